Context: an optimization exercise on an open-source flow, tuned for small area, a short achievable clock period and few clock cycles. The choices shown serve that exercise and are no tape-out recipe.
In this exercise RTL edits were held to simulation tests only and were not proved equivalent to the original.
Order is by start time. A run may have started before the one above it ended, and the first run may already hold edits.
Not every run is shown, and edits may drop behaviour that the tests do not exercise.
Power figures rest on the tool's default switching activity, not on a simulated workload.

[design/flow/run.sh]
#!/bin/bash
# synth_recipe.tcl (not shown) runs the flow's synth.tcl, then flattens the netlist and writes it again
# the make line also repeats each setting of config.mk as NAME=value (left out here)
make -C /OpenROAD-flow-scripts/flow DESIGN_CONFIG=/design/flow/config.mk WORK_HOME=/design/flow/orfs CLKGATE_MAP_FILE= SYNTH_SCRIPT=/design/flow/synth_recipe.tcl finish
[design/flow/config.mk]
export PLATFORM = sky130hd
export DESIGN_NAME = imd_top
export DESIGN_NICKNAME = imd_top
export VERILOG_FILES = /design/flow/design.v
export SDC_FILE = /design/flow/constraint.sdc
export NUM_CORES = 4
export LEC_CHECK = 0
export CAP_MARGIN = 20
export CORE_MARGIN = 2
export CORE_UTILIZATION = 40
export SLEW_MARGIN = 20
[design/flow/constraint.sdc]
create_clock -name core_clock -period 6.5 [get_ports {clk}]
set_input_delay 1.3000 -clock core_clock [delete_from_list [all_inputs] [get_ports {clk}]]
set_output_delay 1.3000 -clock core_clock [all_outputs]
set_load 0.01 [all_outputs]
[design/flow/design.v]
package imd_pkg;
	localparam int IMD_REG_WIDTH_DEF = 32;	 
	typedef enum logic [3:0] {
		IMD_NOP   = 4'd0,	 
		IMD_MFHI  = 4'd1,	 
		IMD_MFLO  = 4'd2,	 
		IMD_MTHI  = 4'd3,	 
		IMD_MTLO  = 4'd4,	 
		IMD_MULT  = 4'd5,	 
		IMD_MULTU = 4'd6,	 
		IMD_DIV   = 4'd7,	 
		IMD_DIVU  = 4'd8	 
	} imd_op_t;
	typedef enum logic [1:0] {
		SEQ_IDLE = 2'd0,	 
		SEQ_RUN  = 2'd1,	 
		SEQ_DONE = 2'd2		 
	} imd_seq_state_t;
endpackage
`timescale 1ns/1ps
module imd_control #(
	parameter int REG_WIDTH = imd_pkg::IMD_REG_WIDTH_DEF
) (
	input  logic			clk,
	input  logic			nrst,
	input  imd_pkg::imd_op_t	i_imuldiv_op,		 
	input  logic [REG_WIDTH-1:0]	i_rs_val,		 
	input  logic [REG_WIDTH-1:0]	i_rt_val,		 
	input  logic			i_mem_stall,		 
	input  logic			i_fetch_stall,		 
	input  logic			i_nullify_execute,	 
	input  logic			i_nullify_mem,		 
	input  logic			i_nullify_wb,		 
	output logic			o_exec_stall,		 
	output logic [REG_WIDTH-1:0]	o_rd_val,		 
	output logic			o_rd_valid,		 
	output logic			o_mul_start,		 
	output logic			o_div_start,		 
	output logic			o_signed,		 
	output logic [REG_WIDTH-1:0]	o_op_a,			 
	output logic [REG_WIDTH-1:0]	o_op_b,			 
	input  logic			i_mul_ready,		 
	input  logic [2*REG_WIDTH-1:0]	i_mul_result,		 
	input  logic			i_div_ready,		 
	input  logic [2*REG_WIDTH-1:0]	i_div_result		 
);
	typedef logic [REG_WIDTH-1:0] word_t;
	typedef logic [2*REG_WIDTH-1:0] pair_t;
	logic	core_stall;	 
	logic	interlock_op;	 
	logic	seq_busy;	 
	logic	accept;		 
	logic	mul_running;	 
	logic	div_running;	 
	logic	mul_done;	 
	logic	div_done;	 
	pair_t	hilo;		 
	word_t	hi_val;
	word_t	lo_val;
	assign hi_val = hilo[2*REG_WIDTH-1:REG_WIDTH];
	assign lo_val = hilo[REG_WIDTH-1:0];
	assign interlock_op = (i_imuldiv_op == imd_pkg::IMD_MFHI) || (i_imuldiv_op == imd_pkg::IMD_MFLO) ||
		(i_imuldiv_op == imd_pkg::IMD_MULT) || (i_imuldiv_op == imd_pkg::IMD_MULTU) ||
		(i_imuldiv_op == imd_pkg::IMD_DIV) || (i_imuldiv_op == imd_pkg::IMD_DIVU);
	assign seq_busy = mul_running || div_running;
	assign o_exec_stall = !i_mem_stall && !i_fetch_stall && seq_busy && interlock_op;
	assign core_stall = o_exec_stall || i_mem_stall || i_fetch_stall;
	assign accept = !core_stall && !i_nullify_execute;
	assign mul_done = mul_running && i_mul_ready && !o_mul_start;
	assign div_done = div_running && i_div_ready && !o_div_start;
	logic	mthi_m;		 
	logic	mtlo_m;		 
	word_t	mt_val_m;	 
	always_ff @(posedge clk or negedge nrst)
	begin
		if (!nrst)
		begin
			mthi_m <= 1'b0;
			mtlo_m <= 1'b0;
			o_rd_valid <= 1'b0;
			o_mul_start <= 1'b0;
			o_div_start <= 1'b0;
			mul_running <= 1'b0;
			div_running <= 1'b0;
		end
		else
		begin
			o_mul_start <= 1'b0;		 
			o_div_start <= 1'b0;
			if (mul_done)
				mul_running <= 1'b0;	 
			if (div_done)
				div_running <= 1'b0;
			if (!core_stall)
			begin
				mthi_m <= 1'b0;
				mtlo_m <= 1'b0;
				o_rd_valid <= 1'b0;	 
				if (!i_nullify_execute)
				begin
					case (i_imuldiv_op)
					imd_pkg::IMD_MFHI, imd_pkg::IMD_MFLO:
						o_rd_valid <= 1'b1;
					imd_pkg::IMD_MTHI:
						mthi_m <= 1'b1;
					imd_pkg::IMD_MTLO:
						mtlo_m <= 1'b1;
					imd_pkg::IMD_MULT, imd_pkg::IMD_MULTU:
					begin
						o_mul_start <= 1'b1;
						mul_running <= 1'b1;
					end
					imd_pkg::IMD_DIV, imd_pkg::IMD_DIVU:
					begin
						o_div_start <= 1'b1;
						div_running <= 1'b1;
					end
					default: ;
					endcase
				end
			end
		end
	end
	always_ff @(posedge clk)
	begin
		if (accept)
		begin
			case (i_imuldiv_op)
			imd_pkg::IMD_MFHI:
				o_rd_val <= hi_val;
			imd_pkg::IMD_MFLO:
				o_rd_val <= lo_val;
			imd_pkg::IMD_MTHI, imd_pkg::IMD_MTLO:
				mt_val_m <= i_rs_val;
			imd_pkg::IMD_MULT, imd_pkg::IMD_DIV:
			begin
				o_op_a <= i_rs_val;
				o_op_b <= i_rt_val;
				o_signed <= 1'b1;
			end
			imd_pkg::IMD_MULTU, imd_pkg::IMD_DIVU:
			begin
				o_op_a <= i_rs_val;
				o_op_b <= i_rt_val;
				o_signed <= 1'b0;
			end
			default: ;
			endcase
		end
	end
	logic	mthi_w;		 
	logic	mtlo_w;		 
	word_t	mt_val_w;
	always_ff @(posedge clk or negedge nrst)
	begin
		if (!nrst)
		begin
			mthi_w <= 1'b0;
			mtlo_w <= 1'b0;
		end
		else if (!core_stall)
		begin
			mthi_w <= mthi_m && !i_nullify_mem;	 
			mtlo_w <= mtlo_m && !i_nullify_mem;
		end
	end
	always_ff @(posedge clk)
	begin
		if (!core_stall)
			mt_val_w <= mt_val_m;
	end
	always_ff @(posedge clk or negedge nrst)
	begin
		if (!nrst)
			hilo <= '0;
		else if (mul_done)
			hilo <= i_mul_result;		 
		else if (div_done)
			hilo <= i_div_result;
		else if (!core_stall && !i_nullify_wb)
		begin
			if (mthi_w)
				hilo[2*REG_WIDTH-1:REG_WIDTH] <= mt_val_w;
			if (mtlo_w)
				hilo[REG_WIDTH-1:0] <= mt_val_w;
		end
	end
endmodule
`timescale 1ns/1ps
module imd_seq_mul #(
	parameter int REG_WIDTH = imd_pkg::IMD_REG_WIDTH_DEF
) (
	input  logic			clk,
	input  logic			nrst,
	input  logic			i_start,	 
	input  logic			i_signed,	 
	input  logic [REG_WIDTH-1:0]	i_a,		 
	input  logic [REG_WIDTH-1:0]	i_b,		 
	output logic			o_ready,	 
	output logic [2*REG_WIDTH-1:0]	o_result	 
);
	localparam int CNT_WIDTH = $clog2(REG_WIDTH);
	typedef logic [REG_WIDTH-1:0] word_t;
	typedef logic [2*REG_WIDTH-1:0] pair_t;
	typedef logic [CNT_WIDTH-1:0] cnt_t;
	imd_pkg::imd_seq_state_t		state;
	cnt_t			cnt;		 
	logic			neg;		 
	word_t			mag_a;
	word_t			mag_b;
	word_t			mcand;		 
	pair_t			prod;		 
	logic [REG_WIDTH:0]	acc;		 
	assign mag_a = (i_signed && i_a[REG_WIDTH-1]) ? -i_a : i_a;
	assign mag_b = (i_signed && i_b[REG_WIDTH-1]) ? -i_b : i_b;
	assign acc = {1'b0, prod[2*REG_WIDTH-1:REG_WIDTH]} + (prod[0] ? {1'b0, mcand} : '0);
	always_ff @(posedge clk or negedge nrst)
	begin
		if (!nrst)
		begin
			state <= imd_pkg::SEQ_IDLE;
			cnt <= '0;
			neg <= 1'b0;
		end
		else
		begin
			case (state)
			imd_pkg::SEQ_IDLE:
				if (i_start)
				begin
					state <= imd_pkg::SEQ_RUN;
					cnt <= '0;
					neg <= i_signed && (i_a[REG_WIDTH-1] ^ i_b[REG_WIDTH-1]);
				end
			imd_pkg::SEQ_RUN:
			begin
				cnt <= cnt + 1'b1;
				if (cnt == cnt_t'(REG_WIDTH - 1))
					state <= imd_pkg::SEQ_DONE;	 
			end
			imd_pkg::SEQ_DONE:
				state <= imd_pkg::SEQ_IDLE;
			default:
				state <= imd_pkg::SEQ_IDLE;
			endcase
		end
	end
	always_ff @(posedge clk)
	begin
		case (state)
		imd_pkg::SEQ_IDLE:
			if (i_start)
			begin
				mcand <= mag_a;
				prod <= {{REG_WIDTH{1'b0}}, mag_b};
			end
		imd_pkg::SEQ_RUN:
			prod <= {acc, prod[REG_WIDTH-1:1]};	 
		imd_pkg::SEQ_DONE:
			if (neg)
				prod <= ~prod + 1'b1;		 
		default: ;
		endcase
	end
	assign o_ready = (state == imd_pkg::SEQ_IDLE);
	assign o_result = prod;
endmodule
`timescale 1ns/1ps
module imd_seq_div #(
	parameter int REG_WIDTH = imd_pkg::IMD_REG_WIDTH_DEF
) (
	input  logic			clk,
	input  logic			nrst,
	input  logic			i_start,	 
	input  logic			i_signed,	 
	input  logic [REG_WIDTH-1:0]	i_a,		 
	input  logic [REG_WIDTH-1:0]	i_b,		 
	output logic			o_ready,	 
	output logic [2*REG_WIDTH-1:0]	o_result	 
);
	localparam int CNT_WIDTH = $clog2(REG_WIDTH + 1);
	typedef logic [REG_WIDTH-1:0] word_t;
	typedef logic [CNT_WIDTH-1:0] cnt_t;
	imd_pkg::imd_seq_state_t		state;
	cnt_t			cnt;		 
	logic			a_neg;		 
	logic			b_neg;		 
	word_t			quo;		 
	word_t			rem;		 
	word_t			dvs;		 
	logic [REG_WIDTH:0]	trial;		 
	assign trial = {rem, quo[REG_WIDTH-1]} - {1'b0, dvs};
	always_ff @(posedge clk or negedge nrst)
	begin
		if (!nrst)
		begin
			state <= imd_pkg::SEQ_IDLE;
			cnt <= '0;
			a_neg <= 1'b0;
			b_neg <= 1'b0;
		end
		else
		begin
			case (state)
			imd_pkg::SEQ_IDLE:
				if (i_start)
				begin
					state <= imd_pkg::SEQ_RUN;
					cnt <= '0;
					a_neg <= i_signed && i_a[REG_WIDTH-1];
					b_neg <= i_signed && i_b[REG_WIDTH-1];
				end
			imd_pkg::SEQ_RUN:
			begin
				cnt <= cnt + 1'b1;
				if (cnt == cnt_t'(REG_WIDTH))
					state <= imd_pkg::SEQ_DONE;	 
			end
			imd_pkg::SEQ_DONE:
				state <= imd_pkg::SEQ_IDLE;
			default:
				state <= imd_pkg::SEQ_IDLE;
			endcase
		end
	end
	always_ff @(posedge clk)
	begin
		case (state)
		imd_pkg::SEQ_IDLE:
			if (i_start)
			begin
				quo <= i_a;			 
				dvs <= i_b;
				rem <= '0;
			end
		imd_pkg::SEQ_RUN:
			if (cnt == '0)
			begin
				quo <= a_neg ? -quo : quo;	 
				dvs <= b_neg ? -dvs : dvs;
			end
			else if (!trial[REG_WIDTH])
			begin
				rem <= trial[REG_WIDTH-1:0];	 
				quo <= {quo[REG_WIDTH-2:0], 1'b1};
			end
			else
			begin
				rem <= {rem[REG_WIDTH-2:0], quo[REG_WIDTH-1]};	 
				quo <= {quo[REG_WIDTH-2:0], 1'b0};
			end
		imd_pkg::SEQ_DONE:
		begin
			if (a_neg ^ b_neg)
				quo <= -quo;
			if (a_neg)
				rem <= -rem;			 
		end
		default: ;
		endcase
	end
	assign o_ready = (state == imd_pkg::SEQ_IDLE);
	assign o_result = {rem, quo};
endmodule
`timescale 1ns/1ps
module imd_top #(
	parameter int REG_WIDTH = imd_pkg::IMD_REG_WIDTH_DEF
) (
	input  logic			clk,
	input  logic			nrst,
	input  logic [3:0]		i_imuldiv_op,		 
	input  logic [REG_WIDTH-1:0]	i_rs_val,
	input  logic [REG_WIDTH-1:0]	i_rt_val,
	input  logic			i_mem_stall,
	input  logic			i_fetch_stall,
	input  logic			i_nullify_execute,
	input  logic			i_nullify_mem,
	input  logic			i_nullify_wb,
	output logic			o_exec_stall,		 
	output logic [REG_WIDTH-1:0]	o_rd_val,
	output logic			o_rd_valid
);
	logic				mul_start;	 
	logic				div_start;	 
	logic				op_signed;
	logic [REG_WIDTH-1:0]		op_a;
	logic [REG_WIDTH-1:0]		op_b;
	logic				mul_ready;
	logic				div_ready;
	logic [2*REG_WIDTH-1:0]		mul_result;
	logic [2*REG_WIDTH-1:0]		div_result;
	imd_control #(
		.REG_WIDTH(REG_WIDTH)
	) u_control (
		.clk(clk),
		.nrst(nrst),
		.i_imuldiv_op(imd_pkg::imd_op_t'(i_imuldiv_op)),
		.i_rs_val(i_rs_val),
		.i_rt_val(i_rt_val),
		.i_mem_stall(i_mem_stall),
		.i_fetch_stall(i_fetch_stall),
		.i_nullify_execute(i_nullify_execute),
		.i_nullify_mem(i_nullify_mem),
		.i_nullify_wb(i_nullify_wb),
		.o_exec_stall(o_exec_stall),
		.o_rd_val(o_rd_val),
		.o_rd_valid(o_rd_valid),
		.o_mul_start(mul_start),
		.o_div_start(div_start),
		.o_signed(op_signed),
		.o_op_a(op_a),
		.o_op_b(op_b),
		.i_mul_ready(mul_ready),
		.i_mul_result(mul_result),
		.i_div_ready(div_ready),
		.i_div_result(div_result)
	);
	imd_seq_mul #(
		.REG_WIDTH(REG_WIDTH)
	) u_seq_mul (
		.clk(clk),
		.nrst(nrst),
		.i_start(mul_start),
		.i_signed(op_signed),
		.i_a(op_a),
		.i_b(op_b),
		.o_ready(mul_ready),
		.o_result(mul_result)
	);
	imd_seq_div #(
		.REG_WIDTH(REG_WIDTH)
	) u_seq_div (
		.clk(clk),
		.nrst(nrst),
		.i_start(div_start),
		.i_signed(op_signed),
		.i_a(op_a),
		.i_b(op_b),
		.o_ready(div_ready),
		.o_result(div_result)
	);
endmodule
==> results of run 1 <==
-- final timing paths --
kind,from,cells past startpoint,slack [ps],endpoint
min reg2reg,u_control.mt_val_m[9],0,410,u_control.mt_val_w[9]
min,u_control.mt_val_m[9],0,410,u_control.mt_val_w[9]
max in group asynchronous,nrst,2,5010,u_control.hilo[53]
max,u_seq_div.quo[31],14,1910,u_seq_div.rem[6]
max reg2reg,u_seq_div.quo[31],14,1910,u_seq_div.rem[6]
min in group asynchronous,nrst,1,550,u_seq_div.cnt[5]
-- final cells by class --
type	instances	area, sq um
Clock buffer	63	1390
Clock inverter	28	220
Fill cell	6023	34700
Inverter	79	297
Multi-Input combinational cell	1873	12300
Sequential cell	444	12900
Tap cell	855	1070
Timing Repair Buffer	140	1340
-- power by group through the flow --
stage | Clock (uW) | Sequential, uW | Combinational, uW
6_report | 2800 | 4600 | 3790
2_1_floorplan | 0 | 4320 | 2910
3_3_place_gp | 0 | 4620 | 3670
5_1_grt | 2970 | 4660 | 4190
4_1_cts | 2860 | 4590 | 3760
3_5_place_dp | 0 | 4640 | 3740
-- routing by layer --
metal / wire length, microns / vias up / global-route usage
met5: 16 / - / 0
met4: 2420 / 2 / 0.0697
met3: 5390 / 116 / 0.0342
met2: 33600 / 724 / 0.343
met1: 35800 / 9645 / 0.340
li1: - / 9420 / -
-- layout by cell type, fill, tap and decap left out, types with 8 or more instances in the layout --
cell type	count
xnor2_1	145
nor4_1	40
nand2b_1	35
a32oi_1	8
o22ai_1	43
o31ai_1	19
a21o_1	48
mux2_2	60
clkdlybuf4s50_1	107
clkbuf_16	52
a21oi_1	276
a22oi_1	39
nand3_1	37
xor2_1	99
nor2b_1	56
edfxtp_1	353
ha_1	78
nand4_1	11
or4_1	16
nand2_1	170
or3_1	19
mux2i_1	35
nor2_1	211
a221oi_1	26
o21bai_1	9
and3_1	9
o21ai_0	143
buf_4	30
clkinv_2	10
inv_1	78
dfrtp_1	91
and2_1	46
nor3_1	63
a31oi_1	16
-- cell families after synthesis --
kind of cell | Yosys count
flops | 444
compound gates | 694
xor+xnor | 244
mux | 95
fa+ha+maj | 83
simple gates | 757
buf+inv | 209
-- registers in the layout, indices dropped and copies added, names as in the netlist, 2 cells and up --
signal,cells
u_seq_div.state,2
u_seq_mul.state,2
u_control.hilo,64
u_control.o_rd_val,32
u_seq_div.cnt,6
u_seq_mul.cnt,5
u_seq_mul.prod,64
u_seq_mul.mcand,32
u_seq_div.rem,32
u_seq_div.dvs,32
u_control.o_op_b,32
u_control.o_op_a,32
u_control.mt_val_m,32
u_seq_div.quo,32
u_control.mt_val_w,32
-- through the flow --
step                power, uW  area [sq um]  hold slack [ps]  setup slack (ps)   util
floorplan                7230         25900              400               107      -
global placement         8290         27900              402              1460  0.434
detailed placement       8380         27900              405              1320  0.434
CTS                     11200         29500              416              1910  0.459
global route            11800         29500              424              1630  0.459
finish                  11200         29500              413              1910  0.459
-- Yosys cell counts (41+ instances only) --
| master | n | area, sq um |
|---|---|---|
| xnor2_1 | 145 | 1270 |
| nor2_1 | 213 | 800 |
| and2_1 | 48 | 300 |
| edfxtp_1 | 353 | 10600 |
| ha_1 | 81 | 1010 |
| a21oi_1 | 277 | 1390 |
| inv_1 | 78 | 293 |
| xor2_1 | 99 | 867 |
| mux2_2 | 60 | 676 |
| nor2b_1 | 56 | 350 |
| nand2_1 | 170 | 638 |
| nor4_1 | 41 | 257 |
| dfrtp_1 | 91 | 2280 |
| a21o_1 | 48 | 360 |
| clkbuf_1 | 113 | 424 |
| o22ai_1 | 43 | 269 |
| o21ai_0 | 143 | 716 |
| nor3_1 | 64 | 320 |
-- worst reg2reg max path, stage by stage (launching register included) --
cell and delay, ps:
edfxtp_1 410, inv_1 130, ha_1 260, fa_1 420, nor2b_1 200, o2111ai_1 160
a211oi_1 410, o311ai_0 260, a41o_1 330, a21oi_1 370, nand4b_1 150, nand4_1 120
buf_4 490, mux2_2 430, a32o_1 200
==> run summary, run 1 <==
status=no timing/DRC/antenna violations; ratio of cells with drive above 1 in the final layout=0.0815; number of max-cap violations=0; drt total wl=77200 microns; hold buffers post-CTS=0; Fmax=approximately 220 MHz; vias in the first global route=approximately 19000; Cell Area, Synth=25900 sq um; post-synthesis compound-gate area fraction=0.162; largest delay contributor family on the critical path=compound AO/OA/AOI/OAI gates; Mean Syn Cell Area=between 10 and 15 sq um; power per cell area=approximately 380 nW/um^2; Post-synth EDFFs=between 300 and 400; RSZ-0062 raised after global routing=no; routed vias=19900; Layout Cells excl Fill=3482; Crit Path Class=reg2reg; boundary pin count=~110; HP Class=reg2reg; Die ar.=66800 sq um; clk sinks=between 400 and 500; fin crit share=0.705; Final Hold Vio Count=0; die span in x=between 200 and 300 microns; Worst EP required=a little under 7000 ps; CTS root buffer=clkbuf_16; switch share=0.374; Via density=roughly 5.7; Ys Warns=3; Sw Pwr=~4200 uW; clock latency on the worst-skew pair=approximately 600 ps; xor and xnor area share after synthesis=0.0826; global-route wire length before repair=approximately 120000 microns; Clock power frac=0.250; num rows=93; area grow syn2layout=13.9%; Comb pwr share=0.338; WP buf/inv=2; Slew @ Worst Pin=1160 ps; Inst Count DP=between 3000 and 4000; Ant. Diodes=0; Core Footprint=approximately 64000 sq um; slowest stage delay, CP=490 ps; largest family of logic cells by synthesized area=compound AO/OA/AOI/OAI gates; remaining antenna violation count=0; Num CTS Buffers=50; Starting Density=0.403; most used flip-flop cell after synthesis=edfxtp_1; post-layout min period=about 4600 ps; Slew Limit Headroom=0.222; # DRC=0; worst path arrival time=4930 ps; clock slew at reported path FFs=60 ps; CP Capture Type=register; syn_nets=between 2000 and 3000; sequential share of power=0.412; First DRT Iteration DRCs=between 1500 and 2000; Leakage=around 0.011 uW; Placer Congestion=approximately 0.95; largest net degree at the start of global routing=84; multiplexer share of the synthesized area=0.0396; Setup TNS Final=0 ps; CP startpoint kind=register; Peak VDD IR=191 uV; sequential share of the synthesized area=0.497; crit path max-delay cell type=buf_4; clock skew=~17 ps; initial antenna violation count=1; global route overflow=0; fin nets=2746; post-synth cell types=a little under 80; Adder-Cell Fraction of Synth Area=0.0407; #FFs+latches synth=~440; post-DP HPWL=58200 microns; Die Height=approximately 260 microns; post-synthesis cell count=around 2500; H-Tree Depth=2; CTS resizes=0; count of final setup violators=0; Tot GR Track Use=0.229; internal power=7010 uW; wire per inst=roughly 22 microns; ys async rst share=0.205; Simple-Gate Fraction of Synth Area=0.146; setup bufs post-CTS=0; Max Slew Vio Count=0; crit-path cells=inv_1 > ha_1 > fa_1 > nor2b_1 > o2111ai_1 > a211oi_1 > o311ai_0 > a41o_1 > a21oi_1 > nand4b_1 > nand4_1 > buf_4 > mux2_2 > a32o_1; CTS Buffer Depth=3; router iterations before antenna repair=8; CTS tree=built; Port Buffers=approximately 110; Crit Path Max Fanout=37
Testbench counts, summed over its fixed seeds: cycles 102,674.
==> run 2: changes to the inputs <==
==> design/flow/design.v (replaced) <==
package imd_pkg;
	localparam int IMD_REG_WIDTH_DEF = 32;	 
	typedef enum logic [3:0] {
		IMD_NOP   = 4'd0,	 
		IMD_MFHI  = 4'd1,	 
		IMD_MFLO  = 4'd2,	 
		IMD_MTHI  = 4'd3,	 
		IMD_MTLO  = 4'd4,	 
		IMD_MULT  = 4'd5,	 
		IMD_MULTU = 4'd6,	 
		IMD_DIV   = 4'd7,	 
		IMD_DIVU  = 4'd8	 
	} imd_op_t;
	typedef enum logic [1:0] {
		SEQ_IDLE = 2'd0,	 
		SEQ_RUN  = 2'd1,	 
		SEQ_DONE = 2'd2		 
	} imd_seq_state_t;
endpackage
`timescale 1ns/1ps
module imd_top #(
	parameter int REG_WIDTH = imd_pkg::IMD_REG_WIDTH_DEF
) (
	input  logic			clk,
	input  logic			nrst,
	input  logic [3:0]		i_imuldiv_op,		 
	input  logic [REG_WIDTH-1:0]	i_rs_val,
	input  logic [REG_WIDTH-1:0]	i_rt_val,
	input  logic			i_mem_stall,
	input  logic			i_fetch_stall,
	input  logic			i_nullify_execute,
	input  logic			i_nullify_mem,
	input  logic			i_nullify_wb,
	output logic			o_exec_stall,		 
	output logic [REG_WIDTH-1:0]	o_rd_val,
	output logic			o_rd_valid
);
	localparam int W = REG_WIDTH;
	localparam int CW = $clog2(W);
	typedef enum logic [2:0] {
		ST_IDLE = 3'd0,
		ST_MUL  = 3'd1,		 
		ST_NORM = 3'd2,		 
		ST_DIV  = 3'd3,		 
		ST_FIX  = 3'd4		 
	} state_t;
	logic		op_mf, op_mfhi, op_mthi, op_mtlo, op_mul, op_div, op_signed;
	logic		core_stall, adv, accept;
	state_t		state;
	logic		fin;		 
	logic		busy;
	assign op_mfhi = (i_imuldiv_op == imd_pkg::IMD_MFHI);
	assign op_mf = op_mfhi || (i_imuldiv_op == imd_pkg::IMD_MFLO);
	assign op_mthi = (i_imuldiv_op == imd_pkg::IMD_MTHI);
	assign op_mtlo = (i_imuldiv_op == imd_pkg::IMD_MTLO);
	assign op_mul = (i_imuldiv_op == imd_pkg::IMD_MULT) || (i_imuldiv_op == imd_pkg::IMD_MULTU);
	assign op_div = (i_imuldiv_op == imd_pkg::IMD_DIV) || (i_imuldiv_op == imd_pkg::IMD_DIVU);
	assign op_signed = (i_imuldiv_op == imd_pkg::IMD_MULT) || (i_imuldiv_op == imd_pkg::IMD_DIV);
	assign busy = (state != ST_IDLE);
	assign o_exec_stall = !i_mem_stall && !i_fetch_stall && op_mf && busy && !fin;
	assign core_stall = i_mem_stall || i_fetch_stall || o_exec_stall;
	assign adv = !core_stall;
	assign accept = adv && !i_nullify_execute;
	logic [W-1:0]	hi, lo;		 
	logic [W-1:0]	d;		 
	logic [W-1:0]	m;		 
	logic [CW-1:0]	cnt;
	logic		sg;		 
	logic		q_neg, r_neg;	 
	logic		mthi_m, mtlo_m, mthi_w, mtlo_w;
	logic		rd_hi;		 
	logic signed [W:0]	m_acc;		 
	logic signed [W:0]	m_cand;
	logic signed [8:0]	m_dig;
	logic signed [W+8:0]	m_sum;
	logic			m_last;
	assign m_last = (cnt == CW'(W / 8 - 1));
	assign m_acc = (cnt == '0) ? '0 : {sg && hi[W-1], hi};
	assign m_cand = {sg && d[W-1], d};
	assign m_dig = {sg && m_last && lo[7], lo[7:0]};
	assign m_sum = m_acc + m_cand * m_dig;
	function automatic logic [CW:0] clz(input logic [W-1:0] v);
		clz = CW'(W);
		for (int i = 0; i < W; i++)
			if (v[i])
				clz = (CW+1)'(W - 1 - i);
	endfunction
	logic [CW:0]	za, zb;
	logic [CW:0]	sh;
	logic		d_zero, q_zero;
	logic [W:0]	trial;
	assign za = clz(hi);
	assign zb = clz(d);
	assign d_zero = (d == '0);
	assign q_zero = (zb < za);		 
	assign sh = zb - za;
	assign trial = {1'b0, hi} - {1'b0, d};
	logic		a_neg, b_neg;
	logic [W-1:0]	a_mag, b_mag;
	assign a_neg = op_signed && i_rs_val[W-1];
	assign b_neg = op_signed && i_rt_val[W-1];
	assign a_mag = a_neg ? -i_rs_val : i_rs_val;
	assign b_mag = b_neg ? -i_rt_val : i_rt_val;
	always_comb
	begin
		case (state)
		ST_MUL:  fin = m_last;
		ST_DIV:  fin = (cnt == '0) && !q_neg && !r_neg;
		ST_FIX:  fin = 1'b1;
		default: fin = 1'b0;
		endcase
	end
	always_ff @(posedge clk or negedge nrst)
	begin
		if (!nrst)
		begin
			state <= ST_IDLE;
			o_rd_valid <= 1'b0;
			mthi_m <= 1'b0;
			mtlo_m <= 1'b0;
			mthi_w <= 1'b0;
			mtlo_w <= 1'b0;
		end
		else
		begin
			if (adv)
			begin
				o_rd_valid <= accept && op_mf;
				mthi_m <= accept && op_mthi;
				mtlo_m <= accept && op_mtlo;
				mthi_w <= mthi_m && !i_nullify_mem;
				mtlo_w <= mtlo_m && !i_nullify_mem;
			end
			if (accept && op_mul)
				state <= ST_MUL;
			else if (accept && op_div)
				state <= ST_NORM;
			else
			begin
				case (state)
				ST_MUL:
					if (m_last)
						state <= ST_IDLE;
				ST_NORM:
					if (d_zero || q_zero)
						state <= (q_neg || r_neg) ? ST_FIX : ST_IDLE;
					else
						state <= ST_DIV;
				ST_DIV:
					if (cnt == '0)
						state <= (q_neg || r_neg) ? ST_FIX : ST_IDLE;
				ST_FIX:
					state <= ST_IDLE;
				default:
					state <= ST_IDLE;
				endcase
			end
		end
	end
	always_ff @(posedge clk)
	begin
		if (accept && op_mf)
			rd_hi <= op_mfhi;
		if (accept && (op_mthi || op_mtlo))
			m <= i_rs_val;
		if (accept && op_mul)
		begin
			d <= i_rs_val;
			sg <= op_signed;
			cnt <= '0;
		end
		else if (accept && op_div)
		begin
			d <= b_mag;
			q_neg <= a_neg ^ b_neg;
			r_neg <= a_neg;
		end
		else if (adv && (mthi_m || mtlo_m))
			d <= m;
		else
		begin
			case (state)
			ST_MUL:
				cnt <= cnt + 1'b1;
			ST_NORM:
			begin
				d <= d << sh;
				cnt <= sh[CW-1:0];
				if (d_zero)
					q_neg <= r_neg;	 
			end
			ST_DIV:
			begin
				d <= d >> 1;
				cnt <= cnt - 1'b1;
			end
			default: ;
			endcase
		end
	end
	always_ff @(posedge clk or negedge nrst)
	begin
		if (!nrst)
		begin
			hi <= '0;
			lo <= '0;
		end
		else if (accept && op_mul)
		begin
			lo <= i_rt_val;
		end
		else if (accept && op_div)
		begin
			hi <= a_mag;
			lo <= '0;
		end
		else if (adv && !i_nullify_wb && (mthi_w || mtlo_w))
		begin
			if (mthi_w)
				hi <= d;
			if (mtlo_w)
				lo <= d;
		end
		else
		begin
			case (state)
			ST_MUL:
			begin
				hi <= m_sum[W+7:8];
				lo <= {m_sum[7:0], lo[W-1:8]};
			end
			ST_NORM:
				if (d_zero)
					lo <= '1;
			ST_DIV:
			begin
				if (!trial[W])
					hi <= trial[W-1:0];
				lo <= {lo[W-2:0], !trial[W]};
			end
			ST_FIX:
			begin
				if (q_neg)
					lo <= -lo;
				if (r_neg)
					hi <= -hi;
			end
			default: ;
			endcase
		end
	end
	assign o_rd_val = rd_hi ? hi : lo;
endmodule
==> run 2 against run 1 <==
Effect of this change:
- now fails the layout checks on setup timing
- core utilization grew 2.0 points
- wire length grew 56%
- sequential share of layout area is 31 points lower
- critical path type unchanged
- critical endpoint is now hi[11]
==> run summary, run 2 <==
Final Hold Vio Count=0; RSZ-0062 raised after global routing=yes; Ys Warns=1; xor and xnor area share after synthesis=0.0566; Post-synth top cells=nand2_1, inv_1, fa_1, a21oi_1, o21ai_0; Worst EP required=a little under 7000 ps; Crit Path Class=reg2reg; global route overflow=0; area grow syn2layout=18.4%; dominant cells by area after synthesis=fa_1, edfxtp_1, dfrtp_1; count leader, synth=nand2_1; most frequent cells in the layout=nand2_1, inv_1, buf_4, fa_1, a21oi_1; # DRC=0; post-synthesis cell count=3191; crit-path most repeated cell=fa_1; hold buffers post-CTS=0; CTS root buffer=clkbuf_16; status=failed layout checks; syn_nets=roughly 3700; remaining antenna violation count=0; boundary pin count=between 100 and 150; largest family of logic cells by synthesized area=adder cells; dpl ws=-311 ps; Slew @ Worst Pin=~1100 ps; global-route wire length before repair=~170000 microns; commonest non-fill, non-tap cell in the layout=nand2_1; Port Buffers=roughly 110; Placer Congestion=approximately 1.1; slowest stage delay, CP=about 520 ps; num rows=between 90 and 100; Yosys top cell area share=0.207; Post-synth EDFFs=just under 70; Tot GR Track Use=0.353; router iterations before antenna repair=7; Core Footprint=64300 sq um; CP startpoint kind=register; CP Capture Type=register; sequential share of the synthesized area=0.152; First DRT Iteration DRCs=roughly 3000; ys async rst share=0.497; crit path max-delay cell type=fa_1; fin crit share=1.00; post-DP HPWL=94500 microns; Simple-Gate Fraction of Synth Area=0.190; Via density=6.32; worst path arrival time=6850 ps; layout check failures=setup timing; multiplexer share of the synthesized area=0.0492; Mean Syn Cell Area=slightly above 8 sq um; Crit Path Max Fanout=5; wire per inst=28.4 microns; die span in x=roughly 260 microns; most used flip-flop cell after synthesis=dfrtp_1; Cell Area, Synth=around 26000 sq um; number of max-cap violations=0; clk sinks=about 150; largest delay contributor family on the critical path=adder cells; post-synth top area cell=fa_1; Die ar.=approximately 67000 sq um; largest net degree at the start of global routing=77; HP Class=reg2reg; Adder-Cell Fraction of Synth Area=0.273; count of final setup violators=1; fin nets=~3800; Die Height=approximately 260 microns; Starting Density=0.404; Fmax=154 MHz; WP buf/inv=7; clock skew=15.2 ps; initial antenna violation count=12; CTS Buffer Depth=2; post-synth cell types=between 80 and 90; vias in the first global route=25600; Max Slew Vio Count=0; #FFs+latches synth=between 100 and 150; post-synthesis compound-gate area fraction=0.199; ratio of cells with drive above 1 in the final layout=0.148; Slew Limit Headroom=0.251; H-Tree Depth=4; Num CTS Buffers=17; drt total wl=approximately 120000 microns; CTS tree=built; routed vias=~27000; clock latency on the worst-skew pair=470 ps; clock slew at reported path FFs=roughly 70 ps; post-layout min period=~6500 ps; Final WS setup=-0.0759 ps
run 2: cell count changes after synthesis, moves of 41 or more:
cell | previous run | this run
edfxtp_1 | 353 | 68
and2_1 | 48 | 133
ha_1 | 81 | 137
o21ai_0 | 143 | 192
clkbuf_1 | 113 | 188
fa_1 | 2 | 269
a21oi_1 | 277 | 223
inv_1 | 78 | 295
xnor2_1 | 145 | 87
nor2b_1 | 56 | 15
nand2_1 | 170 | 361
run 2: kinds of logic (layout without fill, tap and decap cells):
logic type                 after synthesis  count (layout)
and+or+nand+nor                       1017            1017
AOI/OAI and AO/OA                      811             811
buffers and inverters                  549             735
adders and majority gates              406             406
xor gates and xnor gates               165             165
DFF                                    145             145
muxes                                   98              98
other                                    0               5
run 2: repair_timing:
action,in CTS,in global routing
setup endpoints to repair,15,25
cloned,1,0
pin swaps,28,71
resized for setup,35,82
setup buffers,5,14
run 2: area by class of cell:
class,instances,area [sq um]
Timing Repair Buffer,403,3570
Clock inverter,12,119
Tap cell,855,1070
Clock buffer,20,468
Multi-Input combinational cell,2497,20500
Fill cell,6288,33500
Inverter,300,1130
Sequential cell,145,3950
Antenna cell,5,12.5
run 2: metal layers:
layer,vias to the layer above,global-route usage,share of wire
li1,11400,-,-
met2,1720,0.532,0.43
met5,-,0,0.00029
met3,444,0.0867,0.11
met4,6,0.232,0.077
met1,13200,0.449,0.38
run 2: final timing paths:
kind                            cells after the start         end  slack [ps]  startpoint
worst min register to register                      1  o_rd_valid         490  o_rd_valid
worst max-delay path                               25      hi[11]       -0.08      cnt[4]
max in group asynchronous                           2       lo[6]        4570        nrst
worst min-delay path                                1  o_rd_valid         490  o_rd_valid
worst max register to register                     25      hi[11]       -0.08      cnt[4]
min in group asynchronous                           1      mthi_m         650        nrst
run 2: through the flow:
| stage | setup TNS [ps] | utilization | hold WS (ps) | cells | instance area, sq um |
|---|---|---|---|---|---|
| after floorplan | -43.6 | - | 467 | 3191 | 26000 |
| after global placement | -1120 | 0.458 | 463 | 4181 | 29500 |
| after detailed placement | -1940 | 0.458 | 469 | 4181 | 29500 |
| after CTS | 0 | 0.471 | 489 | 4218 | 30300 |
| after global routing | -982 | 0.479 | 518 | 4233 | 30800 |
| final | -0.0759 | 0.479 | 487 | 4237 | 30800 |
Testbench counts for the RTL of run 2, summed over its fixed seeds: cycles 27,327.
Power of run 2 is left out: the tool's default activity adds up to more than one toggle a clock period on the data nets, which glitch-free logic cannot reach.
==> run 3: changes to the inputs <==
==> design/flow/design.v (replaced) <==
package imd_pkg;
	localparam int IMD_REG_WIDTH_DEF = 32;	 
	typedef enum logic [3:0] {
		IMD_NOP   = 4'd0,	 
		IMD_MFHI  = 4'd1,	 
		IMD_MFLO  = 4'd2,	 
		IMD_MTHI  = 4'd3,	 
		IMD_MTLO  = 4'd4,	 
		IMD_MULT  = 4'd5,	 
		IMD_MULTU = 4'd6,	 
		IMD_DIV   = 4'd7,	 
		IMD_DIVU  = 4'd8	 
	} imd_op_t;
	typedef enum logic [1:0] {
		SEQ_IDLE = 2'd0,	 
		SEQ_RUN  = 2'd1,	 
		SEQ_DONE = 2'd2		 
	} imd_seq_state_t;
endpackage
`timescale 1ns/1ps
module imd_top #(
	parameter int REG_WIDTH = imd_pkg::IMD_REG_WIDTH_DEF
) (
	input  logic			clk,
	input  logic			nrst,
	input  logic [3:0]		i_imuldiv_op,		 
	input  logic [REG_WIDTH-1:0]	i_rs_val,
	input  logic [REG_WIDTH-1:0]	i_rt_val,
	input  logic			i_mem_stall,
	input  logic			i_fetch_stall,
	input  logic			i_nullify_execute,
	input  logic			i_nullify_mem,
	input  logic			i_nullify_wb,
	output logic			o_exec_stall,		 
	output logic [REG_WIDTH-1:0]	o_rd_val,
	output logic			o_rd_valid
);
	localparam int W = REG_WIDTH;
	localparam int CW = $clog2(W);
	localparam int K = 4;			 
	localparam int NSTEP = W / K;
	typedef enum logic [2:0] {
		ST_IDLE = 3'd0,
		ST_MUL  = 3'd1,		 
		ST_MFIN = 3'd2,		 
		ST_NORM = 3'd3,		 
		ST_DIV  = 3'd4,		 
		ST_NEG  = 3'd5		 
	} state_t;
	logic		op_mf, op_mfhi, op_mthi, op_mtlo, op_mul, op_div, op_signed;
	logic		core_stall, adv, accept;
	state_t		state;
	logic		fin;		 
	assign op_mfhi = (i_imuldiv_op == imd_pkg::IMD_MFHI);
	assign op_mf = op_mfhi || (i_imuldiv_op == imd_pkg::IMD_MFLO);
	assign op_mthi = (i_imuldiv_op == imd_pkg::IMD_MTHI);
	assign op_mtlo = (i_imuldiv_op == imd_pkg::IMD_MTLO);
	assign op_mul = (i_imuldiv_op == imd_pkg::IMD_MULT) || (i_imuldiv_op == imd_pkg::IMD_MULTU);
	assign op_div = (i_imuldiv_op == imd_pkg::IMD_DIV) || (i_imuldiv_op == imd_pkg::IMD_DIVU);
	assign op_signed = (i_imuldiv_op == imd_pkg::IMD_MULT) || (i_imuldiv_op == imd_pkg::IMD_DIV);
	assign o_exec_stall = !i_mem_stall && !i_fetch_stall && op_mf && (state != ST_IDLE) && !fin;
	assign core_stall = i_mem_stall || i_fetch_stall || o_exec_stall;
	assign adv = !core_stall;
	assign accept = adv && !i_nullify_execute;
	logic [W-1:0]	hi, lo;		 
	logic [W-1:0]	d;		 
	logic [W-1:0]	m;		 
	logic [CW-1:0]	cnt;
	logic		cy;		 
	logic		md;		 
	logic		neg_l, neg_h;	 
	logic		mthi_m, mtlo_m, mthi_w, mtlo_w;
	logic		rd_hi;		 
	logic		a_neg, b_neg;
	logic [W-1:0]	a_mag, b_mag;
	assign a_neg = op_signed && i_rs_val[W-1];
	assign b_neg = op_signed && i_rt_val[W-1];
	assign a_mag = a_neg ? -i_rs_val : i_rs_val;
	assign b_mag = b_neg ? -i_rt_val : i_rt_val;
	logic [W+K-1:0]	cs_s, cs_c;	 
	logic [K:0]	cs_lo;		 
	always_comb
	begin
		logic [W+K-1:0] pp, t;
		cs_s = {{K{1'b0}}, hi};
		cs_c = {{K{1'b0}}, m};
		for (int i = 0; i < K; i++)
		begin
			pp = {{K{1'b0}}, d & {W{lo[i]}}} << i;
			t = cs_s ^ cs_c ^ pp;
			cs_c = ((cs_s & cs_c) | (cs_s & pp) | (cs_c & pp)) << 1;
			cs_s = t;
		end
	end
	assign cs_lo = {1'b0, cs_s[K-1:0]} + {1'b0, cs_c[K-1:0]} + {{K{1'b0}}, cy};
	logic [W:0]	sum;
	assign sum = {1'b0, hi} + {1'b0, m} + {{W{1'b0}}, md || cy};
	function automatic logic [CW:0] clz(input logic [W-1:0] v);
		clz = CW'(W);
		for (int i = 0; i < W; i++)
			if (v[i])
				clz = (CW+1)'(W - 1 - i);
	endfunction
	logic [CW:0]	za, zb, sh;
	logic		d_zero, q_zero;
	assign za = clz(lo);
	assign zb = clz(d);
	assign d_zero = (d == '0);
	assign q_zero = (zb < za);		 
	assign sh = zb - za;
	logic [W-1:0]	lo_neg, hi_neg;
	assign lo_neg = ~lo + 1'b1;
	assign hi_neg = ~hi + {{(W-1){1'b0}}, md || (lo == '0)};
	always_comb
	begin
		case (state)
		ST_MFIN: fin = !neg_l;
		ST_DIV:  fin = (cnt == '0) && !neg_l && !neg_h;
		ST_NEG:  fin = 1'b1;
		default: fin = 1'b0;
		endcase
	end
	always_ff @(posedge clk or negedge nrst)
	begin
		if (!nrst)
		begin
			state <= ST_IDLE;
			o_rd_valid <= 1'b0;
			mthi_m <= 1'b0;
			mtlo_m <= 1'b0;
			mthi_w <= 1'b0;
			mtlo_w <= 1'b0;
		end
		else
		begin
			if (adv)
			begin
				o_rd_valid <= accept && op_mf;
				mthi_m <= accept && op_mthi;
				mtlo_m <= accept && op_mtlo;
				mthi_w <= mthi_m && !i_nullify_mem;
				mtlo_w <= mtlo_m && !i_nullify_mem;
			end
			if (accept && op_mul)
				state <= ST_MUL;
			else if (accept && op_div)
				state <= ST_NORM;
			else
			begin
				case (state)
				ST_MUL:
					if (cnt == CW'(NSTEP - 1))
						state <= ST_MFIN;
				ST_MFIN:
					state <= neg_l ? ST_NEG : ST_IDLE;
				ST_NORM:
					if (d_zero || q_zero)
						state <= (neg_l || neg_h) ? ST_NEG : ST_IDLE;
					else
						state <= ST_DIV;
				ST_DIV:
					if (cnt == '0)
						state <= (neg_l || neg_h) ? ST_NEG : ST_IDLE;
				default:
					state <= ST_IDLE;
				endcase
			end
		end
	end
	always_ff @(posedge clk)
	begin
		if (accept && op_mf)
			rd_hi <= op_mfhi;
		if (accept && (op_mul || op_div))
		begin
			d <= b_mag;
			md <= op_div;
			neg_l <= a_neg ^ b_neg;
			neg_h <= op_div ? a_neg : (a_neg ^ b_neg);
			cnt <= '0;
			cy <= 1'b0;
		end
		else if (adv && (mthi_m || mtlo_m))
			d <= m;
		else
		begin
			case (state)
			ST_MUL:
			begin
				cnt <= cnt + 1'b1;
				cy <= cs_lo[K];
			end
			ST_NORM:
				cnt <= sh[CW-1:0];
			ST_DIV:
				cnt <= cnt - 1'b1;
			default: ;
			endcase
		end
		if (accept && (op_mthi || op_mtlo))
			m <= i_rs_val;
		else if (accept && op_mul)
			m <= '0;
		else
		begin
			case (state)
			ST_MUL:
				m <= cs_c[W+K-1:K];
			ST_NORM:
				m <= ~(d << sh[CW-1:0]);
			ST_DIV:
				m <= {1'b1, m[W-1:1]};
			default: ;
			endcase
		end
	end
	always_ff @(posedge clk or negedge nrst)
	begin
		if (!nrst)
		begin
			hi <= '0;
			lo <= '0;
		end
		else if (accept && (op_mul || op_div))
		begin
			lo <= a_mag;
			hi <= '0;
		end
		else if (adv && !i_nullify_wb && (mthi_w || mtlo_w))
		begin
			if (mthi_w)
				hi <= d;
			if (mtlo_w)
				lo <= d;
		end
		else
		begin
			case (state)
			ST_MUL:
			begin
				hi <= cs_s[W+K-1:K];
				lo <= {cs_lo[K-1:0], lo[W-1:K]};
			end
			ST_MFIN:
				hi <= sum[W-1:0];
			ST_NORM:
			begin
				hi <= lo;
				lo <= d_zero ? '1 : '0;
			end
			ST_DIV:
			begin
				if (sum[W])
					hi <= sum[W-1:0];
				lo <= {lo[W-2:0], sum[W]};
			end
			ST_NEG:
			begin
				if (neg_l)
					lo <= lo_neg;
				if (neg_h)
					hi <= hi_neg;
			end
			default: ;
			endcase
		end
	end
	assign o_rd_val = rd_hi ? hi : lo;
endmodule
==> run 3 against run 2 <==
Effect of this change:
- now clean on timing, DRC and antenna
- first-iteration DRC count decreased by 13%
- wire length decreased by 28%
- hold slack got worse by 16 ps
- global-route usage decreased by 0.91 points
- die area decreased by 24%
- highest routed layer unchanged
==> run summary, run 3 <==
router iterations before antenna repair=6; CTS Buffer Depth=2; remaining antenna violation count=0; syn_nets=approximately 2700; Final WS setup=between 900 and 1000 ps; worst-case reg-to-reg path depth=22; crit path max-delay cell type=fa_2; Yosys top cell area share=0.131; H-Tree Depth=4; worst min-delay path startpoint=cnt[4]; Port Buffers=108; largest delay contributor family on the critical path=compound AO/OA/AOI/OAI gates; die span in x=226 microns; CTS tree=built; CP Capture Type=register; crit-path cells=buf_4 > ha_1 > o21bai_1 > a21oi_1 > o21bai_1 > a221oi_1 > o21ai_0 > a21oi_1 > o21ai_0 > a311oi_1 > o31a_1 > ha_1 > fa_2 > buf_4 > mux2_2 > o21ai_0 > mux2i_1 > nor2_1 > nor3_1 > a211oi_1 > a221oi_1 > o21ai_0; global route overflow=0; sequential share of the synthesized area=0.201; First DRT Iteration DRCs=about 2600; dpl ws=approximately 1100 ps; wire per inst=roughly 28 microns; post-synth top area cell=fa_1; Tot GR Track Use=0.343; initial antenna violation count=3; post-synth cell types=90; Placer Congestion=between 0.9 and 1; Worst EP required=6830 ps; Slew @ Worst Pin=approximately 1200 ps; Reg-to-Reg Start=lo[0]; CP startpoint kind=register; Post-synth EDFFs=about 70; CTS resizes=0; Num CTS Buffers=17; Ys Warns=1; last element of the critical path=m[25]; Cell Area, Synth=approximately 20000 sq um; Via density=between 6 and 7; WP buf/inv=2; HP Class=reg2reg; Layout Cells excl Fill=roughly 3100; drt total wl=between 80000 and 90000 microns; slowest stage delay, CP=980 ps; Die ar.=about 51000 sq um; CTS root buffer=clkbuf_16; count leader, synth=nand2_1; hold buffers post-CTS=0; commonest non-fill, non-tap cell in the layout=nand2_1; clock slew at reported path FFs=70 ps; reg2reg end=m[25]; Post-synth top cells=nand2_1, nor2_1, o21ai_0, a21oi_1, inv_1; Core Footprint=just under 50000 sq um; largest net degree at the start of global routing=63; post-DP HPWL=65700 microns; ratio of cells with drive above 1 in the final layout=0.0841; # DRC=0; post-synthesis cell count=between 2000 and 2500; number of max-cap violations=0; routed vias=~20000; Max Slew Vio Count=0; most used flip-flop cell after synthesis=dfrtp_1; worst path arrival time=between 5000 and 6000 ps; clock skew=14.0 ps; Setup TNS Final=0 ps; crit-path most repeated cell=o21ai_0; Fmax=about 180 MHz; Crit Path Max Fanout=21; Slew Limit Headroom=0.207; Crit path depth=22; dominant cells by area after synthesis=fa_1, edfxtp_1, dfrtp_1; ys async rst share=0.493; clock latency on the worst-skew pair=510 ps; post-layout min period=between 5000 and 6000 ps; fin nets=between 2000 and 3000; RSZ-0062 raised after global routing=no; status=no timing/DRC/antenna violations; Die Height=roughly 230 microns; Critical Path Source=lo[0]; Final Hold Vio Count=0; Mean Syn Cell Area=roughly 8 sq um; area grow syn2layout=11.5%; count of final setup violators=0; Inst Count DP=between 3000 and 4000; num rows=81; most frequent cells in the layout=nand2_1, nor2_1, o21ai_0, a21oi_1, inv_1; Starting Density=0.404; boundary pin count=109; fin crit share=0.857; vias in the first global route=slightly below 20000; setup bufs post-CTS=0; R2R setup slack=between 900 and 1000 ps; global-route wire length before repair=between 100000 and 150000 microns; #FFs+latches synth=146; Crit Path Class=reg2reg; clk sinks=roughly 150
run 3: through the flow:
step	util	hold WS, ps	area, sq um
after floorplan	-	450	19700
after global placement	0.438	461	21400
after detailed placement	0.438	467	21400
after CTS	0.451	476	22000
after global routing	0.451	499	22000
final	0.451	472	22000
run 3: kinds of logic (layout without fill, tap and decap cells):
family	Yosys count	after routing	synth area share
multiplexers	80	80	0.0534
other	0	1	0
AND/OR/NAND/NOR	824	824	0.203
buffers and inverters	378	377	0.0752
XOR/XNOR	134	134	0.0600
flip-flops	146	146	0.201
adder cells (fa/ha/maj)	180	180	0.163
AO/OA/AOI/OAI	721	721	0.244
run 3: cell type report:
class	count	area (sq um)
fillers	4874	26800
repair buffers	175	1610
diodes	1	2.50
multi-input cells	1939	14300
well taps	664	831
flip-flops and latches	146	3960
clock buffers	17	425
inverters	170	639
clock inverters	15	168
run 3: per-layer routing:
layer / vias up / global-route usage / part of all wire
met5: - / 0 / 0.00024
met4: 2 / 0.137 / 0.044
met3: 224 / 0.116 / 0.12
met2: 1214 / 0.509 / 0.43
met1: 9791 / 0.459 / 0.41
li1: 8719 / - / -
run 3: how the worst min path moves through the flow:
| stage | endpoint | slack (ps) | cells after the start |
|---|---|---|---|
| floorplan | cnt[4] | 450 | 2 |
| global placement | cnt[4] | 460 | 2 |
| detailed placement | cnt[4] | 470 | 2 |
| CTS | cnt[4] | 480 | 2 |
| global route | cnt[4] | 500 | 2 |
| finish | cnt[4] | 470 | 2 |
run 3: worst min-delay path, cell delays in order, from the launching register on:
cell and delay (ps):
dfxtp_1 320, nand2_1 50, a21oi_1 50
Testbench counts for the RTL of run 3, summed over its fixed seeds: cycles 33,537.
Power of run 3 is not shown: the default activity estimate is doubtful for this run.
==> run 4: changes to the inputs <==
--- a/design/flow/design.v
+++ b/design/flow/design.v
@@ -70,4 +70,5 @@
 	logic		md;		 
 	logic		neg_l, neg_h;	 
+	logic		short_m;	 
 	logic		mthi_m, mtlo_m, mthi_w, mtlo_w;
 	logic		rd_hi;		 
@@ -78,4 +79,15 @@
 	assign a_mag = a_neg ? -i_rs_val : i_rs_val;
 	assign b_mag = b_neg ? -i_rt_val : i_rt_val;
+	function automatic logic is_small(input logic [W-1:0] v, input logic sgn);
+		is_small = (v[W-1:W/2] == '0) ||
+			(sgn && (v[W-1:W/2] == '1) && (v[W/2-1:0] != '0));
+	endfunction
+	logic		rs_small, rt_small, swap;
+	logic [W-1:0]	lo_in, d_in;
+	assign rs_small = is_small(i_rs_val, op_signed);
+	assign rt_small = is_small(i_rt_val, op_signed);
+	assign swap = op_mul && !rs_small && rt_small;
+	assign lo_in = swap ? b_mag : a_mag;
+	assign d_in = swap ? a_mag : b_mag;
 	logic [W+K-1:0]	cs_s, cs_c;	 
 	logic [K:0]	cs_lo;		 
@@ -150,5 +162,5 @@
 				case (state)
 				ST_MUL:
-					if (cnt == CW'(NSTEP - 1))
+					if (cnt == CW'(short_m ? NSTEP / 2 - 1 : NSTEP - 1))
 						state <= ST_MFIN;
 				ST_MFIN:
@@ -174,6 +186,7 @@
 		if (accept && (op_mul || op_div))
 		begin
-			d <= b_mag;
+			d <= d_in;
 			md <= op_div;
+			short_m <= rs_small || rt_small;
 			neg_l <= a_neg ^ b_neg;
 			neg_h <= op_div ? a_neg : (a_neg ^ b_neg);
@@ -224,5 +237,5 @@
 		else if (accept && (op_mul || op_div))
 		begin
-			lo <= a_mag;
+			lo <= lo_in;
 			hi <= '0;
 		end
@@ -243,5 +256,11 @@
 			end
 			ST_MFIN:
-				hi <= sum[W-1:0];
+				if (short_m)
+				begin
+					hi <= {{(W/2){1'b0}}, sum[W-1:W/2]};
+					lo <= {sum[W/2-1:0], lo[W-1:W/2]};
+				end
+				else
+					hi <= sum[W-1:0];
 			ST_NORM:
 			begin
==> run 4 against run 3 <==
Effect of this change:
- die area grew 5.1%
- global-route usage grew 5.1 points
- register-to-register slack improved by 120 ps
- worst setup slack improved by 120 ps
- clock-buffer cell count grew 3
- synthesized cell count grew 7.1%
- hold slack gained 8.0 ps
- cell area grew 5.3%
- core utilization about the same
- critical path depth down 6
- clock skew shrank 0.60 ps
- critical endpoint is now hi[30]
- non-clock buffer count up 31
==> run summary, run 4 <==
fin nets=a little under 3000; post-layout instance area=about 23000 sq um; placed instance area=approximately 23000 sq um; post-synthesis cell count=2637; remaining antenna violation count=0; syn_nets=just under 3000; Final Hold Vio Count=0; CTS resizes=0; largest net degree at the start of global routing=approximately 110; boundary pin count=between 100 and 150; Worst EP required=approximately 6900 ps; global route overflow=0; vias in the first global route=21200; routing usage on met1=0.535; reg2reg end=hi[30]; Post-synth top cells=nand2_1, o21ai_0, nor2_1, a21oi_1, clkbuf_1; wire per inst=31.6 microns; ratio of cells with drive above 1 in the final layout=0.0888; area grow syn2layout=11.7%; Yosys top cell area share=0.125; Reg-to-Reg Start=lo[6]; last element of the critical path=hi[30]; CP startpoint kind=register; clk sinks=roughly 150; Slew @ Worst Pin=between 1000 and 1500 ps; Crit Path Class=reg2reg; sequential share of the synthesized area=0.193; GR peak layer=met2; Port Buffers=~110; Mean Syn Cell Area=around 8 sq um; R2R setup slack=about 1000 ps; Slew Limit Headroom=0.221; slowest stage delay, CP=620 ps; most frequent cells in the layout=nand2_1, o21ai_0, nor2_1, a21oi_1, inv_1; Ys Warns=1; crit path max-delay cell type=nor4_1; HP Class=reg2reg; post-layout min period=about 5500 ps; fill count=5297; M3 GR Usage=0.116; CTS tree=built; Max Slew Vio Count=0; RSZ-0062 raised after global routing=no; number of max-cap violations=0; drt total wl=106000 microns; # DRC=0; met2 Track Usage GR=0.584; Num CTS Buffers=17; CP Capture Type=register; commonest non-fill, non-tap cell in the layout=nand2_1; crit-path cells=nor4_1 > and4_1 > nor2b_1 > a31o_2 > ha_1 > ha_1 > nor4b_2 > nand3_1 > buf_4 > or3_1 > nor4_2 > nand3b_1 > xor2_1 > a21oi_1 > nand3_1 > a32o_1; router iterations before antenna repair=6; count of final setup violators=0; Core Footprint=between 50000 and 60000 sq um; post-synth cell types=slightly below 100; clock latency on the worst-skew pair=around 500 ps; post-DP HPWL=82200 microns; count leader, synth=nand2_1; Fmax=183 MHz; setup bufs post-CTS=0; Cell Area, Synth=between 20000 and 25000 sq um; worst min-delay path startpoint=o_rd_valid; Critical Path Source=lo[6]; dominant cells by area after synthesis=fa_1, edfxtp_1, dfrtp_1; Placer Congestion=1.08; Setup TNS Final=0 ps; Crit Path Max Fanout=11; post-synth top area cell=fa_1; die span in x=232 microns; global-route wire length before repair=roughly 150000 microns; Via density=around 6.6; worst-case reg-to-reg path depth=16; worst path arrival time=between 5000 and 6000 ps; Tot GR Track Use=0.395; hold buffers post-CTS=0; ys async rst share=0.490; Starting Density=0.404; CTS root buffer=clkbuf_16; First DRT Iteration DRCs=between 3000 and 4000; clock slew at reported path FFs=70 ps; most used flip-flop cell after synthesis=dfrtp_1; H-Tree Depth=4; fin crit share=0.839; #FFs+latches synth=about 150; status=no timing/DRC/antenna violations; num rows=a little over 80; CTS Buffer Depth=2; routed vias=around 22000; initial antenna violation count=4; clock skew=13.4 ps; Post-synth EDFFs=69; Die Height=around 230 microns; Die ar.=53600 sq um
run 4: cell count changes in the layout (fill, tap and decap cells not counted), sizes merged, moves of 16 or more:
cell and change:
o221ai +16, buf +31, o21ai +48, nor2 +22, a211oi -32, o22ai +19, o211ai +26, nand2 +21
run 4: layout make-up:
class / instances / area (sq um) / area share
flip-flops and latches: 147 / 3990 / 0.173
clock inverters: 12 / 119 / 0.00514
multi-input cells: 2113 / 15300 / 0.660
well taps: 680 / 851 / 0.0368
inverters: 160 / 601 / 0.0260
clock buffers: 20 / 478 / 0.0207
repair buffers: 206 / 1830 / 0.0789
diodes: 1 / 2.50 / 0.000108
run 4: cell families after synthesis:
family          share of synthesized area
fa+ha+maj                           0.155
mux                                0.0527
flops                               0.193
xor+xnor                           0.0596
buf+inv                            0.0733
compound gates                      0.261
simple gates                        0.205
run 4: how the worst min path moves through the flow:
stage,cells past startpoint,to
after CTS,1,o_rd_valid
after global placement,1,o_rd_valid
final,1,o_rd_valid
after global routing,1,o_rd_valid
after floorplan,2,mtlo_m
after detailed placement,1,o_rd_valid
run 4: stage by stage:
step | utilization | worst slack, ps | hold WS (ps) | instances
2_1_floorplan | - | 1570 | 472 | 2637
3_3_place_gp | 0.439 | 945 | 464 | 3306
3_5_place_dp | 0.439 | 866 | 470 | 3306
4_1_cts | 0.451 | 1260 | 486 | 3338
5_1_grt | 0.451 | 956 | 529 | 3338
6_report | 0.451 | 1050 | 480 | 3339
run 4: layer usage:
| metal | share of wire | routed length, microns |
|---|---|---|
| met1 | 0.41 | 43400 |
| met4 | 0.048 | 5030 |
| met5 | 0.00027 | 29 |
| met2 | 0.43 | 45100 |
| met3 | 0.11 | 12000 |
run 4: worst max-delay path, delay by kind of cell (launching register included):
family	cells	cell delay (ps)
fa+ha+maj	2	430
flops	1	530
compound gates	3	670
xor+xnor	1	170
simple gates	9	3330
buf+inv	1	200
Testbench counts for the RTL of run 4, summed over its fixed seeds: cycles 30,520.
Power of run 4 is not shown: the default activity estimate is doubtful for this run.
==> run 5: changes to the inputs <==
--- a/design/flow/config.mk
+++ b/design/flow/config.mk
@@ -6,6 +6,8 @@
 export NUM_CORES = 4
 export LEC_CHECK = 0
+export ABC_CLOCK_PERIOD_IN_PS = 4000
 export CAP_MARGIN = 20
 export CORE_MARGIN = 2
 export CORE_UTILIZATION = 40
+export SETUP_SLACK_MARGIN = 2.5
 export SLEW_MARGIN = 20
==> run 5 against run 4 <==
Effect of this change:
- hold slack improved by 1.3 ps
- sequential share of layout area down 1.4 points
- clock-buffer cell count decreased by 2
- via count increased by 4.3%
- largest cell class unchanged
- critical endpoint is now m[14]
==> run summary, run 5 <==
Setup TNS Final=0 ps; Yosys top cell area share=0.125; Post-synth top cells=nand2_1, o21ai_0, nor2_1, a21oi_1, clkbuf_1; CTS tree=built; Simple-Gate Fraction of Synth Area=0.205; clock latency on the worst-skew pair=roughly 500 ps; Slew Limit Headroom=0.154; largest family of logic cells by synthesized area=compound AO/OA/AOI/OAI gates; die span in x=232 microns; global-route wire length before repair=between 150000 and 200000 microns; most frequent cells in the layout=nand2_1, nor2_1, o21ai_0, a21oi_1, buf_4; post-synth top area cell=fa_1; xor and xnor area share after synthesis=0.0596; First DRT Iteration DRCs=3091; fill count=roughly 5000; Critical Path Source=d[2]; commonest non-fill, non-tap cell in the layout=nand2_1; Crit Path Max Fanout=17; Hold Slack=between 400 and 500 ps; count leader, synth=nand2_1; most used flip-flop cell after synthesis=dfrtp_1; Port Buffers=108; ys async rst share=0.490; Fmax=~210 MHz; sequential share of the synthesized area=0.193; fin crit share=0.717; Slew @ Worst Pin=1270 ps; Max Slew Vio Count=0; clk sinks=147; Mean Syn Cell Area=about 7.9 sq um; number of max-cap violations=0; Worst EP required=6880 ps; R2R setup slack=between 1500 and 2000 ps; Via density=approximately 6.7; router iterations before antenna repair=8; dominant cells by area after synthesis=fa_1, edfxtp_1, dfrtp_1; CP Capture Type=register; global route overflow=0; num rows=between 80 and 90; Post-synth EDFFs=69; Die ar.=roughly 54000 sq um; initial antenna violation count=3; hold buffers post-CTS=0; largest delay contributor family on the critical path=compound AO/OA/AOI/OAI gates; area grow syn2layout=22.1%; status=no timing/DRC/antenna violations; clock slew at reported path FFs=70 ps; Crit path depth=18; Tot GR Track Use=0.404; Placer Congestion=1.05; ratio of cells with drive above 1 in the final layout=0.190; HP Class=reg2reg; Final Hold Vio Count=0; count of final setup violators=0; post-synthesis cell count=2637; Core Footprint=51300 sq um; Adder-Cell Fraction of Synth Area=0.155; Starting Density=0.404; clock skew=~14 ps; post-layout min period=4660 ps; worst-case reg-to-reg path depth=18; slowest stage delay, CP=~610 ps; worst min-delay path startpoint=o_rd_valid; crit path max-delay cell type=fa_2; remaining antenna violation count=0; largest net degree at the start of global routing=between 100 and 150; # DRC=0; CTS root buffer=clkbuf_16; post-synthesis compound-gate area fraction=0.261; CTS Buffer Depth=2; RSZ-0062 raised after global routing=yes; syn_nets=2892; crit-path cells=o31ai_4 > a211oi_2 > o31ai_2 > a211oi_1 > o31ai_1 > a211oi_2 > nor3_2 > buf_4 > o31ai_4 > fa_2 > buf_12 > mux4_2 > mux2i_2 > nand2_1 > a21oi_4 > o22ai_1 > o21ai_1 > a22o_1; H-Tree Depth=4; vias in the first global route=21500; multiplexer share of the synthesized area=0.0527; wire per inst=about 32 microns; fin nets=2999; Ys Warns=1; boundary pin count=around 110; WP buf/inv=2; #FFs+latches synth=147; Num CTS Buffers=17; Cell Area, Synth=~21000 sq um; drt total wl=110000 microns; post-DP HPWL=between 80000 and 90000 microns; Reg area=between 4000 and 5000 sq um; Die Height=232 microns; Reg-to-Reg Start=d[2]; post-synth cell types=97; routed vias=23100; area of the multi-input gates=approximately 16000 sq um; Crit Path Class=reg2reg; last element of the critical path=m[14]; reg2reg end=m[14]; CP startpoint kind=register; worst path arrival time=5040 ps
## run 5: cell counts after synthesis
No cell type changed its count.
## run 5: repair_timing
action | in CTS | in global routing
pin swaps | 34 | 83
setup buffers | 50 | 48
cloned | 3 | 3
gates resized for setup | 162 | 187
endpoints found under the setup margin | 175 | 113
## run 5: through the flow
stage | utilization | setup slack, ps | area [sq um] | std cells
CTS | 0.472 | 1930 | 24200 | 3386
floorplan | - | 2360 | 20900 | 2637
detailed placement | 0.440 | 969 | 22600 | 3301
global route | 0.493 | 1670 | 25300 | 3437
finish | 0.493 | 1840 | 25300 | 3440
global placement | 0.440 | 1000 | 22600 | 3301
## run 5: final cells by class
class / count / share of cell area
antenna: 3 / 0.000297
inverter: 160 / 0.0241
timing repair buffer: 303 / 0.113
sequential: 147 / 0.158
tap: 680 / 0.0336
clock buffer: 18 / 0.0170
clock inverter: 14 / 0.00613
multi-input combinational: 2115 / 0.648
## run 5: worst register-to-register path: cells and delay by family, from the launching register on
family                   cells  cell delay [ps]
AO/OA/AOI/OAI               11             2000
multiplexers                 2              770
adder cells (fa/ha/maj)      1              620
flip-flops                   1              510
AND/OR/NAND/NOR              2              320
buffers and inverters        2              320
## run 5: logic make-up (layout without fill, tap and decap cells)
| family | Yosys count | after routing |
|---|---|---|
| mux | 86 | 86 |
| other cells | 0 | 3 |
| xor+xnor | 141 | 141 |
| buf+inv | 377 | 495 |
| simple gates | 883 | 884 |
| fa+ha+maj | 180 | 180 |
| compound gates | 823 | 824 |
| flops | 147 | 147 |
## run 5: metal layers
layer / part of all wire / routed length, microns / GRT usage / vias up
li1: - / - / - / 9707
met1: 0.39 / 43400 / 0.531 / 11400
met2: 0.43 / 47000 / 0.601 / 1616
met3: 0.12 / 13500 / 0.136 / 324
met4: 0.057 / 6230 / 0.178 / 4
met5: 0.00025 / 28 / 0 / -
## run 5: worst min-delay path by stage
stage | slack (ps) | to | cells past startpoint
floorplan | 470 | mtlo_m | 2
global placement | 470 | o_rd_valid | 1
detailed placement | 470 | o_rd_valid | 1
CTS | 480 | o_rd_valid | 1
global route | 510 | o_rd_valid | 1
finish | 480 | o_rd_valid | 1
Power of run 5 is not shown: the default activity estimate is doubtful for this run.
==> run 6: changes to the inputs <==
==> design/flow/design.v (replaced) <==
package imd_pkg;
	localparam int IMD_REG_WIDTH_DEF = 32;	 
	typedef enum logic [3:0] {
		IMD_NOP   = 4'd0,	 
		IMD_MFHI  = 4'd1,	 
		IMD_MFLO  = 4'd2,	 
		IMD_MTHI  = 4'd3,	 
		IMD_MTLO  = 4'd4,	 
		IMD_MULT  = 4'd5,	 
		IMD_MULTU = 4'd6,	 
		IMD_DIV   = 4'd7,	 
		IMD_DIVU  = 4'd8	 
	} imd_op_t;
	typedef enum logic [1:0] {
		SEQ_IDLE = 2'd0,	 
		SEQ_RUN  = 2'd1,	 
		SEQ_DONE = 2'd2		 
	} imd_seq_state_t;
endpackage
`timescale 1ns/1ps
module imd_top #(
	parameter int REG_WIDTH = imd_pkg::IMD_REG_WIDTH_DEF
) (
	input  logic			clk,
	input  logic			nrst,
	input  logic [3:0]		i_imuldiv_op,		 
	input  logic [REG_WIDTH-1:0]	i_rs_val,
	input  logic [REG_WIDTH-1:0]	i_rt_val,
	input  logic			i_mem_stall,
	input  logic			i_fetch_stall,
	input  logic			i_nullify_execute,
	input  logic			i_nullify_mem,
	input  logic			i_nullify_wb,
	output logic			o_exec_stall,		 
	output logic [REG_WIDTH-1:0]	o_rd_val,
	output logic			o_rd_valid
);
	localparam int W = REG_WIDTH;
	localparam int CW = $clog2(W);
	localparam int K = 4;			 
	localparam int NSTEP = W / K;
	logic		st_prep;	 
	logic		st_mul;		 
	logic		st_mfin;	 
	logic		st_norm;	 
	logic		st_div;		 
	logic		st_neg;		 
	logic [W-1:0]	hi, lo;		 
	logic [W-1:0]	d;		 
	logic [W-1:0]	m;		 
	logic [CW-1:0]	cnt;		 
	logic [CW:0]	za, zb;		 
	logic		cy;		 
	logic		md;		 
	logic		short_m;	 
	logic		nl, nd;		 
	logic		neg_l, neg_h;	 
	logic		mthi_m, mtlo_m, mthi_w, mtlo_w;
	logic		rd_hi;		 
	logic		op_mf, op_mfhi, op_mthi, op_mtlo, op_mul, op_div, op_signed;
	logic		busy, last, fin, stallable;
	logic		free;		 
	logic		adv, ld_arith, ld_mt, wr_mt;
	assign op_mfhi = (i_imuldiv_op == imd_pkg::IMD_MFHI);
	assign op_mf = op_mfhi || (i_imuldiv_op == imd_pkg::IMD_MFLO);
	assign op_mthi = (i_imuldiv_op == imd_pkg::IMD_MTHI);
	assign op_mtlo = (i_imuldiv_op == imd_pkg::IMD_MTLO);
	assign op_mul = (i_imuldiv_op == imd_pkg::IMD_MULT) || (i_imuldiv_op == imd_pkg::IMD_MULTU);
	assign op_div = (i_imuldiv_op == imd_pkg::IMD_DIV) || (i_imuldiv_op == imd_pkg::IMD_DIVU);
	assign op_signed = (i_imuldiv_op == imd_pkg::IMD_MULT) || (i_imuldiv_op == imd_pkg::IMD_DIV);
	assign busy = st_prep || st_mul || st_mfin || st_norm || st_div || st_neg;
	assign last = (cnt == '0);
	assign fin = (st_mfin && !neg_l) || (st_div && last && !neg_l && !neg_h) || st_neg;
	assign stallable = busy && !fin;
	assign free = !i_mem_stall && !i_fetch_stall;
	assign o_exec_stall = free && op_mf && stallable;
	assign adv = free && !(op_mf && stallable);
	assign ld_arith = free && !i_nullify_execute && (op_mul || op_div);
	assign ld_mt = free && !i_nullify_execute && (op_mthi || op_mtlo);
	assign wr_mt = adv && !i_nullify_wb;
	logic		a_neg, b_neg;
	assign a_neg = op_signed && i_rs_val[W-1];
	assign b_neg = op_signed && i_rt_val[W-1];
	function automatic logic is_small(input logic [W-1:0] v, input logic sgn);
		is_small = (v[W-1:W/2] == '0) ||
			(sgn && (v[W-1:W/2] == '1) && (v[W/2-1:0] != '0));
	endfunction
	logic		rs_small, rt_small, swap;
	logic [W-1:0]	lo_in, d_in;
	assign rs_small = is_small(i_rs_val, op_signed);
	assign rt_small = is_small(i_rt_val, op_signed);
	assign swap = op_mul && !rs_small && rt_small;
	assign lo_in = swap ? i_rt_val : i_rs_val;
	assign d_in = swap ? i_rs_val : i_rt_val;
	localparam int CSW = W + K;
	function automatic logic [2*CSW-1:0] csa(input logic [CSW-1:0] x, input logic [CSW-1:0] y,
		input logic [CSW-1:0] z);
		logic [CSW-1:0] s, c;
		s = x ^ y ^ z;
		c = ((x & y) | (x & z) | (y & z)) << 1;
		csa = {c, s};
	endfunction
	logic [CSW-1:0]	pp [K];
	logic [CSW-1:0]	s1, c1, s2, c2, s3, c3, cs_s, cs_c;
	logic [K:0]	cs_lo;		 
	always_comb
		for (int i = 0; i < K; i++)
			pp[i] = {{K{1'b0}}, d & {W{lo[i]}}} << i;
	assign {c1, s1} = csa({{K{1'b0}}, hi}, {{K{1'b0}}, m}, pp[0]);
	assign {c2, s2} = csa(pp[1], pp[2], pp[3]);
	assign {c3, s3} = csa(s1, c1, s2);
	assign {cs_c, cs_s} = csa(s3, c3, c2);
	assign cs_lo = {1'b0, cs_s[K-1:0]} + {1'b0, cs_c[K-1:0]} + {{K{1'b0}}, cy};
	logic [W:0]	sum;
	assign sum = {1'b0, hi} + {1'b0, m} + {{W{1'b0}}, md || cy};
	logic [W-1:0]	lo_neg, hi_neg, lo_mag, d_mag;
	assign lo_neg = ~lo + 1'b1;
	assign hi_neg = ~hi + {{(W-1){1'b0}}, md || !st_neg || (lo == '0)};
	assign lo_mag = nl ? lo_neg : lo;
	assign d_mag = nd ? hi_neg : d;
	function automatic logic [CW:0] clz(input logic [W-1:0] v);
		logic [CW-1:0]	n [W];
		logic		z [W];
		for (int i = 0; i < W; i++)
		begin
			z[i] = !v[W - 1 - i];
			n[i] = '0;
		end
		for (int l = 0; l < CW; l++)
		begin
			for (int i = 0; i < (W >> (l + 1)); i++)
			begin
				n[i] = z[2*i] ? (n[2*i+1] | CW'(1 << l)) : n[2*i];
				z[i] = z[2*i] && z[2*i+1];
			end
		end
		clz = {z[0], z[0] ? '0 : n[0]};
	endfunction
	logic [CW:0]	sh;
	logic		d_zero, q_zero;
	assign d_zero = zb[CW];
	assign q_zero = (zb < za);		 
	assign sh = zb - za;
	logic		end_div;	 
	assign end_div = (st_norm && (d_zero || q_zero)) || (st_div && last);
	always_ff @(posedge clk or negedge nrst)
	begin
		if (!nrst)
		begin
			st_prep <= 1'b0;
			st_mul <= 1'b0;
			st_mfin <= 1'b0;
			st_norm <= 1'b0;
			st_div <= 1'b0;
			st_neg <= 1'b0;
			o_rd_valid <= 1'b0;
			mthi_m <= 1'b0;
			mtlo_m <= 1'b0;
			mthi_w <= 1'b0;
			mtlo_w <= 1'b0;
		end
		else
		begin
			if (adv)
			begin
				o_rd_valid <= !i_nullify_execute && op_mf;
				mthi_m <= ld_mt && op_mthi;
				mtlo_m <= ld_mt && op_mtlo;
				mthi_w <= mthi_m && !i_nullify_mem;
				mtlo_w <= mtlo_m && !i_nullify_mem;
			end
			if (ld_arith)
			begin
				st_prep <= a_neg || b_neg || op_div;
				st_mul <= op_mul && !a_neg && !b_neg;
				st_mfin <= 1'b0;
				st_norm <= 1'b0;
				st_div <= 1'b0;
				st_neg <= 1'b0;
			end
			else
			begin
				st_prep <= 1'b0;
				st_mul <= (st_prep && !md) || (st_mul && !last);
				st_mfin <= st_mul && last;
				st_norm <= st_prep && md;
				st_div <= (st_norm && !d_zero && !q_zero) || (st_div && !last);
				st_neg <= ((st_mfin || end_div) && (neg_l || neg_h));
			end
		end
	end
	always_ff @(posedge clk)
	begin
		if (adv && !i_nullify_execute && op_mf)
			rd_hi <= op_mfhi;
		if (ld_arith)
		begin
			md <= op_div;
			short_m <= rs_small || rt_small;
			nl <= swap ? b_neg : a_neg;
			nd <= swap ? a_neg : b_neg;
			neg_l <= a_neg ^ b_neg;
			neg_h <= op_div ? a_neg : (a_neg ^ b_neg);
			cy <= 1'b0;
		end
		else if (st_mul)
			cy <= cs_lo[K];
		if (ld_arith)
			cnt <= CW'((rs_small || rt_small) ? NSTEP / 2 - 1 : NSTEP - 1);
		else if (st_norm)
			cnt <= sh[CW-1:0];
		else if (st_mul || st_div)
			cnt <= cnt - 1'b1;
		if (st_prep)
		begin
			za <= clz(lo_mag);
			zb <= clz(d_mag);
		end
		if (ld_arith)
			d <= d_in;
		else if (adv && (mthi_m || mtlo_m))
			d <= m;
		else if (st_prep)
			d <= d_mag;
		if (ld_mt)
			m <= i_rs_val;
		else if (ld_arith)
			m <= '0;
		else if (st_mul)
			m <= cs_c[CSW-1:K];
		else if (st_norm)
			m <= ~(d << sh[CW-1:0]);
		else if (st_div)
			m <= {1'b1, m[W-1:1]};
	end
	logic [W-1:0]	hi_seq, lo_seq;		 
	always_comb
	begin
		hi_seq = hi;
		lo_seq = lo;
		if (st_prep)
		begin
			hi_seq = '0;
			lo_seq = lo_mag;
		end
		if (st_mul)
		begin
			hi_seq = cs_s[CSW-1:K];
			lo_seq = {cs_lo[K-1:0], lo[W-1:K]};
		end
		if (st_mfin)
		begin
			if (short_m)
			begin
				hi_seq = {{(W/2){1'b0}}, sum[W-1:W/2]};
				lo_seq = {sum[W/2-1:0], lo[W-1:W/2]};
			end
			else
				hi_seq = sum[W-1:0];
		end
		if (st_norm)
		begin
			hi_seq = lo;
			lo_seq = {W{d_zero}};
		end
		if (st_div)
		begin
			if (sum[W])
				hi_seq = sum[W-1:0];
			lo_seq = {lo[W-2:0], sum[W]};
		end
		if (st_neg)
		begin
			if (neg_l)
				lo_seq = lo_neg;
			if (neg_h)
				hi_seq = hi_neg;
		end
	end
	always_ff @(posedge clk or negedge nrst)
	begin
		if (!nrst)
		begin
			hi <= '0;
			lo <= '0;
		end
		else if (ld_arith)
		begin
			lo <= lo_in;
			hi <= (a_neg || b_neg) ? d_in : '0;
		end
		else if (wr_mt && mthi_w)
			hi <= d;
		else if (wr_mt && mtlo_w)
			lo <= d;
		else
		begin
			hi <= hi_seq;
			lo <= lo_seq;
		end
	end
	assign o_rd_val = rd_hi ? hi : lo;
endmodule
--- a/design/flow/config.mk
+++ b/design/flow/config.mk
@@ -6,8 +6,8 @@
 export NUM_CORES = 4
 export LEC_CHECK = 0
-export ABC_CLOCK_PERIOD_IN_PS = 4000
+export ABC_CLOCK_PERIOD_IN_PS = 3500
 export CAP_MARGIN = 20
 export CORE_MARGIN = 2
 export CORE_UTILIZATION = 40
-export SETUP_SLACK_MARGIN = 2.5
+export SETUP_SLACK_MARGIN = 3.0
 export SLEW_MARGIN = 20
==> run 6 against run 5 <==
Effect of this change:
- cell area up 19%
- hold slack better by 15 ps
- wire length up 32%
- largest cell class unchanged
- still clean
==> run summary, run 6 <==
vias in the first global route=around 26000; dominant cells by area after synthesis=edfxtp_1, fa_1, dfrtp_1; global route overflow=0; Cell Area, Synth=roughly 23000 sq um; sequential share of the synthesized area=0.193; Core Footprint=~58000 sq um; Yosys top cell area share=0.113; initial antenna violation count=9; final core occ=0.521; Fmax=slightly above 200 MHz; Die Height=between 200 and 250 microns; Max Slew Vio Count=0; boundary pin count=around 110; status=no timing/DRC/antenna violations; Slew Limit Headroom=0.168; Crit Path Max Fanout=4; #FFs+latches synth=roughly 160; syn_nets=approximately 3300; post-synthesis cell count=approximately 3000; post-synth cell types=99; count of final setup violators=0; Starting Density=0.406; most used flip-flop cell after synthesis=edfxtp_1; area grow syn2layout=28.3%; remaining antenna violation count=0; commonest non-fill, non-tap cell in the layout=nand2_1; fin crit share=0.749; post-DP HPWL=slightly above 100000 microns; hold buffers post-CTS=0; RSZ-0062 raised after global routing=yes; placed instance area=approximately 26000 sq um; Ys Warns=6; post-layout instance area=30100 sq um; Leakage=between 0.01 and 0.015 uW; number of max-cap violations=0; largest net degree at the start of global routing=66; # DRC=0; most frequent cells in the layout=nand2_1, buf_4, nor2_1, a21oi_1, o21ai_0; post-synth top area cell=edfxtp_1; CP Capture Type=register; HP Class=reg2reg; worst path arrival time=between 5000 and 6000 ps; Setup TNS Final=0 ps; Worst EP required=between 6000 and 7000 ps; ratio of cells with drive above 1 in the final layout=0.260; CTS root buffer=clkbuf_16; Crit Path Class=reg2reg; Peak VDD IR=~860 uV; First DRT Iteration DRCs=about 4000; routed vias=28200; clock slew at reported path FFs=80 ps; post-layout min period=between 4000 and 5000 ps; CTS Buffer Depth=2; H-Tree Depth=4; CP startpoint kind=register; Final Hold Vio Count=0; Tot GR Track Use=0.468; die span in x=246 microns; count leader, synth=nand2_1; Num CTS Buffers=17; Via density=7.13; Mean Syn Cell Area=7.78 sq um; Die ar.=~60000 sq um; router iterations before antenna repair=9; clock skew=~22 ps; fin nets=about 3400; Post-synth top cells=nand2_1, nor2_1, clkbuf_1, a21oi_1, o21ai_0; num rows=88; global-route wire length before repair=between 150000 and 200000 microns; drt total wl=145000 microns; Post-synth EDFFs=between 80 and 90; Placer Congestion=approximately 1.1; power per cell area=slightly below 600 nW/um^2; Slew @ Worst Pin=~1200 ps; CTS tree=built; ys async rst share=0.457; Port Buffers=108; wire per inst=approximately 37 microns; clk sinks=164; clock latency on the worst-skew pair=530 ps
## run 6: layout make-up
type | count | area [sq um]
sequential | 164 | 4560
clock inverter | 11 | 105
timing repair buffer | 420 | 4010
inverter | 119 | 459
multi-input combinational | 2449 | 19600
tap | 765 | 957
fill | 5553 | 27700
antenna | 7 | 17.5
clock buffer | 21 | 440
## run 6: critical path, stage by stage, from the launching register on
cell and delay (ps):
dfrtp_2 410, or4_4 530, or3_4 370, nor4_4 200, nand4b_1 150, nand3b_1 240, ha_4 200, ha_4 130
or3b_4 390, or4_4 440, or3_4 360, a31oi_4 240, nand4_4 140, nor3_4 250, o2111ai_4 170, and4_1 260
o2bb2ai_1 130
## run 6: final timing paths
| kind | start | endpoint | slack (ps) | cells after the start |
|---|---|---|---|---|
| setup reg to reg | lo[9] | zb[0] | 1630 | 16 |
| min in group asynchronous | nrst | st_div | 730 | 1 |
| setup / recovery | lo[9] | zb[0] | 1630 | 16 |
| hold reg to reg | o_rd_valid | o_rd_valid | 500 | 1 |
| max in group asynchronous | nrst | hi[6] | 4550 | 2 |
| hold / removal | o_rd_valid | o_rd_valid | 500 | 1 |
## run 6: routing by layer
metal,track usage,part of all wire,vias up
met3,0.148,0.14,494
met1,0.620,0.38,13900
met5,0,0.00025,-
met4,0.244,0.070,6
li1,-,-,11400
met2,0.679,0.41,2368
## run 6: through the flow
| step | std cells | hold WS (ps) | power (uW) | setup WS [ps] |
|---|---|---|---|---|
| after floorplan | 3015 | 462 | 9150 | 1610 |
| after global placement | 3720 | 470 | 13900 | 928 |
| after detailed placement | 3720 | 474 | 14000 | 912 |
| after CTS | 3891 | 490 | 16200 | 1700 |
| after global routing | 3952 | 498 | 18100 | 1550 |
| final | 3956 | 496 | 17400 | 1630 |
## run 6: what timing repair did
item,4_1_cts,5_1_grt
pin swaps,84,81
gates resized for setup,545,233
cloned,9,6
setup endpoints to repair,249,153
setup buffers,130,52
## run 6: cell families (layout without fill, tap and decap cells)
logic type | count (synthesis) | count (layout) | share of synthesized area
AND/OR/NAND/NOR | 1057 | 1062 | 0.218
adder cells (fa/ha/maj) | 177 | 177 | 0.135
XOR/XNOR | 101 | 101 | 0.0377
other | 0 | 7 | 0
buffers and inverters | 407 | 571 | 0.0668
multiplexers | 174 | 174 | 0.0836
AO/OA/AOI/OAI | 935 | 935 | 0.266
flip-flops | 164 | 164 | 0.193
## run 6: report_power, final
group	switching, uW	total, uW	internal [uW]
logic	8420	13700	5330
clock network	554	1080	527
registers	961	2590	1630
Testbench counts for the RTL of run 6, summed over its fixed seeds: cycles 31,303.
==> run 7: changes to the inputs <==
--- a/design/flow/config.mk
+++ b/design/flow/config.mk
@@ -6,8 +6,7 @@
 export NUM_CORES = 4
 export LEC_CHECK = 0
-export ABC_CLOCK_PERIOD_IN_PS = 3500
 export CAP_MARGIN = 20
 export CORE_MARGIN = 2
 export CORE_UTILIZATION = 40
-export SETUP_SLACK_MARGIN = 3.0
+export SETUP_SLACK_MARGIN = 2.0
 export SLEW_MARGIN = 20
==> run 7 against run 6 <==
Effect of this change:
- worst setup slack got worse by 28 ps
- core utilization decreased by 5.5 points
- critical path depth unchanged
- critical endpoint is now zb[1]
- largest cell class unchanged
- highest routed layer unchanged
==> run summary, run 7 <==
count leader, synth=nand2_1; global route overflow=0; final core occ=0.466; post-layout instance area=26900 sq um; Yosys top cell area share=0.113; global-route wire length before repair=about 190000 microns; fin crit share=0.754; Peak VDD IR=386 uV; internal power=~6800 uW; Sw Pwr=slightly above 9000 uW; Worst EP required=~6800 ps; Fmax=204 MHz; drt total wl=about 140000 microns; most used flip-flop cell after synthesis=edfxtp_1; CTS Buffer Depth=2; area grow syn2layout=14.8%; # DRC=0; power per cell area=around 600 nW/um^2; Port Buffers=approximately 110; Mean Syn Cell Area=~7.8 sq um; reg2reg end=zb[1]; total power=16100 uW; post-synth cell types=just under 100; CTS root buffer=clkbuf_16; HP Class=reg2reg; number of max-cap violations=0; worst path arrival time=5170 ps; fill count=~5900; First DRT Iteration DRCs=around 4300; CP Capture Type=register; Leakage=0.0105 uW; die span in x=roughly 250 microns; placed instance area=25500 sq um; Placer Congestion=approximately 1.1; Adder-Cell Fraction of Synth Area=0.135; Post-synth EDFFs=roughly 90; ratio of cells with drive above 1 in the final layout=0.133; routed vias=about 27000; Post-synth top cells=nand2_1, nor2_1, clkbuf_1, a21oi_1, o21ai_0; Simple-Gate Fraction of Synth Area=0.218; Hold Crit Endpoint=o_rd_valid; routing usage on met1=0.576; sequential share of power=0.155; boundary pin count=109; R2R setup slack=roughly 1600 ps; count of final setup violators=0; syn_nets=between 3000 and 4000; router iterations before antenna repair=13; Crit Path Max Fanout=4; GR peak layer=met2; worst-case reg-to-reg path depth=16; ys async rst share=0.457; status=no timing/DRC/antenna violations; post-DP HPWL=approximately 100000 microns; clock latency on the worst-skew pair=between 500 and 600 ps; Crit Path Class=reg2reg; Starting Density=0.406; Slew @ Worst Pin=between 1000 and 1500 ps; clock skew=23.9 ps; met2 Track Usage GR=0.646; hold buffers post-CTS=0; Ys Warns=6; dominant cells by area after synthesis=edfxtp_1, fa_1, dfrtp_1; H-Tree Depth=4; Setup TNS Final=0 ps; M3 GR Usage=0.152; Die ar.=between 60000 and 70000 sq um; Core Footprint=between 50000 and 60000 sq um; switch share=0.578; clk sinks=between 150 and 200; initial antenna violation count=10; most frequent cells in the layout=nand2_1, nor2_1, a21oi_1, o21ai_0, buf_4; worst min-delay path startpoint=o_rd_valid; CP startpoint kind=register; CTS tree=built; Final Hold Vio Count=0; post-synth top area cell=edfxtp_1; multiplexer share of the synthesized area=0.0836; sequential share of the synthesized area=0.193; Tot GR Track Use=0.442; xor and xnor area share after synthesis=0.0377; num rows=between 80 and 90; worst hold stages=1; post-layout min period=~4900 ps; Cell Area, Synth=23500 sq um; area of the multi-input gates=between 15000 and 20000 sq um; Num CTS Buffers=17; Comb pwr share=0.774; largest family of logic cells by synthesized area=compound AO/OA/AOI/OAI gates; Slew Limit Headroom=0.207; clock slew at reported path FFs=around 80 ps; RSZ-0062 raised after global routing=yes; post-synthesis cell count=3015; remaining antenna violation count=0; post-synthesis compound-gate area fraction=0.266; fin nets=about 3300; vias in the first global route=roughly 25000; Reg area=4550 sq um; #FFs+latches synth=roughly 160; Clock power frac=0.070; Die Height=246 microns; Reg-to-Reg Start=lo[9]; commonest non-fill, non-tap cell in the layout=nand2_1; wire per inst=35.4 microns; Via density=7.06; largest net degree at the start of global routing=74; Max Slew Vio Count=0
==> run 7: changes by cell type in the layout (fill, tap and decap cells not counted), sizes merged, moves of 3 or more <==
cell | before | now
clkbuf | 41 | 22
clkdlybuf4s50 | 36 | 96
clkinvlp | 4 | 1
buf | 337 | 178
dlymetal6s2s | 1 | 7
clkdlybuf4s15 | 11 | 0
inv | 119 | 122
dlygate4sd2 | 13 | 3
==> run 7: worst max path at each step <==
stage	startpoint	end	slack, ps	cells after the start
5_1_grt	lo[9]	zb[1]	1390	16
3_3_place_gp	lo[24]	zb[2]	980	16
4_1_cts	lo[9]	zb[1]	1620	16
6_report	lo[9]	zb[1]	1600	16
3_5_place_dp	lo[24]	zb[2]	890	16
2_1_floorplan	lo[6]	zb[2]	1610	18
==> run 7: layer usage <==
| layer | routed length (microns) | vias up |
|---|---|---|
| li1 | - | 11100 |
| met1 | 51700 | 13300 |
| met2 | 56900 | 2140 |
| met3 | 18200 | 423 |
| met4 | 8300 | 12 |
| met5 | 82 | - |
==> run 7: metrics by stage <==
| stage | hold slack, ps | setup WS [ps] | instances |
|---|---|---|---|
| after floorplan | 464 | 1610 | 3015 |
| after global placement | 469 | 980 | 3727 |
| after detailed placement | 469 | 890 | 3727 |
| after CTS | 487 | 1620 | 3788 |
| after global routing | 518 | 1390 | 3812 |
| final | 488 | 1600 | 3817 |
==> run 7: repair_timing <==
item                                    in CTS  in global routing
endpoints found under the setup margin      87                 42
pin swaps                                   12                 22
cloned                                       1                  1
resized for setup                           34                 55
setup buffers                               28                 21
==> run 7: critical path, stage by stage (launching register included) <==
cell and delay (ps):
dfrtp_2 400, or4_4 560, or3_4 360, nor4_4 270, nand4b_1 150, nand3b_1 250, ha_4 210, ha_4 140
or3b_4 420, or4_4 470, or3_4 370, a31oi_4 230, nand4_4 130, nor3_4 160, o2111ai_2 170, and4_1 240
o2bb2ai_1 130
==> run 7: kinds of logic after synthesis <==
logic type | after synthesis
buffers and inverters | 407
multiplexers | 174
adder cells (fa/ha/maj) | 177
flip-flops | 164
XOR/XNOR | 101
AND/OR/NAND/NOR | 1057
AO/OA/AOI/OAI | 935
==> run 7: area by class of cell <==
class | instances | share of cell area
diodes | 7 | 0.000650
clock buffers | 21 | 0.0187
clock inverters | 11 | 0.00320
inverters | 119 | 0.0167
multi-input cells | 2445 | 0.665
flip-flops and latches | 164 | 0.169
well taps | 765 | 0.0355
repair buffers | 285 | 0.0919
==> run 7: power by group through the flow <==
stage               sequential (uW)  clock, uW  combinational [uW]
floorplan                      1980          0                7150
global placement               2430          0               11600
detailed placement             2440          0               11700
CTS                            2420       1140               11900
global route                   2510       1170               13200
finish                         2510       1140               12500
==> run 8: changes to the inputs <==
--- a/design/flow/design.v
+++ b/design/flow/design.v
@@ -43,4 +43,5 @@
 	logic		st_mul;		 
 	logic		st_mfin;	 
+	logic		st_size;	 
 	logic		st_norm;	 
 	logic		st_div;		 
@@ -56,6 +57,9 @@
 	logic		nl, nd;		 
 	logic		neg_l, neg_h;	 
+	logic		zl;		 
+	logic		hz, lz;		 
 	logic		mthi_m, mtlo_m, mthi_w, mtlo_w;
 	logic		rd_hi;		 
+	logic [W-1:0]	hi_seq, lo_seq;	 
 	logic		op_mf, op_mfhi, op_mthi, op_mtlo, op_mul, op_div, op_signed;
 	logic		busy, last, fin, stallable;
@@ -69,5 +73,5 @@
 	assign op_div = (i_imuldiv_op == imd_pkg::IMD_DIV) || (i_imuldiv_op == imd_pkg::IMD_DIVU);
 	assign op_signed = (i_imuldiv_op == imd_pkg::IMD_MULT) || (i_imuldiv_op == imd_pkg::IMD_DIV);
-	assign busy = st_prep || st_mul || st_mfin || st_norm || st_div || st_neg;
+	assign busy = st_prep || st_mul || st_mfin || st_size || st_norm || st_div || st_neg;
 	assign last = (cnt == '0);
 	assign fin = (st_mfin && !neg_l) || (st_div && last && !neg_l && !neg_h) || st_neg;
@@ -116,5 +120,5 @@
 	logic [W-1:0]	lo_neg, hi_neg, lo_mag, d_mag;
 	assign lo_neg = ~lo + 1'b1;
-	assign hi_neg = ~hi + {{(W-1){1'b0}}, md || !st_neg || (lo == '0)};
+	assign hi_neg = ~hi + {{(W-1){1'b0}}, md || !st_neg || zl};
 	assign lo_mag = nl ? lo_neg : lo;
 	assign d_mag = nd ? hi_neg : d;
@@ -151,7 +155,10 @@
 			st_mul <= 1'b0;
 			st_mfin <= 1'b0;
+			st_size <= 1'b0;
 			st_norm <= 1'b0;
 			st_div <= 1'b0;
 			st_neg <= 1'b0;
+			hz <= 1'b1;
+			lz <= 1'b1;
 			o_rd_valid <= 1'b0;
 			mthi_m <= 1'b0;
@@ -170,9 +177,14 @@
 				mtlo_w <= mtlo_m && !i_nullify_mem;
 			end
+			if (ld_arith || (wr_mt && mthi_w))
+				hz <= 1'b0;
+			if (ld_arith || (wr_mt && mtlo_w))
+				lz <= 1'b0;
 			if (ld_arith)
 			begin
-				st_prep <= a_neg || b_neg || op_div;
+				st_prep <= a_neg || b_neg;
 				st_mul <= op_mul && !a_neg && !b_neg;
 				st_mfin <= 1'b0;
+				st_size <= op_div && !a_neg && !b_neg;
 				st_norm <= 1'b0;
 				st_div <= 1'b0;
@@ -184,5 +196,6 @@
 				st_mul <= (st_prep && !md) || (st_mul && !last);
 				st_mfin <= st_mul && last;
-				st_norm <= st_prep && md;
+				st_size <= st_prep && md;
+				st_norm <= st_size;
 				st_div <= (st_norm && !d_zero && !q_zero) || (st_div && !last);
 				st_neg <= ((st_mfin || end_div) && (neg_l || neg_h));
@@ -206,4 +219,6 @@
 		else if (st_mul)
 			cy <= cs_lo[K];
+		if (st_mfin)
+			zl <= (lo_seq == '0);
 		if (ld_arith)
 			cnt <= CW'((rs_small || rt_small) ? NSTEP / 2 - 1 : NSTEP - 1);
@@ -212,8 +227,8 @@
 		else if (st_mul || st_div)
 			cnt <= cnt - 1'b1;
-		if (st_prep)
+		if (st_size)
 		begin
-			za <= clz(lo_mag);
-			zb <= clz(d_mag);
+			za <= clz(lo);
+			zb <= clz(d);
 		end
 		if (ld_arith)
@@ -234,5 +249,4 @@
 			m <= {1'b1, m[W-1:1]};
 	end
-	logic [W-1:0]	hi_seq, lo_seq;		 
 	always_comb
 	begin
@@ -278,12 +292,7 @@
 		end
 	end
-	always_ff @(posedge clk or negedge nrst)
+	always_ff @(posedge clk)
 	begin
-		if (!nrst)
-		begin
-			hi <= '0;
-			lo <= '0;
-		end
-		else if (ld_arith)
+		if (ld_arith)
 		begin
 			lo <= lo_in;
@@ -300,4 +309,4 @@
 		end
 	end
-	assign o_rd_val = rd_hi ? hi : lo;
+	assign o_rd_val = (hi & {W{rd_hi && !hz}}) | (lo & {W{!rd_hi && !lz}});
 endmodule
--- a/design/flow/config.mk
+++ b/design/flow/config.mk
@@ -9,4 +9,4 @@
 export CORE_MARGIN = 2
 export CORE_UTILIZATION = 40
-export SETUP_SLACK_MARGIN = 2.0
+export SETUP_SLACK_MARGIN = 2.5
 export SLEW_MARGIN = 20
==> run 8 against run 7 <==
Effect of this change:
- still clean on timing, DRC and antenna
- sequential share of layout area up 3.2 points
- first-iteration DRC count down 5.7%
- non-clock buffer count down 52
==> run summary, run 8 <==
status=no timing/DRC/antenna violations; global route overflow=0; area grow syn2layout=14.7%; crit-path cells=clkinv_2 > buf_4 > ha_1 > nor3b_2 > buf_4 > and4_2 > nand3_1 > mux2_1 > a21oi_1 > a21oi_1 > nor4_2 > nand4_1 > nor4_4; global-route wire length before repair=around 160000 microns; multiplexer share of the synthesized area=0.0548; post-synth cell types=98; crit path max-delay cell type=edfxtp_1; CP startpoint kind=register; boundary pin count=109; Die ar.=~56000 sq um; router iterations before antenna repair=6; Worst EP required=around 6800 ps; Crit Path Max Fanout=15; clock latency on the worst-skew pair=roughly 470 ps; syn_nets=around 2800; Core Footprint=approximately 54000 sq um; Inst Count DP=~3200; initial antenna violation count=1; Num CTS Buffers=17; fin crit share=0.638; Post-synth EDFFs=about 150; number of max-cap violations=0; Starting Density=0.403; #FFs+latches synth=between 150 and 200; post-layout instance area=24800 sq um; ratio of cells with drive above 1 in the final layout=0.119; post-DP HPWL=between 80000 and 90000 microns; Ys Warns=6; Placer Congestion=1.07; Final WS setup=between 2000 and 2500 ps; clock skew=around 11 ps; CTS Buffer Depth=2; H-Tree Depth=4; ys async rst share=0.0833; post-synthesis cell count=roughly 2600; Layout Cells excl Fill=roughly 3300; # DRC=0; most frequent cells in the layout=a21oi_1, nand2_1, nor2_1, edfxtp_1, o21ai_0; sequential share of the synthesized area=0.230; count of final setup violators=0; Crit Path Class=reg2reg; Post-synth top cells=a21oi_1, nand2_1, nor2_1, clkbuf_1, edfxtp_1; Setup TNS Final=0 ps; Adder-Cell Fraction of Synth Area=0.147; RSZ-0062 raised after global routing=yes; fill count=approximately 5300; clock slew at reported path FFs=roughly 70 ps; wire per inst=around 35 microns; hold buffers post-CTS=0; post-synthesis compound-gate area fraction=0.272; fin nets=~2900; post-synth top area cell=edfxtp_1; vias in the first global route=around 22000; CTS tree=built; Simple-Gate Fraction of Synth Area=0.196; CTS root buffer=clkbuf_16; CP Capture Type=register; placed instance area=between 20000 and 25000 sq um; Final Hold Vio Count=0; Fmax=~240 MHz; worst path arrival time=between 4000 and 5000 ps; clk sinks=between 150 and 200; Slew Limit Headroom=0.196; Via density=7.10; Slew @ Worst Pin=1200 ps; remaining antenna violation count=0; commonest non-fill, non-tap cell in the layout=a21oi_1; Mean Syn Cell Area=8.35 sq um; Yosys top cell area share=0.213; Max Slew Vio Count=0; Die Height=about 240 microns; Port Buffers=108; dpl ws=roughly 1400 ps; num rows=85; largest net degree at the start of global routing=just under 80; drt total wl=~110000 microns; slowest stage delay, CP=450 ps; largest family of logic cells by synthesized area=compound AO/OA/AOI/OAI gates; post-layout min period=around 4100 ps; xor and xnor area share after synthesis=0.0409; Tot GR Track Use=0.400; routed vias=23500; HP Class=reg2reg; dominant cells by area after synthesis=edfxtp_1, fa_1, a21oi_1; First DRT Iteration DRCs=about 4000; most used flip-flop cell after synthesis=edfxtp_1; die span in x=~240 microns; Cell Area, Synth=around 22000 sq um
## run 8: cell count changes after synthesis, moves of 36 or more
cell / delta
dfrtp_1: -63
inv_1: -38
o21ai_0: -65
edfxtp_1: +65
nand2_1: -176
and2_1: +58
o211ai_1: -36
## run 8: area by class of cell
class | instances | area (sq um) | share of cell area
clock inverter | 14 | 115 | 0.00464
clock buffer | 18 | 439 | 0.0177
multi-input combinational | 2098 | 15900 | 0.642
antenna | 1 | 2.50 | 0.000101
sequential | 168 | 4970 | 0.200
tap | 696 | 871 | 0.0351
inverter | 82 | 319 | 0.0129
timing repair buffer | 233 | 2150 | 0.0868
## run 8: path summary, 6_finish.rpt
path / start / end / slack (ps) / cells past startpoint
worst max-delay path: lo[0] / zl / 2350 / 13
worst min-delay path: lz / lz / 510 / 1
worst max register to register: lo[0] / zl / 2350 / 13
worst min register to register: lz / lz / 510 / 1
max in group asynchronous: nrst / st_norm / 4680 / 1
min in group asynchronous: nrst / st_prep / 1280 / 1
## run 8: kinds of logic (layout without fill, tap and decap cells)
logic type	count (synthesis)	in the layout
AOI/OAI and AO/OA	865	865
xor gates and xnor gates	101	101
adders and majority gates	177	177
buffers and inverters	324	347
DFF	168	168
muxes	110	110
other	0	1
and+or+nand+nor	844	845
## run 8: timing repair
item                       4_1_cts  5_1_grt
gates cloned                     1        0
resized for setup               67       79
setup buffers                   31       15
pin swaps                       13       10
setup endpoints to repair      233      147
## run 8: critical path, delay by kind of cell, from the launching register on
kind                     cells  cell delay [ps]
AO/OA/AOI/OAI                2              350
adder cells (fa/ha/maj)      1              270
buffers and inverters        3              720
flip-flops                   1              450
multiplexers                 1              350
AND/OR/NAND/NOR              6             1760
## run 8: per-stage QoR
step	hold WS, ps	util
2_1_floorplan	473	-
3_3_place_gp	498	0.434
3_5_place_dp	498	0.434
4_1_cts	511	0.454
5_1_grt	521	0.462
6_report	505	0.462
## run 8: metal layers
layer	track usage	wire (microns)	vias to the layer above
li1	-	-	9632
met1	0.536	42900	11400
met2	0.553	45300	2103
met3	0.154	18700	369
met4	0.211	7500	4
met5	0.0121	208	-
Testbench counts for the RTL of run 8, summed over its fixed seeds: cycles 31,557.
Power of run 8 is not shown: the default activity estimate is doubtful for this run.
==> run 9: changes to the inputs <==
--- a/design/flow/config.mk
+++ b/design/flow/config.mk
@@ -9,4 +9,4 @@
 export CORE_MARGIN = 2
 export CORE_UTILIZATION = 40
-export SETUP_SLACK_MARGIN = 2.5
+export SETUP_SLACK_MARGIN = 1.5
 export SLEW_MARGIN = 20
==> run 9 against run 8 <==
Effect of this change:
- register-to-register slack got worse by 950 ps
- worst setup slack worse by 950 ps
- sequential share of layout area up 0.76 points
- flip-flop and latch count unchanged
- largest cell class unchanged
==> run summary, run 9 <==
Core Footprint=53600 sq um; Crit Path Max Fanout=8; ys async rst share=0.0833; placed instance area=~23000 sq um; post-synthesis cell count=2589; Port Buffers=108; reg2reg end=zl; CTS Buffer Depth=2; Slew Limit Headroom=0.206; num rows=85; Hold Crit Endpoint=o_rd_valid; post-layout min period=between 5000 and 6000 ps; area grow syn2layout=10.5%; router iterations before antenna repair=6; Cell Area, Synth=21600 sq um; boundary pin count=109; Post-synth top cells=a21oi_1, nand2_1, nor2_1, clkbuf_1, edfxtp_1; crit path max-delay cell type=a221oi_1; worst-case reg-to-reg path depth=14; Hold Slack=around 500 ps; wire per inst=about 35 microns; Post-synth EDFFs=approximately 150; Die Height=between 200 and 250 microns; CP Capture Type=register; HP Class=reg2reg; Ys Warns=6; worst min-delay path startpoint=o_rd_valid; worst path arrival time=around 5300 ps; post-synthesis compound-gate area fraction=0.272; CTS root buffer=clkbuf_16; global-route wire length before repair=about 160000 microns; most frequent cells in the layout=nand2_1, a21oi_1, nor2_1, edfxtp_1, o21ai_0; global route overflow=0; crit-path cells=clkinv_1 > buf_4 > nor2_1 > fa_1 > inv_1 > fa_1 > inv_1 > ha_1 > xor2_1 > o31ai_1 > a21oi_1 > a221oi_1 > nand4_1 > nor4_2; ratio of cells with drive above 1 in the final layout=0.0751; fin nets=roughly 2800; Worst EP required=6710 ps; post-DP HPWL=around 87000 microns; First DRT Iteration DRCs=between 4000 and 5000; post-synth cell types=just under 100; xor and xnor area share after synthesis=0.0409; status=no timing/DRC/antenna violations; most used flip-flop cell after synthesis=edfxtp_1; Die ar.=55900 sq um; Critical Path Source=lo[0]; Num CTS Buffers=17; number of max-cap violations=0; Inst Count DP=about 3200; vias in the first global route=roughly 22000; #FFs+latches synth=~170; post-synth top area cell=edfxtp_1; Mean Syn Cell Area=~8.3 sq um; die span in x=236 microns; worst hold stages=1; multiplexer share of the synthesized area=0.0548; clk sinks=168; CTS tree=built; largest net degree at the start of global routing=65; slowest stage delay, CP=~910 ps; R2R setup slack=approximately 1400 ps; Placer Congestion=1.09; Tot GR Track Use=0.398; commonest non-fill, non-tap cell in the layout=nand2_1; post-layout instance area=between 20000 and 25000 sq um; CP startpoint kind=register; Layout Cells excl Fill=around 3300; Yosys top cell area share=0.213; Fmax=around 200 MHz; Crit Path Class=reg2reg; largest family of logic cells by synthesized area=compound AO/OA/AOI/OAI gates; hold buffers post-CTS=0; Adder-Cell Fraction of Synth Area=0.147; Via density=~7.2; syn_nets=about 2800; count of final setup violators=0; clock slew at reported path FFs=~80 ps; fin crit share=0.784; Setup TNS Final=0 ps; Reg-to-Reg Start=lo[0]; H-Tree Depth=4; remaining antenna violation count=0; Slew @ Worst Pin=between 1000 and 1500 ps; clock skew=17.7 ps; dominant cells by area after synthesis=edfxtp_1, fa_1, a21oi_1; RSZ-0062 raised after global routing=yes; sequential share of the synthesized area=0.230; # DRC=0; Max Slew Vio Count=0; Starting Density=0.403; clock latency on the worst-skew pair=around 470 ps; Simple-Gate Fraction of Synth Area=0.196; routed vias=approximately 23000; drt total wl=114000 microns; initial antenna violation count=4; Final Hold Vio Count=0
run 9: final cells by class:
class                   instances  area, sq um
repair buffers                190         1700
clock buffers                  18          429
clock inverters                14          151
fillers                      5348        29700
inverters                      82          309
multi-input cells            2097        15400
flip-flops and latches        168         4970
well taps                     696          871
diodes                          2         5.00
run 9: cells by family after synthesis:
| group | Yosys count |
|---|---|
| AOI/OAI and AO/OA | 865 |
| DFF | 168 |
| xor gates and xnor gates | 101 |
| and+or+nand+nor | 844 |
| buffers and inverters | 324 |
| adders and majority gates | 177 |
| muxes | 110 |
run 9: how the worst max path moves through the flow:
stage                  to  slack (ps)  cells after the start
floorplan              zl        2310                     15
global placement       zl        1570                     12
detailed placement  m[25]        1540                     10
CTS                    zl        1530                     12
global route           zl        1430                     15
finish                 zl        1400                     14
run 9: routing by layer:
| metal | share of wire | global-route usage | vias up | wire, microns |
|---|---|---|---|---|
| met1 | 0.38 | 0.533 | 11400 | 43500 |
| met2 | 0.40 | 0.556 | 2104 | 45200 |
| met4 | 0.061 | 0.198 | 6 | 6900 |
| met5 | 0.00036 | 0 | - | 41 |
| met3 | 0.16 | 0.155 | 404 | 18200 |
| li1 | - | - | 9564 | - |
run 9: through the flow:
stage           util  setup slack [ps]
6_report       0.445              1400
5_1_grt        0.445              1430
4_1_cts        0.445              1530
3_5_place_dp   0.434              1540
3_3_place_gp   0.434              1570
2_1_floorplan      -              2310
run 9: timing repair:
action,4_1_cts,5_1_grt
resized for setup,0,2
setup buffers,0,2
setup endpoints to repair,0,6
run 9: critical path: cells and delay by family (launching register included):
kind | cells | cell delay, ps
simple gates | 3 | 770
buf+inv | 4 | 510
fa+ha+maj | 3 | 1340
flops | 1 | 550
compound gates | 3 | 1440
xor+xnor | 1 | 230
Power of run 9 is not shown: the default activity estimate is doubtful for this run.
==> run 10: changes to the inputs <==
--- a/design/flow/config.mk
+++ b/design/flow/config.mk
@@ -9,4 +9,4 @@
 export CORE_MARGIN = 2
 export CORE_UTILIZATION = 40
-export SETUP_SLACK_MARGIN = 1.5
+export SETUP_SLACK_MARGIN = 3.5
 export SLEW_MARGIN = 20
==> run 10 against run 9 <==
Effect of this change:
- first-iteration DRC count fell by 10%
- synthesized cell count did not move
- hold slack improved by 0.80 ps
- clock-buffer cell count rose by 3
- non-clock buffer count rose by 233
- synthesized area did not move
- critical path depth rose by 2
- wire length rose by 12%
- clock skew rose by 2.0 ps
- cell area rose by 24%
- fmax rose by 22%
- highest routed layer unchanged
==> run summary, run 10 <==
status=no timing/DRC/antenna violations; clk sinks=168; ys async rst share=0.0833; Layout Cells excl Fill=~3500; Yosys top cell area share=0.213; Core Footprint=between 50000 and 60000 sq um; worst min-delay path startpoint=o_rd_valid; Crit Path Class=reg2reg; CTS root buffer=clkbuf_16; # DRC=0; R2R setup slack=roughly 2300 ps; Cell Area, Synth=between 20000 and 25000 sq um; worst hold stages=1; dpl ws=around 1500 ps; drt total wl=127000 microns; Crit Path Max Fanout=4; clock latency on the worst-skew pair=480 ps; commonest non-fill, non-tap cell in the layout=nand2_1; global route overflow=0; clock slew at reported path FFs=about 70 ps; count of final setup violators=0; post-synth cell types=between 90 and 100; boundary pin count=about 110; post-layout instance area=approximately 30000 sq um; Die Height=236 microns; Die ar.=55900 sq um; clock skew=a little under 20 ps; post-synthesis cell count=2589; worst-case reg-to-reg path depth=16; Final WS setup=2330 ps; CP Capture Type=register; worst path arrival time=4420 ps; sequential share of the synthesized area=0.230; area grow syn2layout=37.4%; hold buffers post-CTS=0; CP startpoint kind=register; Starting Density=0.403; syn_nets=2841; dominant cells by area after synthesis=edfxtp_1, fa_1, a21oi_1; die span in x=~240 microns; #FFs+latches synth=between 150 and 200; Post-synth EDFFs=approximately 150; wire per inst=roughly 36 microns; Mean Syn Cell Area=between 8 and 9 sq um; post-synth top area cell=edfxtp_1; Port Buffers=108; RSZ-0062 raised after global routing=yes; reg2reg end=zl; Setup TNS Final=0 ps; Num CTS Buffers=17; post-DP HPWL=87800 microns; Tot GR Track Use=0.426; Slew Limit Headroom=0.190; Slew @ Worst Pin=between 1000 and 1500 ps; global-route wire length before repair=about 170000 microns; Ys Warns=6; HP Class=reg2reg; most frequent cells in the layout=nand2_1, buf_4, nor2_1, a21oi_1, edfxtp_1; Fmax=240 MHz; number of max-cap violations=0; num rows=85; Inst Count DP=around 3200; CTS Buffer Depth=2; vias in the first global route=between 20000 and 25000; router iterations before antenna repair=11; CTS tree=built; Hold Crit Endpoint=o_rd_valid; fill count=~4700; largest net degree at the start of global routing=between 90 and 100; initial antenna violation count=5; Final Hold Vio Count=0; most used flip-flop cell after synthesis=edfxtp_1; placed instance area=23600 sq um; remaining antenna violation count=0; Reg-to-Reg Start=lo[0]; First DRT Iteration DRCs=approximately 4200; Max Slew Vio Count=0; post-layout min period=4170 ps; fin nets=3053; fin crit share=0.641; Post-synth top cells=a21oi_1, nand2_1, nor2_1, clkbuf_1, edfxtp_1; ratio of cells with drive above 1 in the final layout=0.352; Via density=about 7.3; Placer Congestion=roughly 1.1; routed vias=about 26000; H-Tree Depth=4; Worst EP required=6750 ps
## run 10: cells by family (layout without fill, tap and decap cells)
group,after synthesis,in the layout,synth area share
AO/OA/AOI/OAI,865,865,0.272
XOR/XNOR,101,101,0.0409
adder cells (fa/ha/maj),177,177,0.147
buffers and inverters,324,540,0.0594
flip-flops,168,168,0.230
multiplexers,110,110,0.0548
other,0,5,0
AND/OR/NAND/NOR,844,853,0.196
## run 10: timing repair
action / 4_1_cts / 5_1_grt
pin swaps: 182 / 150
gates resized for setup: 700 / 503
cloned: 22 / 7
setup buffers: 106 / 116
setup endpoints to repair: 313 / 301
## run 10: cell type report
type	instances	area [sq um]	share of cell area
clock inverter	11	82.6	0.00278
tap	696	871	0.0293
timing repair inverter	3	22.5	0.000758
sequential	168	4970	0.167
inverter	82	343	0.0115
clock buffer	21	440	0.0148
multi-input combinational	2106	18700	0.629
timing repair buffer	423	4280	0.144
antenna	5	12.5	0.000421
## run 10: metrics by stage
stage	util	hold slack, ps
global placement	0.439	467
finish	0.554	499
detailed placement	0.439	487
global route	0.554	527
floorplan	-	473
CTS	0.504	510
## run 10: layer usage
layer	global-route usage	share of wire	wire, microns
met5	0.0225	0.0015	190
met4	0.215	0.081	10300
met3	0.170	0.16	20800
met2	0.604	0.40	50700
met1	0.556	0.36	45100
## run 10: worst max-delay path by stage
stage	startpoint	to	slack (ps)
after floorplan	lo[0]	zl	2840
after global placement	i_rs_val[26]	hi[19]	1460
after detailed placement	i_rs_val[18]	hi[19]	1450
after CTS	lo[0]	zl	2270
after global routing	lo[0]	zl	2280
final	lo[0]	zl	2330
## run 10: critical path: stages, from the launching register on
cell and delay [ps]:
edfxtp_1 440, buf_6 170, clkinv_4 50, buf_12 130
nor2_4 50, fa_1 490, inv_1 50, fa_2 340
fa_1 540, inv_2 60, ha_4 290, xor2_4 200
o21ai_4 100, a21oi_2 140, o211ai_1 170, or3b_4 450
nor4_4 260
Power of run 10 is not shown: the default activity estimate is doubtful for this run.
==> run 11: changes to the inputs <==
==> design/flow/flow/run.sh (new file) <==
#!/bin/bash
# Standard layout, with the resizer free to change a cell's footprint
# (the platform default pins repairs to the original footprint, which keeps
# the delay-cell port buffers that buffer_ports places).
set -euo pipefail
bash standard.sh MATCH_CELL_FOOTPRINT=0 finish > standard_make.log 2>&1
==> design/flow/standard.sh (new file) <==
#!/bin/bash
# synth_recipe.tcl (not shown) runs the flow's synth.tcl, then flattens the netlist and writes it again
# the make line also repeats each setting of config.mk as NAME=value (left out here)
make -C /OpenROAD-flow-scripts/flow DESIGN_CONFIG=/design/flow/config.mk WORK_HOME=/design/flow/orfs CLKGATE_MAP_FILE= SYNTH_SCRIPT=/design/flow/synth_recipe.tcl "${@:-finish}"
--- a/design/flow/config.mk
+++ b/design/flow/config.mk
@@ -9,4 +9,4 @@
 export CORE_MARGIN = 2
 export CORE_UTILIZATION = 40
-export SETUP_SLACK_MARGIN = 3.5
+export SETUP_SLACK_MARGIN = 2.5
 export SLEW_MARGIN = 20
removed: design/flow/run.sh
==> run 11 against run 10 <==
Effect of this change:
- clock skew fell by 6.9 ps
- first-iteration DRC count is 5.1% lower
- wire length shrank 6.6%
- register-to-register slack worse by 70 ps
- core utilization is 9.0 points lower
- critical path type unchanged
- highest routed layer is now met4
==> run summary, run 11 <==
status=no timing/DRC/antenna violations; CP startpoint kind=register; First DRT Iteration DRCs=3961; area of the multi-input gates=around 16000 sq um; clock skew=12.8 ps; Slew Limit Headroom=0.279; global-route wire length before repair=approximately 170000 microns; wire per inst=35.7 microns; CTS Buffer Depth=2; boundary pin count=about 110; ratio of cells with drive above 1 in the final layout=0.123; #FFs+latches synth=168; count of final setup violators=0; crit-path cells=inv_1 > nor2_1 > fa_1 > inv_1 > fa_1 > inv_1 > ha_1 > xor2_1 > o31ai_2 > a21oi_1 > a221oi_2 > buf_4 > nand4_1 > nor4_4; post-DP HPWL=88900 microns; Max Slew Vio Count=0; dpl ws=around 1400 ps; router iterations before antenna repair=11; fin nets=2868; # DRC=0; reg2reg end=zl; Final WS setup=between 2000 and 2500 ps; largest delay contributor family on the critical path=adder cells; met3 WL=~18000 microns; uppermost layer routed=met4; Slew @ Worst Pin=between 1000 and 1500 ps; syn_nets=2841; sequential share of the synthesized area=0.230; final core occ=0.464; Hold Slack=around 510 ps; Post-synth top cells=a21oi_1, nand2_1, nor2_1, clkbuf_1, edfxtp_1; Met1 Wirelength=roughly 45000 microns; HP Class=reg2reg; Tot GR Track Use=0.413; global route overflow=0; Yosys top cell area share=0.213; Crit Path Class=reg2reg; Via density=between 7 and 8; crit-path most repeated cell=inv_1; worst-case reg-to-reg path depth=14; post-layout min period=approximately 4200 ps; post-synth cell types=98; dominant cells by area after synthesis=edfxtp_1, fa_1, a21oi_1; most frequent cells in the layout=nand2_1, a21oi_1, nor2_1, edfxtp_1, o21ai_0; Cell Area, Synth=21600 sq um; CTS tree=built; post-synth top area cell=edfxtp_1; Setup TNS Final=0 ps; clk sinks=168; Fmax=approximately 240 MHz; Die Height=approximately 240 microns; Final Hold Vio Count=0; Hold Crit Endpoint=mtlo_m; largest net degree at the start of global routing=86; initial antenna violation count=5; fill count=5334; Ys Warns=6; area grow syn2layout=15.2%; clock latency on the worst-skew pair=roughly 460 ps; most used flip-flop cell after synthesis=edfxtp_1; CTS root buffer=clkbuf_16; Reg-to-Reg Start=d[2]; H-Tree Depth=4; slowest stage delay, CP=540 ps; Crit Path Max Fanout=5; Worst EP required=6730 ps; remaining antenna violation count=0; RSZ-0062 raised after global routing=yes; Mean Syn Cell Area=8.35 sq um; Reg area=between 4000 and 5000 sq um; R2R setup slack=approximately 2300 ps; Num CTS Buffers=17; WP buf/inv=4; length of routed met2 wiring=48000 microns; post-synthesis cell count=between 2000 and 3000; crit path max-delay cell type=edfxtp_1; drt total wl=around 120000 microns; worst path arrival time=~4500 ps; routed vias=between 20000 and 25000; Placer Congestion=1.07; Starting Density=0.403; worst hold stages=2; vias in the first global route=between 20000 and 25000; ys async rst share=0.0833; worst min-delay path startpoint=mtlo_m; die span in x=236 microns; number of max-cap violations=0; CP Capture Type=register; fin crit share=0.652; Die ar.=55900 sq um; Port Buffers=around 110; num rows=85; Post-synth EDFFs=between 150 and 200; Core Footprint=about 54000 sq um; clock slew at reported path FFs=80 ps
[run 11: cell counts after synthesis]
No cell type changed its count.
[run 11: layout make-up]
class,count,area share
flip-flops and latches,168,0.200
well taps,696,0.0350
clock inverters,15,0.00473
repair buffers,249,0.0919
inverters,82,0.0129
diodes,3,0.000302
clock buffers,17,0.0171
multi-input cells,2098,0.638
[run 11: logic make-up (layout without fill, tap and decap cells)]
kind of cell | Yosys count | count (layout) | synth area share
compound gates | 865 | 865 | 0.272
simple gates | 844 | 845 | 0.196
buf+inv | 324 | 363 | 0.0594
other cells | 0 | 3 | 0
flops | 168 | 168 | 0.230
fa+ha+maj | 177 | 177 | 0.147
xor+xnor | 101 | 101 | 0.0409
mux | 110 | 110 | 0.0548
[run 11: worst max-delay path by stage]
| stage | slack [ps] | start | end | depth (start not counted) |
|---|---|---|---|---|
| floorplan | 2510 | lo[3] | zl | 15 |
| global placement | 1420 | i_rs_val[18] | hi[31] | 9 |
| detailed placement | 1370 | i_imuldiv_op[0] | hi[10] | 10 |
| CTS | 2310 | lo[0] | zl | 13 |
| global route | 2230 | lo[0] | zl | 13 |
| finish | 2260 | d[2] | zl | 14 |
[run 11: per-stage QoR]
stage,std cells,cell area [sq um]
2_1_floorplan,2589,21600
3_3_place_gp,3231,23300
3_5_place_dp,3232,23300
4_1_cts,3299,24400
5_1_grt,3326,24900
6_report,3328,24900
[run 11: timing repair]
| item | in CTS | in global routing |
|---|---|---|
| gates cloned | 1 | 1 |
| resized for setup | 69 | 63 |
| pin swaps | 16 | 10 |
| hold buffers | 0 | 0 |
| setup endpoints to repair | 256 | 152 |
| setup buffers | 34 | 25 |
[run 11: worst register-to-register path, stage by stage, from the launching register on]
cell and delay (ps):
edfxtp_1 540, inv_1 220, nor2_1 80, fa_1 490, inv_1 50, fa_1 530
inv_1 60, ha_1 330, xor2_1 230, o31ai_2 320, a21oi_1 140, a221oi_2 270
buf_4 180, nand4_1 140, nor4_4 440
[run 11: metal layers]
| layer | up-vias | GRT usage |
|---|---|---|
| li1 | 9696 | - |
| met1 | 11700 | 0.545 |
| met2 | 2150 | 0.587 |
| met3 | 395 | 0.155 |
| met4 | 0 | 0.216 |
| met5 | - | 0 |
Power of run 11 is not shown: the default activity estimate is doubtful for this run.
==> run 12: changes to the inputs <==
--- a/design/flow/design.v
+++ b/design/flow/design.v
@@ -87,6 +87,5 @@
 	assign b_neg = op_signed && i_rt_val[W-1];
 	function automatic logic is_small(input logic [W-1:0] v, input logic sgn);
-		is_small = (v[W-1:W/2] == '0) ||
-			(sgn && (v[W-1:W/2] == '1) && (v[W/2-1:0] != '0));
+		is_small = (v[W-1:W/2] == '0) || (sgn && (v[W-1:W/2-1] == '1));
 	endfunction
 	logic		rs_small, rt_small, swap;
@@ -220,5 +219,5 @@
 			cy <= cs_lo[K];
 		if (st_mfin)
-			zl <= (lo_seq == '0);
+			zl <= (lo[W-1:W/2] == '0) && (short_m ? (sum[W/2-1:0] == '0) : (lo[W/2-1:0] == '0));
 		if (ld_arith)
 			cnt <= CW'((rs_small || rt_small) ? NSTEP / 2 - 1 : NSTEP - 1);
==> design/flow/run.sh (new file) <==
#!/bin/bash
# synth_recipe.tcl (not shown) runs the flow's synth.tcl, then flattens the netlist and writes it again
# the make line also repeats each setting of config.mk as NAME=value (left out here)
make -C /OpenROAD-flow-scripts/flow DESIGN_CONFIG=/design/flow/config.mk WORK_HOME=/design/flow/orfs CLKGATE_MAP_FILE= SYNTH_SCRIPT=/design/flow/synth_recipe.tcl finish
removed: design/flow/flow/run.sh
removed: design/flow/standard.sh
==> run 12 against run 11 <==
Effect of this change:
- sequential share of layout area increased by 0.47 points
- critical path depth is 3 lower
- die area fell by 2.8%
- first-iteration DRC count fell by 8.5%
- cell area decreased by 2.3%
- hold slack got worse by 20 ps
- clock skew is 4.8 ps higher
- global-route usage decreased by 2.6 points
- synthesized area is 2.8% lower
- still clean
- wire length decreased by 11%
==> run summary, run 12 <==
clock slew at reported path FFs=around 80 ps; placed instance area=approximately 23000 sq um; die span in x=about 230 microns; fill count=between 5000 and 6000; ratio of cells with drive above 1 in the final layout=0.112; Post-synth EDFFs=~150; clk sinks=168; reg2reg end=hi[26]; Num CTS Buffers=17; sequential share of the synthesized area=0.236; Adder-Cell Fraction of Synth Area=0.151; boundary pin count=about 110; count of final setup violators=0; #FFs+latches synth=between 150 and 200; commonest non-fill, non-tap cell in the layout=nand2_1; Reg area=~5000 sq um; post-synth cell types=79; Die Height=around 230 microns; # DRC=0; largest family of logic cells by synthesized area=compound AO/OA/AOI/OAI gates; routed vias=23000; Slew Limit Headroom=0.301; number of max-cap violations=0; RSZ-0062 raised after global routing=yes; post-DP HPWL=a little under 80000 microns; Hold Crit Endpoint=o_rd_valid; HP Class=reg2reg; Starting Density=0.407; most used flip-flop cell after synthesis=edfxtp_1; post-synthesis compound-gate area fraction=0.246; worst-case reg-to-reg path depth=11; multiplexer share of the synthesized area=0.0508; Yosys top cell area share=0.219; Placer Congestion=about 1; Port Buffers=around 110; CP Capture Type=register; area grow syn2layout=15.8%; First DRT Iteration DRCs=3626; global-route wire length before repair=152000 microns; Crit Path Class=reg2reg; initial antenna violation count=4; xor and xnor area share after synthesis=0.0504; Die ar.=approximately 54000 sq um; syn_nets=between 2000 and 3000; fin nets=~2900; area of the multi-input gates=~15000 sq um; most frequent cells in the layout=nand2_1, a21oi_1, nor2_1, edfxtp_1, o21ai_0; vias in the first global route=about 21000; Hold Slack=~490 ps; remaining antenna violation count=0; CP startpoint kind=register; R2R setup slack=between 2000 and 2500 ps; Via density=6.85; Slew @ Worst Pin=1050 ps; CTS Buffer Depth=2; num rows=83; post-layout min period=slightly above 4000 ps; Fmax=between 200 and 250 MHz; Crit Path Max Fanout=18; Setup TNS Final=0 ps; Mean Syn Cell Area=~8.0 sq um; CTS tree=built; Worst EP required=around 6800 ps; global route overflow=0; post-layout instance area=~24000 sq um; Ys Warns=6; worst hold stages=1; Simple-Gate Fraction of Synth Area=0.200; worst min-delay path startpoint=o_rd_valid; largest net degree at the start of global routing=75; dominant cells by area after synthesis=edfxtp_1, fa_1, nand2_1; Layout Cells excl Fill=around 3400; Max Slew Vio Count=0; Cell Area, Synth=21000 sq um; clock latency on the worst-skew pair=520 ps; clock skew=between 15 and 20 ps; Inst Count DP=around 3300; Final Hold Vio Count=0; count leader, synth=nand2_1; worst path arrival time=between 4000 and 5000 ps; Tot GR Track Use=0.388; post-synthesis cell count=roughly 2600; status=no timing/DRC/antenna violations; ys async rst share=0.0833; drt total wl=between 100000 and 150000 microns; Reg-to-Reg Start=lo[3]; Post-synth top cells=nand2_1, a21oi_1, nor2_1, clkbuf_1, edfxtp_1; fin crit share=0.625; wire per inst=31.6 microns; router iterations before antenna repair=7; Core Footprint=roughly 52000 sq um; post-synth top area cell=edfxtp_1; CTS root buffer=clkbuf_16; H-Tree Depth=4; Ant. Diodes=0
[run 12: changes by cell type after synthesis, moves of 20 or more]
cell,previous run,this run
inv_1,78,121
and2_1,119,43
a221oi_1,44,20
o221ai_1,45,21
a32o_1,5,25
nand2_1,229,417
[run 12: through the flow]
step	utilization	setup WS [ps]
3_5_place_dp	0.439	1620
3_3_place_gp	0.439	1310
2_1_floorplan	-	2520
6_report	0.471	2440
5_1_grt	0.471	2340
4_1_cts	0.462	2490
[run 12: final cells by class]
cell class	instances	share of cell area
Timing Repair Buffer	250	0.0951
Tap cell	680	0.0350
Inverter	124	0.0194
Sequential cell	168	0.204
Clock inverter	14	0.00592
Multi-Input combinational cell	2100	0.623
Clock buffer	18	0.0176
[run 12: how the worst max path moves through the flow]
| stage | from | to | slack, ps | cells after the start |
|---|---|---|---|---|
| after global routing | md | hi[28] | 2340 | 18 |
| after floorplan | i_imuldiv_op[0] | hi[0] | 2520 | 9 |
| final | lo[3] | hi[26] | 2440 | 11 |
| after CTS | md | hi[26] | 2490 | 16 |
| after detailed placement | i_imuldiv_op[0] | d[10] | 1620 | 7 |
| after global placement | i_imuldiv_op[0] | lo[14] | 1310 | 11 |
[run 12: repair_timing]
item | CTS | global route
endpoints found under the hold margin | 0 | 0
endpoints found under the setup margin | 81 | 70
setup buffers | 39 | 26
gates cloned | 2 | 1
resized for setup | 77 | 56
hold buffers | 0 | 0
pin swaps | 17 | 24
[run 12: critical path: stages, from the launching register on]
cell	delay, ps
edfxtp_1	370
buf_6	230
buf_4	280
nand2_1	110
fa_1	560
fa_1	570
fa_1	540
nor2_1	70
a211oi_1	440
a21oi_1	140
a221oi_4	290
o221ai_1	160
[run 12: cells by family after synthesis]
logic type,Yosys count
compound gates,777
xor+xnor,121
fa+ha+maj,177
buf+inv,364
flops,168
mux,93
simple gates,932
[run 12: metal layers]
metal | track usage | vias up | wire (microns)
li1 | - | 9559 | -
met1 | 0.518 | 11300 | 40700
met2 | 0.561 | 1737 | 44800
met3 | 0.138 | 324 | 15400
met4 | 0.166 | 4 | 5230
met5 | 0.0165 | - | 127
Testbench counts for the RTL of run 12, summed over its fixed seeds: cycles 31,558.
Power of run 12 is not shown: the default activity estimate is doubtful for this run.
==> run 13: changes to the inputs <==
==> design/flow/flow/run.sh (new file) <==
#!/bin/bash
# Standard layout with two placement/repair knobs changed:
#  - port buffers are plain sky130 buffers (buf_1) instead of the delay cell
#    buffer_ports picks by default; every port still gets its own buffer;
#  - the resizer may change a cell's footprint when it repairs timing.
set -euo pipefail
bash standard.sh MATCH_CELL_FOOTPRINT=0 "BUFFER_PORTS_ARGS=-buffer_cell sky130_fd_sc_hd__buf_1" finish > standard_make.log 2>&1
==> design/flow/standard.sh (new file) <==
#!/bin/bash
# synth_recipe.tcl (not shown) runs the flow's synth.tcl, then flattens the netlist and writes it again
# the make line also repeats each setting of config.mk as NAME=value (left out here)
make -C /OpenROAD-flow-scripts/flow DESIGN_CONFIG=/design/flow/config.mk WORK_HOME=/design/flow/orfs CLKGATE_MAP_FILE= SYNTH_SCRIPT=/design/flow/synth_recipe.tcl "${@:-finish}"
removed: design/flow/run.sh
==> run 13 against run 12 <==
Effect of this change:
- via count shrank 0.33%
- synthesized cell count is the same
- highest routed layer unchanged
- global-route usage fell by 0.39 points
- synthesized area is the same
- flip-flop and latch count unchanged
==> run summary, run 13 <==
status=no timing/DRC/antenna violations; Placer Congestion=just over 1; commonest non-fill, non-tap cell in the layout=nand2_1; remaining antenna violation count=0; CP Capture Type=register; post-synth top area cell=edfxtp_1; Slew @ Worst Pin=1040 ps; Reg-to-Reg Start=lo[1]; Via density=~6.9; sequential share of the synthesized area=0.236; boundary pin count=109; Setup TNS Final=0 ps; First DRT Iteration DRCs=~3500; Worst EP required=roughly 6800 ps; # DRC=0; Die Height=about 230 microns; routed vias=approximately 23000; Core Footprint=51600 sq um; number of max-cap violations=0; syn_nets=approximately 2900; worst-case reg-to-reg path depth=13; #FFs+latches synth=between 150 and 200; hold buffers post-CTS=0; Max Slew Vio Count=0; H-Tree Depth=4; ys async rst share=0.0833; Num CTS Buffers=17; Final Hold Vio Count=0; worst path arrival time=4270 ps; post-DP HPWL=78900 microns; area grow syn2layout=10.9%; clock latency on the worst-skew pair=around 520 ps; CP startpoint kind=register; post-synthesis cell count=2632; largest net degree at the start of global routing=85; count leader, synth=nand2_1; clock slew at reported path FFs=roughly 80 ps; global route overflow=0; HP Class=reg2reg; CTS Buffer Depth=2; Starting Density=0.407; wire per inst=about 32 microns; dominant cells by area after synthesis=edfxtp_1, fa_1, nand2_1; Fmax=roughly 250 MHz; initial antenna violation count=2; final core occ=0.451; num rows=between 80 and 90; global-route wire length before repair=approximately 150000 microns; most used flip-flop cell after synthesis=edfxtp_1; Tot GR Track Use=0.384; ratio of cells with drive above 1 in the final layout=0.0948; Crit Path Max Fanout=30; Ys Warns=6; post-layout min period=4010 ps; worst min-delay path startpoint=o_rd_valid; CTS root buffer=clkbuf_16; Die ar.=54400 sq um; Yosys top cell area share=0.219; CTS tree=built; Slew Limit Headroom=0.304; RSZ-0062 raised after global routing=yes; Cell Area, Synth=roughly 21000 sq um; clock skew=about 19 ps; Post-synth EDFFs=153; router iterations before antenna repair=9; Crit Path Class=reg2reg; die span in x=approximately 230 microns; count of final setup violators=0; reg2reg end=lo[31]; R2R setup slack=2490 ps; post-synth cell types=79; worst hold stages=1; Mean Syn Cell Area=between 7 and 8 sq um; drt total wl=between 100000 and 150000 microns; Port Buffers=~110; Hold Crit Endpoint=o_rd_valid; vias in the first global route=between 20000 and 25000; fin nets=between 2000 and 3000; clk sinks=~170; most frequent cells in the layout=nand2_1, a21oi_1, nor2_1, edfxtp_1, o21ai_0; fin crit share=0.616; Post-synth top cells=nand2_1, a21oi_1, nor2_1, clkbuf_1, edfxtp_1
==> run 13: cell types whose count changed in the layout (fill, tap and decap cells not counted), moves of 5 or more <==
cell,change
clkdlybuf4s50_1,-88
buf_1,+108
o21ai_0,+5
buf_4,-15
dlygate4sd2_1,-11
dlymetal6s2s_1,-8
==> run 13: how the worst max path moves through the flow <==
stage                               start  endpoint  slack [ps]
final                               lo[1]    lo[31]        2490
after global routing                lo[1]    lo[31]        2380
after CTS                           lo[2]    lo[31]        2500
after detailed placement               md    hi[13]        1550
after global placement                 md    hi[13]        1620
after floorplan           i_imuldiv_op[0]     hi[0]        2520
==> run 13: through the flow <==
step           worst slack (ps)  cell area (sq um)  hold WS [ps]  std cells
4_1_cts                    2500              22900           503       3305
2_1_floorplan              2520              21000           463       2632
3_3_place_gp               1620              21900           466       3248
5_1_grt                    2380              23300           522       3338
3_5_place_dp               1550              21900           485       3248
6_report                   2490              23300           492       3339
==> run 13: area by class of cell <==
| class | count | area (sq um) |
|---|---|---|
| Fill cell | 5172 | 28300 |
| Inverter | 124 | 473 |
| Clock inverter | 14 | 153 |
| Antenna cell | 1 | 2.50 |
| Tap cell | 680 | 851 |
| Sequential cell | 168 | 4970 |
| Multi-Input combinational cell | 2102 | 15000 |
| Clock buffer | 18 | 429 |
| Timing Repair Buffer | 232 | 1440 |
==> run 13: worst max-delay path, cell delays in order, from the launching register on <==
cell	delay (ps)
edfxtp_1	520
buf_8	280
nand2_1	110
fa_1	470
fa_1	510
fa_1	560
inv_1	110
ha_1	330
xor2_1	170
nand2_1	80
o211ai_2	100
nand3_1	110
a22oi_2	280
o21ai_0	120
==> run 13: logic make-up (layout without fill, tap and decap cells) <==
kind of cell | count (synthesis) | in the layout | share of synthesized area
flops | 168 | 168 | 0.236
simple gates | 932 | 934 | 0.200
xor+xnor | 121 | 121 | 0.0504
compound gates | 777 | 777 | 0.246
buf+inv | 364 | 388 | 0.0657
fa+ha+maj | 177 | 177 | 0.151
other cells | 0 | 1 | 0
mux | 93 | 93 | 0.0508
==> run 13: timing repair <==
item,4_1_cts,5_1_grt
setup buffers,25,30
resized for setup,37,30
gates cloned,0,3
endpoints found under the setup margin,90,90
pin swaps,4,9
==> run 13: layer usage <==
metal	global-route usage	up-vias	share of wire
met5	0	-	0.000085
met4	0.177	2	0.052
met3	0.107	302	0.14
li1	-	9539	-
met2	0.546	1815	0.41
met1	0.536	11200	0.40
Power of run 13 is not shown: the default activity estimate is doubtful for this run.
==> run 14: changes to the inputs <==
--- a/design/flow/config.mk
+++ b/design/flow/config.mk
@@ -8,5 +8,5 @@
 export CAP_MARGIN = 20
 export CORE_MARGIN = 2
-export CORE_UTILIZATION = 40
+export CORE_UTILIZATION = 60
 export SETUP_SLACK_MARGIN = 2.5
 export SLEW_MARGIN = 20
==> run 14 against run 13 <==
Effect of this change:
- synthesized area did not move
- fmax fell by 1.4%
- non-clock buffer count rose by 5
- via count rose by 2.8%
- synthesized cell count did not move
- sequential share of layout area rose by 0.14 points
- hold slack got worse by 17 ps
- core utilization rose by 22 points
- worst setup slack got worse by 57 ps
- largest cell class unchanged
==> run summary, run 14 <==
ratio of cells with drive above 1 in the final layout=0.105; HP Class=reg2reg; Placer Congestion=around 1.0; clock slew at reported path FFs=~80 ps; Slew Limit Headroom=0.346; #FFs+latches synth=168; global route overflow=0; dominant cells by area after synthesis=edfxtp_1, fa_1, nand2_1; Die ar.=between 30000 and 40000 sq um; drt total wl=~100000 microns; post-synthesis cell count=approximately 2600; clock skew=12.8 ps; Post-synth EDFFs=153; fin nets=between 2000 and 3000; Crit Path Max Fanout=6; Slew @ Worst Pin=around 1000 ps; count of final setup violators=0; area grow syn2layout=10.2%; remaining antenna violation count=0; post-synth cell types=79; count leader, synth=nand2_1; global-route wire length before repair=140000 microns; Cell Area, Synth=21000 sq um; Max Slew Vio Count=0; CP Capture Type=register; fill count=approximately 2900; post-synth top area cell=edfxtp_1; Die Height=~190 microns; clk sinks=approximately 170; post-DP HPWL=71500 microns; Core Footprint=approximately 35000 sq um; Reg area=between 4000 and 5000 sq um; area of the multi-input gates=approximately 15000 sq um; CP startpoint kind=register; post-layout min period=slightly above 4000 ps; die span in x=~190 microns; Worst EP required=6710 ps; # DRC=0; largest net degree at the start of global routing=61; wire per inst=31.3 microns; num rows=between 60 and 70; Num CTS Buffers=17; Hold Slack=~480 ps; Port Buffers=approximately 110; Setup TNS Final=0 ps; initial antenna violation count=2; most frequent cells in the layout=nand2_1, a21oi_1, nor2_1, edfxtp_1, o21ai_0; Tot GR Track Use=0.528; H-Tree Depth=4; Crit Path Class=reg2reg; First DRT Iteration DRCs=about 4600; CTS root buffer=clkbuf_16; CTS Buffer Depth=2; sequential share of the synthesized area=0.236; syn_nets=2884; Starting Density=0.608; worst path arrival time=between 4000 and 5000 ps; status=no timing/DRC/antenna violations; Ys Warns=6; most used flip-flop cell after synthesis=edfxtp_1; clock latency on the worst-skew pair=approximately 460 ps; Mean Syn Cell Area=7.98 sq um; Post-synth top cells=nand2_1, a21oi_1, nor2_1, clkbuf_1, edfxtp_1; router iterations before antenna repair=14; ys async rst share=0.0833; Fmax=246 MHz; Final Hold Vio Count=0; fin crit share=0.625; Via density=about 7.5; routed vias=~24000; commonest non-fill, non-tap cell in the layout=nand2_1; vias in the first global route=between 20000 and 25000; number of max-cap violations=0; RSZ-0062 raised after global routing=yes; CTS tree=built; Yosys top cell area share=0.219; boundary pin count=109
run 14: changes by cell type in the layout (fill, tap and decap cells not counted), sizes merged:
cell,previous run,this run
diode,1,2
buf,231,232
nand2,418,417
nor2,217,216
clkbuf,19,25
clkinv,6,4
run 14: path summary, 6_finish.rpt:
kind                            startpoint    endpoint  slack, ps  depth (start not counted)
worst min register to register  o_rd_valid  o_rd_valid        480                          1
max in group asynchronous             nrst     st_norm       5040                          1
min in group asynchronous             nrst     st_prep        910                          1
worst max-delay path                 hi[3]      hi[11]       2440                         11
worst max register to register       hi[3]      hi[11]       2440                         11
worst min-delay path            o_rd_valid  o_rd_valid        480                          1
run 14: what timing repair did:
action                                 4_1_cts  5_1_grt
gates resized for setup                     31       81
setup buffers                                9       53
pin swaps                                   10       37
hold buffers                                 0        0
gates cloned                                 0        2
setup endpoints to repair                   74       90
endpoints found under the hold margin        0        0
run 14: kinds of logic after synthesis:
family	synth area share
mux	0.0508
fa+ha+maj	0.151
buf+inv	0.0657
simple gates	0.200
xor+xnor	0.0504
compound gates	0.246
flops	0.236
run 14: cell type report:
cell class	count	area share
clock inverter	12	0.00427
sequential	168	0.215
multi-input combinational	2100	0.651
inverter	124	0.0205
antenna	2	0.000216
tap	455	0.0246
clock buffer	20	0.0198
timing repair buffer	237	0.0651
run 14: critical path: stages (launching register included):
cell	delay, ps
edfxtp_1	580
ha_1	450
a21o_1	180
a21o_1	190
o21ai_0	380
nand3_1	310
a21o_1	310
a311oi_1	340
xnor2_1	270
a21oi_1	390
o31ai_2	110
a221o_1	300
run 14: stage by stage:
step / utilization / instance area, sq um / std cells / setup WS (ps)
after floorplan: - / 21000 / 2632 / 2520
after global placement: 0.626 / 21600 / 3020 / 1820
after detailed placement: 0.626 / 21600 / 3020 / 1680
after CTS: 0.648 / 22400 / 3061 / 2400
after global routing: 0.670 / 23100 / 3116 / 2370
final: 0.670 / 23100 / 3118 / 2440
run 14: layer usage:
metal | routed length (microns) | share of wire | vias up | global-route usage
met5 | 0 | 0 | - | 0
met4 | 6800 | 0.070 | 0 | 0.282
met3 | 17700 | 0.18 | 516 | 0.224
met2 | 39600 | 0.41 | 2361 | 0.741
met1 | 33600 | 0.34 | 11100 | 0.688
li1 | - | - | 9549 | -
Power of run 14 is not shown: the default activity estimate is doubtful for this run.
==> run 15: changes to the inputs <==
--- a/design/flow/config.mk
+++ b/design/flow/config.mk
@@ -8,5 +8,5 @@
 export CAP_MARGIN = 20
 export CORE_MARGIN = 2
-export CORE_UTILIZATION = 60
-export SETUP_SLACK_MARGIN = 2.5
+export CORE_UTILIZATION = 40
+export SETUP_SLACK_MARGIN = 3.0
 export SLEW_MARGIN = 20
==> run 15 against run 14 <==
Effect of this change:
- clock skew increased by 1.2 ps
- core utilization decreased by 18 points
- critical path depth increased by 2
- still clean on timing, DRC and antenna
- highest routed layer is now met5
- critical path type unchanged
- first-iteration DRC count decreased by 24%
- via count increased by 0.16%
- worst setup slack improved by 190 ps
- critical endpoint is now hi[8]
==> run summary, run 15 <==
status=no timing/DRC/antenna violations; length of routed met2 wiring=44700 microns; CP startpoint kind=register; Final Hold Vio Count=0; largest delay contributor family on the critical path=compound AO/OA/AOI/OAI gates; HP Class=reg2reg; RSZ-0062 raised after global routing=yes; CP Capture Type=register; Ys Warns=6; Core Footprint=51600 sq um; count leader, synth=nand2_1; post-synth cell types=between 70 and 80; ys async rst share=0.0833; Via density=approximately 7; Starting Density=0.407; initial antenna violation count=3; Slew Limit Headroom=0.245; Tot GR Track Use=0.386; most used flip-flop cell after synthesis=edfxtp_1; Die Height=about 230 microns; number of max-cap violations=0; sequential share of the synthesized area=0.236; # DRC=0; #FFs+latches synth=168; num rows=just over 80; Fmax=258 MHz; Cell Area, Synth=roughly 21000 sq um; commonest non-fill, non-tap cell in the layout=nand2_1; Crit Path Max Fanout=3; crit path max-delay cell type=xnor2_1; slowest stage delay, CP=~630 ps; final core occ=0.489; most frequent cells in the layout=nand2_1, a21oi_1, nor2_1, buf_4, edfxtp_1; vias in the first global route=roughly 22000; global-route wire length before repair=~150000 microns; drt total wl=roughly 110000 microns; clock slew at reported path FFs=80 ps; placed instance area=~22000 sq um; Post-synth EDFFs=about 150; post-layout instance area=about 25000 sq um; Crit Path Class=reg2reg; syn_nets=just under 3000; CTS tree=built; H-Tree Depth=4; Setup TNS Final=0 ps; crit-path cells=nor2_2 > fa_2 > inv_2 > fa_2 > a211oi_2 > o21ai_2 > o2111ai_2 > a21boi_2 > a41o_2 > xnor2_1 > o221ai_1 > o211ai_1 > o211ai_1; clk sinks=around 170; CTS Buffer Depth=2; worst path arrival time=around 4100 ps; Die ar.=around 54000 sq um; clock skew=around 14 ps; hold buffers post-CTS=0; Yosys top cell area share=0.219; post-layout min period=3870 ps; routed vias=23600; largest net degree at the start of global routing=between 60 and 70; wire per inst=about 31 microns; die span in x=roughly 230 microns; area grow syn2layout=20.1%; clock latency on the worst-skew pair=approximately 500 ps; router iterations before antenna repair=9; Met1 Wirelength=40200 microns; count of final setup violators=0; dominant cells by area after synthesis=edfxtp_1, fa_1, nand2_1; Slew @ Worst Pin=between 1000 and 1500 ps; uppermost layer routed=met5; Placer Congestion=1.05; Post-synth top cells=nand2_1, a21oi_1, nor2_1, clkbuf_1, edfxtp_1; post-synthesis cell count=around 2600; CTS root buffer=clkbuf_16; Mean Syn Cell Area=approximately 8 sq um; remaining antenna violation count=0; fin crit share=0.596; Worst EP required=approximately 6700 ps; fin nets=between 3000 and 4000; Num CTS Buffers=17; global route overflow=0; WP buf/inv=1; ratio of cells with drive above 1 in the final layout=0.182; post-synth top area cell=edfxtp_1; post-DP HPWL=77100 microns; Port Buffers=roughly 110; boundary pin count=about 110; First DRT Iteration DRCs=3503; met3 WL=15400 microns; Hold Slack=485 ps; Max Slew Vio Count=0
run 15: per-layer routing:
| metal | GRT usage | vias up |
|---|---|---|
| met3 | 0.133 | 409 |
| met1 | 0.508 | 11600 |
| met5 | 0 | - |
| met2 | 0.562 | 1809 |
| met4 | 0.189 | 2 |
| li1 | - | 9760 |
run 15: area by class of cell:
class	count	area (sq um)
fillers	4988	26400
inverters	124	479
clock inverters	15	175
well taps	680	851
clock buffers	17	425
repair inverters	1	7.51
flip-flops and latches	168	4970
diodes	2	5.00
repair buffers	340	2500
multi-input cells	2103	15800
run 15: path summary, 6_finish.rpt:
| kind | startpoint | end | slack [ps] | depth (start not counted) |
|---|---|---|---|---|
| max | md | hi[8] | 2630 | 13 |
| min | o_rd_valid | o_rd_valid | 480 | 1 |
| max reg2reg | md | hi[8] | 2630 | 13 |
| min reg2reg | o_rd_valid | o_rd_valid | 480 | 1 |
| max in group asynchronous | nrst | st_mfin | 5080 | 1 |
| min in group asynchronous | nrst | o_rd_valid | 860 | 1 |
run 15: logic make-up (layout without fill, tap and decap cells):
| family | Yosys count | in the layout | synth area share |
|---|---|---|---|
| compound gates | 777 | 777 | 0.246 |
| xor+xnor | 121 | 121 | 0.0504 |
| fa+ha+maj | 177 | 177 | 0.151 |
| buf+inv | 364 | 497 | 0.0657 |
| flops | 168 | 168 | 0.236 |
| mux | 93 | 93 | 0.0508 |
| other cells | 0 | 2 | 0 |
| simple gates | 932 | 935 | 0.200 |
run 15: what timing repair did:
action	4_1_cts	5_1_grt
setup buffers	91	78
cloned	7	2
endpoints found under the setup margin	218	91
resized for setup	156	131
pin swaps	52	49
run 15: per-stage QoR:
step	std cells	setup slack (ps)
2_1_floorplan	2632	2980
3_3_place_gp	3238	1780
3_5_place_dp	3238	1760
4_1_cts	3368	2710
5_1_grt	3448	2580
6_report	3450	2630
Power of run 15 is not shown: the default activity estimate is doubtful for this run.
==> run 16: changes to the inputs <==
--- a/design/flow/design.v
+++ b/design/flow/design.v
@@ -53,4 +53,5 @@
 	logic [CW:0]	za, zb;		 
 	logic		cy;		 
+	logic [K-1:0]	ps, pc;		 
 	logic		md;		 
 	logic		short_m;	 
@@ -106,5 +107,5 @@
 	logic [CSW-1:0]	pp [K];
 	logic [CSW-1:0]	s1, c1, s2, c2, s3, c3, cs_s, cs_c;
-	logic [K:0]	cs_lo;		 
+	logic [K:0]	pend;		 
 	always_comb
 		for (int i = 0; i < K; i++)
@@ -114,7 +115,7 @@
 	assign {c3, s3} = csa(s1, c1, s2);
 	assign {cs_c, cs_s} = csa(s3, c3, c2);
-	assign cs_lo = {1'b0, cs_s[K-1:0]} + {1'b0, cs_c[K-1:0]} + {{K{1'b0}}, cy};
+	assign pend = {1'b0, ps} + {1'b0, pc} + {{K{1'b0}}, cy};
 	logic [W:0]	sum;
-	assign sum = {1'b0, hi} + {1'b0, m} + {{W{1'b0}}, md || cy};
+	assign sum = {1'b0, hi} + {1'b0, m} + {{W{1'b0}}, md || pend[K]};
 	logic [W-1:0]	lo_neg, hi_neg, lo_mag, d_mag;
 	assign lo_neg = ~lo + 1'b1;
@@ -215,9 +216,16 @@
 			neg_h <= op_div ? a_neg : (a_neg ^ b_neg);
 			cy <= 1'b0;
+			ps <= '0;
+			pc <= '0;
 		end
 		else if (st_mul)
-			cy <= cs_lo[K];
+		begin
+			cy <= pend[K];
+			ps <= cs_s[K-1:0];
+			pc <= cs_c[K-1:0];
+		end
 		if (st_mfin)
-			zl <= (lo[W-1:W/2] == '0) && (short_m ? (sum[W/2-1:0] == '0) : (lo[W/2-1:0] == '0));
+			zl <= (pend[K-1:0] == '0) && (short_m ?
+				((sum[W/2-1:0] == '0) && (lo[W-1:W/2+K] == '0)) : (lo[W-1:K] == '0));
 		if (ld_arith)
 			cnt <= CW'((rs_small || rt_small) ? NSTEP / 2 - 1 : NSTEP - 1);
@@ -260,5 +268,5 @@
 		begin
 			hi_seq = cs_s[CSW-1:K];
-			lo_seq = {cs_lo[K-1:0], lo[W-1:K]};
+			lo_seq = {pend[K-1:0], lo[W-1:K]};
 		end
 		if (st_mfin)
@@ -267,8 +275,11 @@
 			begin
 				hi_seq = {{(W/2){1'b0}}, sum[W-1:W/2]};
-				lo_seq = {sum[W/2-1:0], lo[W-1:W/2]};
+				lo_seq = {sum[W/2-1:0], pend[K-1:0], lo[W-1:W/2+K]};
 			end
 			else
+			begin
 				hi_seq = sum[W-1:0];
+				lo_seq = {pend[K-1:0], lo[W-1:K]};
+			end
 		end
 		if (st_norm)
--- a/design/flow/config.mk
+++ b/design/flow/config.mk
@@ -9,4 +9,4 @@
 export CORE_MARGIN = 2
 export CORE_UTILIZATION = 40
-export SETUP_SLACK_MARGIN = 3.0
+export SETUP_SLACK_MARGIN = 2.5
 export SLEW_MARGIN = 20
==> run 16 against run 15 <==
Effect of this change:
- wire length rose by 6.1%
- non-clock buffer count down 128
- worst setup slack worse by 200 ps
- core utilization down 3.9 points
- hold slack improved by 1.6 ps
- die area is 0.12% higher
- first-iteration DRC count up 5.4%
- critical path type is now in2reg
==> run summary, run 16 <==
count leader, synth=o21ai_0; Setup TNS Final=0 ps; most frequent cells in the layout=nand2_1, nor2_1, o21ai_0, a21oi_1, edfxtp_1; Tot GR Track Use=0.415; Die Height=233 microns; routed vias=22800; boundary pin count=109; number of max-cap violations=0; wire per inst=between 30 and 40 microns; CTS root buffer=clkbuf_16; CP startpoint kind=input port; count of final setup violators=0; initial antenna violation count=2; last element of the critical path=hi[14]; Worst EP required=around 6700 ps; Post-synth EDFFs=153; Crit Path Class=in2reg; post-synth top area cell=edfxtp_1; Reg area=around 5000 sq um; clock latency on the worst-skew pair=530 ps; clock skew=roughly 23 ps; fin nets=roughly 2800; syn_nets=~2800; status=no timing/DRC/antenna violations; CTS Buffer Depth=2; post-synthesis cell count=2501; HP Class=reg2reg; dominant cells by area after synthesis=edfxtp_1, fa_1, o21ai_0; post-synth cell types=80; Starting Density=0.403; First DRT Iteration DRCs=~3700; Port Buffers=108; worst hold stages=1; drt total wl=~110000 microns; R2R setup slack=roughly 2500 ps; Ys Warns=6; most used flip-flop cell after synthesis=edfxtp_1; ratio of cells with drive above 1 in the final layout=0.120; RSZ-0062 raised after global routing=yes; worst min-delay path startpoint=o_rd_valid; Via density=7.12; largest delay contributor family on the critical path=simple AND/OR/NAND/NOR gates; Max Slew Vio Count=0; Cell Area, Synth=21000 sq um; Post-synth top cells=o21ai_0, nand2_1, clkbuf_1, nor2_1, a21oi_1; worst path arrival time=between 4000 and 5000 ps; Crit Path Max Fanout=45; Num CTS Buffers=17; post-DP HPWL=86400 microns; CTS tree=built; slowest stage delay, CP=around 480 ps; router iterations before antenna repair=6; num rows=84; Placer Congestion=about 1.1; crit-path cells=buf_1 > nand4_1 > nor4_1 > a21oi_1 > nand3b_1 > buf_12 > mux2i_1 > nor2_1 > a221oi_1 > o221ai_1; H-Tree Depth=4; Yosys top cell area share=0.218; Fmax=~250 MHz; commonest non-fill, non-tap cell in the layout=nand2_1; global route overflow=0; clock slew at reported path FFs=roughly 70 ps; area of the multi-input gates=around 15000 sq um; vias in the first global route=~21000; ys async rst share=0.0809; WP buf/inv=2; sequential share of the synthesized area=0.241; #FFs+latches synth=about 170; Slew Limit Headroom=0.232; fin crit share=0.627; Critical Path Source=i_rs_val[18]; Slew @ Worst Pin=1140 ps; die span in x=between 200 and 250 microns; Core Footprint=52200 sq um; worst-case reg-to-reg path depth=12; Die ar.=about 54000 sq um; Mean Syn Cell Area=8.41 sq um; post-layout min period=4070 ps; CP Capture Type=register; clk sinks=between 150 and 200; reg2reg end=d[30]; area grow syn2layout=11.7%; remaining antenna violation count=0; Hold Slack=between 400 and 500 ps; fill count=between 5000 and 6000; Crit path depth=10; hold buffers post-CTS=0; # DRC=0; Reg-to-Reg Start=md; global-route wire length before repair=between 150000 and 200000 microns; largest net degree at the start of global routing=60; crit path max-delay cell type=buf_1; Final Hold Vio Count=0
[run 16: cell count changes in the layout (fill, tap and decap cells not counted), moves of 24 or more]
| cell | before | now |
|---|---|---|
| a31oi_1 | 40 | 16 |
| o21ai_0 | 126 | 200 |
| a21oi_1 | 208 | 170 |
| and2_1 | 41 | 125 |
| o22ai_1 | 5 | 29 |
| inv_1 | 115 | 49 |
| buf_4 | 199 | 93 |
| a221oi_1 | 11 | 72 |
| nand2_1 | 402 | 204 |
[run 16: how the worst min path moves through the flow]
stage / endpoint / slack, ps
3_3_place_gp: o_rd_valid / 470
5_1_grt: o_rd_valid / 530
6_report: o_rd_valid / 490
4_1_cts: o_rd_valid / 490
2_1_floorplan: mthi_w / 450
3_5_place_dp: o_rd_valid / 470
[run 16: repair_timing]
item | CTS | global route
resized for setup | 52 | 91
cloned | 2 | 0
setup buffers | 17 | 15
pin swaps | 5 | 31
endpoints found under the setup margin | 78 | 175
[run 16: metrics by stage]
step,util,setup WS (ps),cells,instance area [sq um]
floorplan,-,2370,2501,21100
global placement,0.423,1390,3140,22100
detailed placement,0.423,1390,3141,22100
CTS,0.441,2490,3192,23000
global route,0.450,2380,3207,23500
finish,0.450,2430,3209,23500
[run 16: layer usage]
metal | GRT usage | wire, microns | share of wire
met2 | 0.584 | 45600 | 0.40
met4 | 0.266 | 8930 | 0.079
met5 | 0 | 13 | 0.00011
met3 | 0.120 | 15600 | 0.14
met1 | 0.554 | 43300 | 0.38
[run 16: worst register-to-register path, cell delays in order (launching register included)]
cell and delay, ps:
edfxtp_1 340, inv_1 200, nand3b_1 370, ha_2 280
ha_1 240, or3b_2 520, nand2b_2 300, or3_4 490
nor3_2 230, xnor2_1 190, nor2b_1 190, a211oi_1 350
a21oi_1 80
[run 16: cell type report]
class | count | area share
flip-flops and latches | 173 | 0.216
multi-input cells | 2045 | 0.660
clock inverters | 12 | 0.00368
clock buffers | 20 | 0.0199
inverters | 57 | 0.00996
well taps | 688 | 0.0367
diodes | 2 | 0.000213
repair buffers | 212 | 0.0536
[run 16: cell families after synthesis]
group           after synthesis  synth area share
flops                       173             0.241
fa+ha+maj                   177             0.151
xor+xnor                    111            0.0462
simple gates                805             0.187
buf+inv                     285            0.0513
mux                         111            0.0587
compound gates              839             0.265
Testbench counts for the RTL of run 16, summed over its fixed seeds: cycles 31,558.
Power of run 16 is not shown: the default activity estimate is doubtful for this run.
==> run 17: changes to the inputs <==
--- a/design/flow/config.mk
+++ b/design/flow/config.mk
@@ -9,4 +9,4 @@
 export CORE_MARGIN = 2
 export CORE_UTILIZATION = 40
-export SETUP_SLACK_MARGIN = 2.5
+export SETUP_SLACK_MARGIN = 2.8
 export SLEW_MARGIN = 20
==> run 17 against run 16 <==
Effect of this change:
- still clean on timing, DRC and antenna
- fmax rose by 0.86%
- final cell count rose by 1.7%
- sequential share of layout area fell by 0.80 points
- clock-buffer cell count fell by 3
- non-clock buffer count rose by 56
- cell area rose by 3.9%
==> run summary, run 17 <==
status=no timing/DRC/antenna violations; Core Footprint=52200 sq um; CP Capture Type=register; sequential share of the synthesized area=0.241; count leader, synth=o21ai_0; clk sinks=around 170; Crit Path Max Fanout=11; routed vias=approximately 23000; wire per inst=between 30 and 40 microns; Post-synth top cells=o21ai_0, nand2_1, clkbuf_1, nor2_1, a21oi_1; remaining antenna violation count=0; # DRC=0; drt total wl=about 120000 microns; #FFs+latches synth=around 170; Slew @ Worst Pin=around 1000 ps; clock latency on the worst-skew pair=520 ps; Num CTS Buffers=17; Die Height=between 200 and 250 microns; Starting Density=0.403; Setup TNS Final=0 ps; Final WS setup=2460 ps; fin crit share=0.621; count of final setup violators=0; H-Tree Depth=4; number of max-cap violations=0; hold buffers post-CTS=0; Via density=a little over 7; boundary pin count=109; CP startpoint kind=register; num rows=84; dominant cells by area after synthesis=edfxtp_1, fa_1, o21ai_0; HP Class=reg2reg; Die ar.=between 50000 and 60000 sq um; ys async rst share=0.0809; Post-synth EDFFs=153; post-synthesis cell count=2501; RSZ-0062 raised after global routing=yes; dpl ws=~1500 ps; initial antenna violation count=12; First DRT Iteration DRCs=between 4000 and 5000; Worst EP required=~6800 ps; post-synth cell types=80; clock slew at reported path FFs=~90 ps; post-DP HPWL=around 86000 microns; Cell Area, Synth=about 21000 sq um; Max Slew Vio Count=0; area grow syn2layout=16.0%; Mean Syn Cell Area=about 8.4 sq um; Port Buffers=approximately 110; Tot GR Track Use=0.424; Slew Limit Headroom=0.293; router iterations before antenna repair=8; most used flip-flop cell after synthesis=edfxtp_1; die span in x=between 200 and 250 microns; clock skew=between 20 and 30 ps; CTS tree=built; global route overflow=0; post-layout min period=4040 ps; syn_nets=approximately 2800; most frequent cells in the layout=nand2_1, nor2_1, o21ai_0, a21oi_1, edfxtp_1; CTS root buffer=clkbuf_16; largest net degree at the start of global routing=72; fin nets=roughly 2800; ratio of cells with drive above 1 in the final layout=0.154; vias in the first global route=21600; commonest non-fill, non-tap cell in the layout=nand2_1; global-route wire length before repair=163000 microns; Ys Warns=6; Final Hold Vio Count=0; Yosys top cell area share=0.218; Placer Congestion=1.12; Fmax=about 250 MHz; fill count=approximately 5200; Crit Path Class=reg2reg; CTS Buffer Depth=2; worst path arrival time=between 4000 and 5000 ps; post-synth top area cell=edfxtp_1; final core occ=0.467
==> run 17: cell counts after synthesis <==
Identical to the previous run, type by type.
==> run 17: through the flow <==
stage	area (sq um)	instances	hold WS [ps]
2_1_floorplan	21100	2501	450
3_3_place_gp	22000	3128	473
3_5_place_dp	22000	3128	480
4_1_cts	23600	3209	501
5_1_grt	24400	3262	519
6_report	24400	3264	501
==> run 17: path summary, 6_finish.rpt <==
kind | from | cells after the start | to | slack (ps)
max reg2reg | hi[22] | 10 | hi[26] | 2460
min in group asynchronous | nrst | 1 | st_mul | 860
min | hz | 1 | hz | 500
max in group asynchronous | nrst | 1 | st_norm | 5050
max | hi[22] | 10 | hi[26] | 2460
min reg2reg | hz | 1 | hz | 500
==> run 17: logic make-up after synthesis <==
kind of cell,Yosys count,share of synthesized area
AOI/OAI and AO/OA,839,0.265
muxes,111,0.0587
xor gates and xnor gates,111,0.0462
adders and majority gates,177,0.151
and+or+nand+nor,805,0.187
DFF,173,0.241
buffers and inverters,285,0.0513
==> run 17: area by class of cell <==
class,count,area (sq um),share of cell area
sequential,173,5070,0.208
inverter,57,245,0.0101
timing repair inverter,1,7.51,0.000308
clock inverter,15,151,0.00621
tap,688,861,0.0353
antenna,2,5.00,0.000205
timing repair buffer,268,1830,0.0749
multi-input combinational,2043,15800,0.648
clock buffer,17,425,0.0174
==> run 17: critical path, stage by stage, from the launching register on <==
cell and delay (ps):
edfxtp_1 610, ha_1 550, a21oi_2 310, nand2_1 90, a221oi_1 460, nand3_1 370
a21o_1 280, a21oi_1 230, xor2_2 370, o221ai_1 220, a31o_2 310
==> run 17: layer usage <==
metal,wire [microns],global-route usage,vias to the layer above,share of wire
li1,-,-,9435,-
met1,41800,0.533,11400,0.36
met2,48000,0.615,2024,0.41
met3,16800,0.153,516,0.14
met4,9750,0.267,10,0.084
met5,67,0,-,0.00058
==> run 17: what timing repair did <==
item | 4_1_cts | 5_1_grt
setup buffers | 48 | 53
cloned | 1 | 0
resized for setup | 148 | 77
setup endpoints to repair | 247 | 119
pin swaps | 26 | 23
Power of run 17 is not shown: the default activity estimate is doubtful for this run.
==> run 18: changes to the inputs <==
--- a/design/flow/design.v
+++ b/design/flow/design.v
@@ -43,5 +43,4 @@
 	logic		st_mul;		 
 	logic		st_mfin;	 
-	logic		st_size;	 
 	logic		st_norm;	 
 	logic		st_div;		 
@@ -51,5 +50,4 @@
 	logic [W-1:0]	m;		 
 	logic [CW-1:0]	cnt;		 
-	logic [CW:0]	za, zb;		 
 	logic		cy;		 
 	logic [K-1:0]	ps, pc;		 
@@ -74,5 +72,5 @@
 	assign op_div = (i_imuldiv_op == imd_pkg::IMD_DIV) || (i_imuldiv_op == imd_pkg::IMD_DIVU);
 	assign op_signed = (i_imuldiv_op == imd_pkg::IMD_MULT) || (i_imuldiv_op == imd_pkg::IMD_DIV);
-	assign busy = st_prep || st_mul || st_mfin || st_size || st_norm || st_div || st_neg;
+	assign busy = st_prep || st_mul || st_mfin || st_norm || st_div || st_neg;
 	assign last = (cnt == '0);
 	assign fin = (st_mfin && !neg_l) || (st_div && last && !neg_l && !neg_h) || st_neg;
@@ -141,6 +139,9 @@
 		clz = {z[0], z[0] ? '0 : n[0]};
 	endfunction
+	logic [CW:0]	za, zb;		 
 	logic [CW:0]	sh;
 	logic		d_zero, q_zero;
+	assign za = clz(lo);
+	assign zb = clz(d);
 	assign d_zero = zb[CW];
 	assign q_zero = (zb < za);		 
@@ -155,5 +156,4 @@
 			st_mul <= 1'b0;
 			st_mfin <= 1'b0;
-			st_size <= 1'b0;
 			st_norm <= 1'b0;
 			st_div <= 1'b0;
@@ -186,6 +186,5 @@
 				st_mul <= op_mul && !a_neg && !b_neg;
 				st_mfin <= 1'b0;
-				st_size <= op_div && !a_neg && !b_neg;
-				st_norm <= 1'b0;
+				st_norm <= op_div && !a_neg && !b_neg;
 				st_div <= 1'b0;
 				st_neg <= 1'b0;
@@ -196,6 +195,5 @@
 				st_mul <= (st_prep && !md) || (st_mul && !last);
 				st_mfin <= st_mul && last;
-				st_size <= st_prep && md;
-				st_norm <= st_size;
+				st_norm <= st_prep && md;
 				st_div <= (st_norm && !d_zero && !q_zero) || (st_div && !last);
 				st_neg <= ((st_mfin || end_div) && (neg_l || neg_h));
@@ -234,9 +232,4 @@
 		else if (st_mul || st_div)
 			cnt <= cnt - 1'b1;
-		if (st_size)
-		begin
-			za <= clz(lo);
-			zb <= clz(d);
-		end
 		if (ld_arith)
 			d <= d_in;
--- a/design/flow/config.mk
+++ b/design/flow/config.mk
@@ -9,4 +9,4 @@
 export CORE_MARGIN = 2
 export CORE_UTILIZATION = 40
-export SETUP_SLACK_MARGIN = 2.8
+export SETUP_SLACK_MARGIN = 2.5
 export SLEW_MARGIN = 20
==> run 18 against run 17 <==
Effect of this change:
- synthesized cell count grew 2.1%
- critical endpoint is now m[28]
- die area shrank 0.21%
- still clean on timing, DRC and antenna
- wire length up 3.5%
- largest cell class unchanged
==> run summary, run 18 <==
status=no timing/DRC/antenna violations; number of max-cap violations=0; Max Slew Vio Count=0; Fmax=approximately 220 MHz; Tot GR Track Use=0.436; Slew @ Worst Pin=1190 ps; count leader, synth=nand2_1; num rows=83; Mean Syn Cell Area=~8 sq um; routed vias=24200; global-route wire length before repair=~170000 microns; post-synthesis cell count=between 2000 and 3000; HP Class=reg2reg; commonest non-fill, non-tap cell in the layout=nand2_1; die span in x=233 microns; worst path arrival time=roughly 4800 ps; Setup TNS Final=0 ps; Starting Density=0.407; worst min-delay path startpoint=o_rd_valid; First DRT Iteration DRCs=between 4000 and 5000; router iterations before antenna repair=8; Ys Warns=6; clock latency on the worst-skew pair=about 500 ps; clock skew=about 15 ps; worst-case reg-to-reg path depth=21; slowest stage delay, CP=490 ps; reg2reg end=m[28]; Worst EP required=between 6000 and 7000 ps; dominant cells by area after synthesis=edfxtp_1, fa_1, a21oi_1; largest net degree at the start of global routing=84; ratio of cells with drive above 1 in the final layout=0.231; # DRC=0; area grow syn2layout=24.4%; Cell Area, Synth=21000 sq um; H-Tree Depth=4; most used flip-flop cell after synthesis=edfxtp_1; CTS tree=built; Reg-to-Reg Start=lo[0]; fin nets=between 2000 and 3000; Via density=7.11; Post-synth EDFFs=141; fill count=between 4000 and 5000; count of final setup violators=0; global route overflow=0; CP Capture Type=register; worst hold stages=1; Die Height=between 200 and 250 microns; ys async rst share=0.0813; R2R setup slack=between 1500 and 2000 ps; Slew Limit Headroom=0.198; Die ar.=~54000 sq um; boundary pin count=109; remaining antenna violation count=0; Crit Path Class=reg2reg; post-synth cell types=between 90 and 100; CP startpoint kind=register; Crit Path Max Fanout=6; CTS Buffer Depth=2; post-DP HPWL=about 88000 microns; clock slew at reported path FFs=80 ps; Yosys top cell area share=0.202; sequential share of the synthesized area=0.223; Post-synth top cells=nand2_1, nor2_1, a21oi_1, o21ai_0, clkbuf_1; post-synth top area cell=edfxtp_1; Port Buffers=roughly 110; Num CTS Buffers=17; Placer Congestion=roughly 1; clk sinks=160; most frequent cells in the layout=nand2_1, nor2_1, buf_4, a21oi_1, edfxtp_1; #FFs+latches synth=160; crit path max-delay cell type=mux4_2; RSZ-0062 raised after global routing=yes; Hold Crit Endpoint=o_rd_valid; CTS root buffer=clkbuf_16; post-layout min period=4510 ps; Core Footprint=around 52000 sq um; Final Hold Vio Count=0; wire per inst=roughly 35 microns; vias in the first global route=around 22000; fin crit share=0.694; syn_nets=roughly 2800; drt total wl=~120000 microns; crit-path cells=inv_2 > ha_4 > nor3b_4 > and2_4 > nand3_4 > nand3_4 > nor2_1 > o21ai_1 > o211ai_1 > ha_4 > inv_4 > fa_2 > buf_12 > clkinvlp_4 > buf_6 > mux4_2 > mux2_4 > nand2_2 > o21ai_2 > a211oi_2 > o21ai_1; initial antenna violation count=5
## run 18: cell count changes after synthesis, sizes merged, moves of 24 or more
| cell | delta |
|---|---|
| o21ai | -24 |
| nand2 | +38 |
| o221ai | +25 |
| a21oi | +28 |
| xor2 | +25 |
| a221oi | -47 |
| clkbuf | -29 |
| buf | +37 |
## run 18: final cells by class
class	instances	area [sq um]	share of cell area
Inverter	58	240	0.00920
Antenna cell	3	7.51	0.000288
Multi-Input combinational cell	2100	16900	0.647
Clock inverter	12	108	0.00412
Sequential cell	160	4690	0.180
Timing Repair Buffer	372	2840	0.109
Clock buffer	20	468	0.0179
Tap cell	680	851	0.0326
## run 18: per-stage QoR
step	cell area [sq um]	utilization	std cells	setup slack (ps)	hold slack, ps
after global placement	22200	0.429	3203	886	467
after detailed placement	22200	0.430	3203	892	466
final	26100	0.506	3405	1990	481
after floorplan	21100	-	2553	2470	449
after global routing	26100	0.506	3403	1840	501
after CTS	24900	0.482	3353	2130	484
## run 18: layer usage
metal	global-route usage	wire [microns]	vias to the layer above
li1	-	-	9735
met1	0.586	45200	11900
met2	0.631	49400	2125
met3	0.139	17500	442
met4	0.211	8430	2
met5	0	80	-
## run 18: critical path, delay by kind of cell, from the launching register on
kind,cells,cell delay (ps)
AND/OR/NAND/NOR,6,700
flip-flops,1,410
AO/OA/AOI/OAI,5,760
buffers and inverters,5,660
multiplexers,2,760
adder cells (fa/ha/maj),3,940
## run 18: worst max-delay path by stage
stage                 from     to  slack [ps]  cells past startpoint
floorplan            lo[1]  m[28]        2470                     22
global placement    lo[24]  m[28]         890                     17
detailed placement  lo[24]  m[28]         890                     17
CTS                  lo[3]  m[28]        2130                     20
global route         lo[2]  m[30]        1840                     22
finish               lo[0]  m[28]        1990                     21
## run 18: cells by family after synthesis
logic type,Yosys count,share of synthesized area
AOI/OAI and AO/OA,820,0.259
and+or+nand+nor,882,0.207
adders and majority gates,177,0.151
xor gates and xnor gates,120,0.0501
muxes,100,0.0535
DFF,160,0.223
buffers and inverters,294,0.0563
## run 18: repair_timing
action,4_1_cts,5_1_grt
endpoints found under the hold margin,0,0
setup buffers,115,47
hold buffers,0,0
resized for setup,289,175
pin swaps,93,86
endpoints found under the setup margin,111,85
cloned,3,2
Testbench counts for the RTL of run 18, summed over its fixed seeds: cycles 31,060.
Power of run 18 is not shown: the default activity estimate is doubtful for this run.
==> run 19: changes to the inputs <==
--- a/design/flow/config.mk
+++ b/design/flow/config.mk
@@ -6,4 +6,5 @@
 export NUM_CORES = 4
 export LEC_CHECK = 0
+export ABC_CLOCK_PERIOD_IN_PS = 4000
 export CAP_MARGIN = 20
 export CORE_MARGIN = 2
==> run 19 against run 18 <==
Effect of this change:
- fmax unchanged
- largest cell class unchanged
- synthesized area is the same
- synthesized cell count unchanged
- global-route usage is the same
- hold slack did not move
- flip-flop and latch count unchanged
- register-to-register slack hardly changed
- critical path type unchanged
- die area did not move
- clock-buffer cell count unchanged
- clock skew unchanged
- critical path depth unchanged
==> run summary, run 19 <==
length of routed met2 wiring=49400 microns; #FFs+latches synth=160; Crit Path Class=reg2reg; num rows=83; status=no timing/DRC/antenna violations; Fmax=222 MHz; Core Footprint=slightly above 50000 sq um; worst-case reg-to-reg path depth=21; Port Buffers=roughly 110; fin crit share=0.694; sequential share of the synthesized area=0.223; most used flip-flop cell after synthesis=edfxtp_1; Ys Warns=6; HP Class=reg2reg; drt total wl=about 120000 microns; dominant cells by area after synthesis=edfxtp_1, fa_1, a21oi_1; ratio of cells with drive above 1 in the final layout=0.231; Crit Path Max Fanout=6; remaining antenna violation count=0; clock latency on the worst-skew pair=about 510 ps; post-synth cell types=92; # DRC=0; largest net degree at the start of global routing=84; fin nets=just under 3000; Post-synth top cells=nand2_1, nor2_1, a21oi_1, o21ai_0, clkbuf_1; hold buffers post-CTS=0; CP startpoint kind=register; post-layout min period=4510 ps; Post-synth EDFFs=roughly 140; worst hold stages=1; CTS root buffer=clkbuf_16; die span in x=233 microns; Starting Density=0.407; Via density=slightly above 7; CP Capture Type=register; count of final setup violators=0; commonest non-fill, non-tap cell in the layout=nand2_1; Slew @ Worst Pin=approximately 1200 ps; Max Slew Vio Count=0; Yosys top cell area share=0.202; Cell Area, Synth=roughly 21000 sq um; post-synth top area cell=edfxtp_1; uppermost layer routed=met5; worst path arrival time=4770 ps; global-route wire length before repair=between 150000 and 200000 microns; Setup TNS Final=0 ps; fill count=4904; syn_nets=around 2800; Die Height=233 microns; Final Hold Vio Count=0; vias in the first global route=between 20000 and 25000; clk sinks=160; post-synthesis cell count=roughly 2600; CTS Buffer Depth=2; H-Tree Depth=4; Placer Congestion=between 1 and 1.5; router iterations before antenna repair=8; CTS tree=built; routed vias=between 20000 and 25000; clock slew at reported path FFs=80 ps; count leader, synth=nand2_1; Die ar.=about 54000 sq um; Mean Syn Cell Area=between 8 and 9 sq um; post-DP HPWL=88200 microns; number of max-cap violations=0; initial antenna violation count=5; met3 WL=17500 microns; Slew Limit Headroom=0.198; First DRT Iteration DRCs=between 4000 and 5000; boundary pin count=109; ys async rst share=0.0813; Worst EP required=6760 ps; RSZ-0062 raised after global routing=yes; Met1 Wirelength=approximately 45000 microns; Tot GR Track Use=0.436; wire per inst=about 35 microns; Num CTS Buffers=17; most frequent cells in the layout=nand2_1, nor2_1, buf_4, a21oi_1, edfxtp_1; global route overflow=0; area grow syn2layout=24.4%; clock skew=14.8 ps
## run 19: cell counts in the layout (fill, tap and decap cells not counted)
Identical to the previous run, type by type.
## run 19: area by class of cell
type | instances | area (sq um) | area share
multi-input cells | 2100 | 16900 | 0.647
flip-flops and latches | 160 | 4690 | 0.180
repair buffers | 372 | 2840 | 0.109
well taps | 680 | 851 | 0.0326
clock buffers | 20 | 468 | 0.0179
inverters | 58 | 240 | 0.00920
clock inverters | 12 | 108 | 0.00412
diodes | 3 | 7.51 | 0.000288
## run 19: logic make-up after synthesis
group / after synthesis / synth area share
muxes: 100 / 0.0535
adders and majority gates: 177 / 0.151
and+or+nand+nor: 882 / 0.207
xor gates and xnor gates: 120 / 0.0501
buffers and inverters: 294 / 0.0563
DFF: 160 / 0.223
AOI/OAI and AO/OA: 820 / 0.259
## run 19: timing repair
action	CTS	global route
setup endpoints to repair	111	85
cloned	3	2
gates resized for setup	289	175
pin swaps	93	86
setup buffers	115	47
## run 19: path summary, 6_finish.rpt
| path | start | endpoint | slack, ps |
|---|---|---|---|
| setup / recovery | lo[0] | m[28] | 1990 |
| hold / removal | o_rd_valid | o_rd_valid | 480 |
| setup reg to reg | lo[0] | m[28] | 1990 |
| hold reg to reg | o_rd_valid | o_rd_valid | 480 |
| max in group asynchronous | nrst | st_mul | 5110 |
| min in group asynchronous | nrst | mtlo_w | 840 |
## run 19: metrics by stage
| stage | setup slack (ps) | hold WS, ps | cells | util | cell area, sq um |
|---|---|---|---|---|---|
| floorplan | 2470 | 449 | 2553 | - | 21100 |
| global placement | 886 | 467 | 3203 | 0.429 | 22200 |
| detailed placement | 892 | 466 | 3203 | 0.430 | 22200 |
| CTS | 2130 | 484 | 3353 | 0.482 | 24900 |
| global route | 1840 | 501 | 3403 | 0.506 | 26100 |
| finish | 1990 | 481 | 3405 | 0.506 | 26100 |
## run 19: metal layers
layer,up-vias,track usage
met3,442,0.139
met5,-,0
met2,2125,0.631
met4,2,0.211
li1,9735,-
met1,11900,0.586
## run 19: critical path, cell delays in order, from the launching register on
cell,delay [ps]
edfxtp_1,410
inv_2,200
ha_4,160
nor3b_4,200
and2_4,210
nand3_4,80
nand3_4,110
nor2_1,40
o21ai_1,100
o211ai_1,340
ha_4,310
inv_4,60
fa_2,470
buf_12,170
clkinvlp_4,90
buf_6,140
mux4_2,490
mux2_4,270
nand2_2,60
o21ai_2,60
a211oi_2,190
o21ai_1,70
Power of run 19 is not shown: the default activity estimate is doubtful for this run.
==> run 20: changes to the inputs <==
--- a/design/flow/design.v
+++ b/design/flow/design.v
@@ -43,4 +43,5 @@
 	logic		st_mul;		 
 	logic		st_mfin;	 
+	logic		st_size;	 
 	logic		st_norm;	 
 	logic		st_div;		 
@@ -50,4 +51,6 @@
 	logic [W-1:0]	m;		 
 	logic [CW-1:0]	cnt;		 
+	logic [CW:0]	za, zb;		 
+	logic		first;		 
 	logic		cy;		 
 	logic [K-1:0]	ps, pc;		 
@@ -72,5 +75,5 @@
 	assign op_div = (i_imuldiv_op == imd_pkg::IMD_DIV) || (i_imuldiv_op == imd_pkg::IMD_DIVU);
 	assign op_signed = (i_imuldiv_op == imd_pkg::IMD_MULT) || (i_imuldiv_op == imd_pkg::IMD_DIV);
-	assign busy = st_prep || st_mul || st_mfin || st_norm || st_div || st_neg;
+	assign busy = st_prep || st_mul || st_mfin || st_size || st_norm || st_div || st_neg;
 	assign last = (cnt == '0);
 	assign fin = (st_mfin && !neg_l) || (st_div && last && !neg_l && !neg_h) || st_neg;
@@ -92,5 +95,5 @@
 	assign rs_small = is_small(i_rs_val, op_signed);
 	assign rt_small = is_small(i_rt_val, op_signed);
-	assign swap = op_mul && !rs_small && rt_small;
+	assign swap = op_mul && rt_small;
 	assign lo_in = swap ? i_rt_val : i_rs_val;
 	assign d_in = swap ? i_rs_val : i_rt_val;
@@ -109,5 +112,5 @@
 		for (int i = 0; i < K; i++)
 			pp[i] = {{K{1'b0}}, d & {W{lo[i]}}} << i;
-	assign {c1, s1} = csa({{K{1'b0}}, hi}, {{K{1'b0}}, m}, pp[0]);
+	assign {c1, s1} = csa({{K{1'b0}}, hi & {W{!first}}}, {{K{1'b0}}, m}, pp[0]);
 	assign {c2, s2} = csa(pp[1], pp[2], pp[3]);
 	assign {c3, s3} = csa(s1, c1, s2);
@@ -139,9 +142,6 @@
 		clz = {z[0], z[0] ? '0 : n[0]};
 	endfunction
-	logic [CW:0]	za, zb;		 
 	logic [CW:0]	sh;
 	logic		d_zero, q_zero;
-	assign za = clz(lo);
-	assign zb = clz(d);
 	assign d_zero = zb[CW];
 	assign q_zero = (zb < za);		 
@@ -156,4 +156,5 @@
 			st_mul <= 1'b0;
 			st_mfin <= 1'b0;
+			st_size <= 1'b0;
 			st_norm <= 1'b0;
 			st_div <= 1'b0;
@@ -186,5 +187,6 @@
 				st_mul <= op_mul && !a_neg && !b_neg;
 				st_mfin <= 1'b0;
-				st_norm <= op_div && !a_neg && !b_neg;
+				st_size <= op_div && !a_neg && !b_neg;
+				st_norm <= 1'b0;
 				st_div <= 1'b0;
 				st_neg <= 1'b0;
@@ -195,5 +197,6 @@
 				st_mul <= (st_prep && !md) || (st_mul && !last);
 				st_mfin <= st_mul && last;
-				st_norm <= st_prep && md;
+				st_size <= st_prep && md;
+				st_norm <= st_size;
 				st_div <= (st_norm && !d_zero && !q_zero) || (st_div && !last);
 				st_neg <= ((st_mfin || end_div) && (neg_l || neg_h));
@@ -216,7 +219,9 @@
 			ps <= '0;
 			pc <= '0;
+			first <= 1'b1;
 		end
 		else if (st_mul)
 		begin
+			first <= 1'b0;
 			cy <= pend[K];
 			ps <= cs_s[K-1:0];
@@ -232,4 +237,9 @@
 		else if (st_mul || st_div)
 			cnt <= cnt - 1'b1;
+		if (st_size)
+		begin
+			za <= clz(lo);
+			zb <= clz(d);
+		end
 		if (ld_arith)
 			d <= d_in;
@@ -254,8 +264,5 @@
 		lo_seq = lo;
 		if (st_prep)
-		begin
-			hi_seq = '0;
 			lo_seq = lo_mag;
-		end
 		if (st_mul)
 		begin
@@ -300,5 +307,5 @@
 		begin
 			lo <= lo_in;
-			hi <= (a_neg || b_neg) ? d_in : '0;
+			hi <= d_in;
 		end
 		else if (wr_mt && mthi_w)
--- a/design/flow/config.mk
+++ b/design/flow/config.mk
@@ -6,5 +6,4 @@
 export NUM_CORES = 4
 export LEC_CHECK = 0
-export ABC_CLOCK_PERIOD_IN_PS = 4000
 export CAP_MARGIN = 20
 export CORE_MARGIN = 2
==> run 20 against run 19 <==
Effect of this change:
- still clean
- flip-flop and latch count grew 14
- die area increased by 2.2%
- via count down 3.7%
- final cell count down 2.8%
- critical path depth decreased by 3
- largest cell class unchanged
- highest routed layer unchanged
==> run summary, run 20 <==
status=no timing/DRC/antenna violations; Slew @ Worst Pin=about 1100 ps; count leader, synth=nand2_1; CP Capture Type=register; Die Height=around 240 microns; fin crit share=0.634; Placer Congestion=between 1 and 1.5; worst path arrival time=between 4000 and 5000 ps; global-route wire length before repair=roughly 170000 microns; most frequent cells in the layout=nand2_1, nor2_1, a21oi_1, o21ai_0, edfxtp_1; Yosys top cell area share=0.214; clock latency on the worst-skew pair=about 510 ps; post-layout min period=4120 ps; Worst EP required=between 6000 and 7000 ps; sequential share of the synthesized area=0.237; drt total wl=120000 microns; Slew Limit Headroom=0.233; clock skew=15.7 ps; Port Buffers=approximately 110; Post-synth top cells=nand2_1, clkbuf_1, nor2_1, a21oi_1, o21ai_0; dpl ws=about 1600 ps; wire per inst=~36 microns; router iterations before antenna repair=9; # DRC=0; post-synthesis cell count=2597; HP Class=reg2reg; Setup TNS Final=0 ps; global route overflow=0; Final WS setup=2380 ps; ratio of cells with drive above 1 in the final layout=0.108; number of max-cap violations=0; syn_nets=approximately 2800; hold buffers post-CTS=0; Tot GR Track Use=0.422; Crit Path Max Fanout=15; Final Hold Vio Count=0; fin nets=around 2900; CTS tree=built; #FFs+latches synth=approximately 170; Crit Path Class=reg2reg; dominant cells by area after synthesis=edfxtp_1, fa_1, nand2_1; post-synth top area cell=edfxtp_1; Cell Area, Synth=around 21000 sq um; CTS root buffer=clkbuf_16; CTS Buffer Depth=2; routed vias=23300; remaining antenna violation count=0; First DRT Iteration DRCs=3770; final core occ=0.456; CP startpoint kind=register; Post-synth EDFFs=between 150 and 200; post-synth cell types=92; die span in x=approximately 240 microns; clock slew at reported path FFs=80 ps; RSZ-0062 raised after global routing=yes; largest net degree at the start of global routing=just over 80; area grow syn2layout=12.1%; initial antenna violation count=6; H-Tree Depth=4; ys async rst share=0.0805; post-layout instance area=about 24000 sq um; vias in the first global route=around 22000; Starting Density=0.407; Mean Syn Cell Area=8.26 sq um; Fmax=between 200 and 250 MHz; count of final setup violators=0; Max Slew Vio Count=0; commonest non-fill, non-tap cell in the layout=nand2_1; num rows=84; Core Footprint=52800 sq um; Via density=about 7.0; Num CTS Buffers=17; Die ar.=about 55000 sq um; clk sinks=around 170; Ys Warns=6; placed instance area=roughly 22000 sq um; boundary pin count=between 100 and 150; most used flip-flop cell after synthesis=edfxtp_1; post-DP HPWL=roughly 90000 microns
[run 20: cell count changes after synthesis, moves of 13 or more]
cell / delta
a21oi_1: -31
buf_2: -15
clkbuf_1: +17
nand2_1: +66
nor2_1: -39
nor2b_1: +24
o21ai_0: -18
o21bai_1: +13
o221ai_1: -36
o22ai_1: +26
o41ai_1: +16
xor2_1: -17
[run 20: cell families (layout without fill, tap and decap cells)]
family,Yosys count,count (layout),synth area share
compound gates,821,821,0.256
mux,102,102,0.0528
xor+xnor,111,111,0.0453
simple gates,925,925,0.209
other cells,0,3,0
fa+ha+maj,177,177,0.148
buf+inv,287,309,0.0523
flops,174,174,0.237
[run 20: per-layer routing]
layer  track usage  routed length [microns]  vias to the layer above
met5             0                       40                        -
met4         0.264                     9250                        6
met3         0.106                    14500                      418
met2         0.617                    50200                     1902
met1         0.558                    45900                    11400
li1              -                        -                     9587
[run 20: what timing repair did]
item,4_1_cts,5_1_grt
endpoints found under the setup margin,127,157
resized for setup,63,74
cloned,4,0
pin swaps,33,31
setup buffers,29,12
[run 20: final timing paths]
path	startpoint	end	slack (ps)	cells past startpoint
setup / recovery	cy	hi[27]	2380	18
hold / removal	lz	lz	510	1
setup reg to reg	cy	hi[27]	2380	18
hold reg to reg	lz	lz	510	1
max in group asynchronous	nrst	st_norm	5040	1
min in group asynchronous	nrst	st_div	870	1
[run 20: cell type report]
type | instances | area, sq um
clock inverter | 14 | 134
sequential | 174 | 5090
clock buffer | 18 | 450
antenna | 3 | 7.51
tap | 688 | 861
multi-input combinational | 2136 | 15900
inverter | 56 | 216
fill | 5293 | 28700
timing repair buffer | 221 | 1420
[run 20: through the flow]
| stage | instances | hold slack (ps) |
|---|---|---|
| after floorplan | 2597 | 449 |
| after global placement | 3230 | 462 |
| after detailed placement | 3230 | 494 |
| after CTS | 3295 | 509 |
| after global routing | 3308 | 520 |
| final | 3310 | 508 |
[run 20: critical path: stages, from the launching register on]
cell and delay (ps):
dfxtp_2 340, ha_4 170, ha_4 170, a31oi_4 180
and2_4 170, fa_2 220, fa_2 220, nor2b_2 50
o31a_1 330, o211ai_1 210, buf_4 180, a31oi_4 110
o221a_4 310, o31a_1 350, buf_4 200, clkbuf_16 190
o211ai_1 180, o211ai_1 120, a21o_1 170
Testbench counts for the RTL of run 20, summed over its fixed seeds: cycles 31,558.
Power of run 20 is not shown: the default activity estimate is doubtful for this run.
==> run 21: changes to the inputs <==
--- a/design/flow/design.v
+++ b/design/flow/design.v
@@ -52,5 +52,4 @@
 	logic [CW-1:0]	cnt;		 
 	logic [CW:0]	za, zb;		 
-	logic		first;		 
 	logic		cy;		 
 	logic [K-1:0]	ps, pc;		 
@@ -95,5 +94,5 @@
 	assign rs_small = is_small(i_rs_val, op_signed);
 	assign rt_small = is_small(i_rt_val, op_signed);
-	assign swap = op_mul && rt_small;
+	assign swap = 1'b0;
 	assign lo_in = swap ? i_rt_val : i_rs_val;
 	assign d_in = swap ? i_rs_val : i_rt_val;
@@ -112,5 +111,5 @@
 		for (int i = 0; i < K; i++)
 			pp[i] = {{K{1'b0}}, d & {W{lo[i]}}} << i;
-	assign {c1, s1} = csa({{K{1'b0}}, hi & {W{!first}}}, {{K{1'b0}}, m}, pp[0]);
+	assign {c1, s1} = csa({{K{1'b0}}, hi}, {{K{1'b0}}, m}, pp[0]);
 	assign {c2, s2} = csa(pp[1], pp[2], pp[3]);
 	assign {c3, s3} = csa(s1, c1, s2);
@@ -211,5 +210,5 @@
 		begin
 			md <= op_div;
-			short_m <= rs_small || rt_small;
+			short_m <= rs_small;
 			nl <= swap ? b_neg : a_neg;
 			nd <= swap ? a_neg : b_neg;
@@ -219,9 +218,7 @@
 			ps <= '0;
 			pc <= '0;
-			first <= 1'b1;
 		end
 		else if (st_mul)
 		begin
-			first <= 1'b0;
 			cy <= pend[K];
 			ps <= cs_s[K-1:0];
@@ -232,5 +229,5 @@
 				((sum[W/2-1:0] == '0) && (lo[W-1:W/2+K] == '0)) : (lo[W-1:K] == '0));
 		if (ld_arith)
-			cnt <= CW'((rs_small || rt_small) ? NSTEP / 2 - 1 : NSTEP - 1);
+			cnt <= CW'(rs_small ? NSTEP / 2 - 1 : NSTEP - 1);
 		else if (st_norm)
 			cnt <= sh[CW-1:0];
@@ -264,5 +261,8 @@
 		lo_seq = lo;
 		if (st_prep)
+		begin
+			hi_seq = '0;
 			lo_seq = lo_mag;
+		end
 		if (st_mul)
 		begin
@@ -307,5 +307,5 @@
 		begin
 			lo <= lo_in;
-			hi <= d_in;
+			hi <= (a_neg || b_neg) ? d_in : '0;
 		end
 		else if (wr_mt && mthi_w)
==> run 21 against run 20 <==
Effect of this change:
- non-clock buffer count is 3 higher
- cell area is 3.8% lower
- via count is 1.4% lower
- critical path type unchanged
==> run summary, run 21 <==
fin nets=between 2000 and 3000; Port Buffers=108; clock skew=between 15 and 20 ps; die span in x=about 230 microns; slowest stage delay, CP=570 ps; area of the multi-input gates=15000 sq um; global-route wire length before repair=about 160000 microns; largest delay contributor family on the critical path=adder cells; post-synth cell types=91; routed vias=~23000; syn_nets=about 2800; Max Slew Vio Count=0; most used flip-flop cell after synthesis=edfxtp_1; most frequent cells in the layout=nand2_1, nor2_1, o21ai_0, a21oi_1, edfxtp_1; ys async rst share=0.0809; router iterations before antenna repair=9; Ys Warns=6; count leader, synth=nand2_1; Crit Path Class=reg2reg; number of max-cap violations=0; Mean Syn Cell Area=slightly above 8 sq um; Reg area=just over 5000 sq um; HP Class=reg2reg; # DRC=0; Setup TNS Final=0 ps; clock latency on the worst-skew pair=510 ps; Core Footprint=between 50000 and 60000 sq um; WP buf/inv=1; fill count=between 5000 and 6000; commonest non-fill, non-tap cell in the layout=nand2_1; CTS root buffer=clkbuf_16; crit-path cells=buf_4 > and2_1 > fa_1 > fa_1 > fa_1 > a221oi_2 > o21ai_0 > o22a_1 > o211ai_1 > a211o_1 > a31oi_1; Die Height=around 230 microns; worst path arrival time=4240 ps; vias in the first global route=about 22000; Starting Density=0.405; CP startpoint kind=register; post-synth top area cell=edfxtp_1; count of final setup violators=0; Post-synth top cells=nand2_1, nor2_1, clkbuf_1, o21ai_0, a21oi_1; Num CTS Buffers=17; wire per inst=35.0 microns; Slew @ Worst Pin=around 1300 ps; Worst EP required=slightly below 7000 ps; Die ar.=53800 sq um; Placer Congestion=around 1; post-DP HPWL=80500 microns; CTS Buffer Depth=2; crit path max-delay cell type=fa_1; dpl ws=between 1500 and 2000 ps; global route overflow=0; hold buffers post-CTS=0; area grow syn2layout=11.5%; Post-synth EDFFs=153; crit-path most repeated cell=fa_1; CTS tree=built; num rows=a little over 80; Tot GR Track Use=0.416; Final WS setup=2490 ps; drt total wl=roughly 110000 microns; fin crit share=0.617; boundary pin count=109; First DRT Iteration DRCs=~3800; Fmax=~250 MHz; Cell Area, Synth=a little over 20000 sq um; RSZ-0062 raised after global routing=yes; clk sinks=173; status=no timing/DRC/antenna violations; largest net degree at the start of global routing=60; clock slew at reported path FFs=80 ps; sequential share of the synthesized area=0.244; Crit Path Max Fanout=34; post-synthesis cell count=approximately 2500; initial antenna violation count=5; #FFs+latches synth=between 150 and 200; Slew Limit Headroom=0.153; dominant cells by area after synthesis=edfxtp_1, fa_1, nand2_1; ratio of cells with drive above 1 in the final layout=0.107; Final Hold Vio Count=0; remaining antenna violation count=0; CP Capture Type=register; Yosys top cell area share=0.221; H-Tree Depth=4; Via density=7.13; post-layout min period=4010 ps
[run 21: cell count changes after synthesis, sizes merged, moves of 13 or more]
cell	change
a211oi	-18
a221oi	+34
a22oi	+17
a31oi	+31
clkbuf	+13
mux2i	-49
nand2	-43
nor2	+28
nor2b	-32
o211ai	-14
o21ai	+16
o22ai	-24
xnor2	+16
[run 21: final cells by class]
cell class / count / share of cell area
inverter: 59 / 0.0100
tap: 680 / 0.0368
clock buffer: 17 / 0.0184
clock inverter: 15 / 0.00789
antenna: 2 / 0.000216
timing repair inverter: 1 / 0.000216
timing repair buffer: 224 / 0.0580
sequential: 173 / 0.219
multi-input combinational: 2056 / 0.649
[run 21: what timing repair did]
item,4_1_cts,5_1_grt
pin swaps,10,12
endpoints found under the setup margin,83,165
gates resized for setup,46,44
cloned,3,1
setup buffers,22,23
[run 21: worst paths after layout]
| check | cells after the start | endpoint | slack [ps] | start |
|---|---|---|---|---|
| worst max register to register | 11 | hi[2] | 2490 | lo[1] |
| min in group asynchronous | 1 | mthi_w | 760 | nrst |
| worst max-delay path | 11 | hi[2] | 2490 | lo[1] |
| worst min-delay path | 1 | o_rd_valid | 490 | o_rd_valid |
| max in group asynchronous | 1 | st_norm | 5350 | nrst |
| worst min register to register | 1 | o_rd_valid | 490 | o_rd_valid |
[run 21: routing by layer]
layer  share of wire  global-route usage
met1            0.36               0.513
met5         0.00023                   0
met4           0.086               0.284
met2            0.41               0.603
met3            0.14               0.153
[run 21: kinds of logic (layout without fill, tap and decap cells)]
family / Yosys count / after routing / synth area share
AND/OR/NAND/NOR: 874 / 874 / 0.203
AO/OA/AOI/OAI: 840 / 842 / 0.268
buffers and inverters: 296 / 316 / 0.0574
adder cells (fa/ha/maj): 177 / 177 / 0.153
flip-flops: 173 / 173 / 0.244
XOR/XNOR: 115 / 115 / 0.0485
multiplexers: 48 / 48 / 0.0266
other: 0 / 2 / 0
[run 21: metrics by stage]
step	utilization	cell area [sq um]	std cells	hold WS, ps
after floorplan	-	20800	2523	462
after global placement	0.423	21700	3144	483
after detailed placement	0.423	21700	3144	481
after CTS	0.443	22700	3201	497
after global routing	0.451	23100	3225	516
final	0.451	23100	3227	490
[run 21: worst reg2reg max path, stage by stage, from the launching register on]
cell and delay, ps:
edfxtp_1 410, buf_4 450, and2_1 240, fa_1 450
fa_1 570, fa_1 450, a221oi_2 430, o21ai_0 220
o22a_1 230, o211ai_1 90, a211o_1 140, a31oi_1 70
Testbench counts for the RTL of run 21, summed over its fixed seeds: cycles 32,818.
Power of run 21 is not shown: the default activity estimate is doubtful for this run.
==> run 22: changes to the inputs <==
--- a/design/flow/design.v
+++ b/design/flow/design.v
@@ -53,5 +53,4 @@
 	logic [CW:0]	za, zb;		 
 	logic		cy;		 
-	logic [K-1:0]	ps, pc;		 
 	logic		md;		 
 	logic		short_m;	 
@@ -94,5 +93,5 @@
 	assign rs_small = is_small(i_rs_val, op_signed);
 	assign rt_small = is_small(i_rt_val, op_signed);
-	assign swap = 1'b0;
+	assign swap = op_mul && !rs_small && rt_small;
 	assign lo_in = swap ? i_rt_val : i_rs_val;
 	assign d_in = swap ? i_rs_val : i_rt_val;
@@ -107,5 +106,5 @@
 	logic [CSW-1:0]	pp [K];
 	logic [CSW-1:0]	s1, c1, s2, c2, s3, c3, cs_s, cs_c;
-	logic [K:0]	pend;		 
+	logic [K:0]	cs_lo;		 
 	always_comb
 		for (int i = 0; i < K; i++)
@@ -115,7 +114,7 @@
 	assign {c3, s3} = csa(s1, c1, s2);
 	assign {cs_c, cs_s} = csa(s3, c3, c2);
-	assign pend = {1'b0, ps} + {1'b0, pc} + {{K{1'b0}}, cy};
+	assign cs_lo = {1'b0, cs_s[K-1:0]} + {1'b0, cs_c[K-1:0]} + {{K{1'b0}}, cy};
 	logic [W:0]	sum;
-	assign sum = {1'b0, hi} + {1'b0, m} + {{W{1'b0}}, md || pend[K]};
+	assign sum = {1'b0, hi} + {1'b0, m} + {{W{1'b0}}, md || cy};
 	logic [W-1:0]	lo_neg, hi_neg, lo_mag, d_mag;
 	assign lo_neg = ~lo + 1'b1;
@@ -210,5 +209,5 @@
 		begin
 			md <= op_div;
-			short_m <= rs_small;
+			short_m <= rs_small || rt_small;
 			nl <= swap ? b_neg : a_neg;
 			nd <= swap ? a_neg : b_neg;
@@ -216,18 +215,11 @@
 			neg_h <= op_div ? a_neg : (a_neg ^ b_neg);
 			cy <= 1'b0;
-			ps <= '0;
-			pc <= '0;
 		end
 		else if (st_mul)
-		begin
-			cy <= pend[K];
-			ps <= cs_s[K-1:0];
-			pc <= cs_c[K-1:0];
-		end
+			cy <= cs_lo[K];
 		if (st_mfin)
-			zl <= (pend[K-1:0] == '0) && (short_m ?
-				((sum[W/2-1:0] == '0) && (lo[W-1:W/2+K] == '0)) : (lo[W-1:K] == '0));
+			zl <= (lo[W-1:W/2] == '0) && (short_m ? (sum[W/2-1:0] == '0) : (lo[W/2-1:0] == '0));
 		if (ld_arith)
-			cnt <= CW'(rs_small ? NSTEP / 2 - 1 : NSTEP - 1);
+			cnt <= CW'((rs_small || rt_small) ? NSTEP / 2 - 1 : NSTEP - 1);
 		else if (st_norm)
 			cnt <= sh[CW-1:0];
@@ -268,5 +260,5 @@
 		begin
 			hi_seq = cs_s[CSW-1:K];
-			lo_seq = {pend[K-1:0], lo[W-1:K]};
+			lo_seq = {cs_lo[K-1:0], lo[W-1:K]};
 		end
 		if (st_mfin)
@@ -275,11 +267,8 @@
 			begin
 				hi_seq = {{(W/2){1'b0}}, sum[W-1:W/2]};
-				lo_seq = {sum[W/2-1:0], pend[K-1:0], lo[W-1:W/2+K]};
+				lo_seq = {sum[W/2-1:0], lo[W-1:W/2]};
 			end
 			else
-			begin
 				hi_seq = sum[W-1:0];
-				lo_seq = {pend[K-1:0], lo[W-1:K]};
-			end
 		end
 		if (st_norm)
--- a/design/flow/config.mk
+++ b/design/flow/config.mk
@@ -11,2 +11,3 @@
 export SETUP_SLACK_MARGIN = 2.5
 export SLEW_MARGIN = 20
+export TNS_END_PERCENT = 10
==> run 22 against run 21 <==
Effect of this change:
- die area increased by 1.1%
- wire length decreased by 6.8%
- sequential share of layout area decreased by 0.59 points
- core utilization about the same
- flip-flop and latch count decreased by 5
- synthesized area increased by 1.2%
- register-to-register slack got worse by 70 ps
- via count decreased by 1.5%
- non-clock buffer count increased by 7
- final cell count increased by 3.4%
==> run summary, run 22 <==
Via density=6.80; Yosys top cell area share=0.219; Crit Path Class=reg2reg; count of final setup violators=0; Worst EP required=just under 7000 ps; most used flip-flop cell after synthesis=edfxtp_1; CTS tree=built; Slew @ Worst Pin=roughly 1100 ps; Crit Path Max Fanout=11; clock skew=approximately 21 ps; commonest non-fill, non-tap cell in the layout=nand2_1; largest delay contributor family on the critical path=adder cells; slowest stage delay, CP=just under 900 ps; wire per inst=31.5 microns; Starting Density=0.407; Die Height=between 200 and 250 microns; status=no timing/DRC/antenna violations; fill count=approximately 5200; First DRT Iteration DRCs=between 3000 and 4000; drt total wl=105000 microns; sequential share of the synthesized area=0.236; Setup TNS Final=0 ps; Final Hold Vio Count=0; Post-synth top cells=nand2_1, a21oi_1, nor2_1, clkbuf_1, edfxtp_1; Slew Limit Headroom=0.290; Num CTS Buffers=17; routed vias=around 23000; Placer Congestion=1.01; global-route wire length before repair=~150000 microns; clock slew at reported path FFs=80 ps; Ys Warns=6; remaining antenna violation count=0; #FFs+latches synth=approximately 170; CTS Buffer Depth=2; CTS root buffer=clkbuf_16; dominant cells by area after synthesis=edfxtp_1, fa_1, nand2_1; post-synthesis cell count=about 2600; initial antenna violation count=2; router iterations before antenna repair=8; Cell Area, Synth=about 21000 sq um; HP Class=reg2reg; post-layout min period=4080 ps; Post-synth EDFFs=153; Max Slew Vio Count=0; Port Buffers=roughly 110; crit-path cells=nand2_1 > fa_1 > fa_1 > fa_1 > nor2_1 > a21oi_1 > o21ai_0 > a32oi_2 > nand2_1; ratio of cells with drive above 1 in the final layout=0.0919; die span in x=between 200 and 250 microns; num rows=83; boundary pin count=about 110; count leader, synth=nand2_1; Mean Syn Cell Area=between 7 and 8 sq um; worst path arrival time=between 4000 and 5000 ps; area grow syn2layout=10.9%; fin nets=2894; largest net degree at the start of global routing=85; post-synth cell types=between 70 and 80; H-Tree Depth=4; Inst Count DP=between 3000 and 4000; Tot GR Track Use=0.382; WP buf/inv=0; CP startpoint kind=register; vias in the first global route=between 20000 and 25000; clk sinks=between 150 and 200; ys async rst share=0.0833; syn_nets=2884; # DRC=0; most frequent cells in the layout=nand2_1, a21oi_1, nor2_1, edfxtp_1, o21ai_0; crit-path most repeated cell=fa_1; CP Capture Type=register; Core Footprint=approximately 52000 sq um; Layout Cells excl Fill=about 3300; global route overflow=0; post-synth top area cell=edfxtp_1; RSZ-0062 raised after global routing=yes; fin crit share=0.627; R2R setup slack=between 2000 and 2500 ps; number of max-cap violations=0; Die ar.=around 54000 sq um; crit path max-delay cell type=edfxtp_1; post-DP HPWL=78900 microns; clock latency on the worst-skew pair=approximately 530 ps; Fmax=245 MHz
==> run 22: cell count changes after synthesis, sizes merged, moves of 15 or more <==
cell    previous run  this run
a211oi            36        61
and2             133        43
inv               55       122
nand2            275       417
a221oi            69        20
o21ai            203       143
mux2i             35        74
a31oi             55        40
a32o               3        25
a21oi            184       224
o22ai             25         5
==> run 22: kinds of logic after synthesis <==
kind of cell,Yosys count,synth area share
mux,93,0.0508
fa+ha+maj,177,0.151
simple gates,932,0.200
flops,168,0.236
compound gates,777,0.246
xor+xnor,121,0.0504
buf+inv,364,0.0657
==> run 22: path summary, 6_finish.rpt <==
| path | from | endpoint | depth (start not counted) |
|---|---|---|---|
| worst max-delay path | d[27] | hi[25] | 9 |
| worst min-delay path | o_rd_valid | o_rd_valid | 1 |
| worst max register to register | d[27] | hi[25] | 9 |
| worst min register to register | o_rd_valid | o_rd_valid | 1 |
| max in group asynchronous | nrst | st_mul | 1 |
| min in group asynchronous | nrst | st_neg | 1 |
==> run 22: area by class of cell <==
cell class | count | area [sq um] | share of cell area
multi-input cells | 2100 | 14900 | 0.641
flip-flops and latches | 168 | 4970 | 0.213
repair buffers | 231 | 1490 | 0.0638
well taps | 680 | 851 | 0.0365
inverters | 124 | 475 | 0.0204
clock buffers | 18 | 429 | 0.0184
clock inverters | 14 | 153 | 0.00655
diodes | 1 | 2.50 | 0.000107
==> run 22: timing repair <==
item / 4_1_cts / 5_1_grt
setup buffers: 13 / 40
pin swaps: 3 / 12
resized for setup: 24 / 46
endpoints found under the hold margin: 0 / 0
endpoints found under the setup margin: 90 / 106
hold buffers: 0 / 0
gates cloned: 0 / 2
==> run 22: layer usage <==
metal  global-route usage  vias up  wire length [microns]
met5                    0        -                    101
met4                0.180        4                   5370
met3                0.115      295                  14100
met2                0.543     1737                  43700
met1                0.529    11100                  41800
li1                     -     9550                      -
==> run 22: metrics by stage <==
step / setup slack, ps / area, sq um / hold slack, ps / util
after floorplan: 2520 / 21000 / 463 / -
after global placement: 1620 / 21900 / 466 / 0.425
after detailed placement: 1550 / 21900 / 485 / 0.425
after CTS: 2170 / 22700 / 503 / 0.440
after global routing: 2350 / 23300 / 522 / 0.451
final: 2420 / 23300 / 495 / 0.451
Testbench counts for the RTL of run 22, summed over its fixed seeds: cycles 31,558.
Power of run 22 is not shown: the default activity estimate is doubtful for this run.
==> run 23: changes to the inputs <==
--- a/design/flow/config.mk
+++ b/design/flow/config.mk
@@ -9,5 +9,5 @@
 export CORE_MARGIN = 2
 export CORE_UTILIZATION = 40
-export SETUP_SLACK_MARGIN = 2.5
+export SETUP_SLACK_MARGIN = 2.75
 export SLEW_MARGIN = 20
 export TNS_END_PERCENT = 10
==> run 23 against run 22 <==
Effect of this change:
- clock-buffer cell count did not move
- die area did not move
- non-clock buffer count rose by 24
- register-to-register slack improved by 190 ps
- global-route usage rose by 1.2 points
- worst setup slack improved by 120 ps
- flip-flop and latch count did not move
==> run summary, run 23 <==
status=no timing/DRC/antenna violations; global-route wire length before repair=~150000 microns; HP Class=reg2reg; ys async rst share=0.0833; length of routed met2 wiring=between 40000 and 50000 microns; Post-synth EDFFs=between 150 and 200; count leader, synth=nand2_1; crit path max-delay cell type=buf_1; ratio of cells with drive above 1 in the final layout=0.114; post-synth top area cell=edfxtp_1; worst path arrival time=around 4200 ps; Post-synth top cells=nand2_1, a21oi_1, nor2_1, clkbuf_1, edfxtp_1; met3 WL=~15000 microns; Final WS setup=2540 ps; Setup TNS Final=0 ps; R2R setup slack=about 2600 ps; post-DP HPWL=approximately 80000 microns; Mean Syn Cell Area=about 8 sq um; most frequent cells in the layout=nand2_1, a21oi_1, nor2_1, edfxtp_1, o21ai_0; Crit Path Max Fanout=49; reg2reg end=hi[20]; area grow syn2layout=13.4%; die span in x=233 microns; Cell Area, Synth=between 20000 and 25000 sq um; CTS tree=built; Worst EP required=around 6700 ps; Die ar.=54400 sq um; Fmax=about 250 MHz; most used flip-flop cell after synthesis=edfxtp_1; fin nets=approximately 3000; dpl ws=about 1300 ps; number of max-cap violations=0; router iterations before antenna repair=6; commonest non-fill, non-tap cell in the layout=nand2_1; worst-case reg-to-reg path depth=9; Yosys top cell area share=0.219; Num CTS Buffers=17; Core Footprint=between 50000 and 60000 sq um; largest net degree at the start of global routing=57; Hold Slack=~500 ps; global route overflow=0; Reg-to-Reg Start=d[21]; Die Height=about 230 microns; slowest stage delay, CP=between 500 and 600 ps; clock latency on the worst-skew pair=approximately 520 ps; Starting Density=0.407; boundary pin count=approximately 110; Max Slew Vio Count=0; final core occ=0.462; CP Capture Type=register; clock slew at reported path FFs=around 90 ps; num rows=83; Final Hold Vio Count=0; uppermost layer routed=met5; post-synthesis cell count=between 2000 and 3000; Placer Congestion=between 1 and 1.5; Slew Limit Headroom=0.402; Via density=6.78; initial antenna violation count=3; RSZ-0062 raised after global routing=yes; worst min-delay path startpoint=o_rd_valid; crit-path cells=buf_1 > nor4_1 > and4_1 > a21oi_1 > nor3b_2 > buf_6 > mux2i_1 > nor2_1 > a21oi_1 > o311ai_0; clk sinks=~170; vias in the first global route=between 20000 and 25000; clock skew=22.6 ps; WP buf/inv=2; post-synth cell types=between 70 and 80; # DRC=0; Slew @ Worst Pin=slightly below 900 ps; Tot GR Track Use=0.394; wire per inst=roughly 32 microns; Port Buffers=between 100 and 150; Ys Warns=6; worst hold stages=1; count of final setup violators=0; drt total wl=108000 microns; crit-path most repeated cell=a21oi_1; CP startpoint kind=input port; dominant cells by area after synthesis=edfxtp_1, fa_1, nand2_1; largest delay contributor family on the critical path=buffers and inverters; First DRT Iteration DRCs=3294; remaining antenna violation count=0; CTS root buffer=clkbuf_16; Met1 Wirelength=~42000 microns; fin crit share=0.609; CTS Buffer Depth=2; routed vias=between 20000 and 25000; syn_nets=approximately 2900; post-layout min period=between 3000 and 4000 ps; Crit Path Class=in2reg; H-Tree Depth=4; #FFs+latches synth=between 150 and 200; sequential share of the synthesized area=0.236; Hold Crit Endpoint=o_rd_valid
==> run 23: how the worst max path moves through the flow <==
stage,startpoint,endpoint,slack (ps),depth (start not counted)
2_1_floorplan,i_imuldiv_op[0],d[0],2580,8
3_3_place_gp,i_imuldiv_op[0],m[28],1340,9
3_5_place_dp,i_imuldiv_op[0],m[30],1310,9
4_1_cts,lo[0],lo[31],2570,14
5_1_grt,m[0],hi[31],2540,15
6_report,i_rs_val[18],hi[3],2540,10
==> run 23: area by class of cell <==
type,instances,area (sq um)
clock buffers,18,450
inverters,124,479
clock inverters,14,185
well taps,680,851
repair buffers,255,1690
diodes,6,15.0
flip-flops and latches,168,4970
multi-input cells,2103,15200
fillers,5205,27800
==> run 23: cells by family (layout without fill, tap and decap cells) <==
logic type / Yosys count / count (layout) / synth area share
other: 0 / 6 / 0
AOI/OAI and AO/OA: 777 / 777 / 0.246
xor gates and xnor gates: 121 / 121 / 0.0504
DFF: 168 / 168 / 0.236
adders and majority gates: 177 / 177 / 0.151
buffers and inverters: 364 / 411 / 0.0657
and+or+nand+nor: 932 / 935 / 0.200
muxes: 93 / 93 / 0.0508
==> run 23: what timing repair did <==
item                       4_1_cts  5_1_grt
setup buffers                   49       24
pin swaps                       24       22
hold buffers                     0        0
gates resized for setup         86       33
setup endpoints to repair      223      193
gates cloned                     5        1
==> run 23: worst register-to-register path, stage by stage, from the launching register on <==
cell and delay (ps):
edfxtp_1 840, nand2_1 200, fa_1 560, fa_1 540, fa_1 530, nor2_1 70
a21oi_1 220, o21ai_0 170, a221oi_4 320, o221ai_1 180
==> run 23: metrics by stage <==
step	instances	instance area [sq um]
floorplan	2632	21000
CTS	3336	23400
detailed placement	3250	21900
global route	3363	23800
global placement	3250	21900
finish	3368	23800
==> run 23: routing by layer <==
layer  up-vias  GRT usage
li1       9623          -
met1     11200      0.541
met2      1684      0.580
met3       288      0.113
met4         2      0.158
met5         -          0
Power of run 23 is not shown: the default activity estimate is doubtful for this run.
==> run 24: changes to the inputs <==
--- a/design/flow/config.mk
+++ b/design/flow/config.mk
@@ -6,8 +6,8 @@
 export NUM_CORES = 4
 export LEC_CHECK = 0
+export ABC_AREA = 1
 export CAP_MARGIN = 20
 export CORE_MARGIN = 2
 export CORE_UTILIZATION = 40
-export SETUP_SLACK_MARGIN = 2.75
+export SETUP_SLACK_MARGIN = 2.5
 export SLEW_MARGIN = 20
-export TNS_END_PERCENT = 10
==> run 24 against run 23 <==
Effect of this change:
- still clean on timing, DRC and antenna
- critical path depth is the same
- global-route usage shrank 0.27 points
- final cell count grew 35%
- non-clock buffer count shrank 88
- flip-flop and latch count is the same
- fmax shrank 0.22%
- die area grew 12%
- register-to-register slack lost 80 ps
- critical path type is now reg2reg
==> run summary, run 24 <==
dominant cells by area after synthesis=nand2_1, edfxtp_1, fa_1; count of final setup violators=0; global-route wire length before repair=around 170000 microns; status=no timing/DRC/antenna violations; Setup TNS Final=0 ps; Die Height=~250 microns; multiplexer share of the synthesized area=0.00681; initial antenna violation count=6; post-synthesis compound-gate area fraction=0.162; ratio of cells with drive above 1 in the final layout=0.0417; Ys Warns=6; largest net degree at the start of global routing=slightly below 60; worst hold stages=2; drt total wl=about 120000 microns; Yosys top cell area share=0.198; xor and xnor area share after synthesis=0.0182; Fmax=252 MHz; CTS tree=built; router iterations before antenna repair=9; Post-synth EDFFs=about 150; clock skew=between 10 and 15 ps; die span in x=around 250 microns; CP Capture Type=register; last element of the critical path=hi[31]; Die ar.=60800 sq um; worst-case reg-to-reg path depth=10; #FFs+latches synth=168; reg2reg end=hi[31]; commonest non-fill, non-tap cell in the layout=nand2_1; post-synth top area cell=nand2_1; clock latency on the worst-skew pair=roughly 470 ps; fin nets=4032; Tot GR Track Use=0.391; count leader, synth=nand2_1; syn_nets=slightly above 4000; largest family of logic cells by synthesized area=simple AND/OR/NAND/NOR gates; RSZ-0062 raised after global routing=no; # DRC=0; Reg-to-Reg Start=md; Core Footprint=between 50000 and 60000 sq um; CP startpoint kind=register; wire per inst=26.5 microns; boundary pin count=about 110; Adder-Cell Fraction of Synth Area=0.135; worst path arrival time=approximately 4200 ps; dpl ws=roughly 2000 ps; post-layout min period=3970 ps; HP Class=reg2reg; CTS Buffer Depth=2; Reg area=slightly below 5000 sq um; remaining antenna violation count=0; Final Hold Vio Count=0; Slew Limit Headroom=0.178; area of the multi-input gates=~16000 sq um; sequential share of the synthesized area=0.211; Crit Path Class=reg2reg; Cell Area, Synth=between 20000 and 25000 sq um; most used flip-flop cell after synthesis=edfxtp_1; R2R setup slack=between 2000 and 3000 ps; Post-synth top cells=nand2_1, inv_1, o21ai_0, nor2_1, nand3_1; Port Buffers=roughly 110; H-Tree Depth=4; Slew @ Worst Pin=between 1000 and 1500 ps; num rows=88; global route overflow=0; Num CTS Buffers=17; fin crit share=0.610; Simple-Gate Fraction of Synth Area=0.336; First DRT Iteration DRCs=4281; Critical Path Source=md; area grow syn2layout=6.79%; Final WS setup=2530 ps; number of max-cap violations=0; Worst EP required=between 6000 and 7000 ps; post-synthesis cell count=3800; CTS root buffer=clkbuf_16; Max Slew Vio Count=0; most frequent cells in the layout=nand2_1, inv_1, o21ai_0, nor2_1, nand3_1; clk sinks=168; vias in the first global route=approximately 24000; Starting Density=0.406; Crit Path Max Fanout=5; routed vias=approximately 27000; ys async rst share=0.0833; Mean Syn Cell Area=between 6 and 7 sq um; post-synth cell types=between 60 and 70; post-DP HPWL=between 90000 and 100000 microns; Placer Congestion=1.11; Via density=5.93; clock slew at reported path FFs=about 80 ps; fill count=6380
run 24: through the flow:
stage | area (sq um) | utilization | hold WS (ps) | cells
after global placement | 24400 | 0.421 | 430 | 4510
after floorplan | 23500 | - | 420 | 3800
after CTS | 24900 | 0.431 | 450 | 4544
after global routing | 25100 | 0.434 | 471 | 4558
final | 25100 | 0.434 | 448 | 4560
after detailed placement | 24400 | 0.421 | 439 | 4510
run 24: how the worst min path moves through the flow:
stage | from | to | slack, ps
after global placement | lz | lz | 430
final | lz | lz | 450
after floorplan | lz | lz | 420
after detailed placement | lz | lz | 440
after CTS | lz | lz | 450
after global routing | lz | lz | 470
run 24: layer usage:
layer / global-route usage / share of wire / vias to the layer above
li1: - / - / 12200
met5: 0 / 0.00034 / -
met1: 0.532 / 0.38 / 12400
met4: 0.195 / 0.061 / 6
met3: 0.134 / 0.16 / 340
met2: 0.546 / 0.40 / 2111
run 24: worst max-delay path, cell delays in order (launching register included):
cell	delay, ps
edfxtp_1	550
inv_1	120
nand2_1	270
ha_1	290
nand2_1	110
nor3_1	980
nand4_1	470
xor2_1	510
nand2_1	100
nand3_1	170
o211ai_1	100
run 24: cell type report:
| type | count | area share |
|---|---|---|
| Multi-Input combinational cell | 2843 | 0.620 |
| Sequential cell | 168 | 0.198 |
| Inverter | 583 | 0.0874 |
| Tap cell | 765 | 0.0381 |
| Timing Repair Buffer | 167 | 0.0344 |
| Clock buffer | 18 | 0.0171 |
| Clock inverter | 14 | 0.00458 |
| Antenna cell | 2 | 0.000199 |
run 24: kinds of logic (layout without fill, tap and decap cells):
kind of cell             count (synthesis)  after routing
AND/OR/NAND/NOR                       1916           1917
buffers and inverters                  791            782
AO/OA/AOI/OAI                          684            685
adder cells (fa/ha/maj)                177            177
flip-flops                             168            168
XOR/XNOR                                48             48
multiplexers                            16             16
other                                    0              2
run 24: what timing repair did:
| item | CTS | global route |
|---|---|---|
| resized for setup | 1 | 9 |
| hold buffers | 0 | 0 |
| cloned | 0 | 2 |
| hold endpoints to repair | 0 | 0 |
| setup buffers | 2 | 12 |
| endpoints found under the setup margin | 35 | 88 |
| pin swaps | 0 | 2 |
Power of run 24 is not shown: the default activity estimate is doubtful for this run.
==> run 25: changes to the inputs <==
--- a/design/flow/design.v
+++ b/design/flow/design.v
@@ -53,4 +53,5 @@
 	logic [CW:0]	za, zb;		 
 	logic		cy;		 
+	logic [K-1:0]	ps, pc;		 
 	logic		md;		 
 	logic		short_m;	 
@@ -106,5 +107,5 @@
 	logic [CSW-1:0]	pp [K];
 	logic [CSW-1:0]	s1, c1, s2, c2, s3, c3, cs_s, cs_c;
-	logic [K:0]	cs_lo;		 
+	logic [K:0]	pend;		 
 	always_comb
 		for (int i = 0; i < K; i++)
@@ -114,7 +115,7 @@
 	assign {c3, s3} = csa(s1, c1, s2);
 	assign {cs_c, cs_s} = csa(s3, c3, c2);
-	assign cs_lo = {1'b0, cs_s[K-1:0]} + {1'b0, cs_c[K-1:0]} + {{K{1'b0}}, cy};
+	assign pend = {1'b0, ps} + {1'b0, pc} + {{K{1'b0}}, cy};
 	logic [W:0]	sum;
-	assign sum = {1'b0, hi} + {1'b0, m} + {{W{1'b0}}, md || cy};
+	assign sum = {1'b0, hi} + {1'b0, m} + {{W{1'b0}}, md || pend[K]};
 	logic [W-1:0]	lo_neg, hi_neg, lo_mag, d_mag;
 	assign lo_neg = ~lo + 1'b1;
@@ -215,9 +216,16 @@
 			neg_h <= op_div ? a_neg : (a_neg ^ b_neg);
 			cy <= 1'b0;
+			ps <= '0;
+			pc <= '0;
 		end
 		else if (st_mul)
-			cy <= cs_lo[K];
+		begin
+			cy <= pend[K];
+			ps <= cs_s[K-1:0];
+			pc <= cs_c[K-1:0];
+		end
 		if (st_mfin)
-			zl <= (lo[W-1:W/2] == '0) && (short_m ? (sum[W/2-1:0] == '0) : (lo[W/2-1:0] == '0));
+			zl <= (pend[K-1:0] == '0) && (short_m ?
+				((sum[W/2-1:0] == '0) && (lo[W-1:W/2+K] == '0)) : (lo[W-1:K] == '0));
 		if (ld_arith)
 			cnt <= CW'((rs_small || rt_small) ? NSTEP / 2 - 1 : NSTEP - 1);
@@ -260,5 +268,5 @@
 		begin
 			hi_seq = cs_s[CSW-1:K];
-			lo_seq = {cs_lo[K-1:0], lo[W-1:K]};
+			lo_seq = {pend[K-1:0], lo[W-1:K]};
 		end
 		if (st_mfin)
@@ -267,8 +275,11 @@
 			begin
 				hi_seq = {{(W/2){1'b0}}, sum[W-1:W/2]};
-				lo_seq = {sum[W/2-1:0], lo[W-1:W/2]};
+				lo_seq = {sum[W/2-1:0], pend[K-1:0], lo[W-1:W/2+K]};
 			end
 			else
+			begin
 				hi_seq = sum[W-1:0];
+				lo_seq = {pend[K-1:0], lo[W-1:K]};
+			end
 		end
 		if (st_norm)
==> run 25 against run 24 <==
Effect of this change:
- worst setup slack got worse by 4.7 ps
- clock-buffer cell count rose by 4
- still clean
- flip-flop and latch count rose by 5
- synthesized cell count fell by 2.6%
- critical endpoint is now hi[4]
- core utilization rose by 0.19 points
- hold slack got worse by 2.2 ps
- clock skew rose by 4.1 ps
- fmax fell by 0.12%
- largest cell class unchanged
- synthesized area rose by 0.20%
- register-to-register slack barely moved
==> run summary, run 25 <==
HP Class=reg2reg; post-synthesis cell count=3700; Setup TNS Final=0 ps; Post-synth EDFFs=153; CTS Buffer Depth=2; Num CTS Buffers=17; global-route wire length before repair=between 150000 and 200000 microns; boundary pin count=between 100 and 150; vias in the first global route=between 20000 and 25000; fin crit share=0.611; clk sinks=about 170; Crit Path Class=reg2reg; post-synth cell types=64; Ant. Diodes=0; RSZ-0062 raised after global routing=yes; CP startpoint kind=register; Slew Limit Headroom=0.325; post-DP HPWL=between 90000 and 100000 microns; post-layout min period=roughly 4000 ps; fin nets=between 3000 and 4000; status=no timing/DRC/antenna violations; largest delay contributor family on the critical path=adder cells; Die Height=about 250 microns; crit-path cells=nand2_1 > inv_1 > fa_1 > fa_1 > fa_1 > a221oi_1 > o21ai_0 > inv_1 > nand2_1 > nand2_1 > nand2_1 > nand2_1 > nand2_1 > nand2_1 > nand2_1; post-layout instance area=25300 sq um; global route overflow=0; WP buf/inv=2; slowest stage delay, CP=around 830 ps; Mean Syn Cell Area=roughly 6.4 sq um; Die ar.=60900 sq um; final core occ=0.436; clock slew at reported path FFs=80 ps; sequential share of the synthesized area=0.215; num rows=88; placed instance area=about 24000 sq um; Starting Density=0.406; Slew @ Worst Pin=1010 ps; crit path max-delay cell type=edfxtp_1; Via density=slightly above 6; Final WS setup=between 2000 and 3000 ps; worst path arrival time=4210 ps; clock latency on the worst-skew pair=~480 ps; crit-path most repeated cell=nand2_1; # DRC=0; Final Hold Vio Count=0; Post-synth top cells=nand2_1, inv_1, o21ai_0, nand3_1, nor2_1; syn_nets=about 4000; die span in x=roughly 250 microns; H-Tree Depth=4; count of final setup violators=0; Cell Area, Synth=between 20000 and 25000 sq um; wire per inst=approximately 28 microns; routed vias=26900; commonest non-fill, non-tap cell in the layout=nand2_1; CTS tree=built; Worst EP required=roughly 6700 ps; #FFs+latches synth=between 150 and 200; area grow syn2layout=7.25%; Placer Congestion=~1.1; drt total wl=between 100000 and 150000 microns; most frequent cells in the layout=nand2_1, inv_1, o21ai_0, nand3_1, nor2_1; Tot GR Track Use=0.403; remaining antenna violation count=0; most used flip-flop cell after synthesis=edfxtp_1; count leader, synth=nand2_1; Fmax=252 MHz; Yosys top cell area share=0.195; ratio of cells with drive above 1 in the final layout=0.0520; Core Footprint=slightly below 60000 sq um; Port Buffers=~110; First DRT Iteration DRCs=around 4700; Crit Path Max Fanout=10; largest net degree at the start of global routing=103; Ys Warns=6; router iterations before antenna repair=9; dominant cells by area after synthesis=edfxtp_1, nand2_1, fa_1; ys async rst share=0.0809; number of max-cap violations=0; clock skew=15.7 ps; initial antenna violation count=4; Max Slew Vio Count=0; CP Capture Type=register; dpl ws=~2000 ps; CTS root buffer=clkbuf_16; post-synth top area cell=edfxtp_1
## run 25: worst paths after layout
check	to	cells past startpoint	from	slack [ps]
max in group asynchronous	st_mul	1	nrst	4940
hold / removal	lz	2	lz	450
min in group asynchronous	st_norm	1	nrst	940
hold reg to reg	lz	2	lz	450
setup / recovery	hi[4]	15	d[4]	2530
setup reg to reg	hi[4]	15	d[4]	2530
## run 25: layer usage
metal | GRT usage | up-vias | wire, microns
met5 | 0 | - | 42
met4 | 0.198 | 6 | 7690
met3 | 0.124 | 346 | 18100
met2 | 0.558 | 2058 | 49100
met1 | 0.563 | 12500 | 49200
li1 | - | 11900 | -
## run 25: tightest hold or removal path: stages, from the launching register on
cell	delay (ps)
dfstp_2	370
inv_1	40
nor2_1	40
## run 25: repair_timing
action | 4_1_cts | 5_1_grt
cloned | 0 | 4
setup endpoints to repair | 130 | 95
hold buffers | 0 | 0
endpoints found under the hold margin | 0 | 0
pin swaps | 0 | 3
setup buffers | 2 | 6
resized for setup | 18 | 28
## run 25: cell type report
cell class | count | area, sq um
fillers | 6280 | 32700
multi-input cells | 2709 | 15500
flip-flops and latches | 173 | 5070
inverters | 619 | 2360
well taps | 765 | 957
repair buffers | 157 | 837
clock buffers | 22 | 475
clock inverters | 10 | 103
repair inverters | 2 | 10.0
## run 25: cells by family (layout without fill, tap and decap cells)
kind of cell | Yosys count | count (layout) | share of synthesized area
AOI/OAI and AO/OA | 661 | 661 | 0.164
xor gates and xnor gates | 57 | 57 | 0.0215
adders and majority gates | 177 | 177 | 0.134
buffers and inverters | 820 | 810 | 0.135
DFF | 173 | 173 | 0.215
muxes | 17 | 17 | 0.00722
and+or+nand+nor | 1795 | 1797 | 0.323
## run 25: through the flow
stage               hold slack, ps  instances
global placement               431       4412
CTS                            444       4447
floorplan                      420       3700
finish                         446       4457
global route                   469       4457
detailed placement             433       4413
Testbench counts for the RTL of run 25, summed over its fixed seeds: cycles 31,558.
Power of run 25 is not shown: the default activity estimate is doubtful for this run.
==> run 26: changes to the inputs <==
--- a/design/flow/design.v
+++ b/design/flow/design.v
@@ -54,4 +54,5 @@
 	logic		cy;		 
 	logic [K-1:0]	ps, pc;		 
+	logic		pgen, pprop;	 
 	logic		md;		 
 	logic		short_m;	 
@@ -108,4 +109,5 @@
 	logic [CSW-1:0]	s1, c1, s2, c2, s3, c3, cs_s, cs_c;
 	logic [K:0]	pend;		 
+	logic [K:0]	nib;		 
 	always_comb
 		for (int i = 0; i < K; i++)
@@ -115,5 +117,7 @@
 	assign {c3, s3} = csa(s1, c1, s2);
 	assign {cs_c, cs_s} = csa(s3, c3, c2);
-	assign pend = {1'b0, ps} + {1'b0, pc} + {{K{1'b0}}, cy};
+	assign pend[K-1:0] = ps + pc + {{(K-1){1'b0}}, cy};
+	assign pend[K] = pgen || (pprop && cy);
+	assign nib = {1'b0, cs_s[K-1:0]} + {1'b0, cs_c[K-1:0]};
 	logic [W:0]	sum;
 	assign sum = {1'b0, hi} + {1'b0, m} + {{W{1'b0}}, md || pend[K]};
@@ -218,4 +222,6 @@
 			ps <= '0;
 			pc <= '0;
+			pgen <= 1'b0;
+			pprop <= 1'b0;
 		end
 		else if (st_mul)
@@ -224,4 +230,6 @@
 			ps <= cs_s[K-1:0];
 			pc <= cs_c[K-1:0];
+			pgen <= nib[K];
+			pprop <= (nib[K-1:0] == '1);
 		end
 		if (st_mfin)
--- a/design/flow/config.mk
+++ b/design/flow/config.mk
@@ -6,5 +6,4 @@
 export NUM_CORES = 4
 export LEC_CHECK = 0
-export ABC_AREA = 1
 export CAP_MARGIN = 20
 export CORE_MARGIN = 2
==> run 26 against run 25 <==
Effect of this change:
- hold slack better by 41 ps
- wire length down 10%
- worst setup slack lost 130 ps
- flip-flop and latch count up 2
- non-clock buffer count increased by 47
- clock-buffer cell count down 3
- core utilization grew 1.1 points
- die area decreased by 9.1%
- critical path type is now in2reg
- largest cell class unchanged
- highest routed layer unchanged
==> run summary, run 26 <==
global route overflow=0; die span in x=roughly 240 microns; placed instance area=approximately 22000 sq um; commonest non-fill, non-tap cell in the layout=nand2_1; CTS Buffer Depth=2; num rows=84; Worst EP required=roughly 6700 ps; status=no timing/DRC/antenna violations; Crit Path Max Fanout=14; Core Footprint=about 53000 sq um; most used flip-flop cell after synthesis=edfxtp_1; #FFs+latches synth=about 180; Num CTS Buffers=17; area grow syn2layout=9.88%; initial antenna violation count=2; ys async rst share=0.0800; CTS tree=built; worst path arrival time=roughly 4300 ps; syn_nets=between 2000 and 3000; Post-synth top cells=nand2_1, nor2_1, a21oi_1, clkbuf_1, o21ai_0; clock skew=9.11 ps; post-synth top area cell=edfxtp_1; Tot GR Track Use=0.392; number of max-cap violations=0; fin nets=approximately 2800; remaining antenna violation count=0; ratio of cells with drive above 1 in the final layout=0.102; drt total wl=about 110000 microns; Starting Density=0.406; clock slew at reported path FFs=approximately 80 ps; Slew @ Worst Pin=about 1200 ps; post-synth cell types=between 80 and 90; Placer Congestion=around 1.1; count leader, synth=nand2_1; router iterations before antenna repair=9; CTS root buffer=clkbuf_16; fin crit share=0.631; Ys Warns=6; Port Buffers=about 110; post-synthesis cell count=2522; Via density=roughly 7; Mean Syn Cell Area=approximately 8.5 sq um; Max Slew Vio Count=0; clk sinks=~180; sequential share of the synthesized area=0.239; Final Hold Vio Count=0; global-route wire length before repair=between 150000 and 200000 microns; Cell Area, Synth=~21000 sq um; Slew Limit Headroom=0.179; routed vias=between 20000 and 25000; most frequent cells in the layout=nand2_1, nor2_1, a21oi_1, o21ai_0, edfxtp_1; CP Capture Type=register; Fmax=between 200 and 250 MHz; wire per inst=34.7 microns; largest net degree at the start of global routing=53; post-layout min period=4100 ps; First DRT Iteration DRCs=between 3000 and 4000; vias in the first global route=between 20000 and 25000; clock latency on the worst-skew pair=around 520 ps; CP startpoint kind=input port; Yosys top cell area share=0.215; post-DP HPWL=around 83000 microns; Die ar.=between 50000 and 60000 sq um; dpl ws=1280 ps; count of final setup violators=0; H-Tree Depth=4; Post-synth EDFFs=approximately 150; post-layout instance area=around 23000 sq um; HP Class=reg2reg; boundary pin count=~110; Setup TNS Final=0 ps; RSZ-0062 raised after global routing=yes; dominant cells by area after synthesis=edfxtp_1, fa_1, a21oi_1; Hold Slack=between 400 and 500 ps; hold buffers post-CTS=0; Final WS setup=about 2400 ps; # DRC=0; Die Height=roughly 240 microns; Crit Path Class=in2reg
-- run 26: cell types whose count changed in the layout (fill, tap and decap cells not counted), moves of 58 or more --
cell      delta
inv_1      -539
mux2i_1     +66
nand3_1    -215
o21ai_0    -126
and2_1     +123
xnor2_1     +70
nand2_1    -890
a211oi_1    +58
-- run 26: timing repair --
action                     4_1_cts  5_1_grt
gates resized for setup         20       45
hold endpoints to repair         0        0
setup buffers                   11       20
setup endpoints to repair       93      105
pin swaps                        3        5
cloned                           1        1
-- run 26: critical path: stages --
cell and delay (ps):
buf_1 450, nand4_1 180, nor4_2 560, a31oi_2 330, nand3_4 250, buf_4 300, mux2i_1 220, nor2_1 60
a31oi_1 510, o21ai_1 150
-- run 26: final timing paths --
check	from	to	slack, ps	depth (start not counted)
max reg2reg	hi[9]	hi[12]	2490	12
min in group asynchronous	nrst	mthi_m	850	1
min reg2reg	o_rd_valid	o_rd_valid	490	1
max in group asynchronous	nrst	st_norm	5090	1
min	o_rd_valid	o_rd_valid	490	1
max	i_rs_val[30]	lo[15]	2400	10
-- run 26: kinds of logic after synthesis --
| logic type | share of synthesized area |
|---|---|
| AOI/OAI and AO/OA | 0.254 |
| buffers and inverters | 0.0527 |
| xor gates and xnor gates | 0.0487 |
| DFF | 0.239 |
| adders and majority gates | 0.148 |
| and+or+nand+nor | 0.197 |
| muxes | 0.0604 |
-- run 26: through the flow --
step            util  std cells
2_1_floorplan      -       2522
3_3_place_gp   0.424       3150
3_5_place_dp   0.424       3150
4_1_cts        0.439       3194
5_1_grt        0.446       3215
6_report       0.446       3216
-- run 26: per-layer routing --
layer  global-route usage  share of wire  up-vias
met5                    0        0.00021        -
li1                     -              -     9377
met3                0.120           0.14      554
met4                0.278          0.094        4
met2                0.562           0.41     2037
met1                0.501           0.36    11100
-- run 26: cell type report --
cell class,count,area [sq um]
fill,5229,29200
multi-input combinational,2060,15500
sequential,175,5110
timing repair buffer,204,1170
tap,688,861
clock buffer,19,475
inverter,56,223
clock inverter,13,138
antenna,1,2.50
Testbench counts for the RTL of run 26, summed over its fixed seeds: cycles 31,558.
Power of run 26 is not shown: the default activity estimate is doubtful for this run.
==> run 27: changes to the inputs <==
--- a/design/flow/config.mk
+++ b/design/flow/config.mk
@@ -9,4 +9,5 @@
 export CORE_MARGIN = 2
 export CORE_UTILIZATION = 40
-export SETUP_SLACK_MARGIN = 2.5
+export SETUP_SLACK_MARGIN = 2.75
 export SLEW_MARGIN = 20
+export TNS_END_PERCENT = 10
==> run 27 against run 26 <==
Effect of this change:
- still clean on timing, DRC and antenna
- hold slack improved by 11 ps
- highest routed layer unchanged
- clock-buffer cell count rose by 7
- largest cell class unchanged
- final cell count rose by 1.9%
- wire length barely moved
- fmax rose by 6.8%
- core utilization rose by 1.3 points
- synthesized cell count did not move
- synthesized area did not move
- global-route usage fell by 0.30 points
- flip-flop and latch count did not move
- worst setup slack improved by 260 ps
==> run summary, run 27 <==
Starting Density=0.406; post-layout instance area=24200 sq um; Crit Path Class=reg2out; global-route wire length before repair=around 160000 microns; clock skew=~16 ps; initial antenna violation count=3; clock slew at reported path FFs=70 ps; count leader, synth=nand2_1; final core occ=0.460; CTS root buffer=clkbuf_16; Via density=approximately 7.1; H-Tree Depth=4; wire per inst=34.1 microns; Max Slew Vio Count=0; post-layout min period=3840 ps; WP buf/inv=2; clk sinks=175; Cell Area, Synth=21400 sq um; # DRC=0; clock latency on the worst-skew pair=520 ps; routed vias=roughly 23000; First DRT Iteration DRCs=4058; ys async rst share=0.0800; Post-synth top cells=nand2_1, nor2_1, a21oi_1, clkbuf_1, o21ai_0; area grow syn2layout=13.2%; Yosys top cell area share=0.215; placed instance area=around 22000 sq um; Tot GR Track Use=0.389; CTS Buffer Depth=2; commonest non-fill, non-tap cell in the layout=nand2_1; Core Footprint=roughly 53000 sq um; CP Capture Type=output port; post-synth top area cell=edfxtp_1; global route overflow=0; Worst EP required=approximately 5200 ps; largest delay contributor family on the critical path=buffers and inverters; length of routed met2 wiring=around 46000 microns; fin nets=between 2000 and 3000; num rows=84; Slew @ Worst Pin=approximately 1200 ps; Final Hold Vio Count=0; status=no timing/DRC/antenna violations; sequential share of the synthesized area=0.239; count of final setup violators=0; post-DP HPWL=a little over 80000 microns; Ys Warns=6; Post-synth EDFFs=around 150; syn_nets=approximately 2800; Die ar.=around 55000 sq um; largest net degree at the start of global routing=127; Crit Path Max Fanout=23; CP startpoint kind=register; Fmax=260 MHz; worst path arrival time=2540 ps; Setup TNS Final=0 ps; #FFs+latches synth=175; Placer Congestion=1.08; ratio of cells with drive above 1 in the final layout=0.136; die span in x=235 microns; RSZ-0062 raised after global routing=yes; router iterations before antenna repair=6; crit path max-delay cell type=nor2_2; number of max-cap violations=0; drt total wl=approximately 110000 microns; crit-path cells=nor2_2 > buf_4 > a22o_1 > buf_1; CTS tree=built; post-synth cell types=88; Slew Limit Headroom=0.220; Die Height=between 200 and 250 microns; Port Buffers=approximately 110; HP Class=reg2reg; remaining antenna violation count=0; fin crit share=0.591; Met1 Wirelength=~41000 microns; boundary pin count=109; most frequent cells in the layout=nand2_1, nor2_1, a21oi_1, o21ai_0, edfxtp_1; fill count=5153; post-synthesis cell count=2522; met3 WL=roughly 15000 microns; dominant cells by area after synthesis=edfxtp_1, fa_1, a21oi_1; Num CTS Buffers=17; hold buffers post-CTS=0; most used flip-flop cell after synthesis=edfxtp_1; uppermost layer routed=met5; Hold Slack=around 500 ps; vias in the first global route=approximately 22000; Mean Syn Cell Area=approximately 8.5 sq um; slowest stage delay, CP=~580 ps
run 27: what timing repair did:
item	CTS	global route
gates resized for setup	41	80
cloned	1	3
setup endpoints to repair	213	193
setup buffers	30	59
pin swaps	8	10
run 27: kinds of logic after synthesis:
kind of cell,synth area share
buffers and inverters,0.0527
XOR/XNOR,0.0487
flip-flops,0.239
adder cells (fa/ha/maj),0.148
AO/OA/AOI/OAI,0.254
multiplexers,0.0604
AND/OR/NAND/NOR,0.197
run 27: layout make-up:
class                           instances  area, sq um  area share
Multi-Input combinational cell       2060        15700       0.649
Sequential cell                       175         5110       0.211
Clock inverter                          6         66.3     0.00274
Clock buffer                           26          563      0.0233
Timing Repair Buffer                  262         1670      0.0692
Inverter                               56          224     0.00925
Tap cell                              688          861      0.0356
Antenna cell                            4         10.0    0.000414
run 27: per-stage QoR:
stage / cells / setup slack, ps
final: 3277 / 2660
after global routing: 3273 / 2630
after CTS: 3211 / 2630
after detailed placement: 3148 / 1680
after global placement: 3148 / 1630
after floorplan: 2522 / 2700
run 27: path summary, 6_finish.rpt:
| check | startpoint | to | slack (ps) | depth (start not counted) |
|---|---|---|---|---|
| worst max-delay path | rd_hi | o_rd_val[0] | 2660 | 4 |
| worst min-delay path | hz | hz | 500 | 1 |
| worst max register to register | lo[0] | hi[8] | 2700 | 10 |
| worst min register to register | hz | hz | 500 | 1 |
| max in group asynchronous | nrst | st_mul | 5090 | 1 |
| min in group asynchronous | nrst | mtlo_w | 850 | 1 |
run 27: layer usage:
layer / track usage / up-vias
met2: 0.563 / 2025
met5: 0 / -
met4: 0.273 / 2
met3: 0.114 / 496
met1: 0.497 / 11300
li1: - / 9492
run 27: worst reg2reg max path: cells and delay by family, from the launching register on:
kind / cells / cell delay [ps]
flops: 1 / 410
fa+ha+maj: 3 / 1320
buf+inv: 2 / 510
compound gates: 4 / 1060
simple gates: 1 / 230
Power of run 27 is not shown: the default activity estimate is doubtful for this run.
==> run 28: changes to the inputs <==
--- a/design/flow/design.v
+++ b/design/flow/design.v
@@ -53,6 +53,4 @@
 	logic [CW:0]	za, zb;		 
 	logic		cy;		 
-	logic [K-1:0]	ps, pc;		 
-	logic		pgen, pprop;	 
 	logic		md;		 
 	logic		short_m;	 
@@ -108,6 +106,5 @@
 	logic [CSW-1:0]	pp [K];
 	logic [CSW-1:0]	s1, c1, s2, c2, s3, c3, cs_s, cs_c;
-	logic [K:0]	pend;		 
-	logic [K:0]	nib;		 
+	logic [K:0]	cs_lo;		 
 	always_comb
 		for (int i = 0; i < K; i++)
@@ -117,9 +114,7 @@
 	assign {c3, s3} = csa(s1, c1, s2);
 	assign {cs_c, cs_s} = csa(s3, c3, c2);
-	assign pend[K-1:0] = ps + pc + {{(K-1){1'b0}}, cy};
-	assign pend[K] = pgen || (pprop && cy);
-	assign nib = {1'b0, cs_s[K-1:0]} + {1'b0, cs_c[K-1:0]};
+	assign cs_lo = {1'b0, cs_s[K-1:0]} + {1'b0, cs_c[K-1:0]} + {{K{1'b0}}, cy};
 	logic [W:0]	sum;
-	assign sum = {1'b0, hi} + {1'b0, m} + {{W{1'b0}}, md || pend[K]};
+	assign sum = {1'b0, hi} + {1'b0, m} + {{W{1'b0}}, md || cy};
 	logic [W-1:0]	lo_neg, hi_neg, lo_mag, d_mag;
 	assign lo_neg = ~lo + 1'b1;
@@ -220,20 +215,9 @@
 			neg_h <= op_div ? a_neg : (a_neg ^ b_neg);
 			cy <= 1'b0;
-			ps <= '0;
-			pc <= '0;
-			pgen <= 1'b0;
-			pprop <= 1'b0;
 		end
 		else if (st_mul)
-		begin
-			cy <= pend[K];
-			ps <= cs_s[K-1:0];
-			pc <= cs_c[K-1:0];
-			pgen <= nib[K];
-			pprop <= (nib[K-1:0] == '1);
-		end
+			cy <= cs_lo[K];
 		if (st_mfin)
-			zl <= (pend[K-1:0] == '0) && (short_m ?
-				((sum[W/2-1:0] == '0) && (lo[W-1:W/2+K] == '0)) : (lo[W-1:K] == '0));
+			zl <= (lo[W-1:W/2] == '0) && (short_m ? (sum[W/2-1:0] == '0) : (lo[W/2-1:0] == '0));
 		if (ld_arith)
 			cnt <= CW'((rs_small || rt_small) ? NSTEP / 2 - 1 : NSTEP - 1);
@@ -276,5 +260,5 @@
 		begin
 			hi_seq = cs_s[CSW-1:K];
-			lo_seq = {pend[K-1:0], lo[W-1:K]};
+			lo_seq = {cs_lo[K-1:0], lo[W-1:K]};
 		end
 		if (st_mfin)
@@ -283,11 +267,8 @@
 			begin
 				hi_seq = {{(W/2){1'b0}}, sum[W-1:W/2]};
-				lo_seq = {sum[W/2-1:0], pend[K-1:0], lo[W-1:W/2+K]};
+				lo_seq = {sum[W/2-1:0], lo[W-1:W/2]};
 			end
 			else
-			begin
 				hi_seq = sum[W-1:0];
-				lo_seq = {pend[K-1:0], lo[W-1:K]};
-			end
 		end
 		if (st_norm)
--- a/design/flow/config.mk
+++ b/design/flow/config.mk
@@ -9,5 +9,5 @@
 export CORE_MARGIN = 2
 export CORE_UTILIZATION = 40
-export SETUP_SLACK_MARGIN = 2.75
+export PLACE_DENSITY = 0.75
+export SETUP_SLACK_MARGIN = 2.5
 export SLEW_MARGIN = 20
-export TNS_END_PERCENT = 10
==> run 28 against run 27 <==
Effect of this change:
- fmax fell by 3.6%
- register-to-register slack worse by 180 ps
- global-route usage decreased by 4.1 points
- critical path depth rose by 5
- clock skew is 0.95 ps lower
- worst setup slack lost 140 ps
- cell area down 4.3%
- hold slack hardly changed
- synthesized area is 1.8% lower
- final cell count up 1.7%
- core utilization shrank 1.1 points
- via count fell by 2.3%
==> run summary, run 28 <==
remaining antenna violation count=0; Slew Limit Headroom=0.313; Final Hold Vio Count=0; largest delay contributor family on the critical path=simple AND/OR/NAND/NOR gates; clock skew=about 15 ps; H-Tree Depth=4; sequential share of the synthesized area=0.236; post-layout min period=around 4000 ps; Die ar.=54400 sq um; most frequent cells in the layout=nand2_1, a21oi_1, nor2_1, edfxtp_1, o21ai_0; global route overflow=0; Fmax=251 MHz; # DRC=0; commonest non-fill, non-tap cell in the layout=nand2_1; num rows=between 80 and 90; Placer Congestion=between 1 and 1.5; met3 WL=approximately 16000 microns; crit path max-delay cell type=or3b_4; Crit Path Class=in2reg; Slew @ Worst Pin=roughly 1000 ps; Post-synth EDFFs=between 150 and 200; hold buffers post-CTS=0; Post-synth top cells=nand2_1, a21oi_1, nor2_1, clkbuf_1, edfxtp_1; Port Buffers=around 110; die span in x=233 microns; worst path arrival time=4210 ps; clock slew at reported path FFs=80 ps; Yosys top cell area share=0.219; number of max-cap violations=0; slowest stage delay, CP=approximately 650 ps; Met1 Wirelength=between 30000 and 40000 microns; clock latency on the worst-skew pair=approximately 500 ps; ys async rst share=0.0833; worst min-delay path startpoint=o_rd_valid; Setup TNS Final=0 ps; post-synthesis cell count=2632; drt total wl=96700 microns; CTS root buffer=clkbuf_16; First DRT Iteration DRCs=approximately 4500; RSZ-0062 raised after global routing=yes; WP buf/inv=2; R2R setup slack=roughly 2500 ps; clk sinks=168; #FFs+latches synth=between 150 and 200; Worst EP required=between 6000 and 7000 ps; syn_nets=around 2900; area grow syn2layout=10.2%; Hold Crit Endpoint=o_rd_valid; Ys Warns=6; worst-case reg-to-reg path depth=14; uppermost layer routed=met5; wire per inst=~29 microns; placed instance area=21900 sq um; status=no timing/DRC/antenna violations; dominant cells by area after synthesis=edfxtp_1, fa_1, nand2_1; count leader, synth=nand2_1; router iterations before antenna repair=10; Cell Area, Synth=between 20000 and 25000 sq um; Mean Syn Cell Area=approximately 8.0 sq um; routed vias=approximately 23000; Via density=approximately 6.8; count of final setup violators=0; fin crit share=0.613; Max Slew Vio Count=0; initial antenna violation count=5; CTS Buffer Depth=2; post-DP HPWL=71000 microns; post-synth top area cell=edfxtp_1; post-layout instance area=approximately 23000 sq um; fin nets=2888; post-synth cell types=just under 80; global-route wire length before repair=about 140000 microns; crit-path cells=buf_1 > nand4_1 > nor4_1 > a21oi_1 > or3b_4 > nor2_1 > buf_4 > a211oi_1 > o22ai_1; Die Height=roughly 230 microns; largest net degree at the start of global routing=68; Crit Path Max Fanout=44; HP Class=reg2reg; most used flip-flop cell after synthesis=edfxtp_1; Num CTS Buffers=17; Starting Density=0.407; Core Footprint=51600 sq um; boundary pin count=109; reg2reg end=hi[6]; vias in the first global route=around 21000; CP startpoint kind=input port; CTS tree=built; CP Capture Type=register; Tot GR Track Use=0.348; length of routed met2 wiring=40200 microns; worst hold stages=1; ratio of cells with drive above 1 in the final layout=0.0876; Reg-to-Reg Start=md
## run 28: area by class of cell
type,instances,area [sq um]
clock inverters,14,170
well taps,680,851
inverters,124,475
repair buffers,225,1380
fillers,5115,28500
diodes,4,10.0
clock buffers,18,439
multi-input cells,2100,14900
flip-flops and latches,168,4970
## run 28: logic make-up (layout without fill, tap and decap cells)
logic type | after synthesis | count (layout) | share of synthesized area
fa+ha+maj | 177 | 177 | 0.151
compound gates | 777 | 777 | 0.246
buf+inv | 364 | 381 | 0.0657
simple gates | 932 | 932 | 0.200
xor+xnor | 121 | 121 | 0.0504
mux | 93 | 93 | 0.0508
flops | 168 | 168 | 0.236
other cells | 0 | 4 | 0
## run 28: through the flow
step                      utilization  setup WS [ps]  cells  hold slack [ps]
after floorplan                     -           2520   2632              463
after global placement          0.424           1780   3245              470
after detailed placement        0.424           1700   3245              472
after CTS                       0.439           2500   3289              499
after global routing            0.449           2470   3331              516
final                           0.449           2510   3333              499
## run 28: worst max path at each step
stage                     slack [ps]  endpoint  cells past startpoint             from
final                           2510    lo[27]                      9     i_rs_val[19]
after global routing            2470     hi[7]                     16               md
after CTS                       2500     hi[6]                     14               md
after detailed placement        1700    hi[12]                     11  i_imuldiv_op[0]
after global placement          1780    hi[12]                     11  i_imuldiv_op[0]
after floorplan                 2520     hi[0]                      9  i_imuldiv_op[0]
## run 28: repair_timing
item | in CTS | in global routing
endpoints found under the setup margin | 126 | 130
hold endpoints to repair | 0 | 0
pin swaps | 4 | 9
resized for setup | 18 | 35
gates cloned | 0 | 1
setup buffers | 12 | 39
## run 28: worst register-to-register path: stages, from the launching register on
cell and delay (ps):
edfxtp_1 510, nor2_2 140, fa_2 230, inv_1 60, fa_2 410, a211oi_2 260, o21a_1 220, a21oi_2 120
o21a_1 270, a221oi_2 340, xnor2_2 170, mux2_2 310, a221oi_1 290, o32ai_1 120, a221o_1 280
## run 28: metal layers
| layer | up-vias | global-route usage |
|---|---|---|
| met3 | 441 | 0.127 |
| met4 | 2 | 0.200 |
| met2 | 2079 | 0.502 |
| li1 | 9525 | - |
| met1 | 10700 | 0.446 |
| met5 | - | 0 |
Testbench counts for the RTL of run 28, summed over its fixed seeds: cycles 31,558.
Power of run 28 is not shown: the default activity estimate is doubtful for this run.
==> run 29: changes to the inputs <==
--- a/design/flow/config.mk
+++ b/design/flow/config.mk
@@ -9,5 +9,5 @@
 export CORE_MARGIN = 2
 export CORE_UTILIZATION = 40
-export PLACE_DENSITY = 0.75
+export PLACE_DENSITY = 0.45
 export SETUP_SLACK_MARGIN = 2.5
 export SLEW_MARGIN = 20
==> run 29 against run 28 <==
Effect of this change:
- still clean on timing, DRC and antenna
- sequential share of layout area fell by 0.40 points
- clock-buffer cell count fell by 1
- non-clock buffer count rose by 34
- first-iteration DRC count fell by 30%
- register-to-register slack got worse by 20 ps
- die area did not move
- synthesized cell count did not move
- core utilization rose by 0.86 points
- global-route usage rose by 5.6 points
- worst setup slack got worse by 59 ps
- largest cell class unchanged
- highest routed layer is now met4
==> run summary, run 29 <==
status=no timing/DRC/antenna violations; Mean Syn Cell Area=about 8.0 sq um; Core Footprint=around 52000 sq um; sequential share of the synthesized area=0.236; global route overflow=0; worst path arrival time=roughly 4300 ps; Worst EP required=6710 ps; clock latency on the worst-skew pair=510 ps; vias in the first global route=~21000; syn_nets=between 2000 and 3000; post-synthesis cell count=around 2600; worst hold stages=1; Crit Path Class=in2reg; area grow syn2layout=12.4%; Die Height=between 200 and 250 microns; boundary pin count=109; count leader, synth=nand2_1; Crit Path Max Fanout=between 40 and 50; Ys Warns=6; RSZ-0062 raised after global routing=no; Post-synth EDFFs=153; clock skew=16.9 ps; post-layout min period=a little over 4000 ps; most used flip-flop cell after synthesis=edfxtp_1; routed vias=22800; post-DP HPWL=82900 microns; die span in x=between 200 and 250 microns; commonest non-fill, non-tap cell in the layout=nand2_1; ys async rst share=0.0833; post-synth top area cell=edfxtp_1; fin nets=2923; Via density=6.78; Fmax=roughly 250 MHz; global-route wire length before repair=roughly 160000 microns; dominant cells by area after synthesis=edfxtp_1, fa_1, nand2_1; Setup TNS Final=0 ps; Cell Area, Synth=between 20000 and 25000 sq um; Slew Limit Headroom=0.383; initial antenna violation count=3; clock slew at reported path FFs=~90 ps; worst-case reg-to-reg path depth=10; Final Hold Vio Count=0; count of final setup violators=0; Die ar.=around 54000 sq um; CP Capture Type=register; Yosys top cell area share=0.219; First DRT Iteration DRCs=approximately 3200; most frequent cells in the layout=nand2_1, a21oi_1, nor2_1, edfxtp_1, o21ai_0; clk sinks=between 150 and 200; HP Class=reg2reg; post-synth cell types=just under 80; drt total wl=approximately 110000 microns; largest net degree at the start of global routing=50; fin crit share=0.622; ratio of cells with drive above 1 in the final layout=0.105; Num CTS Buffers=17; num rows=83; Port Buffers=between 100 and 150; router iterations before antenna repair=9; Starting Density=0.407; H-Tree Depth=4; Tot GR Track Use=0.404; #FFs+latches synth=roughly 170; Slew @ Worst Pin=~920 ps; Max Slew Vio Count=0; # DRC=0; remaining antenna violation count=0; wire per inst=~33 microns; CP startpoint kind=input port; Post-synth top cells=nand2_1, a21oi_1, nor2_1, clkbuf_1, edfxtp_1; CTS tree=built; Placer Congestion=approximately 1; CTS root buffer=clkbuf_16; number of max-cap violations=0; hold buffers post-CTS=0; CTS Buffer Depth=2; fill count=between 5000 and 6000
[run 29: cell counts after synthesis]
No cell type changed its count.
[run 29: layout make-up]
cell class,count,area [sq um],area share
timing repair buffer,259,1700,0.0719
inverter,124,473,0.0200
clock buffer,17,425,0.0180
clock inverter,15,204,0.00864
tap,680,851,0.0360
antenna,5,12.5,0.000530
sequential,168,4970,0.211
multi-input combinational,2101,15000,0.634
[run 29: cells by family after synthesis]
group,count (synthesis),synth area share
xor gates and xnor gates,121,0.0504
muxes,93,0.0508
DFF,168,0.236
and+or+nand+nor,932,0.200
AOI/OAI and AO/OA,777,0.246
buffers and inverters,364,0.0657
adders and majority gates,177,0.151
[run 29: worst paths after layout]
check | from | end | slack, ps
max reg2reg | d[12] | hi[10] | 2500
min | hz | hz | 510
min in group asynchronous | nrst | o_rd_valid | 870
max in group asynchronous | nrst | st_mul | 5040
min reg2reg | hz | hz | 510
max | i_rs_val[26] | hi[3] | 2460
[run 29: layer usage]
metal | part of all wire | vias up | global-route usage | wire, microns
met5 | 0 | - | 0 | 0
met4 | 0.041 | 0 | 0.155 | 4620
met3 | 0.12 | 271 | 0.102 | 13500
met2 | 0.43 | 1598 | 0.599 | 47700
met1 | 0.41 | 11400 | 0.563 | 45600
li1 | - | 9601 | - | -
[run 29: critical path: stages]
cell and delay, ps:
buf_1 510, nor4_1 120, and4_1 240, a21oi_1 230, nor3b_2 250, buf_6 430
mux2i_1 350, nor2_1 80, a21oi_1 430, o311ai_4 240
[run 29: per-stage QoR]
stage | hold WS [ps] | instances | util | cell area [sq um] | setup WS, ps
floorplan | 463 | 2632 | - | 21000 | 2520
global placement | 478 | 3251 | 0.425 | 22000 | 1760
detailed placement | 490 | 3251 | 0.425 | 22000 | 1670
CTS | 505 | 3296 | 0.443 | 22900 | 2500
global route | 526 | 3365 | 0.457 | 23600 | 2480
finish | 505 | 3369 | 0.457 | 23600 | 2460
[run 29: timing repair]
action / 4_1_cts / 5_1_grt
endpoints found under the setup margin: 77 / 107
pin swaps: 3 / 9
cloned: 0 / 2
setup buffers: 13 / 65
gates resized for setup: 37 / 33
Power of run 29 is not shown: the default activity estimate is doubtful for this run.
==> run 30: changes to the inputs <==
--- a/design/flow/design.v
+++ b/design/flow/design.v
@@ -63,5 +63,8 @@
 	logic [W-1:0]	hi_seq, lo_seq;	 
 	logic		op_mf, op_mfhi, op_mthi, op_mtlo, op_mul, op_div, op_signed;
-	logic		busy, last, fin, stallable;
+	logic		busy, last;
+	logic		fin_hi, fin_lo;	 
+	logic		stall_hi, stall_lo;
+	logic		d_zero, q_zero;	 
 	logic		free;		 
 	logic		adv, ld_arith, ld_mt, wr_mt;
@@ -75,9 +78,13 @@
 	assign busy = st_prep || st_mul || st_mfin || st_size || st_norm || st_div || st_neg;
 	assign last = (cnt == '0);
-	assign fin = (st_mfin && !neg_l) || (st_div && last && !neg_l && !neg_h) || st_neg;
-	assign stallable = busy && !fin;
+	assign fin_lo = (st_mfin && !neg_l) || st_neg || (st_mul && last && !short_m && !neg_l) ||
+		(((st_div && last) || (st_norm && (d_zero || q_zero))) && !neg_l);
+	assign fin_hi = (st_mfin && !neg_l) || st_neg ||
+		(((st_div && last) || (st_norm && (d_zero || q_zero))) && !neg_h);
+	assign stall_hi = busy && !fin_hi;
+	assign stall_lo = busy && !fin_lo;
 	assign free = !i_mem_stall && !i_fetch_stall;
-	assign o_exec_stall = free && op_mf && stallable;
-	assign adv = free && !(op_mf && stallable);
+	assign o_exec_stall = free && (op_mfhi ? stall_hi : (op_mf && stall_lo));
+	assign adv = free && !(op_mfhi ? stall_hi : (op_mf && stall_lo));
 	assign ld_arith = free && !i_nullify_execute && (op_mul || op_div);
 	assign ld_mt = free && !i_nullify_execute && (op_mthi || op_mtlo);
@@ -141,5 +148,4 @@
 	endfunction
 	logic [CW:0]	sh;
-	logic		d_zero, q_zero;
 	assign d_zero = zb[CW];
 	assign q_zero = (zb < za);		 
--- a/design/flow/config.mk
+++ b/design/flow/config.mk
@@ -9,5 +9,4 @@
 export CORE_MARGIN = 2
 export CORE_UTILIZATION = 40
-export PLACE_DENSITY = 0.45
 export SETUP_SLACK_MARGIN = 2.5
 export SLEW_MARGIN = 20
==> run 30 against run 29 <==
Effect of this change:
- still clean on timing, DRC and antenna
- hold slack lost 29 ps
- critical path depth is the same
- fmax shrank 4.7%
- final cell count shrank 0.89%
- largest cell class unchanged
==> run summary, run 30 <==
initial antenna violation count=3; Inst Count DP=3262; commonest non-fill, non-tap cell in the layout=nand2_1; status=no timing/DRC/antenna violations; Layout Cells excl Fill=roughly 3300; post-synthesis cell count=around 2600; drt total wl=roughly 110000 microns; num rows=84; hold buffers post-CTS=0; dpl ws=about 1500 ps; clock latency on the worst-skew pair=about 500 ps; largest net degree at the start of global routing=68; dominant cells by area after synthesis=edfxtp_1, fa_1, nand2_1; reg2reg end=lo[23]; fin crit share=0.653; Max Slew Vio Count=0; post-synth cell types=between 90 and 100; R2R setup slack=2520 ps; syn_nets=~2900; Via density=between 6 and 7; Core Footprint=between 50000 and 60000 sq um; CTS root buffer=clkbuf_16; remaining antenna violation count=0; Port Buffers=~110; Tot GR Track Use=0.389; # DRC=0; most frequent cells in the layout=nand2_1, nor2_1, a21oi_1, o21ai_0, edfxtp_1; wire per inst=around 33 microns; CTS tree=built; Crit Path Max Fanout=4; Final Hold Vio Count=0; router iterations before antenna repair=7; Die ar.=about 55000 sq um; worst path arrival time=2940 ps; count leader, synth=nand2_1; area grow syn2layout=10.3%; CTS Buffer Depth=2; number of max-cap violations=0; fin nets=between 2000 and 3000; post-layout min period=~4200 ps; Starting Density=0.406; HP Class=reg2reg; CP Capture Type=output port; worst-case reg-to-reg path depth=9; Reg area=around 5000 sq um; Critical Path Source=za[0]; Reg-to-Reg Start=st_mfin; Fmax=236 MHz; H-Tree Depth=4; ys async rst share=0.0833; Ys Warns=6; Post-synth top cells=nand2_1, nor2_1, a21oi_1, o21ai_0, clkbuf_1; count of final setup violators=0; Cell Area, Synth=approximately 21000 sq um; last element of the critical path=o_exec_stall; ratio of cells with drive above 1 in the final layout=0.0966; boundary pin count=between 100 and 150; Post-synth EDFFs=about 150; post-DP HPWL=about 84000 microns; most used flip-flop cell after synthesis=edfxtp_1; die span in x=235 microns; Worst EP required=approximately 5200 ps; routed vias=about 23000; post-synth top area cell=edfxtp_1; Num CTS Buffers=17; Slew @ Worst Pin=1090 ps; Slew Limit Headroom=0.270; clock slew at reported path FFs=about 70 ps; RSZ-0062 raised after global routing=yes; sequential share of the synthesized area=0.233; area of the multi-input gates=approximately 15000 sq um; clk sinks=~170; Yosys top cell area share=0.215; #FFs+latches synth=168; First DRT Iteration DRCs=roughly 3700; Placer Congestion=~1.1; global-route wire length before repair=157000 microns; CP startpoint kind=register; Crit Path Class=reg2out; vias in the first global route=~22000; Final WS setup=roughly 2300 ps; Mean Syn Cell Area=between 8 and 9 sq um; global route overflow=0; Die Height=235 microns; fill count=about 5400; Setup TNS Final=0 ps; final core occ=0.447; clock skew=approximately 19 ps
[run 30: changes by cell type after synthesis, sizes merged, moves of 13 or more]
| cell | previous run | this run |
|---|---|---|
| mux2i | 74 | 132 |
| o21ai | 143 | 201 |
| nand2 | 417 | 371 |
| clkbuf | 214 | 181 |
| buf | 26 | 51 |
| a21oi | 224 | 202 |
| nand3 | 44 | 26 |
| a221oi | 20 | 36 |
| and3 | 24 | 11 |
[run 30: area by class of cell]
| class | count | area share |
|---|---|---|
| Multi-Input combinational cell | 2113 | 0.654 |
| Sequential cell | 168 | 0.211 |
| Timing Repair Buffer | 223 | 0.0573 |
| Tap cell | 688 | 0.0366 |
| Clock buffer | 23 | 0.0199 |
| Inverter | 114 | 0.0184 |
| Clock inverter | 9 | 0.00276 |
| Antenna cell | 1 | 0.000106 |
[run 30: what timing repair did]
item	4_1_cts	5_1_grt
pin swaps	9	19
setup endpoints to repair	190	160
gates resized for setup	35	47
setup buffers	16	25
gates cloned	1	1
[run 30: layer usage]
| metal | wire (microns) | GRT usage | vias to the layer above |
|---|---|---|---|
| met4 | 6620 | 0.201 | 4 |
| met2 | 45400 | 0.549 | 1943 |
| met5 | 23 | 0 | - |
| met3 | 16900 | 0.158 | 378 |
| met1 | 41800 | 0.508 | 11200 |
| li1 | - | - | 9531 |
[run 30: worst min path at each step]
stage               startpoint         end  slack (ps)  cells past startpoint
global placement        mtlo_w      mtlo_w         460                      2
global route        o_rd_valid  o_rd_valid         510                      1
detailed placement      mtlo_w      mtlo_w         460                      2
floorplan               mtlo_w      mtlo_w         440                      2
CTS                     mtlo_w      mtlo_w         480                      2
finish              o_rd_valid  o_rd_valid         480                      1
[run 30: worst max-delay path: stages (launching register included)]
cell      delay, ps
edfxtp_1        600
ha_2            260
inv_2            40
fa_2            360
a211oi_4        300
o21ai_2          80
o211a_1         150
a221o_2         390
nand2_4          90
nor3_2           40
buf_2           140
[run 30: cells by family (layout without fill, tap and decap cells)]
group | after synthesis | after routing | share of synthesized area
buf+inv | 346 | 369 | 0.0637
compound gates | 796 | 796 | 0.243
flops | 168 | 168 | 0.233
mux | 147 | 147 | 0.0740
other cells | 0 | 1 | 0
xor+xnor | 123 | 123 | 0.0504
fa+ha+maj | 178 | 178 | 0.149
simple gates | 867 | 869 | 0.188
[run 30: through the flow]
| stage | hold WS (ps) | cell area (sq um) |
|---|---|---|
| 5_1_grt | 507 | 23500 |
| 3_5_place_dp | 463 | 22300 |
| 6_report | 476 | 23500 |
| 3_3_place_gp | 462 | 22300 |
| 4_1_cts | 480 | 23100 |
| 2_1_floorplan | 442 | 21400 |
Testbench counts for the RTL of run 30, summed over its fixed seeds: cycles 31,226.
Power of run 30 is not shown: the default activity estimate is doubtful for this run.
==> run 31: changes to the inputs <==
--- a/design/flow/config.mk
+++ b/design/flow/config.mk
@@ -9,4 +9,5 @@
 export CORE_MARGIN = 2
 export CORE_UTILIZATION = 40
-export SETUP_SLACK_MARGIN = 2.5
+export SETUP_SLACK_MARGIN = 2.75
 export SLEW_MARGIN = 20
+export TNS_END_PERCENT = 10
==> run 31 against run 30 <==
Effect of this change:
- sequential share of layout area is essentially flat
- global-route usage fell by 0.46 points
- clock skew is 2.4 ps higher
- still clean on timing, DRC and antenna
- first-iteration DRC count decreased by 0.98%
==> run summary, run 31 <==
remaining antenna violation count=0; Core Footprint=approximately 53000 sq um; initial antenna violation count=7; Yosys top cell area share=0.215; worst-case reg-to-reg path depth=13; vias in the first global route=21600; #FFs+latches synth=168; Starting Density=0.406; post-synthesis cell count=2625; RSZ-0062 raised after global routing=yes; CP startpoint kind=register; most frequent cells in the layout=nand2_1, nor2_1, a21oi_1, o21ai_0, edfxtp_1; post-DP HPWL=83300 microns; Met1 Wirelength=just over 40000 microns; Mean Syn Cell Area=slightly above 8 sq um; reg2reg end=lo[31]; Crit Path Max Fanout=3; Fmax=236 MHz; fin nets=2883; clock latency on the worst-skew pair=490 ps; Post-synth EDFFs=between 150 and 200; R2R setup slack=about 2300 ps; met3 WL=between 15000 and 20000 microns; Port Buffers=108; HP Class=reg2reg; Slew @ Worst Pin=between 1000 and 1500 ps; count of final setup violators=0; Post-synth top cells=nand2_1, nor2_1, a21oi_1, o21ai_0, clkbuf_1; ratio of cells with drive above 1 in the final layout=0.0942; ys async rst share=0.0833; Hold Slack=just under 500 ps; Cell Area, Synth=21400 sq um; drt total wl=110000 microns; Final Hold Vio Count=0; Tot GR Track Use=0.385; Worst EP required=5200 ps; Num CTS Buffers=17; CTS root buffer=clkbuf_16; sequential share of the synthesized area=0.233; most used flip-flop cell after synthesis=edfxtp_1; # DRC=0; wire per inst=~33 microns; Max Slew Vio Count=0; First DRT Iteration DRCs=~3700; routed vias=between 20000 and 25000; worst min-delay path startpoint=mtlo_w; Inst Count DP=3260; num rows=84; dominant cells by area after synthesis=edfxtp_1, fa_1, nand2_1; Hold Crit Endpoint=mtlo_w; length of routed met2 wiring=around 45000 microns; CP Capture Type=output port; Reg-to-Reg Start=lo[3]; CTS tree=built; Layout Cells excl Fill=approximately 3300; area of the multi-input gates=15400 sq um; Crit Path Class=reg2out; clock skew=20.9 ps; Ys Warns=6; die span in x=approximately 240 microns; fin crit share=0.653; CTS Buffer Depth=2; boundary pin count=~110; Setup TNS Final=0 ps; router iterations before antenna repair=7; count leader, synth=nand2_1; commonest non-fill, non-tap cell in the layout=nand2_1; Die Height=~240 microns; post-synth top area cell=edfxtp_1; Placer Congestion=1.08; clk sinks=between 150 and 200; Slew Limit Headroom=0.247; uppermost layer routed=met5; status=no timing/DRC/antenna violations; hold buffers post-CTS=0; fill count=5217; number of max-cap violations=0; clock slew at reported path FFs=around 80 ps; area grow syn2layout=10.3%; syn_nets=roughly 2900; H-Tree Depth=4; worst hold stages=2; global route overflow=0; global-route wire length before repair=156000 microns; largest net degree at the start of global routing=70; worst path arrival time=2950 ps; Die ar.=approximately 55000 sq um; post-synth cell types=94; post-layout min period=approximately 4200 ps; Via density=6.85; Reg area=4970 sq um
## run 31: changes by cell type in the layout (fill, tap and decap cells not counted), moves of 4 or more
| cell | previous run | this run |
|---|---|---|
| inv_4 | 6 | 0 |
| inv_6 | 1 | 8 |
| clkbuf_1 | 5 | 1 |
| buf_4 | 103 | 95 |
## run 31: repair_timing
item,CTS,global route
endpoints found under the setup margin,228,203
gates cloned,1,2
pin swaps,6,17
gates resized for setup,25,56
setup buffers,5,31
## run 31: logic make-up (layout without fill, tap and decap cells)
group / Yosys count / count (layout) / synth area share
and+or+nand+nor: 867 / 870 / 0.188
AOI/OAI and AO/OA: 796 / 796 / 0.243
buffers and inverters: 346 / 360 / 0.0637
adders and majority gates: 178 / 178 / 0.149
DFF: 168 / 168 / 0.233
muxes: 147 / 147 / 0.0740
xor gates and xnor gates: 123 / 123 / 0.0504
other: 0 / 2 / 0
## run 31: critical path, cell delays in order, from the launching register on
cell,delay [ps]
edfxtp_1,590
ha_2,260
inv_2,40
fa_2,370
a211oi_4,300
o21ai_2,80
o211a_1,160
a221o_2,390
nand2_4,90
nor3_2,50
buf_2,140
## run 31: area by class of cell
type                    instances  area share
diodes                          2    0.000212
clock buffers                  18      0.0182
clock inverters                13     0.00664
inverters                     114      0.0182
multi-input cells            2114       0.654
flip-flops and latches        168       0.211
well taps                     688      0.0365
repair buffers                215      0.0549
## run 31: how the worst max path moves through the flow
| stage | startpoint | end | slack (ps) | depth (start not counted) |
|---|---|---|---|---|
| after floorplan | lo[2] | lo[31] | 2610 | 15 |
| after global placement | i_imuldiv_op[2] | lo[23] | 1600 | 9 |
| after detailed placement | i_imuldiv_op[2] | hi[2] | 1730 | 8 |
| after CTS | za[0] | o_exec_stall | 2290 | 10 |
| after global routing | za[0] | o_exec_stall | 2220 | 10 |
| final | za[0] | o_exec_stall | 2260 | 10 |
## run 31: per-layer routing
metal | GRT usage | vias to the layer above
li1 | - | 9519
met1 | 0.506 | 11000
met2 | 0.551 | 1958
met3 | 0.147 | 350
met4 | 0.188 | 6
met5 | 0 | -
## run 31: through the flow
| stage | util | worst slack [ps] | area (sq um) |
|---|---|---|---|
| detailed placement | 0.423 | 1730 | 22300 |
| global route | 0.447 | 2220 | 23600 |
| global placement | 0.423 | 1600 | 22300 |
| floorplan | - | 2610 | 21400 |
| CTS | 0.438 | 2290 | 23000 |
| finish | 0.447 | 2260 | 23600 |
Power of run 31 is not shown: the default activity estimate is doubtful for this run.

[port drivers added, routing unchanged]
Ports are ideal in the flow. The routed layouts listed here were re-timed in OpenROAD.
Step 1 sets driving cells, clkbuf_16 on the clock port and buf_2 on the other inputs (assumed; they add their load-dependent delay and slew).
Step 2 moves the port delays by t, midway between the first and last clock arrival at a register: inputs arrive t later, outputs are due t later. That takes back most of the time a late clock gives input paths.
Three values: no drivers, after step 1, after step 2; two values: the first two.
run	t, ns	setup WS [ns]	worst hold slack (ns)	worst register clock-pin slew, ns
run 1	0.653	1.915 / 1.899 / 1.755	0.413 / 0.413 / 0.413	0.07 / 0.07
run 2	0.514	0.000 / 0.000 / 0.000	0.487 / 0.487 / 0.487	0.08 / 0.08
run 3	0.557	0.927 / 0.927 / 0.927	0.472 / 0.472 / 0.472	0.08 / 0.08
run 4	0.552	1.047 / 1.047 / 0.741	0.480 / 0.480 / 0.480	0.08 / 0.08
run 5	0.557	1.837 / 1.837 / 1.837	0.481 / 0.481 / 0.481	0.07 / 0.07
run 6	0.584	1.630 / 1.630 / 1.630	0.496 / 0.496 / 0.496	0.09 / 0.09
run 7	0.595	1.602 / 1.602 / 1.475	0.488 / 0.488 / 0.488	0.09 / 0.09
run 8	0.520	2.352 / 2.352 / 1.956	0.505 / 0.505 / 0.505	0.08 / 0.08
run 9	0.528	1.401 / 1.401 / 1.401	0.498 / 0.498 / 0.498	0.08 / 0.08
run 10	0.525	2.331 / 2.331 / 2.315	0.499 / 0.499 / 0.499	0.08 / 0.08
run 11	0.514	2.262 / 2.262 / 1.883	0.512 / 0.512 / 0.512	0.08 / 0.08
run 12	0.572	2.438 / 2.438 / 1.917	0.492 / 0.492 / 0.492	0.09 / 0.09
run 13	0.579	2.494 / 2.494 / 2.068	0.492 / 0.492 / 0.492	0.09 / 0.09
run 14	0.518	2.437 / 2.437 / 2.057	0.475 / 0.475 / 0.475	0.08 / 0.08
run 15	0.546	2.627 / 2.627 / 2.327	0.485 / 0.485 / 0.485	0.09 / 0.09
run 16	0.579	2.427 / 2.464 / 1.884	0.486 / 0.486 / 0.486	0.09 / 0.09
run 17	0.571	2.462 / 2.462 / 2.039	0.501 / 0.501 / 0.501	0.09 / 0.09
run 18	0.566	1.992 / 1.992 / 1.945	0.481 / 0.481 / 0.481	0.08 / 0.08
run 19	0.566	1.992 / 1.992 / 1.945	0.481 / 0.481 / 0.481	0.08 / 0.08
run 20	0.571	2.376 / 2.376 / 2.020	0.508 / 0.508 / 0.508	0.09 / 0.09
run 21	0.560	2.489 / 2.489 / 2.138	0.490 / 0.490 / 0.490	0.09 / 0.09
run 22	0.581	2.421 / 2.421 / 1.963	0.495 / 0.495 / 0.495	0.09 / 0.09
run 23	0.574	2.543 / 2.580 / 2.007	0.495 / 0.495 / 0.495	0.10 / 0.10
run 24	0.516	2.534 / 2.534 / 2.074	0.448 / 0.448 / 0.448	0.08 / 0.08
run 25	0.529	2.530 / 2.530 / 2.171	0.446 / 0.446 / 0.446	0.08 / 0.08
run 26	0.575	2.397 / 2.369 / 1.794	0.487 / 0.487 / 0.487	0.08 / 0.08
run 27	0.575	2.657 / 2.599 / 2.109	0.498 / 0.498 / 0.498	0.08 / 0.08
run 28	0.551	2.515 / 2.524 / 2.000	0.499 / 0.499 / 0.499	0.09 / 0.09
run 29	0.568	2.456 / 2.452 / 1.927	0.505 / 0.505 / 0.505	0.09 / 0.09
run 30	0.559	2.256 / 2.197 / 1.944	0.476 / 0.476 / 0.476	0.08 / 0.08
run 31	0.536	2.255 / 2.197 / 1.940	0.495 / 0.495 / 0.495	0.09 / 0.09
For run 26, which loses most, drivers alone change the setup slack by -0.028 ns; drivers and shift together by -0.603 ns.
